From an optimization exercise on the open Yosys and OpenROAD flow, aimed at small area, a short achievable clock period and few clock cycles; shortcuts taken in it are not production practice. In this exercise RTL edits were held to simulation tests only and were not proved equivalent to the original. The runs stand in the order in which they began. Some may have run side by side, so a run need not build on the results above it, and the first need not be the original design. The series may have gaps, and a smaller design here may also do less where the tests do not look. No activity file was given, so power comes from the tool's default toggle rates.

===== flow/run.sh =====
#!/bin/bash
# synth_recipe.tcl (not shown) runs the flow's synth.tcl, then flattens the netlist and writes it again
# the make line also repeats each setting of config.mk as NAME=value (left out here)
make -C /OpenROAD-flow-scripts/flow DESIGN_CONFIG=/design/flow/config.mk WORK_HOME=/design/flow/orfs CLKGATE_MAP_FILE= SYNTH_SCRIPT=/design/flow/synth_recipe.tcl finish

===== flow/config.mk =====
export PLATFORM = sky130hd
export DESIGN_NAME = dcache
export DESIGN_NICKNAME = dcache
export VERILOG_FILES = /design/flow/design.v
export SDC_FILE = /design/flow/constraint.sdc
export NUM_CORES = 4
export LEC_CHECK = 0
export CAP_MARGIN = 20
export CORE_MARGIN = 2
export CORE_UTILIZATION = 40
export PLACE_DENSITY = 0.6
export SLEW_MARGIN = 20

===== flow/constraint.sdc =====
create_clock -name core_clock -period 9.0 [get_ports {CLK}]
set_input_delay 1.8000 -clock core_clock [delete_from_list [all_inputs] [get_ports {CLK}]]
set_output_delay 1.8000 -clock core_clock [all_outputs]
set_load 0.01 [all_outputs]

===== flow/design.v =====
`default_nettype none
package dcachePkg;
   localparam int wordWidth  = 32;
   localparam int tagWidth   = 26;
   localparam int indexWidth = 3;
   localparam int numSets    = 8;
   localparam int byteBits   = 2;
   typedef logic [wordWidth-1:0]  word_t;
   typedef logic [tagWidth-1:0]   tag_t;
   typedef logic [indexWidth-1:0] index_t;
   typedef logic [2*wordWidth-1:0] block_t;      
   typedef enum logic [3:0] {
      idle,
      wbWord0,
      wbWord1,          
      fillWord0,
      fillWord1,        
      mergeFetch,       
      install,
      writeHit,
      respond,
      flushWay0Word0,
      flushWay0Word1,
      flushWay1Word0,
      flushWay1Word1,
      flushNext,
      flushed
   } cacheState_t;
endpackage
`default_nettype wire
`timescale 1ns/1ps
`default_nettype none
module dcache
(
   input  logic  CLK,
   input  logic  nRST,
   input  logic  dmemREN,
   input  logic  dmemWEN,
   input  dcachePkg::word_t dmemaddr,
   input  dcachePkg::word_t dmemstore,
   input  logic  halt,
   output logic  dhit,
   output dcachePkg::word_t dmemload,
   output logic  flushed,
   output logic  dREN,
   output logic  dWEN,
   output dcachePkg::word_t daddr,
   output dcachePkg::word_t dstore,
   input  logic  dwait,
   input  dcachePkg::word_t dload
);
   localparam logic [1:0] IDLE = 2'd0, WB1 = 2'd1, RO = 2'd2, RR = 2'd3;
   logic [1:0]  state;
   logic        flushedR;
   logic [25:0] atag;
   logic [2:0]  aidx;
   logic        off;
   logic        req;
   assign atag = dmemaddr[31:6];
   assign aidx = dmemaddr[5:3];
   assign off  = dmemaddr[2];
   assign req  = dmemREN | dmemWEN;
   logic [25:0] tagArr  [16];
   logic [31:0] data0Arr[16];       
   logic [31:0] data1Arr[16];       
   logic [15:0] validArr;
   logic [15:0] dirtyArr;
   logic [7:0]  lruArr;             
   logic [7:0]  setDirty, fsel;
   logic [2:0]  fs;
   logic        fw, anyDirty;
   assign setDirty = dirtyArr[7:0] | dirtyArr[15:8];
   assign anyDirty = |setDirty;
   always_comb
   begin
      fs = 3'd0;
      for (int s = 7; s >= 0; s--)
         if (setDirty[s])
            fs = 3'(s);
   end
   assign fsel = setDirty & ~(setDirty - 8'd1);           
   assign fw   = !(|(dirtyArr[7:0] & fsel));
   logic [7:0] asel, isel;
   logic [2:0] idx;
   always_comb
      for (int s = 0; s < 8; s++)
         asel[s] = (aidx == 3'(s));
   assign isel = halt ? fsel : asel;
   assign idx  = halt ? fs : aidx;
   logic [15:0] tagEq;
   always_comb
      for (int e = 0; e < 16; e++)
         tagEq[e] = validArr[e] && (tagArr[e] == atag);
   logic match0, match1, hit, hitWay;
   assign match0 = |(tagEq[7:0] & asel);
   assign match1 = |(tagEq[15:8] & asel);
   assign hit    = match0 || match1;
   assign hitWay = !match0;                  
   logic lru, d0, d1, vdirty, wbWay;
   assign lru    = |(lruArr & isel);
   assign d0     = |(dirtyArr[7:0] & isel);
   assign d1     = |(dirtyArr[15:8] & isel);
   assign vdirty = lru ? d1 : d0;
   assign wbWay  = halt ? fw : lru;
   logic [15:0] wsel;
   logic [31:0] w00, w01, w10, w11;    
   logic [25:0] wbTag;
   assign wsel = {isel & {8{wbWay}}, isel & {8{!wbWay}}};
   always_comb
   begin
      w00   = '0;
      w01   = '0;
      w10   = '0;
      w11   = '0;
      wbTag = '0;
      for (int s = 0; s < 8; s++)
      begin
         w00 = w00 | (data0Arr[s]     & {32{isel[s]}});
         w01 = w01 | (data1Arr[s]     & {32{isel[s]}});
         w10 = w10 | (data0Arr[8 + s] & {32{isel[s]}});
         w11 = w11 | (data1Arr[8 + s] & {32{isel[s]}});
      end
      for (int e = 0; e < 16; e++)
         wbTag = wbTag | (tagArr[e] & {26{wsel[e]}});
   end
   logic idle, miss0;
   assign idle  = (state == IDLE);
   assign miss0 = idle && !halt && req && !hit;      
   logic isWB;
   assign isWB   = (state == WB1) || (idle && (halt || vdirty));
   assign dWEN   = (state == WB1) || (idle && ((halt && anyDirty) || (miss0 && vdirty)));
   assign dREN   = state[1] || (miss0 && !vdirty);
   assign daddr  = isWB ? {wbTag, idx, state[0], 2'b00}
                        : {atag, idx, state[0] ? off : !off, 2'b00};
   assign dstore = wbWay ? (state[0] ? w11 : w10) : (state[0] ? w01 : w00);
   logic fillOther, done;
   assign fillOther = !dwait && ((miss0 && !vdirty) || (state == RO));
   assign done      = (fillOther && dmemWEN) || (!dwait && state == RR);
   logic [31:0] hw0, hw1;
   assign hw0      = off ? w01 : w00;
   assign hw1      = off ? w11 : w10;
   assign dhit     = req && (hit || done);
   assign dmemload = (state == RR) ? dload : (match0 ? hw0 : hw1);
   assign flushed  = flushedR;
   logic [15:0] fone;
   logic        lastFlush;
   assign fone      = {fsel & {8{fw}}, fsel & {8{!fw}}};
   assign lastFlush = !(|(dirtyArr & ~fone));
   always_ff @(posedge CLK, negedge nRST)
   begin
      if (!nRST)
      begin
         state    <= IDLE;
         flushedR <= 1'b0;
      end
      else
      begin
         case (state)
            IDLE:
               if (halt)
               begin
                  if (anyDirty && !dwait)
                     state <= WB1;
               end
               else if (miss0 && !dwait)
                  state <= vdirty ? WB1 : (dmemWEN ? IDLE : RR);
            WB1:
               if (!dwait)
                  state <= halt ? IDLE : RO;
            RO:
               if (!dwait)
                  state <= dmemWEN ? IDLE : RR;
            default:
               if (!dwait)
                  state <= IDLE;
         endcase
         if (halt && ((idle && !anyDirty) || (state == WB1 && !dwait && lastFlush)))
            flushedR <= 1'b1;
      end
   end
   logic        hitReq, weOff;
   logic [1:0]  wway;                  
   logic [31:0] wdata0, wdata1;
   assign hitReq = idle && !halt && req && hit;
   assign weOff  = (hitReq && dmemWEN) || done;
   assign wway   = hitReq ? {!match0, match0} : {lru, !lru};
   assign wdata0 = (dmemWEN && !off) ? dmemstore : dload;
   assign wdata1 = (dmemWEN &&  off) ? dmemstore : dload;
   logic we0, we1;                     
   assign we0 = off ? fillOther : weOff;
   assign we1 = off ? weOff : fillOther;
   always_ff @(posedge CLK)
      for (int e = 0; e < 16; e++)
         if (asel[e % 8] && wway[e / 8])
         begin
            if (we0)
               data0Arr[e] <= wdata0;
            if (we1)
               data1Arr[e] <= wdata1;
            if (done)
               tagArr[e] <= atag;
         end
   always_ff @(posedge CLK, negedge nRST)
   begin
      if (!nRST)
      begin
         validArr <= '0;
         dirtyArr <= '0;
         lruArr   <= '0;
      end
      else
      begin
         for (int e = 0; e < 16; e++)
         begin
            if (asel[e % 8] && wway[e / 8])
            begin
               if (done)
               begin
                  validArr[e] <= 1'b1;
                  dirtyArr[e] <= dmemWEN;
               end
               if (hitReq && dmemWEN)
                  dirtyArr[e] <= 1'b1;
            end
            if (halt && state == WB1 && !dwait && fone[e])
               dirtyArr[e] <= 1'b0;
         end
         for (int s = 0; s < 8; s++)
            if (asel[s])
            begin
               if (done)
                  lruArr[s] <= !lru;
               if (hitReq)
                  lruArr[s] <= match0;
            end
      end
   end
endmodule
`default_nettype wire

==> metrics.yaml, run 1 <==
final_cells: 6569
wire_per_inst_um: 30.0
synth_common_cells: "edfxtp_1, nand2_1, a22oi_1"
timing.setup.critical_path_class: "in -> out"
nets: 4477
core_um2: 157000
yosys_warnings: 4
post_cts_buffers: 0
worst-path-buf-inv: 5
dpl_cell_area_um2: 68200
grt_first_pass_wirelength_um: 279000
dp.cells: 6274
cts_max_path_buffers: 3
synth_cell_types: 85
path_depth: 14
dpl.hpwl_um: 119000
die_w_um: 402
reg2reg_depth: 11
async_flop_share_pct: 2.90
clock.fmax_ghz: 0.121
r2r_start: "tagArr[5][10]$_DFFE_PP_"
status: "complete, no violations"
crit_chain: "clkdlybuf4s50_1 -> buf_4 -> nor3_1 -> buf_4 -> nor2_1 -> o32ai_1 -> a2111oi_0 -> o21ai_0 -> a21oi_1 -> a21o_1 -> buf_4 -> nor4_1 -> a21oi_1 -> clkdlybuf4s50_1"
ys_dominant_reg_cell: "edfxtp_1"
cts_root_buf: "clkbuf_16"
first_pass_iters: 9
clk_latency_ps: 820
place_ws_ps: 767
routabilityCongestion: 0.886
path_max_fanout: 48
start_util_pct: 40.4
hold_depth: 1
rows: 145
cts_resized: 0
grt_use_total_pct: 23.9
cellPowerDensity_nw_per_um2: 305
cts_sinks: 1483
worst_slack_ps: 733
crit_path_frequent_cell: "buf_4"
drv_cap: 0
design_area_um2: 73300
fp.dieH_um: 402
grt_antenna_before_repair: 10
drc: 0
cts_max_level: 4
syn_inst: 4160
cts_buffers: 157
synth_edf_count: 1440
cp_data_required_time_ps: 7200
first_global_vias: 37800
rsz0062_at_grt: "no"
synth_most_common_cell: "edfxtp_1"
syn_avg_cell_area_um2: 15.2
slew_headroom_pct: 26.9
dieArea_um2: 161000
final_antenna_net_count: 0
pin_count: 202
port-buffer-count: 197
setup_violations: 0
drive_above_1_share_pct: 14.8
cp-end-kind: "primary output"
wl_um: 197000
synth_top_area_share_pct: 68.4
vias: 39800
ys_seq_elements: 1483
cts_tree: "built"
p_leak_nw: 22.8
rrSetupSlack_ps: 3730
yosysSeqAreaShare_pct: 70.1
r2r_end: "data0Arr[4][25]$_DFFE_PP_"
synth_area_um2: 63200
crit_arrival_ps: 6470
area_growth_pct: 15.9
grt_max_degree: 138
fin_crit_ps: 8270
crit_family: "buffers and inverters"
whs_ps: 461
finalHoldViolCount: 0
finish.utilization_pct: 46.8
yosysTopAreaCell: "edfxtp_1"
holdCritPathClass: "reg -> reg"
drt_iter0_drc: 5005
setup_tns_ps: 0
final-max-slew-violation-count: 0
crit_path_max_incr_delay_ps: 750
cp-startpoint: "dmemaddr[5]"
yosys-top-cells-area: "edfxtp_1, xnor2_1, a22oi_1"
clk_pin_slew_ps: 50
viasPerCell: 6.06
critPathLaunchType: "input port"
critPathCapture: "daddr[17]"
globalRouteOverflowTotal: 0
crit_slowest_cell: "clkdlybuf4s50_1"
total_power_mw: 22.3
max_slew.worst_pin.slew_ps: 1090
fin_skew_ps: 83.6
fin_crit_sh_pct: 91.9
ir_worst_vdd_uv: 269
hold_buffers: 0
[how the worst min path moves through the flow]
stage	start	end	slack, ps
floorplan	validArr[0]$_DFFE_PN0P_	validArr[0]$_DFFE_PN0P_	430
global placement	validArr[5]$_DFFE_PN0P_	validArr[5]$_DFFE_PN0P_	450
detailed placement	validArr[7]$_DFFE_PN0P_	validArr[7]$_DFFE_PN0P_	450
CTS	validArr[7]$_DFFE_PN0P_	validArr[7]$_DFFE_PN0P_	470
global route	validArr[2]$_DFFE_PN0P_	validArr[2]$_DFFE_PN0P_	480
finish	validArr[2]$_DFFE_PN0P_	validArr[2]$_DFFE_PN0P_	460
[power breakdown]
group	total, mW	internal (mW)	switching, mW
registers	8.12	7.94	0.178
logic	7.86	3.11	4.75
clock network	6.36	3.56	2.80
[registers in the layout, summed over array words and instances, names as in the netlist]
register  flops
data0Arr    512
data1Arr    512
dirtyArr     16
flushedR      1
lruArr        8
state         2
tagArr      416
validArr     16
[cells by family (layout without fill, tap and decap cells)]
group,after synthesis,after routing,synth area share [%]
multiplexers,178,178,4.30
AND/OR/NAND/NOR,933,933,7.09
flip-flops,1483,1483,70.1
XOR/XNOR,417,417,5.78
buffers and inverters,305,651,2.29
adder cells (fa/ha/maj),1,1,0.0158
AO/OA/AOI/OAI,842,842,10.4
other,1,6,0.00593
[metal layers]
metal,vias to the layer above,share of wire (%),GRT usage [%]
met5,-,0.038,0
met2,2060,46,37.0
met3,296,9.6,4.93
li1,17100,-,-
met4,12,2.9,7.39
met1,20400,41,33.9
[cell usage in the layout, fill, tap and decap left out, types with 53 or more instances in the layout]
cell type	count
a22oi_1	431
mux4_2	64
a221oi_1	143
xnor2_1	417
mux2_2	109
nand2_1	430
clkbuf_16	157
buf_4	124
nand3_1	155
edfxtp_1	1440
nand4_1	149
clkdlybuf4s50_1	171
a222oi_1	53
[worst reg2reg max path, cell delays in order, from the launching register on]
cell and delay, ps:
edfxtp_1 400, xnor2_1 510, nand4_1 210, nor3_1 570, a22oi_1 280, nand4_4 140, buf_12 350, and2_1 330
or2_1 580, nand2_1 360, nor2_4 860, buf_12 300
[layout make-up]
class | count | area [um2]
fill | 13600 | 83300
sequential | 1483 | 44300
multi-input combinational | 2373 | 17900
clock buffer | 204 | 4130
timing repair buffer | 351 | 3370
tap | 2058 | 2570
clock inverter | 87 | 967
inverter | 9 | 33.8
antenna | 4 | 10.0
Testbench counts, summed over its fixed seeds: cycles 52,399.
==> inputs of run 2 (changes only) <==
--- a/flow/design.v
+++ b/flow/design.v
@@ -96,16 +96,23 @@
    assign match1 = |(tagEq[15:8] & asel);
    assign hit    = match0 || match1;
    assign hitWay = !match0;                  
-   logic lru, d0, d1, vdirty, wbWay;
+   logic [7:0] victimDirty;
+   always_comb
+      for (int s = 0; s < 8; s++)
+         victimDirty[s] = lruArr[s] ? dirtyArr[8 + s] : dirtyArr[s];
+   logic lru, vdirty, wbWay;
    assign lru    = |(lruArr & isel);
-   assign d0     = |(dirtyArr[7:0] & isel);
-   assign d1     = |(dirtyArr[15:8] & isel);
-   assign vdirty = lru ? d1 : d0;
+   assign vdirty = |(victimDirty & isel);
    assign wbWay  = halt ? fw : lru;
    logic [15:0] wsel;
    logic [31:0] w00, w01, w10, w11;    
    logic [25:0] wbTag;
-   assign wsel = {isel & {8{wbWay}}, isel & {8{!wbWay}}};
+   always_comb
+      for (int s = 0; s < 8; s++)
+      begin
+         wsel[s]     = isel[s] && (halt ? !fw : !lruArr[s]);
+         wsel[8 + s] = isel[s] && (halt ?  fw :  lruArr[s]);
+      end
    always_comb
    begin
       w00   = '0;
@@ -139,7 +146,9 @@
    logic [31:0] hw0, hw1;
    assign hw0      = off ? w01 : w00;
    assign hw1      = off ? w11 : w10;
-   assign dhit     = req && (hit || done);
+   logic missLast;
+   assign missLast = !dwait && ((idle && !halt && !vdirty && dmemWEN) || (state == RO && dmemWEN) || state == RR);
+   assign dhit     = req && (hit || missLast);
    assign dmemload = (state == RR) ? dload : (match0 ? hw0 : hw1);
    assign flushed  = flushedR;
    logic [15:0] fone;
--- a/flow/config.mk
+++ b/flow/config.mk
@@ -7,6 +7,8 @@
 export LEC_CHECK = 0
 export CAP_MARGIN = 20
 export CORE_MARGIN = 2
-export CORE_UTILIZATION = 40
-export PLACE_DENSITY = 0.6
+export CORE_UTILIZATION = 50
+export PLACE_DENSITY = 0.65
+export SETUP_SLACK_MARGIN = 3
 export SLEW_MARGIN = 20
+export TNS_END_PERCENT = 0
==> run 2 against run 1 <==
Area after synthesis down 2.6%. Critical endpoint is now dmemload[24]. Register-to-register slack better by 310 ps. Via count up 0.77%. Clock-buffer cell count down 18. Clock skew down 32 ps. Sequential power about the same. Critical path type unchanged. Sequential cell count unchanged.
==> metrics.yaml, run 2 <==
hold_buffers: 0  # unchanged
dieArea_um2: 126000  # -22%
grt_first_pass_wirelength_um: 294000  # +5.2%
synth_area_um2: 61600  # -2.6%
synth_cell_types: 85  # unchanged
synth_common_cells: "edfxtp_1, a22oi_1, xnor2_1"
grt_use_total_pct: 33.3  # +9.3 points
syn_inst: 3779  # -9.2%
wl_um: 212000  # +7.7%
cts_tree: "built"
cts_max_path_buffers: 3  # unchanged
grt_use_met3_pct: 7.02  # +2.1 points
final-max-slew-violation-count: 0  # unchanged
syn_avg_cell_area_um2: 16.3  # +7.2%
fin_crit_sh_pct: 74.4  # -17 points
mostFrequentLayoutCells: "edfxtp_1, a22oi_1, xnor2_1"
routabilityCongestion: 0.988  # +12%
layout_commonest_cell: "edfxtp_1"
worst_hold_startpoint: "validArr[15]$_DFFE_PN0P_"
reg_top3: "data0Arr x512, data1Arr x512, tagArr x416"
met1_usage_pct: 45.3  # +11 points
rows: 128  # -12%
drv_cap: 0  # unchanged
rrSetupSlack_ps: 4040  # +310 ps
ys_dominant_reg_cell: "edfxtp_1"
r2r_end: "data1Arr[13][23]$_DFFE_PP_"
cts_sinks: 1483  # unchanged
p_leak_nw: 23.0  # +1.1%
cp-end-kind: "primary output"
yosysTopAreaCell: "edfxtp_1"
finalHoldViolCount: 0  # unchanged
drc: 0  # unchanged
cellPowerDensity_nw_per_um2: 269  # -12%
fp.dieH_um: 355  # -12%
nFillCells: 9039  # -33%
timing.setup.critical_path_class: "in -> out"
cp_data_required_time_ps: 7200  # about the same
synth_most_common_cell: "edfxtp_1"
clock.fmax_ghz: 0.149  # +24%
grt_max_degree: 129  # -6.5%
ys_seq_elements: 1483  # unchanged
finish.utilization_pct: 59.7  # +13 points
hold_depth: 1  # unchanged
wire_per_inst_um: 36.4  # +21%
r2r_start: "tagArr[9][25]$_DFFE_PP_"
whs_ps: 456  # -4.36 ps
regArea_um2: 44300  # unchanged
drt_iter0_drc: 6962  # +39%
core_um2: 122000  # -22%
port-buffer-count: 197  # unchanged
cts_max_level: 4  # unchanged
status: "complete, no violations"
slew_headroom_pct: 25.6  # -1.3 points
top_usage_layer: "met2"
cts_buffers: 152  # -3.2%
globalRouteOverflowTotal: 0  # unchanged
clk_pin_slew_ps: 60  # about the same
die_w_um: 355  # -12%
total_power_mw: 19.6  # -12%
grt_util_met2_pct: 51.7  # +15 points
grt_antenna_before_repair: 4  # -6
critPathLaunchType: "input port"
async_flop_share_pct: 2.90  # unchanged
holdCritPathClass: "reg -> reg"
start_util_pct: 50.5  # +10 points
final_antenna_net_count: 0  # unchanged
yosysSeqAreaShare_pct: 72.0  # +1.9 points
ir_worst_vdd_uv: 211  # -22%
rsz0062_at_grt: "yes"
vias: 40100  # +0.77%
dpl.hpwl_um: 122000  # +1.9%
setup_tns_ps: 0  # unchanged
crit_arrival_ps: 4890  # -1580 ps
area_growth_pct: 18.3
fin_skew_ps: 51.1  # -32.4 ps
path_max_fanout: 128  # +170%
synth_edf_count: 1440  # unchanged
cts_root_buf: "clkbuf_16"
first_global_vias: 37800  # -0.14%
pin_count: 202  # unchanged
clk_latency_ps: 810  # about the same
reg2reg_depth: 12  # +1
viasPerCell: 6.87  # +13%
synth_top_area_share_pct: 70.2  # +1.8 points
yosys-top-cells-area: "edfxtp_1, xnor2_1, a22oi_1"
drive_above_1_share_pct: 20.1  # +5.3 points
multi_input_area_um2: 17000  # -4.6%
setup_violations: 0  # unchanged
whs_endpoint: "validArr[15]$_DFFE_PN0P_"
first_pass_iters: 9  # unchanged
yosys_warnings: 4  # unchanged
max_slew.worst_pin.slew_ps: 1120  # +24.4 ps
fin_crit_ps: 6690  # -1570 ps
nets: 4192  # -6.4%
run 2: cell types whose count changed in the layout (fill, tap and decap cells not counted), moves of 44 or more:
cell,delta
a221oi_1,-137
a222oi_1,+130
buf_4,+44
clkdlybuf4s50_1,-89
nand2_1,-263
nand3_1,-141
nand4_1,+131
xnor2_1,-75
run 2: worst max path at each step:
stage | slack (ps) | start | endpoint
3_5_place_dp | 1020 | dmemaddr[4] | dstore[22]
2_1_floorplan | 2280 | dmemaddr[20] | data1Arr[2][0]$_DFFE_PP_
4_1_cts | 2480 | dmemaddr[20] | dmemload[23]
3_3_place_gp | 990 | dmemaddr[4] | dstore[22]
5_1_grt | 2340 | dmemaddr[3] | dstore[18]
6_report | 2310 | dmemaddr[4] | dmemload[24]
run 2: layer usage:
| metal | vias to the layer above | part of all wire, % | routed length, um |
|---|---|---|---|
| met2 | 2910 | 46 | 98200 |
| met1 | 20500 | 37 | 78600 |
| met4 | 4 | 5.3 | 11200 |
| met3 | 543 | 11 | 24400 |
| met5 | - | 0.014 | 30 |
| li1 | 16200 | - | - |
run 2: final cells by class:
type                    count  area share (%)
repair buffers            436            6.25
well taps                1625            2.79
clock inverters            90            1.24
multi-input cells        1998            23.4
flip-flops and latches   1483            60.8
diodes                      1         0.00343
inverters                  19           0.105
clock buffers             186            5.40
run 2: kinds of logic after synthesis:
| kind of cell | Yosys count | share of synthesized area (%) |
|---|---|---|
| AND/OR/NAND/NOR | 658 | 5.77 |
| flip-flops | 1483 | 72.0 |
| other | 1 | 0.00609 |
| buffers and inverters | 299 | 2.17 |
| XOR/XNOR | 412 | 5.86 |
| multiplexers | 167 | 4.22 |
| adder cells (fa/ha/maj) | 1 | 0.0163 |
| AO/OA/AOI/OAI | 758 | 9.97 |
run 2: metrics by stage:
stage,setup slack [ps],instances,area [um2]
floorplan,2280,3780,61600
global placement,991,5469,65900
detailed placement,1020,5469,65900
CTS,2480,5834,72800
global route,2340,5837,72900
finish,2310,5838,72900
run 2: critical path: stages:
cell     delay (ps)
buf_6           170
and3b_2         310
mux2_8          340
buf_12          200
a22oi_1         410
nand4_1         290
mux4_2          580
mux2_2          290
buf_2           140
run 2: power by group:
part           internal (mW)  total (mW)  switching (mW)
registers               7.89        8.09           0.197
logic                   2.08        5.31            3.23
clock network           3.43        6.16            2.73
total                   13.4        19.6            6.16
run 2: repair_timing:
action / CTS / global route
setup buffers: 71 / 2
setup endpoints to repair: 1340 / 94
endpoints found under the hold margin: 0 / 0
gates resized for setup: 527 / 5
pin swaps: 51 / 5
gates cloned: 18 / 0
Testbench counts for the RTL of run 2, summed over its fixed seeds: cycles 52,399.
==> inputs of run 3 (changes only) <==
--- a/flow/config.mk
+++ b/flow/config.mk
@@ -9,6 +9,6 @@
 export CORE_MARGIN = 2
 export CORE_UTILIZATION = 50
 export PLACE_DENSITY = 0.65
-export SETUP_SLACK_MARGIN = 3
+export SETUP_SLACK_MARGIN = 5
 export SLEW_MARGIN = 20
 export TNS_END_PERCENT = 0
==> run 3 against run 2 <==
Non-clock buffer count increased by 21. Worst hold slack got worse by 1.7 ps. Sequential power about the same. Synthesized cell count unchanged. Total power shrank 1.1%. Setup slack gained 7.4 ps. Register-to-register slack got worse by 140 ps. Area after synthesis unchanged. Highest routed layer unchanged.
==> metrics.yaml, run 3 <==
nets: 4212  # +0.48%
reg_top3: "data0Arr x512, data1Arr x512, tagArr x416"
wire_per_inst_um: 36.3  # -0.36%
finalHoldViolCount: 0  # unchanged
grt_max_degree: 129  # unchanged
p_leak_nw: 23.5  # +2.0%
hold_buffers: 0  # unchanged
grt_use_total_pct: 33.0  # -0.30 points
first_pass_iters: 10  # +1
start_util_pct: 50.5  # unchanged
cp-end-kind: "primary output"
status: "complete, no violations"
yosysTopAreaCell: "edfxtp_1"
rsz0062_at_grt: "yes"
dpl.hpwl_um: 117000  # -3.3%
top_usage_layer: "met2"
cellPowerDensity_nw_per_um2: 263  # -2.1%
total_power_mw: 19.3  # -1.1%
layout_commonest_cell: "edfxtp_1"
cts_max_level: 4  # unchanged
cts_root_buf: "clkbuf_16"
r2r_end: "data0Arr[12][28]$_DFFE_PP_"
yosys_warnings: 4  # unchanged
synth_cell_types: 85  # unchanged
fin_skew_ps: 37.9  # -13.3 ps
max_slew.worst_pin.slew_ps: 1020  # -98.5 ps
dpl_cell_area_um2: 66300  # +0.68%
globalRouteOverflowTotal: 0  # unchanged
first_global_vias: 38100  # +0.82%
whs_endpoint: "validArr[15]$_DFFE_PN0P_"
die_w_um: 355  # unchanged
area_growth_pct: 19.5
clk_pin_slew_ps: 60  # about the same
met1_usage_pct: 47.2  # +1.9 points
cp_data_required_time_ps: 7200  # about the same
yosys-top-cells-area: "edfxtp_1, xnor2_1, a22oi_1"
worst_hold_startpoint: "validArr[15]$_DFFE_PN0P_"
reg2reg_depth: 13  # +1
cts_max_path_buffers: 3  # unchanged
synth_top_area_share_pct: 70.2  # unchanged
syn_inst: 3779  # unchanged
synth_edf_count: 1440  # unchanged
setup_tns_ps: 0  # unchanged
clk_latency_ps: 780  # -30 ps
syn_avg_cell_area_um2: 16.3  # unchanged
slew_headroom_pct: 32.2  # +6.6 points
async_flop_share_pct: 2.90  # unchanged
cts_tree: "built"
wl_um: 212000  # -0.14%
setup_violations: 0  # unchanged
synth_area_um2: 61600  # unchanged
design_area_um2: 73600  # +0.96%
ys_dominant_reg_cell: "edfxtp_1"
fp.dieH_um: 355  # unchanged
vias: 40800  # +1.6%
final_antenna_net_count: 0  # unchanged
routabilityCongestion: 1.01  # +2.7%
critPathLaunchType: "input port"
synth_common_cells: "edfxtp_1, a22oi_1, xnor2_1"
rrSetupSlack_ps: 3900  # -140 ps
fin_crit_ps: 6690  # -7.45 ps
ir_worst_vdd_uv: 202  # -4.5%
grt_first_pass_wirelength_um: 291000  # -0.82%
drive_above_1_share_pct: 19.9  # -0.27 points
hold_depth: 1  # unchanged
drc: 0  # unchanged
rows: 128  # unchanged
port-buffer-count: 197  # unchanged
timing.setup.critical_path_class: "in -> out"
final-max-slew-violation-count: 0  # unchanged
drv_cap: 0  # unchanged
grt_util_met2_pct: 47.9  # -3.8 points
core_um2: 122000  # unchanged
path_max_fanout: 13  # -90%
mostFrequentLayoutCells: "edfxtp_1, a22oi_1, xnor2_1"
pin_count: 202  # unchanged
yosysSeqAreaShare_pct: 72.0  # unchanged
dieArea_um2: 126000  # unchanged
viasPerCell: 6.97  # +1.4%
holdCritPathClass: "reg -> reg"
r2r_start: "dirtyArr[8]$_DFFE_PN0P_"
drt_iter0_drc: 7987  # +15%
grt_antenna_before_repair: 8  # +4
fin_crit_sh_pct: 74.3  # -0.083 points
crit_arrival_ps: 4890  # about the same
ys_seq_elements: 1483  # unchanged
clock.fmax_ghz: 0.150  # +0.11%
cts_sinks: 1483  # unchanged
grt_use_met3_pct: 9.56  # +2.5 points
cts_buffers: 151  # -0.66%
synth_most_common_cell: "edfxtp_1"
==> run 3: cell counts after synthesis <==
Identical to the previous run, type by type.
==> run 3: worst max-delay path, cell delays in order <==
cell	delay, ps
buf_4	180
buf_4	210
xor2_1	200
nor4_2	470
nand3_1	140
o32a_1	210
nand4_1	140
buf_12	190
buf_12	130
buf_12	100
buf_16	150
mux4_2	550
mux2_4	290
buf_6	130
==> run 3: metrics by stage <==
step           worst slack [ps]  util (%)  hold slack [ps]  cells
2_1_floorplan              3140         -              422   3780
3_3_place_gp                931      54.3              438   5486
3_5_place_dp                991      54.3              445   5486
4_1_cts                    2380      59.7              459   5825
5_1_grt                    2290      60.3              471   5850
6_report                   2310      60.3              455   5851
==> run 3: power by group <==
part | switching [mW] | leakage, nW | internal, mW | total (mW)
sequential | 0.178 | 13.5 | 7.89 | 8.07
clock | 2.67 | 2.23 | 3.27 | 5.94
combinational | 3.22 | 7.70 | 2.11 | 5.33
==> run 3: cells by family after synthesis <==
kind of cell | Yosys count | synth area share [%]
compound gates | 758 | 9.97
xor+xnor | 412 | 5.86
fa+ha+maj | 1 | 0.0163
buf+inv | 299 | 2.17
flops | 1483 | 72.0
mux | 167 | 4.22
other cells | 1 | 0.00609
simple gates | 658 | 5.77
==> run 3: per-layer routing <==
metal  up-vias  routed length [um]  part of all wire, %
li1      16200                   -                    -
met1     20700               80000                   38
met2      3335               92700                   44
met3       476               30500                   14
met4         4                8910                  4.2
met5         -                  30                0.014
==> run 3: timing repair <==
action	CTS	global route
setup buffers	50	21
gates cloned	21	4
pin swaps	36	33
resized for setup	406	81
endpoints found under the setup margin	1579	1579
==> run 3: worst max path at each step <==
stage            startpoint            to  slack (ps)  cells after the start
2_1_floorplan   dmemaddr[3]  dmemload[23]        3140                     10
3_3_place_gp    dmemaddr[5]     dstore[4]         930                     11
3_5_place_dp    dmemaddr[3]  dmemload[10]         990                     10
4_1_cts         dmemaddr[6]   dmemload[1]        2380                     13
5_1_grt        dmemaddr[25]   dmemload[1]        2290                     14
6_report       dmemaddr[25]   dmemload[1]        2310                     14
==> run 3: final cells by class <==
cell class                      count  area, um2
Inverter                           19       76.3
Sequential cell                  1483      44300
Clock buffer                      194       3970
Clock inverter                     74        671
Fill cell                        8962      48500
Tap cell                         1625       2030
Multi-Input combinational cell   1998      17400
Antenna cell                        1       2.50
Timing Repair Buffer              457       5040
==> inputs of run 4 (changes only) <==
==> flow/design.v (replaced) <==
`default_nettype none
package dcachePkg;
   localparam int wordWidth  = 32;
   localparam int tagWidth   = 26;
   localparam int indexWidth = 3;
   localparam int numSets    = 8;
   localparam int byteBits   = 2;
   typedef logic [wordWidth-1:0]  word_t;
   typedef logic [tagWidth-1:0]   tag_t;
   typedef logic [indexWidth-1:0] index_t;
   typedef logic [2*wordWidth-1:0] block_t;      
   typedef enum logic [3:0] {
      idle,
      wbWord0,
      wbWord1,          
      fillWord0,
      fillWord1,        
      mergeFetch,       
      install,
      writeHit,
      respond,
      flushWay0Word0,
      flushWay0Word1,
      flushWay1Word0,
      flushWay1Word1,
      flushNext,
      flushed
   } cacheState_t;
endpackage
`default_nettype wire
`timescale 1ns/1ps
`default_nettype none
module dcache
(
   input  logic  CLK,
   input  logic  nRST,
   input  logic  dmemREN,
   input  logic  dmemWEN,
   input  dcachePkg::word_t dmemaddr,
   input  dcachePkg::word_t dmemstore,
   input  logic  halt,
   output logic  dhit,
   output dcachePkg::word_t dmemload,
   output logic  flushed,
   output logic  dREN,
   output logic  dWEN,
   output dcachePkg::word_t daddr,
   output dcachePkg::word_t dstore,
   input  logic  dwait,
   input  dcachePkg::word_t dload
);
   localparam logic [2:0] IDLE   = 3'd0,    
                          LOOK   = 3'd1,    
                          WB1    = 3'd2,    
                          RO     = 3'd3,    
                          RR     = 3'd4,    
                          FSTART = 3'd5,    
                          FW0    = 3'd6,    
                          FW1    = 3'd7;    
   logic [2:0]  state;
   logic        flushedR;
   logic        hitR, hitWayR, vwayR, vdirtyR;
   logic [4:0]  ent;                
   logic [25:0] atag;
   logic [2:0]  aidx;
   logic        off;
   logic        req;
   assign atag = dmemaddr[31:6];
   assign aidx = dmemaddr[5:3];
   assign off  = dmemaddr[2];
   assign req  = dmemREN | dmemWEN;
   logic [25:0] tagArr  [16];
   logic [31:0] dataArr [32];
   logic [15:0] validArr;
   logic [15:0] dirtyArr;
   logic [7:0]  lruArr;             
   logic [7:0]  setDirty;
   logic [2:0]  fs;
   logic        fw, anyDirty;
   assign setDirty = dirtyArr[7:0] | dirtyArr[15:8];
   assign anyDirty = |setDirty;
   always_comb
   begin
      fs = 3'd0;
      for (int s = 7; s >= 0; s--)
         if (setDirty[s])
            fs = 3'(s);
   end
   assign fw = !dirtyArr[{1'b0, fs}];
   logic       flushing;
   logic [2:0] idx;
   logic [7:0] asel, isel;
   assign flushing = state[2] && (state[1] || state[0]);
   assign idx      = flushing ? fs : aidx;
   always_comb
      for (int s = 0; s < 8; s++)
      begin
         asel[s] = (aidx == 3'(s));
         isel[s] = (idx == 3'(s));
      end
   logic [25:0] t0, t1;
   always_comb
   begin
      t0 = '0;
      t1 = '0;
      for (int s = 0; s < 8; s++)
      begin
         t0 = t0 | (tagArr[s]     & {26{isel[s]}});
         t1 = t1 | (tagArr[8 + s] & {26{isel[s]}});
      end
   end
   logic [7:0] victimDirty;
   always_comb
      for (int s = 0; s < 8; s++)
         victimDirty[s] = lruArr[s] ? dirtyArr[8 + s] : dirtyArr[s];
   logic match0, match1, hit, lru, vdirty;
   assign match0 = |(validArr[7:0] & isel) && (t0 == atag);
   assign match1 = |(validArr[15:8] & isel) && (t1 == atag);
   assign hit    = match0 || match1;
   assign lru    = |(lruArr & asel);
   assign vdirty = |(victimDirty & asel);
   logic [31:0] w00, w01, w10, w11;    
   always_comb
   begin
      w00 = '0;
      w01 = '0;
      w10 = '0;
      w11 = '0;
      for (int s = 0; s < 8; s++)
      begin
         w00 = w00 | (dataArr[{1'b0, 3'(s), 1'b0}] & {32{isel[s]}});
         w01 = w01 | (dataArr[{1'b0, 3'(s), 1'b1}] & {32{isel[s]}});
         w10 = w10 | (dataArr[{1'b1, 3'(s), 1'b0}] & {32{isel[s]}});
         w11 = w11 | (dataArr[{1'b1, 3'(s), 1'b1}] & {32{isel[s]}});
      end
   end
   logic [31:0] esel;
   logic [15:0] bsel;
   always_comb
   begin
      for (int e = 0; e < 32; e++)
         esel[e] = (ent == 5'(e));
      for (int b = 0; b < 16; b++)
         bsel[b] = esel[2*b] | esel[2*b + 1];
   end
   logic [31:0] wordR;
   logic [25:0] vtagR;              
   logic look, missWB, missRd, isWB;
   assign look   = (state == LOOK);
   assign missWB = look && !hitR && vdirtyR;
   assign missRd = look && !hitR && !vdirtyR;
   assign isWB   = missWB || state == WB1 || state == FW0 || state == FW1;
   assign dWEN   = isWB;
   assign dREN   = missRd || state == RO || state == RR;
   assign daddr  = {isWB ? vtagR : atag, ent[3:0], 2'b00};
   assign dstore = wordR;
   logic fetchDone, missLast;
   assign fetchDone = !dwait && dREN;
   assign missLast  = !dwait && (((missRd || state == RO) && dmemWEN) || state == RR);
   assign dhit     = req && ((look && hitR) || missLast);
   assign dmemload = (state == RR) ? dload : wordR;
   assign flushed  = flushedR;
   always_ff @(posedge CLK, negedge nRST)
   begin
      if (!nRST)
      begin
         state    <= IDLE;
         flushedR <= 1'b0;
      end
      else
         case (state)
            IDLE:
               if (halt)
                  state <= FSTART;
               else if (req)
                  state <= LOOK;
            LOOK:
               if (hitR)
                  state <= IDLE;
               else if (!dwait)
                  state <= vdirtyR ? WB1 : (dmemWEN ? IDLE : RR);
            WB1:
               if (!dwait)
                  state <= RO;
            RO:
               if (!dwait)
                  state <= dmemWEN ? IDLE : RR;
            RR:
               if (!dwait)
                  state <= IDLE;
            FSTART:
               if (anyDirty)
                  state <= FW0;
               else
                  flushedR <= 1'b1;
            FW0:
               if (!dwait)
                  state <= FW1;
            default:
               if (!dwait)
                  state <= FSTART;
         endcase
   end
   always_ff @(posedge CLK)
      vtagR <= (flushing ? fw : lru) ? t1 : t0;
   always_ff @(posedge CLK)
      if (state == IDLE)
      begin
         if (hit)
            wordR <= match0 ? (off ? w01 : w00) : (off ? w11 : w10);
         else
            wordR <= lru ? w10 : w00;
      end
      else if (state == FSTART)
         wordR <= fw ? w10 : w00;
      else if (!dwait && (missWB || state == FW0))
         wordR <= (flushing ? fw : vwayR) ? w11 : w01;
   always_ff @(posedge CLK)
   begin
      if (state == IDLE)
      begin
         hitR    <= hit;
         hitWayR <= !match0;
         vwayR   <= lru;
         vdirtyR <= vdirty;
      end
      case (state)
         IDLE:
            ent <= hit ? {!match0, aidx, off} : {lru, aidx, vdirty ? 1'b0 : !off};
         LOOK:
            if (!dwait)
               ent <= {vwayR, aidx, vdirtyR ? 1'b1 : off};
         WB1:
            if (!dwait)
               ent <= {vwayR, aidx, !off};
         RO:
            if (!dwait)
               ent <= {vwayR, aidx, off};
         FSTART:
            ent <= {fw, fs, 1'b0};
         FW0:
            if (!dwait)
               ent <= {fw, fs, 1'b1};
         default: ;
      endcase
   end
   logic hitWrite, storeMiss, done;
   logic [31:0] wdata0, wdata1;
   assign hitWrite  = look && hitR && dmemWEN;
   assign storeMiss = missLast && dmemWEN;             
   assign done      = missLast;
   assign wdata0    = (dmemWEN && !off) ? dmemstore : dload;
   assign wdata1    = (dmemWEN &&  off) ? dmemstore : dload;
   always_ff @(posedge CLK)
   begin
      for (int e = 0; e < 32; e++)
         if ((esel[e] && (fetchDone || hitWrite)) || (esel[e ^ 1] && storeMiss))
            dataArr[e] <= e[0] ? wdata1 : wdata0;
      for (int b = 0; b < 16; b++)
         if (done && b[3] == vwayR && asel[b % 8])
            tagArr[b] <= atag;
   end
   always_ff @(posedge CLK, negedge nRST)
   begin
      if (!nRST)
      begin
         validArr <= '0;
         dirtyArr <= '0;
         lruArr   <= '0;
      end
      else
      begin
         for (int b = 0; b < 16; b++)
         begin
            if (done && b[3] == vwayR && asel[b % 8])
            begin
               validArr[b] <= 1'b1;
               dirtyArr[b] <= dmemWEN;
            end
            if (hitWrite && bsel[b])
               dirtyArr[b] <= 1'b1;
            if (state == FW1 && !dwait && bsel[b])
               dirtyArr[b] <= 1'b0;
         end
         for (int s = 0; s < 8; s++)
            if (asel[s])
            begin
               if (done)
                  lruArr[s] <= !vwayR;
               if (look && hitR)
                  lruArr[s] <= !hitWayR;
            end
      end
   end
endmodule
`default_nettype wire
==> run 4 against run 3 <==
Still clean on timing, DRC and antenna. Sequential share of layout area increased by 0.51 points. Clock-buffer cell count grew 20. Clock power grew 5.2%. Critical endpoint is now wordR[2]$_DFFE_PP_. Highest routed layer is now met4.
==> metrics.yaml, run 4 <==
slew_headroom_pct: 27.6  # -4.6 points
reg_top3: "dataArr x1024, tagArr x416, wordR x32"
core_um2: 126000  # +3.0%
wl_um: 212000  # about the same
grt_antenna_before_repair: 3  # -5
cellPowerDensity_nw_per_um2: 346  # +31%
first_pass_iters: 8  # -2
largest-register: "dataArr"
synth_cell_types: 94  # +11%
dpl.hpwl_um: 107000  # -8.6%
cts_root_buf: "clkbuf_16"
ys_seq_elements: 1551  # +4.6%
yosysTopAreaCell: "edfxtp_1"
layout_commonest_cell: "edfxtp_1"
fp.dieH_um: 360  # +1.4%
die_w_um: 360  # +1.4%
setup_tns_ps: 0  # unchanged
mostFrequentLayoutCells: "edfxtp_1, a22oi_1, nand2_1"
crit_arrival_ps: 5520  # +630 ps
first_global_vias: 40500  # +6.3%
cts_buffers: 156  # +3.3%
cp_data_required_time_ps: 9510  # +2310 ps
timing.setup.critical_path_class: "in -> reg"
critPathCapture: "wordR[2]$_DFFE_PP_"
start_util_pct: 50.4  # -0.062 points
hold_buffers: 0  # unchanged
r2r_start: "dirtyArr[15]$_DFFE_PN0P_"
place_ws_ps: 1070  # +80.5 ps
drv_cap: 0  # unchanged
grt_max_degree: 119  # -7.8%
synth_common_cells: "edfxtp_1, a22oi_1, nand2_1"
clk_latency_ps: 790  # about the same
ir_worst_vdd_uv: 281  # +39%
critPathLaunchType: "input port"
yosys_warnings: 3  # -1
fin_crit_ps: 5010  # -1680 ps
cts_tree: "built"
max_slew.worst_pin.slew_ps: 1090  # +68.4 ps
cts_sinks: 1551  # +4.6%
pin_count: 202  # unchanged
grt_use_total_pct: 32.1  # -0.85 points
synth_edf_count: 1481  # +2.8%
async_flop_share_pct: 2.84  # -0.063 points
r2r_end: "wordR[2]$_DFFE_PP_"
wire_per_inst_um: 33.8  # -6.9%
regArea_um2: 46100  # +4.0%
path_max_fanout: 15  # +2
final_antenna_net_count: 0  # unchanged
drc: 0  # unchanged
rrSetupSlack_ps: 4030  # +130 ps
cp-startpoint: "dmemaddr[4]"
worst_slack_ps: 3990  # +1680 ps
clock.fmax_ghz: 0.200  # +34%
drive_above_1_share_pct: 19.8  # -0.10 points
rsz0062_at_grt: "yes"
synth_most_common_cell: "edfxtp_1"
final_cells: 6291  # +7.5%
cp-end-kind: "register"
p_leak_nw: 25.2  # +7.4%
dp.cells: 5843  # +6.5%
syn_inst: 4150  # +9.8%
yosysSeqAreaShare_pct: 72.8  # +0.77 points
globalRouteOverflowTotal: 0  # unchanged
finish.utilization_pct: 60.3  # +0.072 points
clk_pin_slew_ps: 60  # about the same
synth_top_area_share_pct: 70.2  # about the same
holdCritPathClass: "reg -> reg"
finalHoldViolCount: 0  # unchanged
setup_violations: 0  # unchanged
port-buffer-count: 197  # unchanged
fin_skew_ps: 42.1  # +4.24 ps
status: "complete, no violations"
ys_dominant_reg_cell: "edfxtp_1"
drt_iter0_drc: 6568  # -18%
vias: 42800  # +5.0%
yosys-top-cells-area: "edfxtp_1, a22oi_1, mux2_2"
rows: 130  # +1.6%
cts_max_level: 4  # unchanged
cts_max_path_buffers: 3  # unchanged
synth_area_um2: 63400  # +2.9%
syn_avg_cell_area_um2: 15.3  # -6.3%
multi_input_area_um2: 17400  # about the same
nFillCells: 9237  # +3.1%
dieArea_um2: 130000  # +2.9%
nets: 4611  # +9.5%
reg2reg_depth: 17  # +4
largest_register_ffs: 1024
viasPerCell: 6.80  # -2.3%
grt_first_pass_wirelength_um: 298000  # +2.3%
area_growth_pct: 19.8
final-max-slew-violation-count: 0  # unchanged
routabilityCongestion: 0.879  # -13%
fin_crit_sh_pct: 55.6  # -19 points
## run 4: logic make-up after synthesis
| family | share of synthesized area, % |
|---|---|
| XOR/XNOR | 0.594 |
| AND/OR/NAND/NOR | 6.62 |
| AO/OA/AOI/OAI | 12.6 |
| other | 0.00592 |
| flip-flops | 72.8 |
| multiplexers | 5.32 |
| buffers and inverters | 2.10 |
## run 4: layout make-up
class / instances / share of cell area [%]
diodes: 4 / 0.0132
clock buffers: 214 / 5.63
clock inverters: 72 / 0.780
inverters: 30 / 0.148
multi-input cells: 2295 / 23.0
flip-flops and latches: 1551 / 60.8
well taps: 1650 / 2.72
repair buffers: 475 / 6.95
## run 4: how the worst min path moves through the flow
stage / startpoint / end / slack, ps / cells after the start
6_report: flushedR$_DFFE_PN0P_ / flushedR$_DFFE_PN0P_ / 470 / 1
5_1_grt: validArr[8]$_DFFE_PN0P_ / validArr[8]$_DFFE_PN0P_ / 480 / 1
4_1_cts: validArr[2]$_DFFE_PN0P_ / validArr[2]$_DFFE_PN0P_ / 470 / 1
3_5_place_dp: validArr[2]$_DFFE_PN0P_ / validArr[2]$_DFFE_PN0P_ / 460 / 1
3_3_place_gp: validArr[3]$_DFFE_PN0P_ / validArr[3]$_DFFE_PN0P_ / 450 / 1
2_1_floorplan: validArr[10]$_DFFE_PN0P_ / validArr[10]$_DFFE_PN0P_ / 430 / 1
## run 4: stage by stage
stage               area, um2  hold WS (ps)  power, mW
floorplan               63500           427       14.6
global placement        67800           445       18.2
detailed placement      67900           455       18.3
CTS                     75200           468       25.6
global route            75900           477       27.0
finish                  75900           466       26.2
## run 4: power breakdown
part           internal, mW  switching, mW
Combinational          4.25           6.88
Sequential             8.55          0.312
Clock                  3.51           2.74
Total                  16.3           9.93
## run 4: worst max-delay path: stages
cell      delay, ps
buf_12          130
mux2_4          330
nand2_8         130
buf_16          140
nor3_4           50
buf_6           140
a22o_1          180
a222oi_1        340
a21o_1          240
nand4_1         110
or4_4           550
buf_6           140
nor4_4          460
buf_6           200
buf_6           120
and3_4          310
a221oi_2         90
## run 4: metal layers
metal	vias up	global-route usage (%)	wire length, um
met5	-	0	0
met4	0	14.5	10900
li1	17500	-	-
met3	597	6.16	25000
met1	21500	43.7	78700
met2	3133	50.4	97800
## run 4: timing repair
item                                    in CTS  in global routing
hold endpoints to repair                     0                  0
gates cloned                                28                  4
gates resized for setup                    321                 60
pin swaps                                   45                 25
endpoints found under the setup margin    1104                121
setup buffers                              100                 26
Testbench counts for the RTL of run 4, summed over its fixed seeds: cycles 68,421.
==> inputs of run 5 (changes only) <==
--- a/flow/design.v
+++ b/flow/design.v
@@ -88,16 +88,13 @@
    end
    assign fw = !dirtyArr[{1'b0, fs}];
    logic       flushing;
-   logic [2:0] idx;
-   logic [7:0] asel, isel;
+   logic [7:0] asel, fsel, isel;
    assign flushing = state[2] && (state[1] || state[0]);
-   assign idx      = flushing ? fs : aidx;
-   always_comb
-      for (int s = 0; s < 8; s++)
-      begin
+   assign fsel     = setDirty & ~(setDirty - 8'd1);           
+   always_comb
+      for (int s = 0; s < 8; s++)
          asel[s] = (aidx == 3'(s));
-         isel[s] = (idx == 3'(s));
-      end
+   assign isel = flushing ? fsel : asel;
    logic [25:0] t0, t1;
    always_comb
    begin
@@ -109,13 +106,17 @@
          t1 = t1 | (tagArr[8 + s] & {26{isel[s]}});
       end
    end
+   logic [15:0] tagEq;
+   always_comb
+      for (int e = 0; e < 16; e++)
+         tagEq[e] = validArr[e] && (tagArr[e] == atag);
    logic [7:0] victimDirty;
    always_comb
       for (int s = 0; s < 8; s++)
          victimDirty[s] = lruArr[s] ? dirtyArr[8 + s] : dirtyArr[s];
    logic match0, match1, hit, lru, vdirty;
-   assign match0 = |(validArr[7:0] & isel) && (t0 == atag);
-   assign match1 = |(validArr[15:8] & isel) && (t1 == atag);
+   assign match0 = |(tagEq[7:0] & asel);
+   assign match1 = |(tagEq[15:8] & asel);
    assign hit    = match0 || match1;
    assign lru    = |(lruArr & asel);
    assign vdirty = |(victimDirty & asel);
@@ -205,16 +206,13 @@
       vtagR <= (flushing ? fw : lru) ? t1 : t0;
    always_ff @(posedge CLK)
       if (state == IDLE)
-      begin
-         if (hit)
-            wordR <= match0 ? (off ? w01 : w00) : (off ? w11 : w10);
-         else
-            wordR <= lru ? w10 : w00;
-      end
+         wordR <= (match0 || (!match1 && !lru)) ? (off ? w01 : w00) : (off ? w11 : w10);
       else if (state == FSTART)
          wordR <= fw ? w10 : w00;
-      else if (!dwait && (missWB || state == FW0))
-         wordR <= (flushing ? fw : vwayR) ? w11 : w01;
+      else if (!dwait && missWB)
+         wordR <= vwayR ? (off ? w10 : w11) : (off ? w00 : w01);
+      else if (!dwait && state == FW0)
+         wordR <= fw ? w11 : w01;
    always_ff @(posedge CLK)
    begin
       if (state == IDLE)
@@ -226,10 +224,10 @@
       end
       case (state)
          IDLE:
-            ent <= hit ? {!match0, aidx, off} : {lru, aidx, vdirty ? 1'b0 : !off};
+            ent <= hit ? {!match0, aidx, off} : {lru, aidx, vdirty ? off : !off};
          LOOK:
             if (!dwait)
-               ent <= {vwayR, aidx, vdirtyR ? 1'b1 : off};
+               ent <= {vwayR, aidx, vdirtyR ? !off : off};
          WB1:
             if (!dwait)
                ent <= {vwayR, aidx, !off};
==> run 5 against run 4 <==
Still clean. Register-to-register slack better by 730 ps. Non-clock buffer count down 90. Core utilization down 2.1 points. Fmax up 11%. Critical path type unchanged. Sequential share of layout area down 0.47 points. Sequential power up 0.8%. Die area up 4.1%. Area after synthesis up 4.2%. Wire length down 2.1%. Critical endpoint is now wordR[1]$_DFFE_PP_. Total power down 15%. Clock-buffer cell count down 13. Critical path depth down 4.
==> metrics.yaml, run 5 <==
rows: 133  # +2.3%
routabilityCongestion: 0.916  # +4.2%
met1_usage_pct: 41.7  # -2.0 points
synthAdderAreaFrac_pct: 0  # unchanged
dieArea_um2: 135000  # +4.1%
synth_most_common_cell: "edfxtp_1"
fin_crit_ps: 4530  # -478 ps
hold_depth: 1  # unchanged
wire_per_inst_um: 32.1  # -4.9%
synth_comb_area_leader: "compound AO/OA/AOI/OAI gates"
drive_above_1_share_pct: 15.7  # -4.0 points
holdCritPathClass: "reg -> reg"
reg_top3: "dataArr x1024, tagArr x416, wordR x32"
synth_common_cells: "edfxtp_1, xnor2_1, a222oi_1"
ir_worst_vdd_uv: 223  # -21%
setup_violations: 0  # unchanged
dpl.hpwl_um: 121000  # +13%
die_w_um: 367  # +2.0%
vias: 43600  # +1.8%
pin_count: 202  # unchanged
syn_inst: 4368  # +5.3%
cellPowerDensity_nw_per_um2: 291  # -16%
fp.dieH_um: 367  # +2.0%
nets: 4696  # +1.8%
largest_register_ffs: 1024  # unchanged
r2r_end: "wordR[27]$_DFFE_PP_"
cp_data_required_time_ps: 9500  # about the same
cts_max_path_buffers: 3  # unchanged
drt_iter0_drc: 7346  # +12%
rrSetupSlack_ps: 4760  # +730 ps
synthXorXnorAreaFrac_pct: 5.52  # +4.9 points
globalRouteOverflowTotal: 0  # unchanged
mostFrequentLayoutCells: "edfxtp_1, xnor2_1, a222oi_1"
rsz0062_at_grt: "yes"
ys_dominant_reg_cell: "edfxtp_1"
yosysTopAreaCell: "edfxtp_1"
synth_mux_area_share_pct: 3.79  # -1.5 points
cts_buffers: 157  # +0.64%
syn_avg_cell_area_um2: 15.1  # -1.0%
cts_max_level: 4  # unchanged
yosys.area_share.simple_pct: 6.91  # +0.29 points
max_slew.worst_pin.slew_ps: 990  # -95.9 ps
hold_buffers: 0  # unchanged
critPathLaunchType: "input port"
design_area_um2: 76500  # +0.77%
ys_seq_elements: 1551  # unchanged
largest-register: "dataArr"
synth_compound_area_share_pct: 11.5  # -1.1 points
nFillCells: 10000  # +8.3%
r2r_start: "state[1]$_DFFE_PN0P_"
final_antenna_net_count: 0  # unchanged
multi_input_area_um2: 18900  # +8.6%
synth_cell_types: 74  # -21%
cp-end-kind: "register"
worst_hold_startpoint: "validArr[15]$_DFFE_PN0P_"
synth_top_area_share_pct: 67.4  # -2.8 points
setup_tns_ps: 0  # unchanged
place_ws_ps: 2500  # +1430 ps
port-buffer-count: 197  # unchanged
yosysSeqAreaShare_pct: 69.8  # -2.9 points
slew_headroom_pct: 34.0  # +6.4 points
whs_ps: 472  # +5.93 ps
fin_crit_sh_pct: 50.3  # -5.3 points
grt_antenna_before_repair: 2  # -1
async_flop_share_pct: 2.84  # unchanged
grt_use_met3_pct: 6.24  # +0.074 points
clk_pin_slew_ps: 60  # about the same
layout_commonest_cell: "edfxtp_1"
crit_slowest_cell: "or4_1"
status: "complete, no violations"
grt_max_degree: 104  # -13%
cp-startpoint: "dmemaddr[7]"
reg2reg_depth: 12  # -5
wl_um: 208000  # -2.1%
synth_edf_count: 1481  # unchanged
grt_first_pass_wirelength_um: 295000  # -1.0%
synth_area_um2: 66000  # +4.2%
worst_slack_ps: 4470  # +478 ps
yosys-top-cells-area: "edfxtp_1, xnor2_1, a222oi_1"
top_usage_layer: "met2"
first_global_vias: 41100  # +1.6%
first_pass_iters: 10  # +2
crit_chain: "clkdlybuf4s15_2 -> buf_12 -> buf_4 -> xnor2_1 -> nand4_1 -> nor4_2 -> a22oi_1 -> nand4_1 -> buf_4 -> o21bai_4 -> buf_12 -> and3_1 -> or4_1"
cts_tree: "built"
yosys_warnings: 3  # unchanged
regArea_um2: 46100  # about the same
fin_skew_ps: 38.1  # -3.98 ps
cts_sinks: 1551  # unchanged
area_growth_pct: 15.8
dpl_cell_area_um2: 70100  # +3.3%
drv_cap: 0  # unchanged
start_util_pct: 50.3  # -0.12 points
crit_arrival_ps: 5030  # -490 ps
crit_path_max_incr_delay_ps: 600  # +50 ps
timing.setup.critical_path_class: "in -> reg"
viasPerCell: 6.72  # -1.2%
whs_endpoint: "validArr[15]$_DFFE_PN0P_"
grt_use_total_pct: 30.2  # -2.0 points
p_leak_nw: 24.2  # -3.9%
core_um2: 131000  # +4.4%
grt_util_met2_pct: 46.8  # -3.6 points
final-max-slew-violation-count: 0  # unchanged
path_max_fanout: 44  # +29
finalHoldViolCount: 0  # unchanged
cts_root_buf: "clkbuf_16"
clk_latency_ps: 800  # about the same
clock.fmax_ghz: 0.221  # +11%
drc: 0  # unchanged
run 5: changes by cell type after synthesis, moves of 66 or more:
cell      previous run  this run
buf_2               51       123
o21ai_0            109        43
nand3_1            109        36
a22oi_1            353       228
xnor2_1             23       416
nand4_1             75       199
a222oi_1            15       246
run 5: area by class of cell:
class,instances,area share (%)
tap,1755,2.87
timing repair buffer,385,5.21
multi-input combinational,2476,24.8
clock buffer,201,5.60
clock inverter,89,1.12
antenna,1,0.00327
sequential,1551,60.3
inverter,23,0.116
run 5: timing repair:
| item | in CTS | in global routing |
|---|---|---|
| pin swaps | 10 | 9 |
| gates resized for setup | 357 | 53 |
| setup buffers | 37 | 10 |
| cloned | 14 | 1 |
| endpoints found under the setup margin | 360 | 121 |
run 5: where the power goes:
| group | leakage, nW | internal (mW) | total (mW) | switching, mW |
|---|---|---|---|---|
| Clock | 2.52 | 3.73 | 6.52 | 2.80 |
| Combinational | 7.58 | 2.47 | 6.78 | 4.32 |
| Sequential | 14.1 | 8.59 | 8.93 | 0.335 |
| Total | 24.2 | 14.8 | 22.2 | 7.45 |
run 5: how the worst max path moves through the flow:
stage	end	slack (ps)	depth (start not counted)
finish	wordR[1]$_DFFE_PP_	4470	13
floorplan	dhit	4270	6
detailed placement	wordR[10]$_DFFE_PP_	2500	12
CTS	daddr[7]	4510	9
global placement	wordR[27]$_DFFE_PP_	2580	12
global route	daddr[7]	4520	10
run 5: cells by family after synthesis:
group	Yosys count
other	1
DFF	1551
buffers and inverters	350
and+or+nand+nor	870
AOI/OAI and AO/OA	949
muxes	231
xor gates and xnor gates	416
run 5: worst max-delay path: cells and delay by family:
family	cells	cell delay (ps)
buf+inv	5	880
simple gates	5	1620
compound gates	2	240
xor+xnor	1	430
run 5: metrics by stage:
| step | util (%) | cells | power (mW) |
|---|---|---|---|
| after global routing | 58.2 | 6480 | 22.9 |
| final | 58.2 | 6481 | 22.2 |
| after floorplan | - | 4369 | 12.8 |
| after CTS | 58.1 | 6468 | 22.1 |
| after detailed placement | 53.4 | 6127 | 15.4 |
| after global placement | 53.4 | 6126 | 15.3 |
run 5: per-layer routing:
metal,vias to the layer above,routed length [um]
li1,18300,-
met1,21900,80000
met2,2912,96500
met3,436,23000
met4,0,8440
met5,-,0
Testbench counts for the RTL of run 5, summed over its fixed seeds: cycles 68,421.
==> inputs of run 6 (changes only) <==
--- a/flow/config.mk
+++ b/flow/config.mk
@@ -7,8 +7,9 @@
 export LEC_CHECK = 0
 export CAP_MARGIN = 20
 export CORE_MARGIN = 2
-export CORE_UTILIZATION = 50
-export PLACE_DENSITY = 0.65
+export CORE_UTILIZATION = 60
+export CTS_BUF_LIST = sky130_fd_sc_hd__clkbuf_8
+export PLACE_DENSITY = 0.7
 export SETUP_SLACK_MARGIN = 5
 export SLEW_MARGIN = 20
 export TNS_END_PERCENT = 0
==> run 6 against run 5 <==
Still clean on timing, DRC and antenna. Sequential cell count is the same. Via count grew 2.7%. Clock power shrank 13%. Fmax shrank 4.1%. Area after synthesis is the same. Combinational power grew 2.9%. Setup slack lost 200 ps. Wire length grew 2.4%. Cell count shrank 3.1%. Global-route usage grew 6.8 points. Sequential share of layout area grew 0.90 points. Die area shrank 16%. Largest cell class unchanged.
==> metrics.yaml, run 6 <==
status: "complete, no violations"
final_antenna_net_count: 0  # unchanged
drive_above_1_share_pct: 16.1  # +0.37 points
grt_max_degree: 129  # +24%
final-max-slew-violation-count: 0  # unchanged
cp-end-kind: "register"
dpl.hpwl_um: 120000  # -0.86%
p_leak_nw: 24.2  # -0.13%
drt_iter0_drc: 9210  # +25%
yosysTopAreaCell: "edfxtp_1"
viasPerCell: 7.13  # +6.0%
cts_tree: "built"
cp-startpoint: "dmemaddr[18]"
power_frac_clock_pct: 26.3  # -3.0 points
cellPowerDensity_nw_per_um2: 287  # -1.2%
first_global_vias: 41400  # +0.67%
synth_common_cells: "edfxtp_1, xnor2_1, a222oi_1"
mostFrequentLayoutCells: "edfxtp_1, xnor2_1, clkbuf_8"
cts_max_path_buffers: 3  # unchanged
clk_pin_slew_ps: 70  # about the same
crit_slowest_cell: "nor4_1"
wl_um: 213000  # +2.4%
syn_avg_cell_area_um2: 15.1  # unchanged
largest_register_ffs: 1024  # unchanged
wire_per_inst_um: 33.9  # +5.7%
start_util_pct: 60.5  # +10 points
grt_use_total_pct: 37.0  # +6.8 points
synth_edf_count: 1481  # unchanged
pwr-share-seq_pct: 41.4  # +1.2 points
cts_root_buf: "clkbuf_8"
fin_crit_sh_pct: 52.5  # +2.2 points
reg_top3: "dataArr x1024, tagArr x416, wordR x32"
routabilityCongestion: 0.910  # -0.67%
rsz0062_at_grt: "yes"
nFillCells: 7373  # -26%
setup_violations: 0  # unchanged
nets: 4759  # +1.3%
worst-path-buf-inv: 4  # -1
yosysSeqAreaShare_pct: 69.8  # unchanged
total_power_mw: 21.7  # -2.6%
setup_tns_ps: 0  # unchanged
drv_cap: 0  # unchanged
fin_skew_ps: 49.7  # +11.6 ps
path_max_fanout: 67  # +52%
first_pass_iters: 8  # -2
cts_max_level: 4  # unchanged
pin_count: 202  # unchanged
grt_first_pass_wirelength_um: 296000  # +0.30%
port-buffer-count: 197  # unchanged
r2r_start: "state[0]$_DFFE_PN0P_"
rows: 121  # -9.0%
max_slew.worst_pin.slew_ps: 1350  # +357 ps
crit_chain: "clkdlybuf4s15_2 -> buf_12 -> buf_4 -> xnor2_1 -> nand4_1 -> nor4_1 -> a22oi_1 -> nand4_1 -> o21bai_4 -> buf_12 -> nor3_1 -> or4_1"
clock.fmax_ghz: 0.212  # -4.1%
crit_arrival_ps: 5370  # +340 ps
synth_area_um2: 66000  # unchanged
finalHoldViolCount: 0  # unchanged
ys_seq_elements: 1551  # unchanged
yosys-top-cells-area: "edfxtp_1, xnor2_1, a222oi_1"
largest-register: "dataArr"
synth_most_common_cell: "edfxtp_1"
worst_hold_startpoint: "validArr[8]$_DFFE_PN0P_"
dieArea_um2: 113000  # -16%
ys_dominant_reg_cell: "edfxtp_1"
cts_buffers: 234  # +49%
switching_power_mw: 7.68  # +3.0%
vias: 44700  # +2.7%
crit_family: "simple AND/OR/NAND/NOR gates"
grt_antenna_before_repair: 4  # +2
cts_sinks: 1551  # unchanged
drc: 0  # unchanged
core_um2: 109000  # -17%
syn_inst: 4368  # unchanged
critPathLaunchType: "input port"
globalRouteOverflowTotal: 0  # unchanged
async_flop_share_pct: 2.84  # unchanged
timing.setup.critical_path_class: "in -> reg"
crit_path_max_incr_delay_ps: 590  # about the same
fp.dieH_um: 336  # -8.6%
combPwrFrac_pct: 32.2  # +1.7 points
area_growth_pct: 14.1
fin_crit_ps: 4720  # +195 ps
synth_cell_types: 74  # unchanged
ir_worst_vdd_uv: 271  # +21%
yosys_warnings: 3  # unchanged
layout_commonest_cell: "edfxtp_1"
clk_latency_ps: 970  # +170 ps
die_w_um: 336  # -8.6%
cp_data_required_time_ps: 9650  # +150 ps
power.share.switching_pct: 35.4  # +1.9 points
rrSetupSlack_ps: 4470  # -290 ps
synth_top_area_share_pct: 67.4  # unchanged
holdCritPathClass: "reg -> reg"
slew_headroom_pct: 9.64  # -24 points
intPower_mw: 14.0  # -5.5%
-- run 6: cell count changes in the layout (fill, tap and decap cells not counted), sizes merged, moves of 4 or more --
| cell | change |
|---|---|
| clkdlybuf4s50 | +14 |
| buf | -34 |
| or2 | -4 |
| clkdlybuf4s15 | +17 |
| clkinv | +14 |
| clkbuf | +58 |
| inv | +87 |
| dlygate4sd2 | -18 |
-- run 6: cell families after synthesis --
logic type	synth area share, %
compound gates	11.5
buf+inv	2.43
mux	3.79
flops	69.8
simple gates	6.91
xor+xnor	5.52
other cells	0.00568
-- run 6: power by group through the flow --
stage / Clock (mW) / Sequential (mW) / Combinational [mW]
after floorplan: 0 / 8.95 / 3.85
after global routing: 6.04 / 9.00 / 7.27
after global placement: 0 / 9.10 / 6.24
after CTS: 5.72 / 8.94 / 6.64
final: 5.70 / 8.97 / 6.98
after detailed placement: 0 / 9.11 / 6.31
-- run 6: through the flow --
step	hold slack [ps]	utilization (%)	area [um2]	std cells	setup WS, ps
after floorplan	434	-	66000	4369	4270
after global placement	452	63.8	69500	5763	2690
after detailed placement	455	63.8	69600	5764	2660
after CTS	470	69.0	75200	6257	4370
after global routing	485	69.1	75300	6275	4280
final	473	69.1	75300	6277	4280
-- run 6: per-layer routing --
metal | vias to the layer above | track usage, % | share of wire [%]
met5 | - | 0 | 0.016
met4 | 4 | 10.2 | 2.7
met3 | 371 | 14.7 | 18
met2 | 3755 | 50.4 | 41
met1 | 22200 | 55.2 | 38
li1 | 18400 | - | -
-- run 6: path summary, 6_finish.rpt --
| kind | to | cells past startpoint |
|---|---|---|
| setup / recovery | wordR[0]$_DFFE_PP_ | 12 |
| hold / removal | validArr[8]$_DFFE_PN0P_ | 1 |
| setup reg to reg | wordR[16]$_DFFE_PP_ | 11 |
| hold reg to reg | validArr[8]$_DFFE_PN0P_ | 1 |
| max in group asynchronous | state[1]$_DFFE_PN0P_ | 2 |
| min in group asynchronous | validArr[8]$_DFFE_PN0P_ | 2 |
-- run 6: area by class of cell --
| type | instances | area (um2) | area share (%) |
|---|---|---|---|
| flip-flops and latches | 1551 | 46100 | 61.2 |
| multi-input cells | 2475 | 18900 | 25.1 |
| repair buffers | 372 | 3800 | 5.05 |
| clock buffers | 250 | 3440 | 4.57 |
| well taps | 1414 | 1770 | 2.35 |
| clock inverters | 189 | 1180 | 1.57 |
| inverters | 23 | 90.1 | 0.120 |
| diodes | 3 | 7.51 | 0.00997 |
-- run 6: timing repair --
| action | in CTS | in global routing |
|---|---|---|
| resized for setup | 236 | 26 |
| pin swaps | 7 | 10 |
| setup buffers | 41 | 12 |
| endpoints found under the hold margin | 0 | 0 |
| endpoints found under the setup margin | 272 | 124 |
| hold buffers | 0 | 0 |
| cloned | 13 | 4 |
-- run 6: worst register-to-register path, delay by kind of cell (launching register included) --
kind,cells,cell delay [ps]
and+or+nand+nor,5,1510
AOI/OAI and AO/OA,2,1260
buffers and inverters,3,700
DFF,1,540
muxes,1,270
==> inputs of run 7 (changes only) <==
--- a/flow/design.v
+++ b/flow/design.v
@@ -145,74 +145,124 @@
          bsel[b] = esel[2*b] | esel[2*b + 1];
    end
    logic [31:0] wordR;
-   logic [25:0] vtagR;              
-   logic look, missWB, missRd, isWB;
-   assign look   = (state == LOOK);
-   assign missWB = look && !hitR && vdirtyR;
-   assign missRd = look && !hitR && !vdirtyR;
-   assign isWB   = missWB || state == WB1 || state == FW0 || state == FW1;
-   assign dWEN   = isWB;
-   assign dREN   = missRd || state == RO || state == RR;
-   assign daddr  = {isWB ? vtagR : atag, ent[3:0], 2'b00};
+   logic look;
+   logic dRENR, dWENR, lookHitR, cplR, rrR;
+   logic [25:0] tagOutR;
+   assign look = (state == LOOK);
+   assign dWEN   = dWENR;
+   assign dREN   = dRENR;
+   assign daddr  = {tagOutR, ent[3:0], 2'b00};
    assign dstore = wordR;
    logic fetchDone, missLast;
-   assign fetchDone = !dwait && dREN;
-   assign missLast  = !dwait && (((missRd || state == RO) && dmemWEN) || state == RR);
-   assign dhit     = req && ((look && hitR) || missLast);
-   assign dmemload = (state == RR) ? dload : wordR;
+   assign fetchDone = !dwait && dRENR;
+   assign missLast  = !dwait && cplR;              
+   assign dhit     = req && (lookHitR || missLast);
+   assign dmemload = rrR ? dload : wordR;
    assign flushed  = flushedR;
+   logic [2:0] nextState;
+   always_comb
+   begin
+      nextState = state;
+      case (state)
+         IDLE:
+            if (halt)
+               nextState = FSTART;
+            else if (req)
+               nextState = LOOK;
+         LOOK:
+            if (hitR)
+               nextState = IDLE;
+            else if (!dwait)
+               nextState = vdirtyR ? WB1 : (dmemWEN ? IDLE : RR);
+         WB1:
+            if (!dwait)
+               nextState = RO;
+         RO:
+            if (!dwait)
+               nextState = dmemWEN ? IDLE : RR;
+         RR:
+            if (!dwait)
+               nextState = IDLE;
+         FSTART:
+            if (anyDirty)
+               nextState = FW0;
+         FW0:
+            if (!dwait)
+               nextState = FW1;
+         default:
+            if (!dwait)
+               nextState = FSTART;
+      endcase
+   end
+   logic curHit, curDirty, nextWB, nextRd;
+   assign curHit   = (state == IDLE) ? hit : hitR;
+   assign curDirty = (state == IDLE) ? vdirty : vdirtyR;
+   assign nextWB   = (nextState == LOOK && !curHit && curDirty) ||
+                     nextState == WB1 || nextState == FW0 || nextState == FW1;
+   assign nextRd   = (nextState == LOOK && !curHit && !curDirty) ||
+                     nextState == RO || nextState == RR;
    always_ff @(posedge CLK, negedge nRST)
    begin
       if (!nRST)
       begin
          state    <= IDLE;
          flushedR <= 1'b0;
+         dWENR    <= 1'b0;
+         dRENR    <= 1'b0;
+         lookHitR <= 1'b0;
+         cplR     <= 1'b0;
+         rrR      <= 1'b0;
       end
       else
-         case (state)
-            IDLE:
-               if (halt)
-                  state <= FSTART;
-               else if (req)
-                  state <= LOOK;
-            LOOK:
-               if (hitR)
-                  state <= IDLE;
-               else if (!dwait)
-                  state <= vdirtyR ? WB1 : (dmemWEN ? IDLE : RR);
-            WB1:
-               if (!dwait)
-                  state <= RO;
-            RO:
-               if (!dwait)
-                  state <= dmemWEN ? IDLE : RR;
-            RR:
-               if (!dwait)
-                  state <= IDLE;
-            FSTART:
-               if (anyDirty)
-                  state <= FW0;
-               else
-                  flushedR <= 1'b1;
-            FW0:
-               if (!dwait)
-                  state <= FW1;
-            default:
-               if (!dwait)
-                  state <= FSTART;
-         endcase
+      begin
+         state    <= nextState;
+         if (state == FSTART && !anyDirty)
+            flushedR <= 1'b1;
+         dWENR    <= nextWB;
+         dRENR    <= nextRd;
+         lookHitR <= (state == IDLE) && nextState == LOOK && hit;
+         cplR     <= (((nextState == LOOK && !curHit && !curDirty) || nextState == RO) && dmemWEN) ||
+                     nextState == RR;
+         rrR      <= (nextState == RR);
+      end
    end
    always_ff @(posedge CLK)
-      vtagR <= (flushing ? fw : lru) ? t1 : t0;
+      tagOutR <= nextWB ? ((flushing ? fw : lru) ? t1 : t0) : atag;
+   logic rdWay, rdWord, rdLoad;
+   logic [31:0] rdW0, rdW1;
+   always_comb
+   begin
+      rdLoad = 1'b0;
+      rdWay  = fw;
+      rdWord = 1'b1;
+      case (state)
+         IDLE:
+         begin
+            rdLoad = 1'b1;
+            rdWay  = !match0 && (match1 || lru);
+            rdWord = off;
+         end
+         LOOK:
+         begin
+            rdLoad = !dwait && !hitR && vdirtyR;
+            rdWay  = vwayR;
+            rdWord = !off;
+         end
+         FSTART:
+         begin
+            rdLoad = 1'b1;
+            rdWord = 1'b0;
+         end
+         FW0:
+            rdLoad = !dwait;
+         default: ;
+      endcase
+   end
+   assign rdW0 = rdWord ? w01 : w00;
+   assign rdW1 = rdWord ? w11 : w10;
    always_ff @(posedge CLK)
-      if (state == IDLE)
-         wordR <= (match0 || (!match1 && !lru)) ? (off ? w01 : w00) : (off ? w11 : w10);
-      else if (state == FSTART)
-         wordR <= fw ? w10 : w00;
-      else if (!dwait && missWB)
-         wordR <= vwayR ? (off ? w10 : w11) : (off ? w00 : w01);
-      else if (!dwait && state == FW0)
-         wordR <= fw ? w11 : w01;
+      if (rdLoad)
+         wordR <= rdWay ? rdW1 : rdW0;
    always_ff @(posedge CLK)
    begin
       if (state == IDLE)
@@ -244,7 +294,7 @@
    end
    logic hitWrite, storeMiss, done;
    logic [31:0] wdata0, wdata1;
-   assign hitWrite  = look && hitR && dmemWEN;
+   assign hitWrite  = lookHitR && dmemWEN;
    assign storeMiss = missLast && dmemWEN;             
    assign done      = missLast;
    assign wdata0    = (dmemWEN && !off) ? dmemstore : dload;
@@ -285,7 +335,7 @@
             begin
                if (done)
                   lruArr[s] <= !vwayR;
-               if (look && hitR)
+               if (lookHitR)
                   lruArr[s] <= !hitWayR;
             end
       end
--- a/flow/config.mk
+++ b/flow/config.mk
@@ -7,9 +7,8 @@
 export LEC_CHECK = 0
 export CAP_MARGIN = 20
 export CORE_MARGIN = 2
-export CORE_UTILIZATION = 60
-export CTS_BUF_LIST = sky130_fd_sc_hd__clkbuf_8
-export PLACE_DENSITY = 0.7
+export CORE_UTILIZATION = 50
+export PLACE_DENSITY = 0.65
 export SETUP_SLACK_MARGIN = 5
 export SLEW_MARGIN = 20
 export TNS_END_PERCENT = 0
==> run 7 against run 6 <==
Critical path depth fell by 2. Setup slack improved by 450 ps. Global-route usage fell by 5.8 points. Synthesized cell count fell by 5.8%. Combinational power fell by 13%. Still clean. Sequential share of layout area rose by 0.55 points. Clock-buffer cell count fell by 39. Cell count fell by 2.1%. Largest cell class unchanged.
==> metrics.yaml, run 7 <==
status: "complete, no violations"
place_ws_ps: 2300  # -364 ps
grt_first_pass_wirelength_um: 293000  # -0.99%
cts_max_level: 4  # unchanged
viasPerCell: 6.83  # -4.2%
ys_seq_elements: 1556  # +0.32%
slew_headroom_pct: 22.5  # +13 points
cts_tree: "built"
first_global_vias: 39600  # -4.4%
synth_common_cells: "edfxtp_1, a22oi_1, xnor2_1"
grt_antenna_before_repair: 2  # -2
start_util_pct: 50.4  # -10 points
p_leak_nw: 23.2  # -4.2%
path_max_fanout: 134  # +100%
yosysSeqAreaShare_pct: 71.8  # +2.0 points
final_antenna_net_count: 0  # unchanged
drv_cap: 0  # unchanged
fin_crit_sh_pct: 47.5  # -5.0 points
drt_iter0_drc: 6515  # -29%
drc: 0  # unchanged
dpl.hpwl_um: 116000  # -3.4%
grt_use_total_pct: 31.2  # -5.8 points
hold_buffers: 0  # unchanged
rows: 131  # +8.3%
ir_worst_vdd_uv: 263  # -2.8%
cellPowerDensity_nw_per_um2: 289  # +0.44%
reg_top3: "dataArr x1024, tagArr x416, wordR x32"
rsz0062_at_grt: "yes"
crit_path_max_incr_delay_ps: 740  # +150 ps
cts_buffers: 161  # -31%
grt_use_met3_pct: 5.78  # -8.9 points
setup_tns_ps: 0  # unchanged
core_um2: 128000  # +17%
syn_inst: 4113  # -5.8%
worst-path-buf-inv: 3  # -1
yosysTopAreaCell: "edfxtp_1"
worst_slack_ps: 4720  # +449 ps
clk_pin_slew_ps: 60  # about the same
grt_max_degree: 136  # +5.4%
crit_slowest_cell: "a222oi_1"
async_flop_share_pct: 3.15  # +0.31 points
ys_dominant_reg_cell: "edfxtp_1"
synth_cell_types: 75  # +1.4%
drive_above_1_share_pct: 16.7  # +0.60 points
timing.setup.critical_path_class: "in -> reg"
yosys-top-cells-area: "edfxtp_1, xnor2_1, a22oi_1"
mostFrequentLayoutCells: "edfxtp_1, a22oi_1, xnor2_1"
finalHoldViolCount: 0  # unchanged
final-max-slew-violation-count: 0  # unchanged
dieArea_um2: 132000  # +17%
pin_count: 202  # unchanged
fin_crit_ps: 4280  # -449 ps
top_usage_layer: "met2"
clock.fmax_ghz: 0.234  # +11%
wl_um: 212000  # -0.47%
diodes: 0  # -3
nets: 4452  # -6.5%
yosys_warnings: 3  # unchanged
fin_skew_ps: 61.5  # +11.8 ps
vias: 41900  # -6.2%
largest-register: "dataArr"
nFillCells: 9716  # +32%
routabilityCongestion: 0.969  # +6.4%
wire_per_inst_um: 34.5  # +1.7%
critPathLaunchType: "input port"
first_pass_iters: 9  # +1
synth_most_common_cell: "edfxtp_1"
crit_family: "compound AO/OA/AOI/OAI gates"
die_w_um: 363  # +8.1%
layout_commonest_cell: "edfxtp_1"
clk_latency_ps: 810  # -160 ps
synth_top_area_share_pct: 69.0  # +1.6 points
cp-end-kind: "register"
port-buffer-count: 197  # unchanged
globalRouteOverflowTotal: 0  # unchanged
max_slew.worst_pin.slew_ps: 1160  # -189 ps
crit_chain: "buf_4 -> nand3b_1 -> buf_6 -> o22ai_4 -> buf_12 -> a222oi_1 -> nand3_1 -> a21oi_1 -> mux2i_1 -> mux2_2"
largest_register_ffs: 1024  # unchanged
cp_data_required_time_ps: 9680  # +30 ps
setup_violations: 0  # unchanged
synth_area_um2: 64300  # -2.5%
area_growth_pct: 16.3
cts_sinks: 1556  # +0.32%
cts_max_path_buffers: 3  # unchanged
grt_util_met2_pct: 47.9  # -2.5 points
met1_usage_pct: 44.0  # -11 points
fp.dieH_um: 363  # +8.1%
cts_root_buf: "clkbuf_16"
total_power_mw: 21.6  # -0.24%
crit_arrival_ps: 4960  # -410 ps
holdCritPathClass: "reg -> reg"
synth_edf_count: 1479  # -0.14%
syn_avg_cell_area_um2: 15.6  # +3.5%
-- run 7: area by class of cell --
cell class / instances / area (um2) / area share (%)
flip-flops and latches: 1556 / 46200 / 61.8
repair buffers: 338 / 3380 / 4.52
multi-input cells: 2275 / 17800 / 23.8
inverters: 18 / 67.6 / 0.0903
clock buffers: 211 / 4310 / 5.76
clock inverters: 83 / 958 / 1.28
well taps: 1662 / 2080 / 2.78
-- run 7: what timing repair did --
action	in CTS	in global routing
setup buffers	18	11
pin swaps	10	9
cloned	8	9
resized for setup	447	60
setup endpoints to repair	181	113
-- run 7: stage by stage --
| step | util (%) | std cells | area (um2) | hold slack [ps] |
|---|---|---|---|---|
| finish | 58.6 | 6143 | 74800 | 500 |
| global route | 58.6 | 6143 | 74800 | 512 |
| CTS | 58.2 | 6122 | 74300 | 496 |
| detailed placement | 53.5 | 5802 | 68400 | 481 |
| global placement | 53.5 | 5802 | 68400 | 482 |
| floorplan | - | 4114 | 64400 | 462 |
-- run 7: routing by layer --
metal / vias up / part of all wire [%]
li1: 17300 / -
met1: 21400 / 39
met2: 2792 / 46
met3: 417 / 11
met4: 4 / 4.3
met5: - / 0.015
-- run 7: path summary, 6_finish.rpt --
kind	startpoint	endpoint	slack, ps	depth (start not counted)
worst max register to register	state[2]$_DFF_PN0_	tagOutR[2]$_DFF_P_	4870	8
worst min register to register	validArr[0]$_DFFE_PN0P_	validArr[0]$_DFFE_PN0P_	500	1
max in group asynchronous	nRST	rrR$_DFF_PN0_	6800	2
min in group asynchronous	nRST	validArr[11]$_DFFE_PN0P_	970	1
worst max-delay path	dmemaddr[5]	tagOutR[5]$_DFF_P_	4720	10
worst min-delay path	validArr[0]$_DFFE_PN0P_	validArr[0]$_DFFE_PN0P_	500	1
-- run 7: power breakdown --
group / internal [mW] / switching (mW) / leakage (nW)
sequential: 8.47 / 0.369 / 14.2
clock: 3.83 / 2.85 / 2.54
combinational: 2.38 / 3.71 / 6.42
-- run 7: cell families after synthesis --
logic type / Yosys count / synth area share (%)
mux: 195 / 3.45
simple gates: 748 / 6.36
other cells: 1 / 0.00583
flops: 1556 / 71.8
compound gates: 919 / 10.9
buf+inv: 286 / 1.94
xor+xnor: 408 / 5.55
Testbench counts for the RTL of run 7, summed over its fixed seeds: cycles 68,421.
==> inputs of run 8 (changes only) <==
--- a/flow/design.v
+++ b/flow/design.v
@@ -74,10 +74,13 @@
    logic [15:0] validArr;
    logic [15:0] dirtyArr;
    logic [7:0]  lruArr;             
+   logic [15:0] bsel;
+   logic [15:0] dirtyEff;
    logic [7:0]  setDirty;
    logic [2:0]  fs;
    logic        fw, anyDirty;
-   assign setDirty = dirtyArr[7:0] | dirtyArr[15:8];
+   assign dirtyEff = (state == FW1) ? (dirtyArr & ~bsel) : dirtyArr;
+   assign setDirty = dirtyEff[7:0] | dirtyEff[15:8];
    assign anyDirty = |setDirty;
    always_comb
    begin
@@ -86,7 +89,7 @@
          if (setDirty[s])
             fs = 3'(s);
    end
-   assign fw = !dirtyArr[{1'b0, fs}];
+   assign fw = !dirtyEff[{1'b0, fs}];
    logic       flushing;
    logic [7:0] asel, fsel, isel;
    assign flushing = state[2] && (state[1] || state[0]);
@@ -120,23 +123,7 @@
    assign hit    = match0 || match1;
    assign lru    = |(lruArr & asel);
    assign vdirty = |(victimDirty & asel);
-   logic [31:0] w00, w01, w10, w11;    
-   always_comb
-   begin
-      w00 = '0;
-      w01 = '0;
-      w10 = '0;
-      w11 = '0;
-      for (int s = 0; s < 8; s++)
-      begin
-         w00 = w00 | (dataArr[{1'b0, 3'(s), 1'b0}] & {32{isel[s]}});
-         w01 = w01 | (dataArr[{1'b0, 3'(s), 1'b1}] & {32{isel[s]}});
-         w10 = w10 | (dataArr[{1'b1, 3'(s), 1'b0}] & {32{isel[s]}});
-         w11 = w11 | (dataArr[{1'b1, 3'(s), 1'b1}] & {32{isel[s]}});
-      end
-   end
    logic [31:0] esel;
-   logic [15:0] bsel;
    always_comb
    begin
       for (int e = 0; e < 32; e++)
@@ -191,7 +178,7 @@
                nextState = FW1;
          default:
             if (!dwait)
-               nextState = FSTART;
+               nextState = anyDirty ? FW0 : FSTART;
       endcase
    end
    logic curHit, curDirty, nextWB, nextRd;
@@ -216,7 +203,7 @@
       else
       begin
          state    <= nextState;
-         if (state == FSTART && !anyDirty)
+         if ((state == FSTART || (state == FW1 && !dwait)) && !anyDirty)
             flushedR <= 1'b1;
          dWENR    <= nextWB;
          dRENR    <= nextRd;
@@ -227,7 +214,8 @@
       end
    end
    always_ff @(posedge CLK)
-      tagOutR <= nextWB ? ((flushing ? fw : lru) ? t1 : t0) : atag;
+      if (!(dwait && dWENR))
+         tagOutR <= nextWB ? ((flushing ? fw : lru) ? t1 : t0) : atag;
    logic rdWay, rdWord, rdLoad;
    logic [31:0] rdW0, rdW1;
    always_comb
@@ -255,11 +243,26 @@
          end
          FW0:
             rdLoad = !dwait;
+         FW1:
+         begin
+            rdLoad = !dwait;
+            rdWord = 1'b0;
+         end
          default: ;
       endcase
    end
-   assign rdW0 = rdWord ? w01 : w00;
-   assign rdW1 = rdWord ? w11 : w10;
+   logic [15:0] wsel;
+   always_comb
+   begin
+      rdW0 = '0;
+      rdW1 = '0;
+      for (int e = 0; e < 16; e++)
+      begin
+         wsel[e] = isel[e / 2] && (e[0] == rdWord);
+         rdW0    = rdW0 | (dataArr[e]      & {32{wsel[e]}});
+         rdW1    = rdW1 | (dataArr[16 + e] & {32{wsel[e]}});
+      end
+   end
    always_ff @(posedge CLK)
       if (rdLoad)
          wordR <= rdWay ? rdW1 : rdW0;
@@ -289,6 +292,9 @@
          FW0:
             if (!dwait)
                ent <= {fw, fs, 1'b1};
+         FW1:
+            if (!dwait)
+               ent <= {fw, fs, 1'b0};
          default: ;
       endcase
    end
--- a/flow/config.mk
+++ b/flow/config.mk
@@ -8,6 +8,8 @@
 export CAP_MARGIN = 20
 export CORE_MARGIN = 2
 export CORE_UTILIZATION = 50
+export CTS_CLUSTER_DIAMETER = 100
+export CTS_CLUSTER_SIZE = 20
 export PLACE_DENSITY = 0.65
 export SETUP_SLACK_MARGIN = 5
 export SLEW_MARGIN = 20
==> run 8 against run 7 <==
Design area fell by 4.6%. Fmax decreased by 9.1%. Worst hold slack worse by 24 ps. Largest cell class unchanged. Core utilization down 2.6 points.
==> metrics.yaml, run 8 <==
status: "complete, no violations"
wire_per_inst_um: 33.9  # -1.7%
grt_antenna_before_repair: 5  # +3
cts_buffers: 89  # -45%
cellPowerDensity_nw_per_um2: 295  # +2.1%
cts_max_path_buffers: 3  # unchanged
p_leak_nw: 22.0  # -5.2%
timing.setup.critical_path_class: "in -> reg"
reg_top3: "dataArr x1024, tagArr x416, wordR x32"
cts_root_buf: "clkbuf_16"
pin_count: 202  # unchanged
synth_most_common_cell: "edfxtp_1"
syn_avg_cell_area_um2: 15.9  # +1.8%
ir_worst_vdd_uv: 337  # +28%
clock.fmax_ghz: 0.213  # -9.1%
clk_pin_slew_ps: 80  # +20 ps
synth_edf_count: 1505  # +1.8%
largest_register_ffs: 1024  # unchanged
core_um2: 127000  # -0.26%
yosys-top-cells-area: "edfxtp_1, xnor2_1, a222oi_1"
rows: 131  # unchanged
wl_um: 199000  # -6.1%
cp_data_required_time_ps: 9490  # -190 ps
drv_cap: 0  # unchanged
globalRouteOverflowTotal: 0  # unchanged
area_growth_pct: 11.4
fin_crit_ps: 4710  # +430 ps
fin_skew_ps: 41.6  # -19.9 ps
final-max-slew-violation-count: 0  # unchanged
dpl.hpwl_um: 111000  # -4.5%
ys_dominant_reg_cell: "edfxtp_1"
cp-end-kind: "register"
fp.dieH_um: 362  # -0.23%
yosysSeqAreaShare_pct: 72.5  # +0.74 points
holdCritPathClass: "reg -> reg"
async_flop_share_pct: 3.15  # unchanged
path_max_fanout: 109  # -19%
whs_ps: 476  # -23.9 ps
drt_iter0_drc: 7441  # +14%
grt_first_pass_wirelength_um: 279000  # -4.7%
first_pass_iters: 9  # unchanged
rsz0062_at_grt: "yes"
synth_top_area_share_pct: 70.6  # +1.5 points
die_w_um: 362  # -0.23%
dieArea_um2: 131000  # -0.46%
critPathLaunchType: "input port"
ys_seq_elements: 1556  # unchanged
cts_sinks: 1556  # unchanged
vias: 40000  # -4.5%
synth_cell_types: 72  # -4.0%
routabilityCongestion: 0.893  # -7.8%
drive_above_1_share_pct: 14.4  # -2.4 points
port-buffer-count: 197  # unchanged
first_global_vias: 37600  # -5.1%
final_antenna_net_count: 0  # unchanged
layout_commonest_cell: "edfxtp_1"
setup_tns_ps: 0  # unchanged
max_slew.worst_pin.slew_ps: 1140  # -15.8 ps
start_util_pct: 50.3  # -0.11 points
fin_crit_sh_pct: 52.3  # +4.8 points
finalHoldViolCount: 0  # unchanged
grt_max_degree: 126  # -7.4%
mostFrequentLayoutCells: "edfxtp_1, xnor2_1, nand2_1"
viasPerCell: 6.82  # -0.11%
setup_violations: 0  # unchanged
drc: 0  # unchanged
slew_headroom_pct: 23.9  # +1.3 points
grt_use_total_pct: 29.8  # -1.4 points
yosysTopAreaCell: "edfxtp_1"
nets: 4264  # -4.2%
synth_common_cells: "edfxtp_1, xnor2_1, nand2_1"
crit_arrival_ps: 5190  # +230 ps
syn_inst: 4021  # -2.2%
nFillCells: 9942  # +2.3%
largest-register: "dataArr"
cts_tree: "built"
cts_max_level: 3  # -1
clk_latency_ps: 750  # -60 ps
synth_area_um2: 64000  # -0.47%
yosys_warnings: 3  # unchanged
## run 8: changes by cell type after synthesis, sizes merged, moves of 37 or more
cell,previous run,this run
nand4,262,174
a31oi,66,22
nand2,115,225
a22oi,433,210
a221oi,128,80
buf,103,140
a222oi,52,216
## run 8: path summary, 6_finish.rpt
kind                                         startpoint                       to  slack (ps)  cells past startpoint
min in group asynchronous                          nRST  validArr[7]$_DFFE_PN0P_        1230                      2
max in group asynchronous                          nRST       state[1]$_DFF_PN0_        7000                      2
worst max-delay path                        dmemaddr[4]    tagOutR[18]$_DFFE_PN_        4290                      9
worst min register to register  validArr[2]$_DFFE_PN0P_  validArr[2]$_DFFE_PN0P_         480                      1
worst min-delay path            validArr[2]$_DFFE_PN0P_  validArr[2]$_DFFE_PN0P_         480                      1
worst max register to register         ent[3]$_DFFE_PP_     tagOutR[1]$_DFFE_PN_        4440                      9
## run 8: layer usage
metal | track usage [%] | wire (um)
met3 | 5.54 | 23400
met5 | 0 | 0
met2 | 44.8 | 89500
met1 | 44.2 | 79600
met4 | 9.29 | 6490
## run 8: logic make-up (layout without fill, tap and decap cells)
group	count (synthesis)	after routing	synth area share [%]
AND/OR/NAND/NOR	767	767	5.98
buffers and inverters	296	474	2.11
AO/OA/AOI/OAI	764	772	9.75
other	1	3	0.00585
XOR/XNOR	416	416	5.69
multiplexers	221	221	3.92
flip-flops	1556	1556	72.5
## run 8: through the flow
step	instance area [um2]	power [mW]	worst slack [ps]	util [%]	std cells
global route	71400	21.7	4430	56.0	5871
CTS	71200	20.9	4580	55.9	5861
finish	71400	21.0	4290	56.0	5871
detailed placement	68000	16.3	2320	53.4	5695
global placement	67900	16.3	2320	53.4	5694
floorplan	64100	13.4	4500	-	4022
## run 8: layout make-up
class                           count  area [um2]  share of cell area [%]
Tap cell                         1662        2080                    2.91
Timing Repair Buffer              328        3190                    4.46
Sequential cell                  1556       46500                    65.1
Clock buffer                      125        2380                    3.34
Inverter                            9        33.8                  0.0473
Multi-Input combinational cell   2178       17000                    23.9
Antenna cell                        1        2.50                 0.00351
Clock inverter                     12         176                   0.247
## run 8: repair_timing
action	CTS	global route
pin swaps	16	3
gates cloned	12	0
hold endpoints to repair	0	0
setup buffers	17	9
hold buffers	0	0
setup endpoints to repair	1067	681
gates resized for setup	264	21
## run 8: power breakdown
group | leakage, nW | internal (mW) | switching [mW]
sequential | 14.3 | 8.67 | 0.391
clock | 1.23 | 1.88 | 2.35
combinational | 6.48 | 2.86 | 4.90
total | 22.0 | 13.4 | 7.64
## run 8: critical path, stage by stage
cell	delay, ps
clkdlybuf4s15_2	340
and3b_2	410
nand2_1	260
o21ai_4	130
buf_16	200
a222oi_1	800
nand3_2	330
mux2_4	360
mux2_2	270
Testbench counts for the RTL of run 8, summed over its fixed seeds: cycles 68,327.
==> inputs of run 9 (changes only) <==
==> flow/flow/run.sh (new file) <==
#!/bin/bash
# The standard layout, with clock tree synthesis told not to add dummy
# loads for skew balancing and to cluster up to 20 sinks per leaf buffer.
set -e
export CTS_ARGS="-sink_clustering_enable -repair_clock_nets -dont_use_dummy_load -sink_clustering_size 20 -sink_clustering_max_diameter 100"
bash standard.sh > standard.log 2>&1
==> flow/standard.sh (new file) <==
#!/bin/bash
# synth_recipe.tcl (not shown) runs the flow's synth.tcl, then flattens the netlist and writes it again
# the make line also repeats each setting of config.mk as NAME=value (left out here)
make -C /OpenROAD-flow-scripts/flow DESIGN_CONFIG=/design/flow/config.mk WORK_HOME=/design/flow/orfs CLKGATE_MAP_FILE= SYNTH_SCRIPT=/design/flow/synth_recipe.tcl "${@:-finish}"
removed: flow/run.sh
==> run 9 against run 8 <==
Largest power group unchanged. Design area down 0.40%. Clock-buffer cell count down 36. Non-clock buffer count up 6. Area after synthesis unchanged. Fmax up 2.5%. Wire length about the same. Clock skew up 45 ps. Still clean on timing, DRC and antenna.
==> metrics.yaml, run 9 <==
reg_top3: "dataArr x1024, tagArr x416, wordR x32"
holdCritPathClass: "reg -> reg"
grt_antenna_before_repair: 5  # unchanged
synth_top_area_share_pct: 70.6  # unchanged
setup_tns_ps: 0  # unchanged
rows: 131  # unchanged
fin_crit_ps: 4590  # -115 ps
vias: 40000  # -0.14%
area_growth_pct: 11.0
critPathLaunchType: "input port"
crit_arrival_ps: 5020  # -170 ps
r2r_start: "ent[2]$_DFFE_PP_"
cp-startpoint: "dmemaddr[5]"
synth_most_common_cell: "edfxtp_1"
total_power_mw: 20.8  # -1.1%
synth_edf_count: 1505  # unchanged
path_max_fanout: 109  # unchanged
async_flop_share_pct: 3.15  # unchanged
clk_pin_slew_ps: 80  # about the same
routabilityCongestion: 0.893  # unchanged
cts_max_level: 3  # unchanged
mostFrequentLayoutCells: "edfxtp_1, xnor2_1, nand2_1"
wire_per_inst_um: 34.1  # +0.67%
max_slew.worst_pin.slew_ps: 1120  # -20.9 ps
grt_max_degree: 126  # unchanged
cts_buffers: 89  # unchanged
largest-register: "dataArr"
yosys_warnings: 3  # unchanged
grt_use_total_pct: 29.8  # -0.036 points
p_leak_nw: 21.9  # -0.48%
first_global_vias: 37500  # -0.18%
wl_um: 199000  # about the same
clk_latency_ps: 740  # about the same
worst_hold_startpoint: "validArr[2]$_DFFE_PN0P_"
fin_crit_sh_pct: 51.0  # -1.3 points
cellPowerDensity_nw_per_um2: 293  # -0.70%
die_w_um: 362  # unchanged
cp_data_required_time_ps: 9430  # -60 ps
synth_area_um2: 64000  # unchanged
viasPerCell: 6.86  # +0.56%
pin_count: 202  # unchanged
timing.setup.critical_path_class: "in -> reg"
globalRouteOverflowTotal: 0  # unchanged
ir_worst_vdd_uv: 336  # -0.27%
fp.dieH_um: 362  # unchanged
final-max-slew-violation-count: 0  # unchanged
syn_inst: 4021  # unchanged
syn_avg_cell_area_um2: 15.9  # unchanged
cts_root_buf: "clkbuf_16"
cts_max_path_buffers: 3  # unchanged
status: "complete, no violations"
synth_cell_types: 72  # unchanged
setup_violations: 0  # unchanged
drv_cap: 0  # unchanged
hold_buffers: 0  # unchanged
synth_common_cells: "edfxtp_1, xnor2_1, nand2_1"
ys_seq_elements: 1556  # unchanged
final_antenna_net_count: 0  # unchanged
largest_register_ffs: 1024  # unchanged
fin_skew_ps: 87.0  # +45.4 ps
drc: 0  # unchanged
nets: 4270  # +0.14%
layout_commonest_cell: "edfxtp_1"
rsz0062_at_grt: "yes"
finalHoldViolCount: 0  # unchanged
dieArea_um2: 131000  # unchanged
clock.fmax_ghz: 0.218  # +2.5%
first_pass_iters: 9  # unchanged
slew_headroom_pct: 25.3  # +1.4 points
yosysTopAreaCell: "edfxtp_1"
drt_iter0_drc: 6820  # -8.3%
cts_sinks: 1556  # unchanged
drive_above_1_share_pct: 14.1  # -0.22 points
finish.utilization_pct: 55.8  # -0.23 points
dpl.hpwl_um: 111000  # unchanged
yosysSeqAreaShare_pct: 72.5  # unchanged
yosys-top-cells-area: "edfxtp_1, xnor2_1, a222oi_1"
port-buffer-count: 197  # unchanged
ys_dominant_reg_cell: "edfxtp_1"
start_util_pct: 50.3  # unchanged
cts_tree: "built"
grt_first_pass_wirelength_um: 278000  # -0.22%
cp-end-kind: "register"
core_um2: 127000  # unchanged
==> run 9: cell counts after synthesis <==
Identical to the previous run, type by type.
==> run 9: repair_timing <==
| item | in CTS | in global routing |
|---|---|---|
| pin swaps | 16 | 4 |
| endpoints found under the setup margin | 1142 | 698 |
| gates resized for setup | 236 | 21 |
| cloned | 12 | 0 |
| setup buffers | 18 | 14 |
==> run 9: critical path: stages <==
cell and delay [ps]:
buf_2 290, and3b_2 310, nand2_1 220, o21ai_4 120, buf_16 200, a222oi_1 800
nand3_2 340, mux2_4 360, mux2_2 270
==> run 9: cell type report <==
cell class	instances	area (um2)
Sequential cell	1556	46500
Timing Repair Buffer	334	3230
Multi-Input combinational cell	2178	17000
Inverter	9	33.8
Clock buffer	89	2230
Tap cell	1662	2080
Antenna cell	2	5.00
Fill cell	9949	56300
==> run 9: power breakdown <==
group	total [mW]	internal [mW]	switching [mW]
clock network	3.97	1.76	2.21
logic	7.80	2.87	4.92
registers	9.04	8.67	0.376
==> run 9: cells by family (layout without fill, tap and decap cells) <==
group                     Yosys count  count (layout)  synth area share (%)
DFF                              1556            1556                  72.5
other                               1               4               0.00585
and+or+nand+nor                   767             767                  5.98
AOI/OAI and AO/OA                 764             772                  9.75
xor gates and xnor gates          416             416                  5.69
buffers and inverters             296             432                  2.11
muxes                             221             221                  3.92
==> run 9: final timing paths <==
path	endpoint	slack [ps]	depth (start not counted)
max in group asynchronous	state[1]$_DFF_PN0_	6970	2
hold / removal	validArr[2]$_DFFE_PN0P_	480	1
setup / recovery	tagOutR[18]$_DFFE_PN_	4410	9
hold reg to reg	validArr[2]$_DFFE_PN0P_	480	1
setup reg to reg	tagOutR[18]$_DFFE_PN_	4460	10
min in group asynchronous	validArr[7]$_DFFE_PN0P_	1270	2
==> run 9: layer usage <==
metal  track usage (%)  share of wire, %
met3              5.95                12
met5                 0                 0
met2              44.7                45
met1              43.9                40
met4              9.46               3.3
==> run 9: metrics by stage <==
step | cells | worst slack (ps) | hold WS (ps) | cell area, um2
finish | 5830 | 4410 | 476 | 71100
global route | 5830 | 4370 | 488 | 71100
CTS | 5814 | 4530 | 473 | 70900
detailed placement | 5695 | 2320 | 453 | 68000
global placement | 5694 | 2320 | 451 | 67900
floorplan | 4022 | 4500 | 439 | 64100
==> inputs of run 10 (changes only) <==
==> flow/design.v: back to that of run 7 <==
==> flow/run.sh (new file) <==
#!/bin/bash
# synth_recipe.tcl (not shown) runs the flow's synth.tcl, then flattens the netlist and writes it again
# the make line also repeats each setting of config.mk as NAME=value (left out here)
make -C /OpenROAD-flow-scripts/flow DESIGN_CONFIG=/design/flow/config.mk WORK_HOME=/design/flow/orfs CLKGATE_MAP_FILE= SYNTH_SCRIPT=/design/flow/synth_recipe.tcl finish
removed: flow/flow/run.sh
removed: flow/standard.sh
==> run 10 against run 9 <==
Core utilization increased by 1.1 points. Sequential power decreased by 2.4%. Non-clock buffer count increased by 20. Critical path type unchanged. Largest cell class unchanged.
==> metrics.yaml, run 10 <==
regArea_um2: 46200  # -0.57%
die_w_um: 363  # +0.23%
syn_avg_cell_area_um2: 15.6  # -1.8%
setup_violations: 0  # unchanged
core_um2: 128000  # +0.26%
fin_crit_sh_pct: 47.3  # -3.7 points
cts_buffers: 88  # -1.1%
ir_worst_vdd_uv: 323  # -3.9%
grt_use_total_pct: 31.1  # +1.3 points
pin_count: 202  # unchanged
routabilityCongestion: 0.969  # +8.5%
dp.cells: 5802  # +1.9%
critPathLaunchType: "input port"
synth_common_cells: "edfxtp_1, a22oi_1, xnor2_1"
power_frac_clock_pct: 21.7  # +2.6 points
place_ws_ps: 2300  # -22.3 ps
slew_headroom_pct: 22.1  # -3.2 points
cts_max_level: 3  # unchanged
grt_first_pass_wirelength_um: 291000  # +4.5%
port-buffer-count: 197  # unchanged
clock.fmax_ghz: 0.235  # +7.8%
nets: 4395  # +2.9%
synth_most_common_cell: "edfxtp_1"
combPwrFrac_pct: 32.2  # -5.3 points
wl_um: 212000  # +6.4%
cp_data_required_time_ps: 9580  # +150 ps
clk_latency_ps: 760  # +20 ps
wire_per_inst_um: 35.3  # +3.6%
path_max_fanout: 134  # +23%
yosys-top-cells-area: "edfxtp_1, xnor2_1, a22oi_1"
drive_above_1_share_pct: 15.3  # +1.1 points
first_global_vias: 38900  # +3.6%
intPower_mw: 12.7  # -4.4%
vias: 41400  # +3.5%
globalRouteOverflowTotal: 0  # unchanged
dpl.hpwl_um: 116000  # +4.7%
drv_cap: 0  # unchanged
pwr-share-seq_pct: 46.1  # +2.6 points
start_util_pct: 50.4  # +0.11 points
synth_top_area_share_pct: 69.0  # -1.5 points
final_antenna_net_count: 0  # unchanged
fin_skew_ps: 73.8  # -13.2 ps
layout_commonest_cell: "edfxtp_1"
holdCritPathClass: "reg -> reg"
nFillCells: 9906  # -0.43%
synthXorXnorAreaFrac_pct: 5.55  # -0.14 points
mostFrequentLayoutCells: "edfxtp_1, a22oi_1, xnor2_1"
power.share.switching_pct: 33.5  # -2.6 points
fp.dieH_um: 363  # +0.23%
met1_usage_pct: 44.3  # +0.45 points
cellPowerDensity_nw_per_um2: 263  # -10%
switching_power_mw: 6.41  # -15%
rsz0062_at_grt: "yes"
dpl_cell_area_um2: 68400  # +0.57%
cts_max_path_buffers: 3  # unchanged
yosysSeqAreaShare_pct: 71.8  # -0.74 points
syn_inst: 4113  # +2.3%
rows: 131  # unchanged
fin_crit_ps: 4260  # -331 ps
viasPerCell: 6.91  # +0.72%
drc: 0  # unchanged
drt_iter0_drc: 6532  # -4.2%
design_area_um2: 72600  # +2.1%
area_growth_pct: 12.8
largest-register: "dataArr"
max_slew.worst_pin.slew_ps: 1160  # +43.1 ps
top_usage_layer: "met2"
yosysTopAreaCell: "edfxtp_1"
total_power_mw: 19.1  # -8.1%
multi_input_area_um2: 18100  # +6.1%
status: "complete, no violations"
cts_sinks: 1556  # unchanged
grt_use_met3_pct: 5.36  # -0.59 points
synth_compound_area_share_pct: 10.9  # +1.2 points
finalHoldViolCount: 0  # unchanged
synth_comb_area_leader: "compound AO/OA/AOI/OAI gates"
synth_cell_types: 75  # +4.2%
grt_util_met2_pct: 47.7  # +3.1 points
timing.setup.critical_path_class: "in -> reg"
setup_tns_ps: 0  # unchanged
cp-end-kind: "register"
first_pass_iters: 11  # +2
synthAdderAreaFrac_pct: 0  # unchanged
yosys_warnings: 3  # unchanged
final-max-slew-violation-count: 0  # unchanged
ys_dominant_reg_cell: "edfxtp_1"
cts_tree: "built"
final_cells: 5990  # +2.7%
reg_top3: "dataArr x1024, tagArr x416, wordR x32"
synth_area_um2: 64300  # +0.47%
synth_edf_count: 1479  # -1.7%
yosys.area_share.simple_pct: 6.36  # +0.37 points
cts_root_buf: "clkbuf_16"
dieArea_um2: 132000  # +0.46%
worst_slack_ps: 4740  # +331 ps
clk_pin_slew_ps: 90  # about the same
ys_seq_elements: 1556  # unchanged
crit_arrival_ps: 4840  # -180 ps
largest_register_ffs: 1024  # unchanged
grt_max_degree: 135  # +7.1%
grt_antenna_before_repair: 5  # unchanged
synth_mux_area_share_pct: 3.45  # -0.47 points
async_flop_share_pct: 3.15  # unchanged
p_leak_nw: 22.1  # +1.0%
==> run 10: cell count changes after synthesis, moves of 28 or more <==
cell / before / now
nand4_1: 174 / 262
a22oi_1: 210 / 433
a31oi_1: 20 / 66
nand3_1: 113 / 85
nor4_1: 26 / 59
a222oi_1: 216 / 52
a221oi_1: 80 / 128
buf_4: 40 / 12
nand2_1: 224 / 115
buf_1: 48 / 18
==> run 10: path summary, 6_finish.rpt <==
kind                            slack, ps  depth (start not counted)                     from                        to
worst max-delay path                 4740                         11              dmemaddr[3]        tagOutR[2]$_DFF_P_
worst min-delay path                  510                          1  validArr[0]$_DFFE_PN0P_   validArr[0]$_DFFE_PN0P_
worst max register to register       5010                          7  dirtyArr[0]$_DFFE_PN0P_        tagOutR[2]$_DFF_P_
worst min register to register        510                          1  validArr[0]$_DFFE_PN0P_   validArr[0]$_DFFE_PN0P_
max in group asynchronous            6750                          2                     nRST             rrR$_DFF_PN0_
min in group asynchronous            1010                          1                     nRST  validArr[12]$_DFFE_PN0P_
==> run 10: worst max-delay path, cell delays in order <==
cell	delay, ps
buf_16	120
buf_4	130
nand3b_1	80
buf_6	220
o22ai_4	110
buf_12	240
a222oi_1	840
nand3_1	160
a21oi_1	320
mux2i_2	210
mux2_2	300
==> run 10: area by class of cell <==
cell class	count	share of cell area (%)
diodes	3	0.0103
clock buffers	112	3.16
clock inverters	10	0.207
inverters	18	0.0931
multi-input cells	2275	24.9
flip-flops and latches	1556	63.7
well taps	1662	2.86
repair buffers	354	5.14
==> run 10: metal layers <==
layer / wire [um] / part of all wire, %
met1: 82700 / 39
met2: 95700 / 45
met3: 22900 / 11
met4: 10300 / 4.9
met5: 53 / 0.025
==> run 10: cell families (layout without fill, tap and decap cells) <==
| group | after synthesis | in the layout |
|---|---|---|
| simple gates | 748 | 748 |
| xor+xnor | 408 | 408 |
| mux | 195 | 195 |
| flops | 1556 | 1556 |
| other cells | 1 | 5 |
| compound gates | 919 | 922 |
| buf+inv | 286 | 494 |
==> run 10: through the flow <==
stage / hold slack (ps) / utilization (%)
final: 508 / 56.9
after global routing: 519 / 56.8
after CTS: 503 / 56.1
after detailed placement: 481 / 53.5
after global placement: 482 / 53.5
after floorplan: 462 / -
==> run 10: power groups by stage <==
stage                     clock network, mW  logic, mW  registers (mW)
final                                  4.15       6.15            8.82
after global routing                   4.42       6.43            8.85
after CTS                              4.19       5.82            8.81
after detailed placement                  0       5.41            8.95
after global placement                    0       5.36            8.96
after floorplan                           0       3.24            8.84
==> run 10: repair_timing <==
item	in CTS	in global routing
pin swaps	12	12
hold buffers	0	0
setup buffers	18	25
endpoints found under the setup margin	183	117
gates cloned	11	8
gates resized for setup	461	101
Testbench counts for the RTL of run 10, summed over its fixed seeds: cycles 68,421.
==> inputs of run 11 (changes only) <==
--- a/flow/config.mk
+++ b/flow/config.mk
@@ -11,6 +11,6 @@
 export CTS_CLUSTER_DIAMETER = 100
 export CTS_CLUSTER_SIZE = 20
 export PLACE_DENSITY = 0.65
-export SETUP_SLACK_MARGIN = 5
+export SETUP_SLACK_MARGIN = 4.8
 export SLEW_MARGIN = 20
-export TNS_END_PERCENT = 0
+export TNS_END_PERCENT = 100
==> run 11 against run 10 <==
Sequential power barely moved. Total power up 0.75%. Worst hold slack improved by 5.9 ps. Highest routed layer unchanged.
==> metrics.yaml, run 11 <==
intPower_mw: 12.9  # +1.6%
cts_sinks: 1556  # unchanged
critPathLaunchType: "input port"
fin_skew_ps: 42.9  # -30.9 ps
dpl.hpwl_um: 116000  # about the same
drt_iter0_drc: 6366  # -2.5%
fp.dieH_um: 363  # unchanged
switching_power_mw: 6.34  # -0.96%
crit_family: "buffers and inverters"
design_area_um2: 72300  # -0.39%
vias: 41100  # -0.72%
cts_root_buf: "clkbuf_16"
nFillCells: 9852  # -0.55%
ys_dominant_reg_cell: "edfxtp_1"
grt_antenna_before_repair: 4  # -1
synth_most_common_cell: "edfxtp_1"
nets: 4388  # -0.16%
port-buffer-count: 197  # unchanged
clk_pin_slew_ps: 80  # about the same
largest_register_ffs: 1024  # unchanged
syn_inst: 4113  # unchanged
final-max-slew-violation-count: 0  # unchanged
pwr-share-seq_pct: 45.7  # -0.4 points
cts_max_path_buffers: 3  # unchanged
ir_worst_vdd_uv: 244  # -24%
total_power_mw: 19.3  # +0.75%
yosys_warnings: 3  # unchanged
hold_depth: 2  # +1
cp-end-kind: "primary output"
worst-path-buf-inv: 2  # -2
power.share.switching_pct: 32.9  # -0.57 points
cts_max_level: 3  # unchanged
reg2reg_depth: 9  # +2
rsz0062_at_grt: "yes"
die_w_um: 363  # unchanged
setup_violations: 0  # unchanged
final_antenna_net_count: 0  # unchanged
cts_tree: "built"
mostFrequentLayoutCells: "edfxtp_1, a22oi_1, xnor2_1"
synth_common_cells: "edfxtp_1, a22oi_1, xnor2_1"
yosys-top-cells-area: "edfxtp_1, xnor2_1, a22oi_1"
crit_slowest_cell: "mux2_2"
crit_path_max_incr_delay_ps: 270  # -570 ps
status: "complete, no violations"
crit_arrival_ps: 2440  # -2400 ps
p_leak_nw: 22.0  # -0.31%
slew_headroom_pct: 23.9  # +1.8 points
cellPowerDensity_nw_per_um2: 266  # +1.2%
cts_buffers: 88  # unchanged
fin_crit_ps: 4240  # -13.5 ps
wl_um: 205000  # -3.0%
wire_per_inst_um: 34.3  # -3.1%
dp.cells: 5805  # +0.052%
place_ws_ps: 1840  # -452 ps
setup_tns_ps: 0  # unchanged
path_depth: 3  # -8
timing.setup.critical_path_class: "in -> out"
rows: 131  # unchanged
synth_cell_types: 75  # unchanged
cp_data_required_time_ps: 7200  # -2380 ps
fin_crit_sh_pct: 47.2  # -0.15 points
layout_commonest_cell: "edfxtp_1"
max_slew.worst_pin.slew_ps: 1140  # -25.0 ps
synth_top_area_share_pct: 69.0  # unchanged
dieArea_um2: 132000  # unchanged
synth_area_um2: 64300  # unchanged
routabilityCongestion: 0.979  # +1.0%
reg_top3: "dataArr x1024, tagArr x416, wordR x32"
finalHoldViolCount: 0  # unchanged
drc: 0  # unchanged
whs_ps: 514  # +5.91 ps
finish.utilization_pct: 56.6  # -0.22 points
syn_avg_cell_area_um2: 15.6  # unchanged
globalRouteOverflowTotal: 0  # unchanged
first_pass_iters: 9  # -2
dpl_cell_area_um2: 68600  # +0.32%
clock.fmax_ghz: 0.236  # +0.32%
grt_max_degree: 129  # -4.4%
crit_chain: "dlygate4sd2_1 -> mux2_2 -> buf_6"
grt_use_total_pct: 30.3  # -0.81 points
core_um2: 128000  # unchanged
pin_count: 202  # unchanged
grt_first_pass_wirelength_um: 284000  # -2.4%
ys_seq_elements: 1556  # unchanged
async_flop_share_pct: 3.15  # unchanged
drive_above_1_share_pct: 14.9  # -0.37 points
clk_latency_ps: 740  # -20 ps
path_max_fanout: 3  # -98%
yosysSeqAreaShare_pct: 71.8  # unchanged
viasPerCell: 6.85  # -0.82%
start_util_pct: 50.4  # unchanged
worst_slack_ps: 4760  # +13.5 ps
power_frac_clock_pct: 21.9  # +0.2 points
first_global_vias: 38300  # -1.4%
area_growth_pct: 12.4
holdCritPathClass: "reg -> reg"
yosysTopAreaCell: "edfxtp_1"
final_cells: 5996  # +0.10%
largest-register: "dataArr"
combPwrFrac_pct: 32.3  # about the same
synth_edf_count: 1479  # unchanged
drv_cap: 0  # unchanged
-- run 11: cell count changes in the layout (fill, tap and decap cells not counted), sizes merged, moves of 3 or more --
cell / before / now
inv: 24 / 19
clkinv: 4 / 7
buf: 234 / 223
clkbuf: 125 / 144
dlygate4sd2: 0 / 4
bufbuf: 7 / 4
-- run 11: final cells by class --
type                    count  area (um2)  share of cell area (%)
clock inverters             9         171                   0.237
repair buffers            348        3480                    4.81
diodes                      3        7.51                  0.0104
flip-flops and latches   1556       46200                    63.9
inverters                  18        67.6                  0.0934
clock buffers             126        2390                    3.30
multi-input cells        2274       17900                    24.8
well taps                1662        2080                    2.88
-- run 11: per-layer routing --
| metal | vias up | routed length [um] | GRT usage (%) |
|---|---|---|---|
| met5 | - | 26 | 0 |
| met4 | 4 | 9250 | 11.8 |
| met3 | 359 | 19200 | 4.43 |
| met2 | 2560 | 94600 | 47.2 |
| met1 | 21100 | 82400 | 43.2 |
| li1 | 17100 | - | - |
-- run 11: power by group through the flow --
stage | clock network (mW) | logic [mW] | registers (mW)
3_5_place_dp | 0 | 5.59 | 8.95
6_report | 4.23 | 6.23 | 8.81
3_3_place_gp | 0 | 5.55 | 8.96
5_1_grt | 4.50 | 6.50 | 8.85
2_1_floorplan | 0 | 3.45 | 8.84
4_1_cts | 4.26 | 6.06 | 8.80
-- run 11: path summary, 6_finish.rpt --
check / start / end / slack (ps)
setup / recovery: dload[17] / dmemload[17] / 4760
hold / removal: flushedR$_DFFE_PN0P_ / flushedR$_DFFE_PN0P_ / 510
min in group asynchronous: nRST / validArr[12]$_DFFE_PN0P_ / 1010
hold reg to reg: flushedR$_DFFE_PN0P_ / flushedR$_DFFE_PN0P_ / 510
max in group asynchronous: nRST / rrR$_DFF_PN0_ / 6740
setup reg to reg: state[1]$_DFF_PN0_ / tagOutR[25]$_DFF_P_ / 4850
-- run 11: logic make-up after synthesis --
| family | after synthesis | synth area share [%] |
|---|---|---|
| other cells | 1 | 0.00583 |
| xor+xnor | 408 | 5.55 |
| mux | 195 | 3.45 |
| compound gates | 919 | 10.9 |
| simple gates | 748 | 6.36 |
| flops | 1556 | 71.8 |
| buf+inv | 286 | 1.94 |
-- run 11: timing repair --
action | in CTS | in global routing
hold buffers | 0 | 0
setup buffers | 26 | 14
hold endpoints to repair | 0 | 0
pin swaps | 15 | 5
cloned | 8 | 5
setup endpoints to repair | 141 | 74
resized for setup | 383 | 80
-- run 11: tightest hold or removal path, cell delays in order, from the launching register on --
cell and delay, ps:
dfrtp_1 360, inv_1 50, o31ai_1 70
==> inputs of run 12 (changes only) <==
--- a/flow/design.v
+++ b/flow/design.v
@@ -228,41 +228,39 @@
    end
    always_ff @(posedge CLK)
       tagOutR <= nextWB ? ((flushing ? fw : lru) ? t1 : t0) : atag;
-   logic rdWay, rdWord, rdLoad;
+   logic rdWay, rdWord;
    logic [31:0] rdW0, rdW1;
    always_comb
    begin
-      rdLoad = 1'b0;
       rdWay  = fw;
       rdWord = 1'b1;
       case (state)
          IDLE:
          begin
-            rdLoad = 1'b1;
             rdWay  = !match0 && (match1 || lru);
             rdWord = off;
          end
          LOOK:
          begin
-            rdLoad = !dwait && !hitR && vdirtyR;
+            rdWay  = vwayR;
+            rdWord = dwait ? off : !off;
+         end
+         WB1:
+         begin
             rdWay  = vwayR;
             rdWord = !off;
          end
          FSTART:
-         begin
-            rdLoad = 1'b1;
             rdWord = 1'b0;
-         end
          FW0:
-            rdLoad = !dwait;
+            rdWord = !dwait;
          default: ;
       endcase
    end
    assign rdW0 = rdWord ? w01 : w00;
    assign rdW1 = rdWord ? w11 : w10;
    always_ff @(posedge CLK)
-      if (rdLoad)
-         wordR <= rdWay ? rdW1 : rdW0;
+      wordR <= rdWay ? rdW1 : rdW0;
    always_ff @(posedge CLK)
    begin
       if (state == IDLE)
--- a/flow/config.mk
+++ b/flow/config.mk
@@ -11,6 +11,6 @@
 export CTS_CLUSTER_DIAMETER = 100
 export CTS_CLUSTER_SIZE = 20
 export PLACE_DENSITY = 0.65
-export SETUP_SLACK_MARGIN = 4.8
+export SETUP_SLACK_MARGIN = 5
 export SLEW_MARGIN = 20
-export TNS_END_PERCENT = 100
+export TNS_END_PERCENT = 0
==> run 12 against run 11 <==
Core utilization decreased by 0.75 points. Combinational power decreased by 9.1%. Synthesized cell count decreased by 4.6%. Register-to-register slack improved by 220 ps. Critical path depth unchanged. Global-route usage decreased by 2.0 points. Cell count decreased by 3.8%. Total power decreased by 3.5%. Wire length decreased by 10%. Clock power about the same. Critical path type unchanged. Critical endpoint is now dmemload[22]. Largest cell class unchanged. Largest power group unchanged.
==> metrics.yaml, run 12 <==
status: "complete, no violations"
mostFrequentLayoutCells: "edfxtp_1, xnor2_1, a22oi_1"
rows: 130  # -0.76%
cts_sinks: 1556  # unchanged
async_flop_share_pct: 3.15  # unchanged
grt_max_degree: 129  # unchanged
cp_data_required_time_ps: 7200  # about the same
clock.fmax_ghz: 0.239  # +1.2%
worst_hold_startpoint: "validArr[0]$_DFFE_PN0P_"
dp.cells: 5595  # -3.6%
largest_register_ffs: 1024  # unchanged
cellPowerDensity_nw_per_um2: 266  # -0.29%
fin_skew_ps: 65.1  # +22.2 ps
grt_use_total_pct: 28.2  # -2.0 points
drv_cap: 0  # unchanged
holdCritPathClass: "reg -> reg"
clk_latency_ps: 730  # about the same
cp-end-kind: "primary output"
path_max_fanout: 3  # unchanged
synth_cell_types: 67  # -11%
cts_buffers: 89  # +1.1%
area_growth_pct: 11.2
routabilityCongestion: 0.931  # -4.8%
final_antenna_net_count: 0  # unchanged
fin_crit_sh_pct: 46.6  # -0.58 points
drc: 0  # unchanged
fin_crit_ps: 4190  # -52.3 ps
cp-startpoint: "dload[22]"
grt_antenna_before_repair: 2  # -2
regArea_um2: 45900  # -0.70%
layout_commonest_cell: "edfxtp_1"
hold_buffers: 0  # unchanged
dpl.hpwl_um: 105000  # -9.7%
start_util_pct: 50.2  # -0.17 points
synth_common_cells: "edfxtp_1, xnor2_1, a22oi_1"
port-buffer-count: 197  # unchanged
total_power_mw: 18.6  # -3.5%
p_leak_nw: 21.3  # -3.4%
final-max-slew-violation-count: 0  # unchanged
yosysTopAreaCell: "edfxtp_1"
syn_avg_cell_area_um2: 16.0  # +2.4%
worst-path-buf-inv: 2  # unchanged
finish.utilization_pct: 55.9  # -0.75 points
first_global_vias: 36100  # -5.8%
crit_slowest_cell: "mux2_4"
globalRouteOverflowTotal: 0  # unchanged
crit_family: "buffers and inverters"
whs_ps: 473  # -41.3 ps
fp.dieH_um: 359  # -1.1%
vias: 38300  # -6.8%
cts_tree: "built"
synth_top_area_share_pct: 69.1  # about the same
wire_per_inst_um: 32.0  # -6.6%
nFillCells: 9779  # -0.74%
setup_violations: 0  # unchanged
cts_root_buf: "clkbuf_16"
ir_worst_vdd_uv: 193  # -21%
design_area_um2: 70000  # -3.2%
yosys-top-cells-area: "edfxtp_1, xnor2_1, a22oi_1"
multi_input_area_um2: 16400  # -8.3%
grt_first_pass_wirelength_um: 262000  # -8.0%
ys_dominant_reg_cell: "edfxtp_1"
nets: 4152  # -5.4%
max_slew.worst_pin.slew_ps: 1170  # +32.6 ps
syn_inst: 3925  # -4.6%
first_pass_iters: 10  # +1
slew_headroom_pct: 21.9  # -2.0 points
yosysSeqAreaShare_pct: 72.9  # +1.1 points
timing.setup.critical_path_class: "in -> out"
wl_um: 185000  # -10%
cts_max_level: 3  # unchanged
dieArea_um2: 129000  # -2.2%
diodes: 0  # -3
setup_tns_ps: 0  # unchanged
largest-register: "dataArr"
clk_pin_slew_ps: 90  # about the same
pin_count: 202  # unchanged
finalHoldViolCount: 0  # unchanged
yosys_warnings: 3  # unchanged
ys_seq_elements: 1556  # unchanged
place_ws_ps: 2240  # +398 ps
core_um2: 125000  # -1.9%
die_w_um: 359  # -1.1%
reg_top3: "dataArr x1024, tagArr x416, wordR x32"
drive_above_1_share_pct: 13.4  # -1.5 points
crit_path_max_incr_delay_ps: 270  # about the same
synth_area_um2: 62900  # -2.2%
drt_iter0_drc: 6464  # +1.5%
dpl_cell_area_um2: 66700  # -2.7%
worst_slack_ps: 4810  # +52.3 ps
final_cells: 5769  # -3.8%
crit_chain: "clkdlybuf4s15_1 -> mux2_4 -> buf_6"
synth_most_common_cell: "edfxtp_1"
critPathLaunchType: "input port"
rsz0062_at_grt: "yes"
viasPerCell: 6.64  # -3.1%
r2r_start: "state[2]$_DFF_PN0_"
cts_max_path_buffers: 3  # unchanged
synth_edf_count: 1447  # -2.2%
crit_arrival_ps: 2390  # -50 ps
## run 12: cell types whose count changed after synthesis, sizes merged, moves of 32 or more
| cell | previous run | this run |
|---|---|---|
| a22oi | 433 | 249 |
| buf | 103 | 136 |
| a222oi | 52 | 180 |
| a221o | 65 | 0 |
| nand2 | 115 | 186 |
| dfxtp | 28 | 60 |
| a41oi | 1 | 65 |
| nand4 | 262 | 182 |
| a31oi | 66 | 5 |
| edfxtp | 1479 | 1447 |
| clkbuf | 165 | 133 |
## run 12: repair_timing
item                                    4_1_cts  5_1_grt
setup buffers                                10        2
pin swaps                                    10        6
gates cloned                                  2        0
resized for setup                           400       54
endpoints found under the setup margin     1097      199
## run 12: cell families (layout without fill, tap and decap cells)
kind of cell,count (synthesis),after routing,share of synthesized area (%)
flip-flops,1556,1556,72.9
AND/OR/NAND/NOR,679,679,5.46
other,1,2,0.00596
XOR/XNOR,417,417,5.81
buffers and inverters,284,477,2.12
multiplexers,199,199,3.60
AO/OA/AOI/OAI,789,789,10.1
## run 12: routing by layer
layer  vias up  track usage, %  wire length [um]
li1      16100               -                 -
met1     19700            41.6             75200
met2      2254            44.5             86600
met3       257            4.47             18300
met4         0            6.50              4350
met5         -               0                 0
## run 12: cell type report
| type | count | share of cell area (%) |
|---|---|---|
| flip-flops and latches | 1556 | 65.6 |
| multi-input cells | 2086 | 23.5 |
| repair buffers | 302 | 4.19 |
| clock buffers | 150 | 3.51 |
| well taps | 1650 | 2.95 |
| clock inverters | 10 | 0.243 |
| inverters | 15 | 0.0805 |
## run 12: final timing paths
path	cells past startpoint	slack (ps)	end
min reg2reg	1	470	validArr[0]$_DFFE_PN0P_
max	3	4810	dmemload[22]
min	1	470	validArr[0]$_DFFE_PN0P_
min in group asynchronous	2	1190	validArr[9]$_DFFE_PN0P_
max reg2reg	9	5070	tagOutR[9]$_DFF_P_
max in group asynchronous	2	7040	rrR$_DFF_PN0_
## run 12: worst reg2reg max path, stage by stage, from the launching register on
cell and delay [ps]:
dfrtp_1 760, inv_1 320, nor2_2 500, o22ai_4 310, buf_16 340, a222oi_1 690
nand3_1 280, a221oi_1 270, mux2i_1 110, mux2_4 290
## run 12: power by group
group / switching (mW) / internal [mW]
clock network: 2.35 / 1.90
logic: 3.40 / 2.26
registers: 0.331 / 8.35
total: 6.08 / 12.5
Testbench counts for the RTL of run 12, summed over its fixed seeds: cycles 68,421.
==> inputs of run 13 (changes only) <==
==> flow/flow/run.sh (new file) <==
#!/bin/bash
# The standard layout, with clock tree synthesis told not to add dummy
# loads for skew balancing and to cluster up to 20 sinks per leaf buffer.
set -e
export CTS_ARGS="-sink_clustering_enable -repair_clock_nets -dont_use_dummy_load -sink_clustering_size 20 -sink_clustering_max_diameter 100"
bash standard.sh > standard.log 2>&1
==> flow/standard.sh (new file) <==
#!/bin/bash
# synth_recipe.tcl (not shown) runs the flow's synth.tcl, then flattens the netlist and writes it again
# the make line also repeats each setting of config.mk as NAME=value (left out here)
make -C /OpenROAD-flow-scripts/flow DESIGN_CONFIG=/design/flow/config.mk WORK_HOME=/design/flow/orfs CLKGATE_MAP_FILE= SYNTH_SCRIPT=/design/flow/synth_recipe.tcl "${@:-finish}"
removed: flow/run.sh
==> run 13 against run 12 <==
Core utilization fell by 0.21 points. Critical path depth stayed put. Fmax down 0.17%. Largest cell class unchanged. Sequential share of layout area grew 0.25 points. Register-to-register slack got worse by 150 ps. Non-clock buffer count grew 5.
==> metrics.yaml, run 13 <==
routabilityCongestion: 0.931  # unchanged
nets: 4157  # +0.12%
wire_per_inst_um: 32.5  # +1.7%
hold_buffers: 0  # unchanged
rows: 130  # unchanged
final-max-slew-violation-count: 0  # unchanged
cellPowerDensity_nw_per_um2: 264  # -0.82%
synth_edf_count: 1447  # unchanged
yosys-top-cells-area: "edfxtp_1, xnor2_1, a22oi_1"
synth_common_cells: "edfxtp_1, xnor2_1, a22oi_1"
area_growth_pct: 10.8
ir_worst_vdd_uv: 194  # +0.51%
max_slew.worst_pin.slew_ps: 1190  # +16.2 ps
async_flop_share_pct: 3.15  # unchanged
yosys_warnings: 3  # unchanged
layout_commonest_cell: "edfxtp_1"
p_leak_nw: 21.2  # -0.41%
setup_violations: 0  # unchanged
path_max_fanout: 3  # unchanged
diodes: 0  # unchanged
dieArea_um2: 129000  # unchanged
cts_max_path_buffers: 3  # unchanged
cts_tree: "built"
holdCritPathClass: "reg -> reg"
crit_path_max_incr_delay_ps: 270  # about the same
vias: 38300  # -0.063%
port-buffer-count: 197  # unchanged
syn_inst: 3925  # unchanged
viasPerCell: 6.71  # +1.1%
setup_tns_ps: 0  # unchanged
timing.setup.critical_path_class: "in -> out"
yosysSeqAreaShare_pct: 72.9  # unchanged
whs_ps: 469  # -3.73 ps
reg2reg_depth: 9  # unchanged
synth_area_um2: 62900  # unchanged
slew_headroom_pct: 20.8  # -1.1 points
rsz0062_at_grt: "yes"
clock.fmax_ghz: 0.238  # -0.17%
finalHoldViolCount: 0  # unchanged
clk_latency_ps: 720  # about the same
synth_most_common_cell: "edfxtp_1"
grt_antenna_before_repair: 1  # -1
cts_buffers: 89  # unchanged
nFillCells: 9787  # +0.082%
drt_iter0_drc: 6459  # -0.077%
final_cells: 5703  # -1.1%
clk_pin_slew_ps: 70  # -20 ps
ys_dominant_reg_cell: "edfxtp_1"
die_w_um: 359  # unchanged
syn_avg_cell_area_um2: 16.0  # unchanged
fin_skew_ps: 101  # +36.1 ps
cp-end-kind: "primary output"
crit_slowest_cell: "mux2_4"
core_um2: 125000  # unchanged
start_util_pct: 50.2  # unchanged
yosysTopAreaCell: "edfxtp_1"
fp.dieH_um: 359  # unchanged
ys_seq_elements: 1556  # unchanged
final_antenna_net_count: 0  # unchanged
pin_count: 202  # unchanged
cts_max_level: 3  # unchanged
fin_crit_ps: 4200  # +7.18 ps
first_pass_iters: 10  # unchanged
synth_top_area_share_pct: 69.1  # unchanged
cp_data_required_time_ps: 7200  # about the same
cts_root_buf: "clkbuf_16"
crit_arrival_ps: 2400  # about the same
grt_first_pass_wirelength_um: 263000  # +0.41%
dp.cells: 5595  # unchanged
globalRouteOverflowTotal: 0  # unchanged
dpl.hpwl_um: 105000  # unchanged
hold_depth: 1  # unchanged
critPathLaunchType: "input port"
mostFrequentLayoutCells: "edfxtp_1, xnor2_1, a22oi_1"
grt_use_total_pct: 28.4  # +0.16 points
first_global_vias: 36200  # +0.12%
reg_top3: "dataArr x1024, tagArr x416, wordR x32"
drc: 0  # unchanged
fin_crit_sh_pct: 46.7  # +0.080 points
status: "complete, no violations"
largest_register_ffs: 1024  # unchanged
drive_above_1_share_pct: 13.5  # +0.046 points
synth_cell_types: 67  # unchanged
grt_max_degree: 129  # unchanged
drv_cap: 0  # unchanged
cts_sinks: 1556  # unchanged
largest-register: "dataArr"
crit_chain: "clkdlybuf4s15_2 -> mux2_4 -> buf_6"
wl_um: 186000  # +0.58%
## run 13: cell types whose count changed in the layout (fill, tap and decap cells not counted), sizes merged
cell	previous run	this run
inv	19	15
clkbuf	163	97
buf	171	176
clkdlybuf4s15	17	20
clkinv	6	0
bufbuf	2	4
## run 13: metal layers
| layer | vias up | GRT usage (%) | wire, um |
|---|---|---|---|
| li1 | 16000 | - | - |
| met1 | 19700 | 41.9 | 76400 |
| met2 | 2235 | 44.7 | 87000 |
| met3 | 250 | 4.17 | 17600 |
| met4 | 0 | 7.03 | 4640 |
| met5 | - | 0 | 0 |
## run 13: where the power goes
group          switching [mW]  internal [mW]
Clock                    2.21           1.75
Sequential              0.331           8.35
Combinational            3.43           2.29
## run 13: cells by family after synthesis
kind of cell	share of synthesized area [%]
compound gates	10.1
mux	3.60
simple gates	5.46
xor+xnor	5.81
flops	72.9
buf+inv	2.12
other cells	0.00596
## run 13: through the flow
| step | power (mW) | area (um2) | setup WS [ps] | utilization, % |
|---|---|---|---|---|
| after floorplan | 12.0 | 62900 | 4520 | - |
| after global routing | 19.0 | 69700 | 4700 | 55.7 |
| final | 18.4 | 69700 | 4800 | 55.7 |
| after detailed placement | 14.3 | 66700 | 2240 | 53.3 |
| after CTS | 18.3 | 69500 | 4810 | 55.5 |
| after global placement | 14.3 | 66700 | 2240 | 53.3 |
## run 13: final timing paths
path                                 startpoint                       end  slack (ps)
min in group asynchronous                  nRST  validArr[12]$_DFFE_PN0P_        1210
hold reg to reg            flushedR$_DFFE_PN0P_      flushedR$_DFFE_PN0P_         470
setup / recovery                       dload[4]               dmemload[4]        4800
setup reg to reg             state[2]$_DFF_PN0_        tagOutR[9]$_DFF_P_        4920
max in group asynchronous                  nRST             rrR$_DFF_PN0_        6990
hold / removal             flushedR$_DFFE_PN0P_      flushedR$_DFFE_PN0P_         470
## run 13: cell type report
| class | count | area, um2 | share of cell area, % |
|---|---|---|---|
| multi-input combinational | 2086 | 16400 | 23.6 |
| timing repair buffer | 307 | 3060 | 4.39 |
| tap | 1650 | 2060 | 2.96 |
| inverter | 15 | 56.3 | 0.0808 |
| clock buffer | 89 | 2230 | 3.19 |
| sequential | 1556 | 45900 | 65.8 |
## run 13: repair_timing
action                     4_1_cts  5_1_grt
setup buffers                   12        3
setup endpoints to repair     1110      278
gates resized for setup        407       50
gates cloned                     4        0
pin swaps                       11       10
## run 13: critical path: cells and delay by family
kind / cells / cell delay (ps)
buf+inv: 2 / 330
mux: 1 / 270
==> inputs of run 14 (changes only) <==
==> flow/run.sh (new file) <==
#!/bin/bash
# synth_recipe.tcl (not shown) runs the flow's synth.tcl, then flattens the netlist and writes it again
# the make line also repeats each setting of config.mk as NAME=value (left out here)
make -C /OpenROAD-flow-scripts/flow DESIGN_CONFIG=/design/flow/config.mk WORK_HOME=/design/flow/orfs CLKGATE_MAP_FILE= SYNTH_SCRIPT=/design/flow/synth_recipe.tcl finish
--- a/flow/config.mk
+++ b/flow/config.mk
@@ -7,10 +7,10 @@
 export LEC_CHECK = 0
 export CAP_MARGIN = 20
 export CORE_MARGIN = 2
-export CORE_UTILIZATION = 50
+export CORE_UTILIZATION = 60
 export CTS_CLUSTER_DIAMETER = 100
 export CTS_CLUSTER_SIZE = 20
-export PLACE_DENSITY = 0.65
+export PLACE_DENSITY = 0.72
 export SETUP_SLACK_MARGIN = 5
 export SLEW_MARGIN = 20
 export TNS_END_PERCENT = 0
removed: flow/flow/run.sh
removed: flow/standard.sh
==> run 14 against run 13 <==
Combinational power rose by 5.1%. Total power rose by 2.9%. Core utilization rose by 11 points. Critical endpoint is now tagOutR[9]$_DFF_P_. Via count rose by 1.0%. Largest power group unchanged. Fmax fell by 1.4%. Clock-buffer cell count rose by 69. Synthesized cell count did not move. Die area fell by 16%. Sequential share of layout area rose by 0.057 points.
==> metrics.yaml, run 14 <==
synth_area_um2: 62900  # unchanged
pin_count: 202  # unchanged
r2r_start: "state[2]$_DFF_PN0_"
crit_path_frequent_cell: "buf_12"
drc: 0  # unchanged
cts_tree: "built"
worst_hold_startpoint: "validArr[9]$_DFFE_PN0P_"
fin_crit_ps: 4260  # +57.8 ps
rsz0062_at_grt: "yes"
cts_root_buf: "clkbuf_16"
dpl.hpwl_um: 97200  # -7.3%
cts_max_level: 3  # unchanged
nFillCells: 7130  # -27%
finalHoldViolCount: 0  # unchanged
viasPerCell: 7.02  # +4.5%
crit_arrival_ps: 4860  # +2460 ps
routabilityCongestion: 0.934  # +0.30%
cp-end-kind: "register"
final-max-slew-violation-count: 0  # unchanged
cp_data_required_time_ps: 9600  # +2400 ps
cts_max_path_buffers: 3  # unchanged
layout_commonest_cell: "edfxtp_1"
setup_tns_ps: 0  # unchanged
p_leak_nw: 21.3  # +0.49%
async_flop_share_pct: 3.15  # unchanged
crit_path_max_incr_delay_ps: 820  # +550 ps
rrSetupSlack_ps: 4890  # -30 ps
grt_antenna_before_repair: 1  # unchanged
cp-startpoint: "dmemaddr[3]"
port-buffer-count: 197  # unchanged
r2r_end: "tagOutR[13]$_DFF_P_"
ys_dominant_reg_cell: "edfxtp_1"
reg2reg_depth: 9  # unchanged
syn_inst: 3925  # unchanged
synth_cell_types: 67  # unchanged
mostFrequentLayoutCells: "edfxtp_1, xnor2_1, a22oi_1"
clock.fmax_ghz: 0.235  # -1.4%
status: "complete, no violations"
reg_top3: "dataArr x1024, tagArr x416, wordR x32"
crit_slowest_cell: "a222oi_1"
largest-register: "dataArr"
final_cells: 5510  # -3.4%
slew_headroom_pct: 31.8  # +11 points
place_ws_ps: 2370  # +131 ps
setup_violations: 0  # unchanged
ys_seq_elements: 1556  # unchanged
first_pass_iters: 10  # unchanged
synth_edf_count: 1447  # unchanged
timing.setup.critical_path_class: "in -> reg"
whs_endpoint: "validArr[9]$_DFFE_PN0P_"
die_w_um: 328  # -8.6%
yosys-top-cells-area: "edfxtp_1, xnor2_1, a22oi_1"
area_growth_pct: 10.7  # about the same
cts_buffers: 87  # -2.2%
core_um2: 104000  # -17%
yosys_warnings: 3  # unchanged
cellPowerDensity_nw_per_um2: 271  # +3.0%
fp.dieH_um: 328  # -8.6%
max_slew.worst_pin.slew_ps: 1020  # -165 ps
yosysSeqAreaShare_pct: 72.9  # unchanged
drt_iter0_drc: 6657  # +3.1%
ir_worst_vdd_uv: 239  # +23%
holdCritPathClass: "reg -> reg"
largest_register_ffs: 1024  # unchanged
grt_use_total_pct: 33.2  # +4.8 points
drv_cap: 0  # unchanged
grt_first_pass_wirelength_um: 256000  # -2.4%
crit_chain: "buf_6 -> nor3b_4 -> buf_12 -> buf_4 -> nand2_4 -> o21ai_4 -> buf_12 -> a222oi_1 -> nand3_1 -> a221oi_1 -> mux2i_1 -> mux2_4"
nets: 4158  # +0.024%
finish.utilization_pct: 67.1  # +11 points
drive_above_1_share_pct: 13.5  # +0.042 points
clk_pin_slew_ps: 90  # +20 ps
fin_skew_ps: 33.4  # -67.8 ps
path_max_fanout: 17  # +14
fin_crit_sh_pct: 47.3  # +0.64 points
total_power_mw: 18.9  # +2.9%
rows: 118  # -9.2%
dieArea_um2: 107000  # -16%
final_antenna_net_count: 0  # unchanged
cts_sinks: 1556  # unchanged
hold_depth: 1  # unchanged
synth_top_area_share_pct: 69.1  # unchanged
clk_latency_ps: 710  # about the same
vias: 38700  # +1.0%
yosysTopAreaCell: "edfxtp_1"
start_util_pct: 60.6  # +10 points
synth_most_common_cell: "edfxtp_1"
syn_avg_cell_area_um2: 16.0  # unchanged
wl_um: 182000  # -2.1%
wire_per_inst_um: 33.0  # +1.3%
worst_slack_ps: 4740  # -57.8 ps
first_global_vias: 36600  # +1.1%
globalRouteOverflowTotal: 0  # unchanged
dp.cells: 5316  # -5.0%
synth_common_cells: "edfxtp_1, xnor2_1, a22oi_1"
critPathLaunchType: "input port"
grt_max_degree: 129  # unchanged
-- run 14: cell count changes in the layout (fill, tap and decap cells not counted), moves of 4 or more --
cell / change
buf_2: +16
buf_6: +8
bufbuf_16: -4
clkbuf_1: +68
clkbuf_16: +4
clkbuf_4: -5
clkdlybuf4s15_1: -12
clkdlybuf4s15_2: -8
xnor2_1: +9
xnor2_2: -9
-- run 14: per-stage QoR --
step / hold slack (ps) / area [um2]
2_1_floorplan: 434 / 62900
3_5_place_dp: 457 / 66300
3_3_place_gp: 451 / 66200
4_1_cts: 477 / 69400
5_1_grt: 490 / 69700
6_report: 477 / 69700
-- run 14: cells by family (layout without fill, tap and decap cells) --
logic type | Yosys count | in the layout | share of synthesized area [%]
buf+inv | 284 | 483 | 2.12
xor+xnor | 417 | 417 | 5.81
other cells | 1 | 3 | 0.00596
simple gates | 679 | 679 | 5.46
compound gates | 789 | 793 | 10.1
mux | 199 | 199 | 3.60
flops | 1556 | 1556 | 72.9
-- run 14: how the worst max path moves through the flow --
stage,to,slack (ps),cells past startpoint
global route,dhit,4820,5
finish,tagOutR[9]$_DFF_P_,4740,12
global placement,wordR[8]$_DFF_P_,2350,11
detailed placement,wordR[8]$_DFF_P_,2370,11
floorplan,dataArr[19][0]$_DFFE_PP_,4520,7
CTS,dhit,4830,5
-- run 14: layout make-up --
cell class / count / area (um2) / area share [%]
flip-flops and latches: 1556 / 45900 / 65.9
clock buffers: 158 / 2510 / 3.60
clock inverters: 4 / 86.3 / 0.124
repair buffers: 306 / 3000 / 4.31
well taps: 1380 / 1730 / 2.48
multi-input cells: 2090 / 16400 / 23.5
inverters: 15 / 56.3 / 0.0808
diodes: 1 / 2.50 / 0.00359
-- run 14: layer usage --
metal	global-route usage (%)	share of wire, %	wire [um]	vias up
li1	-	-	-	16100
met1	46.2	37	67900	19500
met2	52.4	47	85800	2636
met3	5.11	10	18800	438
met4	15.1	5.1	9240	0
met5	0	0	0	-
-- run 14: power by group --
| part | switching, mW | total, mW | internal, mW |
|---|---|---|---|
| combinational | 3.61 | 6.01 | 2.40 |
| sequential | 0.338 | 8.69 | 8.35 |
| clock | 2.29 | 4.20 | 1.91 |
| total | 6.24 | 18.9 | 12.7 |
-- run 14: timing repair --
action | CTS | global route
pin swaps | 14 | 9
setup endpoints to repair | 1063 | 116
resized for setup | 440 | 31
hold buffers | 0 | 0
gates cloned | 4 | 4
setup buffers | 15 | 8
-- run 14: critical path, delay by kind of cell --
family          cells  cell delay [ps]
compound gates      3             1360
buf+inv             4              710
mux                 2              400
simple gates        3              570
==> inputs of run 15 (changes only) <==
--- a/flow/design.v
+++ b/flow/design.v
@@ -146,7 +146,7 @@
    end
    logic [31:0] wordR;
    logic look;
-   logic dRENR, dWENR, lookHitR, cplR, rrR;
+   logic dRENR, dWENR, lookHitR, cplR, rrR, wrR;
    logic [25:0] tagOutR;
    assign look = (state == LOOK);
    assign dWEN   = dWENR;
@@ -157,7 +157,7 @@
    assign fetchDone = !dwait && dRENR;
    assign missLast  = !dwait && cplR;              
    assign dhit     = req && (lookHitR || missLast);
-   assign dmemload = rrR ? dload : wordR;
+   assign dmemload = (dload & {32{rrR}}) | (wordR & {32{wrR}});
    assign flushed  = flushedR;
    logic [2:0] nextState;
    always_comb
@@ -212,6 +212,7 @@
          lookHitR <= 1'b0;
          cplR     <= 1'b0;
          rrR      <= 1'b0;
+         wrR      <= 1'b1;
       end
       else
       begin
@@ -224,6 +225,7 @@
          cplR     <= (((nextState == LOOK && !curHit && !curDirty) || nextState == RO) && dmemWEN) ||
                      nextState == RR;
          rrR      <= (nextState == RR);
+         wrR      <= (nextState != RR);
       end
    end
    always_ff @(posedge CLK)
--- a/flow/config.mk
+++ b/flow/config.mk
@@ -7,10 +7,10 @@
 export LEC_CHECK = 0
 export CAP_MARGIN = 20
 export CORE_MARGIN = 2
-export CORE_UTILIZATION = 60
+export CORE_UTILIZATION = 50
 export CTS_CLUSTER_DIAMETER = 100
 export CTS_CLUSTER_SIZE = 20
-export PLACE_DENSITY = 0.72
+export PLACE_DENSITY = 0.65
 export SETUP_SLACK_MARGIN = 5
 export SLEW_MARGIN = 20
 export TNS_END_PERCENT = 0
==> run 15 against run 14 <==
Total power down 0.74%. Worst hold slack worse by 6.4 ps. Cell count rose by 4.1%. Setup slack got worse by 36 ps. Wire length rose by 0.31%. Critical path type unchanged. Still clean on timing, DRC and antenna. Clock power increased by 1%. Combinational power down 4.3%. Core utilization down 11 points.
==> metrics.yaml, run 15 <==
status: "complete, no violations"
crit_path_max_incr_delay_ps: 460  # -360 ps
p_leak_nw: 21.5  # +1.1%
yosys.area_share.simple_pct: 5.08  # -0.38 points
holdCritPathClass: "reg -> reg"
r2r_end: "tagOutR[4]$_DFF_P_"
first_pass_iters: 10  # unchanged
wl_met2_um: 85200  # -0.67%
ys_seq_elements: 1557  # +0.064%
layout_commonest_cell: "edfxtp_1"
grt_first_pass_wirelength_um: 259000  # +0.86%
cts_root_buf: "clkbuf_16"
cts_sinks: 1557  # +0.064%
yosys_warnings: 3  # unchanged
start_util_pct: 50.2  # -10 points
clock.fmax_ghz: 0.233  # -0.84%
synth_common_cells: "edfxtp_1, xnor2_1, a22oi_1"
setup_violations: 0  # unchanged
globalRouteOverflowTotal: 0  # unchanged
worst_hold_startpoint: "validArr[10]$_DFFE_PN0P_"
yosysTopAreaCell: "edfxtp_1"
vias: 37900  # -2.0%
synth_edf_count: 1447  # unchanged
yosysSeqAreaShare_pct: 73.1  # +0.19 points
syn_inst: 3863  # -1.6%
dpl.hpwl_um: 101000  # +3.9%
synthAdderAreaFrac_pct: 0  # unchanged
crit_arrival_ps: 4890  # +30 ps
crit_path_frequent_cell: "nand4_1"
synth_compound_area_share_pct: 10.5  # +0.45 points
worst-path-buf-inv: 3  # -1
largest-register: "dataArr"
yosys-top-cells-area: "edfxtp_1, xnor2_1, a22oi_1"
final_cells: 5738  # +4.1%
slew_headroom_pct: 26.2  # -5.6 points
max_slew.worst_pin.slew_ps: 1110  # +83.6 ps
nets: 4123  # -0.84%
rows: 130  # +10%
whs_endpoint: "validArr[10]$_DFFE_PN0P_"
crit_slowest_cell: "buf_4"
cp-end-kind: "register"
first_global_vias: 36100  # -1.2%
drc: 0  # unchanged
drt_iter0_drc: 5549  # -17%
mostFrequentLayoutCells: "edfxtp_1, xnor2_1, a22oi_1"
rsz0062_at_grt: "yes"
grt_max_degree: 131  # +1.6%
hold_buffers: 0  # unchanged
synthXorXnorAreaFrac_pct: 5.75  # -0.058 points
cts_max_path_buffers: 3  # unchanged
critPathLaunchType: "input port"
crit_chain: "buf_4 -> xnor2_1 -> nand4_1 -> nor4_2 -> nand4_1 -> nand3_2 -> nor3_1 -> o311ai_2 -> o311ai_4 -> buf_12 -> buf_6 -> mux2_1"
routabilityCongestion: 0.895  # -4.2%
dp.cells: 5542  # +4.3%
drv_cap: 0  # unchanged
rrSetupSlack_ps: 4860  # -30 ps
grt_use_total_pct: 28.0  # -5.2 points
whs_ps: 470  # -6.44 ps
path_max_fanout: 33  # +16
ir_worst_vdd_uv: 342  # +43%
wl_met3_um: 17400  # -7.4%
clk_latency_ps: 720  # about the same
wl_met1_um: 74000  # +9.0%
synth_mux_area_share_pct: 3.09  # -0.51 points
clk_pin_slew_ps: 80  # about the same
cts_max_level: 3  # unchanged
hold_depth: 1  # unchanged
cp_data_required_time_ps: 9600  # about the same
area_growth_pct: 11.2
fin_crit_sh_pct: 47.7  # +0.40 points
fin_skew_ps: 38.8  # +5.43 ps
wire_per_inst_um: 31.8  # -3.7%
final-max-slew-violation-count: 0  # unchanged
highest_layer: "met5"
core_um2: 125000  # +21%
viasPerCell: 6.60  # -5.9%
cts_tree: "built"
nFillCells: 9666  # +36%
fp.dieH_um: 358  # +9.3%
final_antenna_net_count: 0  # unchanged
r2r_start: "state[2]$_DFF_PN0_"
ys_dominant_reg_cell: "edfxtp_1"
cts_buffers: 88  # +1.1%
async_flop_share_pct: 3.21  # +0.062 points
synth_most_common_cell: "edfxtp_1"
grt_antenna_before_repair: 3  # +2
setup_tns_ps: 0  # unchanged
crit_family: "simple AND/OR/NAND/NOR gates"
wl_um: 182000  # +0.31%
synth_area_um2: 62800  # -0.20%
pin_count: 202  # unchanged
synth_top_area_share_pct: 69.2  # +0.14 points
synth_cell_types: 75  # +12%
reg_top3: "dataArr x1024, tagArr x416, wordR x32"
die_w_um: 358  # +9.3%
dieArea_um2: 128000  # +20%
reg2reg_depth: 10  # +1
fin_crit_ps: 4290  # +36.2 ps
port-buffer-count: 197  # unchanged
synth_comb_area_leader: "compound AO/OA/AOI/OAI gates"
finalHoldViolCount: 0  # unchanged
syn_avg_cell_area_um2: 16.3  # +1.4%
timing.setup.critical_path_class: "in -> reg"
drive_above_1_share_pct: 13.4  # -0.18 points
cellPowerDensity_nw_per_um2: 269  # -0.99%
largest_register_ffs: 1024  # unchanged
[run 15: kinds of logic after synthesis]
group                  after synthesis
AO/OA/AOI/OAI                      809
XOR/XNOR                           412
buffers and inverters              286
flip-flops                        1557
multiplexers                       173
other                                1
AND/OR/NAND/NOR                    625
[run 15: area by class of cell]
cell class / instances / area [um2] / share of cell area (%)
Clock buffer: 148 / 2470 / 3.54
Antenna cell: 1 / 2.50 / 0.00358
Clock inverter: 8 / 165 / 0.236
Tap cell: 1650 / 2060 / 2.96
Sequential cell: 1557 / 45900 / 65.7
Multi-Input combinational cell: 2023 / 16100 / 23.0
Timing Repair Buffer: 332 / 3090 / 4.42
Inverter: 19 / 78.8 / 0.113
[run 15: layer usage]
layer	global-route usage, %	vias to the layer above
met4	8.28	4
met1	40.8	19500
met3	3.92	285
met2	44.0	2139
met5	0	-
li1	-	16000
[run 15: timing repair]
item                       in CTS  in global routing
setup endpoints to repair     844                162
cloned                          6                  2
resized for setup             313                 35
pin swaps                      18                 11
setup buffers                  23                  7
[run 15: where the power goes]
| group | total [mW] | leakage, nW | switching [mW] | internal (mW) |
|---|---|---|---|---|
| registers | 8.77 | 14.2 | 0.376 | 8.39 |
| clock network | 4.25 | 1.25 | 2.32 | 1.93 |
| logic | 5.75 | 6.12 | 3.47 | 2.27 |
| total | 18.8 | 21.5 | 6.17 | 12.6 |
[run 15: worst max-delay path by stage]
stage	slack [ps]	endpoint	cells past startpoint	startpoint
after detailed placement	2790	wordR[7]$_DFF_P_	11	dmemaddr[4]
after global placement	2790	wordR[7]$_DFF_P_	11	dmemaddr[5]
after global routing	4680	wordR[20]$_DFF_P_	13	dmemaddr[3]
after floorplan	4490	dataArr[13][0]$_DFFE_PP_	6	dwait
final	4710	wordR[20]$_DFF_P_	12	dmemaddr[19]
after CTS	4780	dhit	6	dwait
[run 15: per-stage QoR]
step / setup WS [ps] / utilization [%] / cell area (um2) / power [mW]
2_1_floorplan: 4490 / - / 62800 / 12.1
3_3_place_gp: 2790 / 53.1 / 66400 / 14.4
3_5_place_dp: 2790 / 53.1 / 66400 / 14.4
4_1_cts: 4780 / 55.7 / 69600 / 18.7
5_1_grt: 4680 / 55.8 / 69800 / 19.4
6_report: 4710 / 55.8 / 69800 / 18.8
Testbench counts for the RTL of run 15, summed over its fixed seeds: cycles 68,421.
==> inputs of run 16 (changes only) <==
--- a/flow/design.v
+++ b/flow/design.v
@@ -146,7 +146,7 @@
    end
    logic [31:0] wordR;
    logic look;
-   logic dRENR, dWENR, lookHitR, cplR, rrR, wrR;
+   logic dRENR, dWENR, lookHitR, cplR, rrR;
    logic [25:0] tagOutR;
    assign look = (state == LOOK);
    assign dWEN   = dWENR;
@@ -157,7 +157,7 @@
    assign fetchDone = !dwait && dRENR;
    assign missLast  = !dwait && cplR;              
    assign dhit     = req && (lookHitR || missLast);
-   assign dmemload = (dload & {32{rrR}}) | (wordR & {32{wrR}});
+   assign dmemload = rrR ? dload : wordR;
    assign flushed  = flushedR;
    logic [2:0] nextState;
    always_comb
@@ -212,7 +212,6 @@
          lookHitR <= 1'b0;
          cplR     <= 1'b0;
          rrR      <= 1'b0;
-         wrR      <= 1'b1;
       end
       else
       begin
@@ -225,7 +224,6 @@
          cplR     <= (((nextState == LOOK && !curHit && !curDirty) || nextState == RO) && dmemWEN) ||
                      nextState == RR;
          rrR      <= (nextState == RR);
-         wrR      <= (nextState != RR);
       end
    end
    always_ff @(posedge CLK)
==> flow/flow/run.sh (new file) <==
#!/bin/bash
# The standard layout, with two changes: clock tree synthesis adds no dummy
# loads and clusters up to 20 sinks per leaf buffer, and the resizer may
# pick any cell of the same function, not only ones of the same footprint.
set -e
export CTS_ARGS="-sink_clustering_enable -repair_clock_nets -dont_use_dummy_load -sink_clustering_size 20 -sink_clustering_max_diameter 100"
bash standard.sh MATCH_CELL_FOOTPRINT=0 finish > standard.log 2>&1
==> flow/standard.sh (new file) <==
#!/bin/bash
# synth_recipe.tcl (not shown) runs the flow's synth.tcl, then flattens the netlist and writes it again
# the make line also repeats each setting of config.mk as NAME=value (left out here)
make -C /OpenROAD-flow-scripts/flow DESIGN_CONFIG=/design/flow/config.mk WORK_HOME=/design/flow/orfs CLKGATE_MAP_FILE= SYNTH_SCRIPT=/design/flow/synth_recipe.tcl "${@:-finish}"
removed: flow/run.sh
==> run 16 against run 15 <==
Global-route usage increased by 0.24 points. Sequential power decreased by 1%. Sequential cell count decreased by 1. Largest cell class unchanged.
==> metrics.yaml, run 16 <==
area_growth_pct: 10.7
synth_top_area_share_pct: 69.1  # -0.14 points
cts_tree: "built"
largest_register_ffs: 1024  # unchanged
final-max-slew-violation-count: 0  # unchanged
rsz0062_at_grt: "yes"
timing.setup.critical_path_class: "in -> reg"
max_slew.worst_pin.slew_ps: 1140  # +38.2 ps
diodes: 0  # -1
cellPowerDensity_nw_per_um2: 261  # -2.7%
vias: 38100  # +0.62%
top_usage_layer: "met2"
cp_data_required_time_ps: 9570  # -30 ps
grt_util_met2_pct: 44.5  # +0.55 points
drive_above_1_share_pct: 12.9  # -0.45 points
met1_usage_pct: 41.5  # +0.75 points
fp.dieH_um: 359  # +0.10%
ys_dominant_reg_cell: "edfxtp_1"
ys_seq_elements: 1556  # -0.064%
rows: 130  # unchanged
drc: 0  # unchanged
fin_crit_sh_pct: 46.7  # -1.0 points
holdCritPathClass: "reg -> reg"
port-buffer-count: 197  # unchanged
finalHoldViolCount: 0  # unchanged
routabilityCongestion: 0.931  # +4.1%
cts_max_path_buffers: 3  # unchanged
setup_tns_ps: 0  # unchanged
viasPerCell: 6.69  # +1.4%
dieArea_um2: 129000  # +0.20%
crit_arrival_ps: 4770  # -120 ps
ir_worst_vdd_uv: 192  # -44%
synth_common_cells: "edfxtp_1, xnor2_1, a22oi_1"
nets: 4149  # +0.63%
reg_top3: "dataArr x1024, tagArr x416, wordR x32"
mostFrequentLayoutCells: "edfxtp_1, xnor2_1, a22oi_1"
grt_use_met3_pct: 4.42  # +0.50 points
yosys-top-cells-area: "edfxtp_1, xnor2_1, a22oi_1"
whs_ps: 474  # +3.70 ps
clk_pin_slew_ps: 90  # about the same
clk_latency_ps: 720  # about the same
syn_avg_cell_area_um2: 16.0  # -1.4%
drt_iter0_drc: 6202  # +12%
yosys_warnings: 3  # unchanged
synth_area_um2: 62900  # +0.20%
cts_root_buf: "clkbuf_16"
wl_um: 184000  # +1.1%
async_flop_share_pct: 3.15  # -0.062 points
cp-end-kind: "register"
total_power_mw: 18.2  # -3.0%
slew_headroom_pct: 23.7  # -2.5 points
grt_antenna_before_repair: 1  # -2
yosysSeqAreaShare_pct: 72.9  # -0.19 points
p_leak_nw: 21.4  # -0.49%
path_max_fanout: 33  # unchanged
nFillCells: 9785  # +1.2%
cts_sinks: 1556  # -0.064%
wire_per_inst_um: 32.4  # +1.9%
setup_violations: 0  # unchanged
clock.fmax_ghz: 0.238  # +2.2%
cts_max_level: 3  # unchanged
critPathLaunchType: "input port"
first_pass_iters: 10  # unchanged
grt_max_degree: 129  # -1.5%
synth_edf_count: 1447  # unchanged
die_w_um: 359  # +0.10%
grt_first_pass_wirelength_um: 261000  # +0.88%
yosysTopAreaCell: "edfxtp_1"
globalRouteOverflowTotal: 0  # unchanged
status: "complete, no violations"
synth_cell_types: 67  # -11%
core_um2: 125000  # +0.13%
largest-register: "dataArr"
layout_commonest_cell: "edfxtp_1"
fin_skew_ps: 109  # +70.3 ps
cts_buffers: 89  # +1.1%
fin_crit_ps: 4200  # -91.7 ps
drv_cap: 0  # unchanged
start_util_pct: 50.2  # about the same
first_global_vias: 36000  # -0.40%
synth_most_common_cell: "edfxtp_1"
final_antenna_net_count: 0  # unchanged
dpl.hpwl_um: 105000  # +3.8%
grt_use_total_pct: 28.2  # +0.24 points
syn_inst: 3925  # +1.6%
pin_count: 202  # unchanged
-- run 16: cell count changes in the layout (fill, tap and decap cells not counted), moves of 33 or more --
cell / before / now
a21oi_1: 23 / 89
xnor2_1: 332 / 388
xor2_1: 77 / 4
dlymetal6s2s_1: 0 / 41
nor2_1: 49 / 82
a221oi_1: 165 / 111
a31oi_1: 65 / 5
a221o_1: 65 / 0
a222oi_1: 116 / 180
a41oi_1: 1 / 65
buf_2: 44 / 11
clkbuf_1: 58 / 0
-- run 16: report_power, final --
group          switching [mW]  internal, mW
logic                    3.38          2.17
clock network            2.21          1.75
registers               0.330          8.35
total                    5.92          12.3
-- run 16: worst max-delay path, stage by stage --
cell	delay [ps]
buf_4	420
xnor2_2	210
nand4_1	250
nor4_2	440
a22oi_1	120
nand4_1	270
o21bai_1	210
o211ai_1	160
nand3_4	180
buf_12	240
mux2_2	380
-- run 16: layout make-up --
cell class	instances	area (um2)	area share, %
timing repair buffer	299	2940	4.22
multi-input combinational	2086	16400	23.6
tap	1650	2060	2.97
sequential	1556	45900	65.9
clock buffer	89	2230	3.20
inverter	15	56.3	0.0809
-- run 16: kinds of logic after synthesis --
| kind of cell | Yosys count | share of synthesized area [%] |
|---|---|---|
| buffers and inverters | 284 | 2.12 |
| AOI/OAI and AO/OA | 789 | 10.1 |
| muxes | 199 | 3.60 |
| and+or+nand+nor | 679 | 5.46 |
| xor gates and xnor gates | 417 | 5.81 |
| other | 1 | 0.00596 |
| DFF | 1556 | 72.9 |
-- run 16: path summary, 6_finish.rpt --
path,start,endpoint,slack [ps],cells after the start
max in group asynchronous,nRST,rrR$_DFF_PN0_,6990,2
min reg2reg,validArr[0]$_DFFE_PN0P_,validArr[0]$_DFFE_PN0P_,470,1
max reg2reg,state[2]$_DFF_PN0_,tagOutR[13]$_DFF_P_,4990,9
min,validArr[0]$_DFFE_PN0P_,validArr[0]$_DFFE_PN0P_,470,1
max,dmemaddr[20],wordR[25]$_DFF_P_,4800,11
min in group asynchronous,nRST,validArr[12]$_DFFE_PN0P_,1220,2
-- run 16: what timing repair did --
action,CTS,global route
endpoints found under the setup margin,1110,267
gates cloned,2,0
resized for setup,215,73
pin swaps,5,5
setup buffers,8,1
hold buffers,0,0
-- run 16: per-layer routing --
layer / share of wire, % / wire, um
met4: 2.3 / 4260
met5: 0 / 0
met2: 47 / 86900
met1: 40 / 74400
met3: 10 / 18800
-- run 16: metrics by stage --
step | util, % | worst slack, ps | std cells | instance area (um2)
6_report | 55.6 | 4800 | 5695 | 69600
5_1_grt | 55.6 | 4780 | 5695 | 69600
3_5_place_dp | 53.3 | 2240 | 5595 | 66700
4_1_cts | 55.4 | 4810 | 5694 | 69300
3_3_place_gp | 53.3 | 2240 | 5594 | 66700
2_1_floorplan | - | 4520 | 3926 | 62900
Testbench counts for the RTL of run 16, summed over its fixed seeds: cycles 68,421.

[separate check: timing with driven ports]
No port has a modelled driver above. Below, the same layouts with a new extraction and two added sets of constraints.
Step 1, drivers: a clkbuf_16 drives CLK and a buf_2 each remaining input, both assumed.
Step 2 adds t to the input delays and takes it off the output delays; t is the mean of the earliest and latest rising clock arrival at the registers after step 1. Input paths then give back, and output paths get back, about the clock's delay inside the block.
Slacks: ideal / step 1 / step 2; pairs: ideal / step 1.
run | t, ns | slack for setup (ns) | hold WS [ns] | slew at the worst register clock pin (ns) | pins driven straight from the clock port
run 1 | 0.855 | 0.733 / 0.707 / 0.707 | 0.461 / 0.461 / 0.461 | 0.07 / 0.07 | 1
run 2 | 0.859 | 2.307 / 2.151 / 2.151 | 0.456 / 0.456 / 0.456 | 0.07 / 0.07 | 1
run 3 | 0.835 | 2.314 / 2.281 / 2.281 | 0.455 / 0.455 / 0.455 | 0.07 / 0.07 | 1
run 4 | 0.851 | 3.992 / 4.008 / 3.157 | 0.466 / 0.466 / 0.466 | 0.06 / 0.06 | 1
run 5 | 0.856 | 4.470 / 4.486 / 3.665 | 0.472 / 0.472 / 0.472 | 0.07 / 0.07 | 1
run 6 | 1.008 | 4.275 / 4.299 / 3.313 | 0.473 / 0.473 / 0.473 | 0.07 / 0.07 | 1
run 7 | 0.867 | 4.724 / 4.762 / 3.895 | 0.500 / 0.500 / 0.500 | 0.07 / 0.07 | 1
run 8 | 0.806 | 4.295 / 4.351 / 3.545 | 0.476 / 0.476 / 0.476 | 0.09 / 0.09 | 1
run 9 | 0.777 | 4.410 / 4.456 / 3.678 | 0.476 / 0.476 / 0.476 | 0.09 / 0.09 | 1
run 10 | 0.795 | 4.742 / 4.715 / 3.919 | 0.508 / 0.508 / 0.508 | 0.10 / 0.10 | 1
run 11 | 0.797 | 4.755 / 4.735 / 3.984 | 0.514 / 0.514 / 0.514 | 0.10 / 0.10 | 1
run 12 | 0.776 | 4.807 / 4.747 / 4.125 | 0.473 / 0.473 / 0.473 | 0.10 / 0.10 | 1
run 13 | 0.750 | 4.800 / 4.754 / 4.093 | 0.469 / 0.469 / 0.469 | 0.09 / 0.09 | 1
run 14 | 0.774 | 4.742 / 4.768 / 3.993 | 0.477 / 0.477 / 0.477 | 0.09 / 0.09 | 1
run 15 | 0.776 | 4.706 / 4.726 / 3.949 | 0.470 / 0.470 / 0.470 | 0.10 / 0.10 | 1
run 16 | 0.750 | 4.798 / 4.751 / 4.095 | 0.474 / 0.474 / 0.474 | 0.09 / 0.09 | 1
After both steps every run listed still meets setup and hold. For run 6, which loses most, drivers alone change the setup slack by +0.024 ns; drivers and shift together by -0.962 ns.
